From an optimization exercise on the open Yosys and OpenROAD flow, aimed at small area and few clock cycles per item; shortcuts taken in it are not production practice. Function was checked by simulation only, so behaviour that the tests miss may differ from the original. Order is by start time. A run may have started before the one above it ended, and the first run may already hold edits. The series may have gaps, and a smaller design here may also do less where the tests do not look.

**config.mk**
```make
export PLATFORM = sky130hd
export DESIGN_NAME = mant_mult_foil_pipe
export DESIGN_NICKNAME = mant_mult_foil_pipe
export VERILOG_FILES = /design/flow/design.v
export SDC_FILE = /design/flow/constraint.sdc
export NUM_CORES = 4
export LEC_CHECK = 0
export CAP_MARGIN = 20
export CORE_MARGIN = 2
export CORE_UTILIZATION = 40
export SLEW_MARGIN = 20
```
**constraint.sdc**
```tcl
create_clock -name core_clock -period 12.0 [get_ports {clk}]
set_input_delay 2.4000 -clock core_clock [delete_from_list [all_inputs] [get_ports {clk}]]
set_output_delay 2.4000 -clock core_clock [all_outputs]
set_load 0.01 [all_outputs]
```
**design.v**
```verilog
package mant_mult_pkg;
  localparam int   STAGES      = 3;
  localparam logic STAGE_EMPTY = 1'b0;
  localparam logic STAGE_FULL  = 1'b1;
  function automatic int prod_width(input int mw);
    prod_width = 2 * mw + 2;
  endfunction
  function automatic int lod(input logic [63:0] m);
    lod = 0;
    for (int i = 0; i < 64; i++) begin
      if (m[i]) lod = i;
    end
  endfunction
  function automatic int drum_shift(input logic [63:0] m, input int k);
    if (m < (64'd1 << k)) drum_shift = 0;
    else                  drum_shift = lod(m) - k + 1;
  endfunction
  function automatic logic rne_up(input logic lsb, input logic guard, input logic sticky);
    rne_up = guard & (sticky | lsb);
  endfunction
endpackage
module drum_seg
#(
  parameter int MW = 23,
  parameter int K  = 9,
  parameter int SW = $clog2(MW + 1)
) (
  input  logic [MW-1:0] m,
  output logic [K-1:0]  t,
  output logic [SW-1:0] s
);
  int sh;
  always_comb begin
    sh = mant_mult_pkg::drum_shift(64'(m), K);
    s  = SW'(sh);
    if (sh == 0) t = K'(m);
    else         t = K'(m >> sh) | K'(1);
  end
endmodule
module mant_mult_foil_pipe
#(
  parameter int EW = 8,
  parameter int MW = 23,
  parameter int K  = 9
) (
  input  logic               clk,
  input  logic               rst,
  input  logic               in_valid,
  output logic               in_ready,
  input  logic [EW+MW-1:0]   a_operand,
  input  logic [EW+MW-1:0]   b_operand,
  input  logic               approx_en,
  output logic               out_valid,
  input  logic               out_ready,
  output logic               normalised,
  output logic [MW-1:0]      product_mantissa,
  output logic               round_carry
);
  localparam int PW = mant_mult_pkg::prod_width(MW);
  localparam int SW = $clog2(MW + 1);
  logic advance;
  logic [EW-1:0] a_exp, b_exp;
  logic [MW-1:0] a_man, b_man;
  logic [K-1:0]  a_t, b_t;
  logic [SW-1:0] a_s, b_s;
  logic          s1_valid;
  logic [K-1:0]  s1_ta, s1_tb;
  logic [SW-1:0] s1_sa, s1_sb;
  logic [MW-1:0] s1_ma, s1_mb;
  logic          s1_ha, s1_hb, s1_approx;
  logic          s2_valid;
  logic [PW-1:0] s2_p;
  logic          s3_valid;
  logic          s3_norm;
  logic [MW-1:0] s3_mant;
  logic          s3_carry;
  assign a_exp = a_operand[EW+MW-1:MW];
  assign b_exp = b_operand[EW+MW-1:MW];
  assign a_man = a_operand[MW-1:0];
  assign b_man = b_operand[MW-1:0];
  drum_seg #(.MW(MW), .K(K), .SW(SW)) u_seg_a (.m(a_man), .t(a_t), .s(a_s));
  drum_seg #(.MW(MW), .K(K), .SW(SW)) u_seg_b (.m(b_man), .t(b_t), .s(b_s));
  logic [PW-1:0] term_a, term_b, term_c, term_d, p_sum;
  logic [SW:0]   s_sum;
  always_comb begin
    term_a         = '0;
    term_a[2*MW]   = s1_ha & s1_hb;
    term_b         = s1_ha ? (PW'(s1_mb) << MW) : '0;
    term_c         = s1_hb ? (PW'(s1_ma) << MW) : '0;
    s_sum          = {1'b0, s1_sa} + {1'b0, s1_sb};
    if (s1_approx) term_d = (PW'(s1_ta) * PW'(s1_tb)) << s_sum;
    else           term_d = PW'(s1_ma) * PW'(s1_mb);
    p_sum          = term_a + term_b + term_c + term_d;
  end
  logic [PW-2:0] n_val;
  logic          lsb, guard, sticky;
  logic [MW:0]   rounded;
  always_comb begin
    n_val   = s2_p[PW-1] ? s2_p[PW-2:0] : {s2_p[PW-3:0], 1'b0};
    lsb     = n_val[PW-1-MW];
    guard   = n_val[PW-2-MW];
    sticky  = |n_val[PW-3-MW:0];
    rounded = {1'b0, n_val[PW-2:PW-1-MW]} + (MW+1)'(mant_mult_pkg::rne_up(lsb, guard, sticky));
  end
  assign advance      = !s3_valid | out_ready;
  assign in_ready = advance;
  always_ff @(posedge clk or posedge rst) begin
    if (rst) begin
      s1_valid  <= mant_mult_pkg::STAGE_EMPTY;
      s1_ta     <= '0;
      s1_tb     <= '0;
      s1_sa     <= '0;
      s1_sb     <= '0;
      s1_ma     <= '0;
      s1_mb     <= '0;
      s1_ha     <= 1'b0;
      s1_hb     <= 1'b0;
      s1_approx <= 1'b0;
      s2_valid  <= mant_mult_pkg::STAGE_EMPTY;
      s2_p      <= '0;
      s3_valid  <= mant_mult_pkg::STAGE_EMPTY;
      s3_norm   <= 1'b0;
      s3_mant   <= '0;
      s3_carry  <= 1'b0;
    end else if (advance) begin
      s1_valid <= in_valid;
      if (in_valid) begin
        s1_ta     <= a_t;
        s1_tb     <= b_t;
        s1_sa     <= a_s;
        s1_sb     <= b_s;
        s1_ma     <= a_man;
        s1_mb     <= b_man;
        s1_ha     <= |a_exp;
        s1_hb     <= |b_exp;
        s1_approx <= approx_en;
      end
      s2_valid <= s1_valid;
      if (s1_valid) s2_p <= p_sum;
      s3_valid <= s2_valid;
      if (s2_valid) begin
        s3_norm  <= s2_p[PW-1];
        s3_carry <= rounded[MW];
        s3_mant  <= rounded[MW-1:0];
      end
    end
  end
  assign out_valid        = s3_valid;
  assign normalised       = s3_norm;
  assign product_mantissa = s3_mant;
  assign round_carry      = s3_carry;
endmodule
```
**run.sh**
```bash
#!/bin/bash
# synth_recipe.tcl (not shown) runs the flow's synth.tcl, then flattens the netlist and writes it again
# the make line also repeats each setting of config.mk as NAME=value (left out here)
make -C /OpenROAD-flow-scripts/flow DESIGN_CONFIG=/design/flow/config.mk WORK_HOME=/design/flow/orfs CLKGATE_MAP_FILE= SYNTH_SCRIPT=/design/flow/synth_recipe.tcl finish
```
==> flow_summary_export.csv, run 1 <==
group,metric,value,unit
run_status,outcome,"complete, no violations",
placed_design,io_buffers,93,
clocking,htreeDepth,4,
synth,syn_inst,3831,
global_route,antenna_found_initial,0,
worst_setup_path,path_class,"flop to flop",
finish,final.fill_count,7980,
finish,seq_area,0.003831,mm^2
finish,post_route_cells_drive_above_1_share,0.04624,
detailed_routing,routedWlPerCell,20.39,um
detailed_routing,via_per_inst,5.438,
synth,avgSynthCellArea,8.435,um^2
global_route,grt-ovfl-total,0,
synth,synth.yosys.seq_area_share,0.1185,
clocking,cts_resized,0,
sta,maxSlewViolCount,0,
global_route,grt_max_degree,86,
placed_design,dpl-instance-area,0.03427,mm^2
die,die_w,288.2,um
finish,final_cell_mix,"nand2_1, inv_1, fa_1, and2_1, ha_1",
clocking,ctsHoldBuffers,0,
clocking,path_clk_slew,0.08,ns
placed_design,gp_congestion,0.9685,
global_route,track_usage,0.2444,
worst_setup_path,path_depth,33,
global_route,use_met1,0.3344,
worst_setup_path,cp-end-kind,"flop",
synth,synth_top_area_cell,"fa_1",
worst_setup_path,crit_path_top_delay_cell,"dfrtp_1",
die,die_area,0.08307,mm^2
die,core,0.08029,mm^2
synth,ys_top_cells_by_area,"fa_1, dfrtp_1, ha_1",
synth,synth_cell_types,88,
sta,slew_headroom,0.2293,
detailed_routing,firstDrtPassIters,6,
synth,syn-cell-area,0.03231,mm^2
die,die_y,288.2,um
synth,async_flop_share,1.000,
sta,max_clock_freq,90.43,MHz
finish,nets,4615,
worst_setup_path,critical_path.max_fanout,25,
sta,setup_viol,0,
global_route,grt_pass1_wl,155900,um
detailed_routing,ant_nets,0,
die,initial_core_util,0.4025,
clocking,post_cts.repair.setup_buffers,0,
synth,ys_warn_count,2,
flow_run,cap_viol_max_count,0,
worst_setup_path,cp.arrival,11.42,ns
sta,tightest_slew,1.156,ns
global_route,met3_usage,0.03570,
worst_setup_path,cp_data_required_time,12.37,ns
worst_setup_path,start_kind,"flop",
sta,rsz0062_at_grt,"false",
clocking,cts_root_buffer,"clkbuf_16",
detailed_routing,drtIter0Drc,2108,
finish,multi_input_area,0.02537,mm^2
detailed_routing,routed_wl,99240,um
sta,hold_ws,0.4686,ns
worst_setup_path,crit_buf_inv,4,
detailed_routing,vias,26470,
finish,final_cell_area,0.03487,mm^2
clocking,clock_latency,0.49,ns
sta,hold_viol,0,
worst_setup_path,cp_slowest_stage_delay,1.08,ns
global_route,grt_pass1_vias,26540,
clocking,cts-buffers-inserted,17,
global_route,gr-usage-met2,0.4044,
synth,yosys.area.top_type_share,0.3178,
min_path,hold_class,"flop to flop",
synth,ys.flop_type,"dfrtp_1",
clocking,cts_tree,"done",
sta,post-route-period-util,0.9215,
synth,synth-edff-count,0,
die,io_pins,94,
worst_setup_path,cp_common_cell,"fa_1",
detailed_routing,drc,0,
sta,skew,0.01211,ns
finish,layout_commonest_cell,"nand2_1",
min_path,holdPathStages,2,
worst_setup_path,cpLargestDelayFamily,"adder cells",
synth,synth-seq-cells,153,
sta,fin_tns_setup,0,ns
worst_setup_path,r2r_cells,33,
clocking,cts_num_sinks,153,
clocking,clockBufferDepth,2,
sta,fin_crit,11.06,ns
global_route,grt-busiest-layer,"met2",
finish,area_growth,7.918,%
die,rows,104,
placed_design,hpwlAfterDp,79390,um
==> worst register-to-register path: cells and delay by family, from the launching register on <==
| kind | cells | cell delay, ns |
|---|---|---|
| and+or+nand+nor | 4 | 0.60 |
| xor gates and xnor gates | 2 | 0.57 |
| muxes | 1 | 0.27 |
| DFF | 1 | 1.08 |
| AOI/OAI and AO/OA | 12 | 3.84 |
| buffers and inverters | 4 | 0.20 |
| adders and majority gates | 10 | 4.41 |
==> state kept, by name, summed over array words and instances (netlist names), 5 cells and up <==
name / count
s2_p: 48
s1_tb: 9
s1_sa: 5
s1_ta: 9
s3_mant: 23
s1_ma: 23
s1_mb: 23
s1_sb: 5
==> final timing paths <==
path	from	to	slack (ns)
setup / recovery	s1_mb[2]$_DFFE_PP0P_	s2_p[47]$_DFFE_PP0P_	0.94
setup reg to reg	s1_mb[2]$_DFFE_PP0P_	s2_p[47]$_DFFE_PP0P_	0.94
hold / removal	s2_valid$_DFFE_PP0N_	s3_valid$_DFFE_PP0N_	0.47
max in group asynchronous	rst	s2_p[19]$_DFFE_PP0P_	8.11
hold reg to reg	s2_valid$_DFFE_PP0N_	s3_valid$_DFFE_PP0N_	0.47
min in group asynchronous	rst	s2_valid$_DFFE_PP0N_	2.42
==> through the flow <==
stage	setup WS (ns)	std cells	utilization
2_1_floorplan	2.463	3831	-
5_1_grt	0.2751	4866	0.4343
6_report	0.9423	4867	0.4343
3_5_place_dp	1.026	4834	0.4268
3_3_place_gp	1.282	4834	0.4268
4_1_cts	1.003	4866	0.4342
==> routing by layer <==
metal  routed length [um]  up-vias
met5                    0        -
met4                 2660        0
met3                 5932      135
met2                47450      841
met1                43200    13360
li1                     -    12130
==> kinds of logic (layout without fill, tap and decap cells) <==
kind of cell / count (synthesis) / after routing / synth area share
AOI/OAI and AO/OA: 569 / 569 / 0.1140
other: 0 / 1 / 0
xor gates and xnor gates: 103 / 103 / 0.02834
adders and majority gates: 755 / 755 / 0.4115
buffers and inverters: 838 / 813 / 0.09820
and+or+nand+nor: 1293 / 1293 / 0.1856
muxes: 120 / 120 / 0.04383
DFF: 153 / 153 / 0.1185
==> synthesized netlist by cell type (56+ instances only) <==
cell type,n
dfrtp_1,153
xnor2_1,56
and2_1,262
a21oi_1,141
nand2_1,710
o21ai_0,140
inv_1,624
mux2i_1,77
nor2_1,128
ha_1,242
clkbuf_1,187
fa_1,513
==> layout make-up <==
type | count | area share
clock inverter | 15 | 0.004844
antenna | 1 | 0.00007176
tap | 1060 | 0.03803
multi-input combinational | 2840 | 0.7274
clock buffer | 17 | 0.01220
timing repair buffer | 155 | 0.04004
sequential | 153 | 0.1099
inverter | 626 | 0.06753
Testbench counts, summed over its fixed seeds: cycles 16,024, items 16,000.
Power of run 1 is left out: the tool's default activity adds up to more than one toggle a clock period on the data nets, which glitch-free logic cannot reach.
==> run 2: changes to the inputs <==
==> design.v (replaced) <==
package mant_mult_pkg;
  function automatic logic rne_up(input logic lsb, input logic guard, input logic sticky);
    rne_up = guard & (sticky | lsb);
  endfunction
endpackage
module drum_seg
#(
  parameter int MW = 23,
  parameter int K  = 9
) (
  input  logic          approx,
  input  logic [MW-1:0] m,
  output logic [MW-1:0] d
);
  logic [MW:0] above;
  always_comb begin
    above[MW] = 1'b0;
    for (int i = MW - 1; i >= 0; i--) above[i] = above[i+1] | m[i];
    for (int i = 0; i < MW; i++) begin
      if (i + K > MW) d[i] = m[i];
      else if (i + K == MW) d[i] = m[i] | (approx & m[i+K-1]);
      else if (i == 0) d[i] = m[i] & ~(approx & above[i+K]);
      else d[i] = (m[i] & ~(approx & above[i+K])) | (approx & m[i+K-1] & ~above[i+K]);
    end
  end
endmodule
module mm_prod (
  input  logic [22:0] da, db, ma, mb,
  input  logic        ha, hb,
  output logic [47:0] sum_n, car_n
);
  logic bp_0_0, bp_0_1, bp_0_2, bp_0_3, bp_0_4, bp_0_5, bp_0_6, bp_0_7, bp_0_8, bp_0_9, bp_0_10, bp_0_11, bp_0_12, bp_0_13, bp_0_14, bp_0_15;
  logic bp_0_16, bp_0_17, bp_0_18, bp_0_19, bp_0_20, bp_0_21, bp_0_22, bp_0_23, bp_1_0, bp_1_1, bp_1_2, bp_1_3, bp_1_4, bp_1_5, bp_1_6, bp_1_7;
  logic bp_1_8, bp_1_9, bp_1_10, bp_1_11, bp_1_12, bp_1_13, bp_1_14, bp_1_15, bp_1_16, bp_1_17, bp_1_18, bp_1_19, bp_1_20, bp_1_21, bp_1_22, bp_1_23;
  logic bp_2_0, bp_2_1, bp_2_2, bp_2_3, bp_2_4, bp_2_5, bp_2_6, bp_2_7, bp_2_8, bp_2_9, bp_2_10, bp_2_11, bp_2_12, bp_2_13, bp_2_14, bp_2_15;
  logic bp_2_16, bp_2_17, bp_2_18, bp_2_19, bp_2_20, bp_2_21, bp_2_22, bp_2_23, bp_3_0, bp_3_1, bp_3_2, bp_3_3, bp_3_4, bp_3_5, bp_3_6, bp_3_7;
  logic bp_3_8, bp_3_9, bp_3_10, bp_3_11, bp_3_12, bp_3_13, bp_3_14, bp_3_15, bp_3_16, bp_3_17, bp_3_18, bp_3_19, bp_3_20, bp_3_21, bp_3_22, bp_3_23;
  logic bp_4_0, bp_4_1, bp_4_2, bp_4_3, bp_4_4, bp_4_5, bp_4_6, bp_4_7, bp_4_8, bp_4_9, bp_4_10, bp_4_11, bp_4_12, bp_4_13, bp_4_14, bp_4_15;
  logic bp_4_16, bp_4_17, bp_4_18, bp_4_19, bp_4_20, bp_4_21, bp_4_22, bp_4_23, bp_5_0, bp_5_1, bp_5_2, bp_5_3, bp_5_4, bp_5_5, bp_5_6, bp_5_7;
  logic bp_5_8, bp_5_9, bp_5_10, bp_5_11, bp_5_12, bp_5_13, bp_5_14, bp_5_15, bp_5_16, bp_5_17, bp_5_18, bp_5_19, bp_5_20, bp_5_21, bp_5_22, bp_5_23;
  logic bp_6_0, bp_6_1, bp_6_2, bp_6_3, bp_6_4, bp_6_5, bp_6_6, bp_6_7, bp_6_8, bp_6_9, bp_6_10, bp_6_11, bp_6_12, bp_6_13, bp_6_14, bp_6_15;
  logic bp_6_16, bp_6_17, bp_6_18, bp_6_19, bp_6_20, bp_6_21, bp_6_22, bp_6_23, bp_7_0, bp_7_1, bp_7_2, bp_7_3, bp_7_4, bp_7_5, bp_7_6, bp_7_7;
  logic bp_7_8, bp_7_9, bp_7_10, bp_7_11, bp_7_12, bp_7_13, bp_7_14, bp_7_15, bp_7_16, bp_7_17, bp_7_18, bp_7_19, bp_7_20, bp_7_21, bp_7_22, bp_7_23;
  logic bp_8_0, bp_8_1, bp_8_2, bp_8_3, bp_8_4, bp_8_5, bp_8_6, bp_8_7, bp_8_8, bp_8_9, bp_8_10, bp_8_11, bp_8_12, bp_8_13, bp_8_14, bp_8_15;
  logic bp_8_16, bp_8_17, bp_8_18, bp_8_19, bp_8_20, bp_8_21, bp_8_22, bp_8_23, bp_9_0, bp_9_1, bp_9_2, bp_9_3, bp_9_4, bp_9_5, bp_9_6, bp_9_7;
  logic bp_9_8, bp_9_9, bp_9_10, bp_9_11, bp_9_12, bp_9_13, bp_9_14, bp_9_15, bp_9_16, bp_9_17, bp_9_18, bp_9_19, bp_9_20, bp_9_21, bp_9_22, bp_9_23;
  logic bp_10_0, bp_10_1, bp_10_2, bp_10_3, bp_10_4, bp_10_5, bp_10_6, bp_10_7, bp_10_8, bp_10_9, bp_10_10, bp_10_11, bp_10_12, bp_10_13, bp_10_14, bp_10_15;
  logic bp_10_16, bp_10_17, bp_10_18, bp_10_19, bp_10_20, bp_10_21, bp_10_22, bp_10_23, bp_11_0, bp_11_1, bp_11_2, bp_11_3, bp_11_4, bp_11_5, bp_11_6, bp_11_7;
  logic bp_11_8, bp_11_9, bp_11_10, bp_11_11, bp_11_12, bp_11_13, bp_11_14, bp_11_15, bp_11_16, bp_11_17, bp_11_18, bp_11_19, bp_11_20, bp_11_21, bp_11_22, bp_11_23;
  logic nneg0, pneg0, nneg1, pneg1, nneg2, pneg2, nneg3, pneg3, nneg4, pneg4, nneg5, pneg5, nneg6, pneg6, nneg7, pneg7;
  logic nneg8, pneg8, nneg9, pneg9, nneg10, pneg10, pa_0, pb_0, pa_1, pb_1, pa_2, pb_2, pa_3, pb_3, pa_4, pb_4;
  logic pa_5, pb_5, pa_6, pb_6, pa_7, pb_7, pa_8, pb_8, pa_9, pb_9, pa_10, pb_10, pa_11, pb_11, pa_12, pb_12;
  logic pa_13, pb_13, pa_14, pb_14, pa_15, pb_15, pa_16, pb_16, pa_17, pb_17, pa_18, pb_18, pa_19, pb_19, pa_20, pb_20;
  logic pa_21, pb_21, pa_22, pb_22, phh, s1, c2, s3, c4, s5, c6, s7, c8, s9, s10, c11;
  logic s12, c13, s14, c15, s16, c17, s18, c19, s20, c21, s22, c23, s24, c25, s26, c27;
  logic s28, c29, s30, c31, s32, c33, s34, c35, s36, c37, s38, c39, s40, c41, s42, c43;
  logic s44, c45, s46, c47, s48, c49, s50, c51, s52, c53, s54, c55, s56, c57, s58, c59;
  logic s60, c61, s62, c63, s64, c65, s66, c67, s68, c69, s70, c71, s72, c73, s74, c75;
  logic s76, c77, s78, c79, s80, c81, s82, c83, s84, c85, s86, c87, s88, c89, s90, c91;
  logic s92, c93, s94, c95, s96, c97, s98, c99, s100, c101, s102, c103, s104, c105, s106, c107;
  logic s108, c109, s110, c111, s112, c113, s114, c115, s116, c117, s118, s119, c120, s121, c122, s123;
  logic c124, s125, c126, s127, c128, s129, c130, s131, c132, s133, c134, s135, c136, s137, c138, s139;
  logic c140, s141, c142, s143, c144, s145, c146, s147, c148, s149, c150, s151, c152, s153, c154, s155;
  logic c156, s157, c158, s159, c160, s161, c162, s163, c164, s165, c166, s167, c168, s169, c170, s171;
  logic c172, s173, c174, s175, c176, s177, c178, s179, c180, s181, c182, s183, c184, s185, c186, s187;
  logic c188, s189, c190, s191, c192, s193, c194, s195, c196, s197, c198, s199, c200, s201, c202, s203;
  logic c204, s205, c206, s207, c208, s209, c210, s211, c212, s213, c214, s215, c216, s217, c218, s219;
  logic c220, s221, c222, s223, c224, s225, c226, s227, c228, s229, c230, s231, c232, s233, c234, s235;
  logic c236, s237, c238, s239, c240, s241, c242, s243, c244, s245, c246, s247, c248, s249, c250, s251;
  logic c252, s253, c254, s255, c256, s257, c258, s259, c260, s261, c262, s263, c264, s265, c266, s267;
  logic c268, s269, c270, s271, c272, s273, c274, s275, c276, s277, c278, s279, c280, s281, c282, s283;
  logic c284, s285, s286, c287, s288, c289, s290, c291, s292, c293, s294, c295, s296, c297, s298, c299;
  logic s300, c301, s302, c303, s304, c305, s306, c307, s308, c309, s310, c311, s312, c313, s314, c315;
  logic s316, c317, s318, c319, s320, c321, s322, c323, s324, c325, s326, c327, s328, c329, s330, c331;
  logic s332, c333, s334, c335, s336, c337, s338, c339, s340, c341, s342, c343, s344, c345, s346, c347;
  logic s348, c349, s350, c351, s352, c353, s354, c355, s356, c357, s358, c359, s360, c361, s362, c363;
  logic s364, c365, s366, c367, s368, c369, s370, c371, s372, c373, s374, c375, s376, c377, s378, c379;
  logic s380, c381, s382, c383, s384, c385, s386, c387, s388, c389, s390, c391, s392, c393, s394, c395;
  logic s396, c397, s398, c399, s400, c401, s402, c403, s404, c405, s406, c407, s408, c409, s410, c411;
  logic s412, c413, s414, c415, s416, c417, s418, c419, s420, c421, s422, c423, s424, c425, s426, c427;
  logic s428, c429, s430, c431, s432, c433, s434, c435, s436, s437, c438, s439, c440, s441, c442, s443;
  logic c444, s445, c446, s447, c448, s449, c450, s451, c452, s453, c454, s455, c456, s457, c458, s459;
  logic c460, s461, c462, s463, c464, s465, c466, s467, c468, s469, c470, s471, c472, s473, c474, s475;
  logic c476, s477, c478, s479, c480, s481, c482, s483, c484, s485, c486, s487, c488, s489, c490, s491;
  logic c492, s493, c494, s495, c496, s497, c498, s499, c500, s501, c502, s503, c504, s505, c506, s507;
  logic c508, s509, c510, s511, c512, s513, c514, s515, c516, s517, c518, s519, c520, s521, s522, c523;
  logic s524, c525, s526, c527, s528, c529, s530, c531, s532, c533, s534, c535, s536, c537, s538, c539;
  logic s540, c541, s542, c543, s544, c545, s546, c547, s548, c549, s550, c551, s552, c553, s554, c555;
  logic s556, c557, s558, c559, s560, c561, s562, c563, s564, c565, s566, c567, s568, c569, s570, c571;
  logic s572, c573, s574, c575, s576, c577, s578, c579, s580, c581, s582, c583, s584, c585, s586, c587;
  logic s588, c589, s590, c591, s592, c593, s594, c595, s596, c597, s598, c599, s600, c601, s602, c603;
  logic s604, c605, s606, c607, s608, c609, s610, c611, s612;
  logic [23:0] y;
  assign y = {db, 1'b0};   
  logic [11:0] one, two, neg;
  logic [23:0] x;   
  assign x = {da, 1'b0};
  assign one[0] = db[0] ^ y[0];
  assign two[0] = (db[1] & ~db[0] & ~y[0]) | (~db[1] & db[0] & y[0]);
  assign neg[0] = db[1] & ~(db[0] & y[0]);
  assign one[1] = db[2] ^ y[2];
  assign two[1] = (db[3] & ~db[2] & ~y[2]) | (~db[3] & db[2] & y[2]);
  assign neg[1] = db[3] & ~(db[2] & y[2]);
  assign one[2] = db[4] ^ y[4];
  assign two[2] = (db[5] & ~db[4] & ~y[4]) | (~db[5] & db[4] & y[4]);
  assign neg[2] = db[5] & ~(db[4] & y[4]);
  assign one[3] = db[6] ^ y[6];
  assign two[3] = (db[7] & ~db[6] & ~y[6]) | (~db[7] & db[6] & y[6]);
  assign neg[3] = db[7] & ~(db[6] & y[6]);
  assign one[4] = db[8] ^ y[8];
  assign two[4] = (db[9] & ~db[8] & ~y[8]) | (~db[9] & db[8] & y[8]);
  assign neg[4] = db[9] & ~(db[8] & y[8]);
  assign one[5] = db[10] ^ y[10];
  assign two[5] = (db[11] & ~db[10] & ~y[10]) | (~db[11] & db[10] & y[10]);
  assign neg[5] = db[11] & ~(db[10] & y[10]);
  assign one[6] = db[12] ^ y[12];
  assign two[6] = (db[13] & ~db[12] & ~y[12]) | (~db[13] & db[12] & y[12]);
  assign neg[6] = db[13] & ~(db[12] & y[12]);
  assign one[7] = db[14] ^ y[14];
  assign two[7] = (db[15] & ~db[14] & ~y[14]) | (~db[15] & db[14] & y[14]);
  assign neg[7] = db[15] & ~(db[14] & y[14]);
  assign one[8] = db[16] ^ y[16];
  assign two[8] = (db[17] & ~db[16] & ~y[16]) | (~db[17] & db[16] & y[16]);
  assign neg[8] = db[17] & ~(db[16] & y[16]);
  assign one[9] = db[18] ^ y[18];
  assign two[9] = (db[19] & ~db[18] & ~y[18]) | (~db[19] & db[18] & y[18]);
  assign neg[9] = db[19] & ~(db[18] & y[18]);
  assign one[10] = db[20] ^ y[20];
  assign two[10] = (db[21] & ~db[20] & ~y[20]) | (~db[21] & db[20] & y[20]);
  assign neg[10] = db[21] & ~(db[20] & y[20]);
  assign one[11] = db[22] ^ y[22];
  assign two[11] = (1'b0 & ~db[22] & ~y[22]) | (~1'b0 & db[22] & y[22]);
  assign neg[11] = 1'b0 & ~(db[22] & y[22]);
  logic [23:0] z0;   
  assign z0 = x[23:0] ^ {24{neg[0]}};
  assign bp_0_0 = ~((one[0] & z0[1]) | (two[0] & z0[0]));
  assign bp_0_1 = ~((one[0] & z0[2]) | (two[0] & z0[1]));
  assign bp_0_2 = ~((one[0] & z0[3]) | (two[0] & z0[2]));
  assign bp_0_3 = ~((one[0] & z0[4]) | (two[0] & z0[3]));
  assign bp_0_4 = ~((one[0] & z0[5]) | (two[0] & z0[4]));
  assign bp_0_5 = ~((one[0] & z0[6]) | (two[0] & z0[5]));
  assign bp_0_6 = ~((one[0] & z0[7]) | (two[0] & z0[6]));
  assign bp_0_7 = ~((one[0] & z0[8]) | (two[0] & z0[7]));
  assign bp_0_8 = ~((one[0] & z0[9]) | (two[0] & z0[8]));
  assign bp_0_9 = ~((one[0] & z0[10]) | (two[0] & z0[9]));
  assign bp_0_10 = ~((one[0] & z0[11]) | (two[0] & z0[10]));
  assign bp_0_11 = ~((one[0] & z0[12]) | (two[0] & z0[11]));
  assign bp_0_12 = ~((one[0] & z0[13]) | (two[0] & z0[12]));
  assign bp_0_13 = ~((one[0] & z0[14]) | (two[0] & z0[13]));
  assign bp_0_14 = ~((one[0] & z0[15]) | (two[0] & z0[14]));
  assign bp_0_15 = ~((one[0] & z0[16]) | (two[0] & z0[15]));
  assign bp_0_16 = ~((one[0] & z0[17]) | (two[0] & z0[16]));
  assign bp_0_17 = ~((one[0] & z0[18]) | (two[0] & z0[17]));
  assign bp_0_18 = ~((one[0] & z0[19]) | (two[0] & z0[18]));
  assign bp_0_19 = ~((one[0] & z0[20]) | (two[0] & z0[19]));
  assign bp_0_20 = ~((one[0] & z0[21]) | (two[0] & z0[20]));
  assign bp_0_21 = ~((one[0] & z0[22]) | (two[0] & z0[21]));
  assign bp_0_22 = ~((one[0] & z0[23]) | (two[0] & z0[22]));
  assign bp_0_23 = ~((one[0] & neg[0]) | (two[0] & z0[23]));
  logic [23:0] z1;   
  assign z1 = x[23:0] ^ {24{neg[1]}};
  assign bp_1_0 = ~((one[1] & z1[1]) | (two[1] & z1[0]));
  assign bp_1_1 = ~((one[1] & z1[2]) | (two[1] & z1[1]));
  assign bp_1_2 = ~((one[1] & z1[3]) | (two[1] & z1[2]));
  assign bp_1_3 = ~((one[1] & z1[4]) | (two[1] & z1[3]));
  assign bp_1_4 = ~((one[1] & z1[5]) | (two[1] & z1[4]));
  assign bp_1_5 = ~((one[1] & z1[6]) | (two[1] & z1[5]));
  assign bp_1_6 = ~((one[1] & z1[7]) | (two[1] & z1[6]));
  assign bp_1_7 = ~((one[1] & z1[8]) | (two[1] & z1[7]));
  assign bp_1_8 = ~((one[1] & z1[9]) | (two[1] & z1[8]));
  assign bp_1_9 = ~((one[1] & z1[10]) | (two[1] & z1[9]));
  assign bp_1_10 = ~((one[1] & z1[11]) | (two[1] & z1[10]));
  assign bp_1_11 = ~((one[1] & z1[12]) | (two[1] & z1[11]));
  assign bp_1_12 = ~((one[1] & z1[13]) | (two[1] & z1[12]));
  assign bp_1_13 = ~((one[1] & z1[14]) | (two[1] & z1[13]));
  assign bp_1_14 = ~((one[1] & z1[15]) | (two[1] & z1[14]));
  assign bp_1_15 = ~((one[1] & z1[16]) | (two[1] & z1[15]));
  assign bp_1_16 = ~((one[1] & z1[17]) | (two[1] & z1[16]));
  assign bp_1_17 = ~((one[1] & z1[18]) | (two[1] & z1[17]));
  assign bp_1_18 = ~((one[1] & z1[19]) | (two[1] & z1[18]));
  assign bp_1_19 = ~((one[1] & z1[20]) | (two[1] & z1[19]));
  assign bp_1_20 = ~((one[1] & z1[21]) | (two[1] & z1[20]));
  assign bp_1_21 = ~((one[1] & z1[22]) | (two[1] & z1[21]));
  assign bp_1_22 = ~((one[1] & z1[23]) | (two[1] & z1[22]));
  assign bp_1_23 = ~((one[1] & neg[1]) | (two[1] & z1[23]));
  logic [23:0] z2;   
  assign z2 = x[23:0] ^ {24{neg[2]}};
  assign bp_2_0 = ~((one[2] & z2[1]) | (two[2] & z2[0]));
  assign bp_2_1 = ~((one[2] & z2[2]) | (two[2] & z2[1]));
  assign bp_2_2 = ~((one[2] & z2[3]) | (two[2] & z2[2]));
  assign bp_2_3 = ~((one[2] & z2[4]) | (two[2] & z2[3]));
  assign bp_2_4 = ~((one[2] & z2[5]) | (two[2] & z2[4]));
  assign bp_2_5 = ~((one[2] & z2[6]) | (two[2] & z2[5]));
  assign bp_2_6 = ~((one[2] & z2[7]) | (two[2] & z2[6]));
  assign bp_2_7 = ~((one[2] & z2[8]) | (two[2] & z2[7]));
  assign bp_2_8 = ~((one[2] & z2[9]) | (two[2] & z2[8]));
  assign bp_2_9 = ~((one[2] & z2[10]) | (two[2] & z2[9]));
  assign bp_2_10 = ~((one[2] & z2[11]) | (two[2] & z2[10]));
  assign bp_2_11 = ~((one[2] & z2[12]) | (two[2] & z2[11]));
  assign bp_2_12 = ~((one[2] & z2[13]) | (two[2] & z2[12]));
  assign bp_2_13 = ~((one[2] & z2[14]) | (two[2] & z2[13]));
  assign bp_2_14 = ~((one[2] & z2[15]) | (two[2] & z2[14]));
  assign bp_2_15 = ~((one[2] & z2[16]) | (two[2] & z2[15]));
  assign bp_2_16 = ~((one[2] & z2[17]) | (two[2] & z2[16]));
  assign bp_2_17 = ~((one[2] & z2[18]) | (two[2] & z2[17]));
  assign bp_2_18 = ~((one[2] & z2[19]) | (two[2] & z2[18]));
  assign bp_2_19 = ~((one[2] & z2[20]) | (two[2] & z2[19]));
  assign bp_2_20 = ~((one[2] & z2[21]) | (two[2] & z2[20]));
  assign bp_2_21 = ~((one[2] & z2[22]) | (two[2] & z2[21]));
  assign bp_2_22 = ~((one[2] & z2[23]) | (two[2] & z2[22]));
  assign bp_2_23 = ~((one[2] & neg[2]) | (two[2] & z2[23]));
  logic [23:0] z3;   
  assign z3 = x[23:0] ^ {24{neg[3]}};
  assign bp_3_0 = ~((one[3] & z3[1]) | (two[3] & z3[0]));
  assign bp_3_1 = ~((one[3] & z3[2]) | (two[3] & z3[1]));
  assign bp_3_2 = ~((one[3] & z3[3]) | (two[3] & z3[2]));
  assign bp_3_3 = ~((one[3] & z3[4]) | (two[3] & z3[3]));
  assign bp_3_4 = ~((one[3] & z3[5]) | (two[3] & z3[4]));
  assign bp_3_5 = ~((one[3] & z3[6]) | (two[3] & z3[5]));
  assign bp_3_6 = ~((one[3] & z3[7]) | (two[3] & z3[6]));
  assign bp_3_7 = ~((one[3] & z3[8]) | (two[3] & z3[7]));
  assign bp_3_8 = ~((one[3] & z3[9]) | (two[3] & z3[8]));
  assign bp_3_9 = ~((one[3] & z3[10]) | (two[3] & z3[9]));
  assign bp_3_10 = ~((one[3] & z3[11]) | (two[3] & z3[10]));
  assign bp_3_11 = ~((one[3] & z3[12]) | (two[3] & z3[11]));
  assign bp_3_12 = ~((one[3] & z3[13]) | (two[3] & z3[12]));
  assign bp_3_13 = ~((one[3] & z3[14]) | (two[3] & z3[13]));
  assign bp_3_14 = ~((one[3] & z3[15]) | (two[3] & z3[14]));
  assign bp_3_15 = ~((one[3] & z3[16]) | (two[3] & z3[15]));
  assign bp_3_16 = ~((one[3] & z3[17]) | (two[3] & z3[16]));
  assign bp_3_17 = ~((one[3] & z3[18]) | (two[3] & z3[17]));
  assign bp_3_18 = ~((one[3] & z3[19]) | (two[3] & z3[18]));
  assign bp_3_19 = ~((one[3] & z3[20]) | (two[3] & z3[19]));
  assign bp_3_20 = ~((one[3] & z3[21]) | (two[3] & z3[20]));
  assign bp_3_21 = ~((one[3] & z3[22]) | (two[3] & z3[21]));
  assign bp_3_22 = ~((one[3] & z3[23]) | (two[3] & z3[22]));
  assign bp_3_23 = ~((one[3] & neg[3]) | (two[3] & z3[23]));
  logic [23:0] z4;   
  assign z4 = x[23:0] ^ {24{neg[4]}};
  assign bp_4_0 = ~((one[4] & z4[1]) | (two[4] & z4[0]));
  assign bp_4_1 = ~((one[4] & z4[2]) | (two[4] & z4[1]));
  assign bp_4_2 = ~((one[4] & z4[3]) | (two[4] & z4[2]));
  assign bp_4_3 = ~((one[4] & z4[4]) | (two[4] & z4[3]));
  assign bp_4_4 = ~((one[4] & z4[5]) | (two[4] & z4[4]));
  assign bp_4_5 = ~((one[4] & z4[6]) | (two[4] & z4[5]));
  assign bp_4_6 = ~((one[4] & z4[7]) | (two[4] & z4[6]));
  assign bp_4_7 = ~((one[4] & z4[8]) | (two[4] & z4[7]));
  assign bp_4_8 = ~((one[4] & z4[9]) | (two[4] & z4[8]));
  assign bp_4_9 = ~((one[4] & z4[10]) | (two[4] & z4[9]));
  assign bp_4_10 = ~((one[4] & z4[11]) | (two[4] & z4[10]));
  assign bp_4_11 = ~((one[4] & z4[12]) | (two[4] & z4[11]));
  assign bp_4_12 = ~((one[4] & z4[13]) | (two[4] & z4[12]));
  assign bp_4_13 = ~((one[4] & z4[14]) | (two[4] & z4[13]));
  assign bp_4_14 = ~((one[4] & z4[15]) | (two[4] & z4[14]));
  assign bp_4_15 = ~((one[4] & z4[16]) | (two[4] & z4[15]));
  assign bp_4_16 = ~((one[4] & z4[17]) | (two[4] & z4[16]));
  assign bp_4_17 = ~((one[4] & z4[18]) | (two[4] & z4[17]));
  assign bp_4_18 = ~((one[4] & z4[19]) | (two[4] & z4[18]));
  assign bp_4_19 = ~((one[4] & z4[20]) | (two[4] & z4[19]));
  assign bp_4_20 = ~((one[4] & z4[21]) | (two[4] & z4[20]));
  assign bp_4_21 = ~((one[4] & z4[22]) | (two[4] & z4[21]));
  assign bp_4_22 = ~((one[4] & z4[23]) | (two[4] & z4[22]));
  assign bp_4_23 = ~((one[4] & neg[4]) | (two[4] & z4[23]));
  logic [23:0] z5;   
  assign z5 = x[23:0] ^ {24{neg[5]}};
  assign bp_5_0 = ~((one[5] & z5[1]) | (two[5] & z5[0]));
  assign bp_5_1 = ~((one[5] & z5[2]) | (two[5] & z5[1]));
  assign bp_5_2 = ~((one[5] & z5[3]) | (two[5] & z5[2]));
  assign bp_5_3 = ~((one[5] & z5[4]) | (two[5] & z5[3]));
  assign bp_5_4 = ~((one[5] & z5[5]) | (two[5] & z5[4]));
  assign bp_5_5 = ~((one[5] & z5[6]) | (two[5] & z5[5]));
  assign bp_5_6 = ~((one[5] & z5[7]) | (two[5] & z5[6]));
  assign bp_5_7 = ~((one[5] & z5[8]) | (two[5] & z5[7]));
  assign bp_5_8 = ~((one[5] & z5[9]) | (two[5] & z5[8]));
  assign bp_5_9 = ~((one[5] & z5[10]) | (two[5] & z5[9]));
  assign bp_5_10 = ~((one[5] & z5[11]) | (two[5] & z5[10]));
  assign bp_5_11 = ~((one[5] & z5[12]) | (two[5] & z5[11]));
  assign bp_5_12 = ~((one[5] & z5[13]) | (two[5] & z5[12]));
  assign bp_5_13 = ~((one[5] & z5[14]) | (two[5] & z5[13]));
  assign bp_5_14 = ~((one[5] & z5[15]) | (two[5] & z5[14]));
  assign bp_5_15 = ~((one[5] & z5[16]) | (two[5] & z5[15]));
  assign bp_5_16 = ~((one[5] & z5[17]) | (two[5] & z5[16]));
  assign bp_5_17 = ~((one[5] & z5[18]) | (two[5] & z5[17]));
  assign bp_5_18 = ~((one[5] & z5[19]) | (two[5] & z5[18]));
  assign bp_5_19 = ~((one[5] & z5[20]) | (two[5] & z5[19]));
  assign bp_5_20 = ~((one[5] & z5[21]) | (two[5] & z5[20]));
  assign bp_5_21 = ~((one[5] & z5[22]) | (two[5] & z5[21]));
  assign bp_5_22 = ~((one[5] & z5[23]) | (two[5] & z5[22]));
  assign bp_5_23 = ~((one[5] & neg[5]) | (two[5] & z5[23]));
  logic [23:0] z6;   
  assign z6 = x[23:0] ^ {24{neg[6]}};
  assign bp_6_0 = ~((one[6] & z6[1]) | (two[6] & z6[0]));
  assign bp_6_1 = ~((one[6] & z6[2]) | (two[6] & z6[1]));
  assign bp_6_2 = ~((one[6] & z6[3]) | (two[6] & z6[2]));
  assign bp_6_3 = ~((one[6] & z6[4]) | (two[6] & z6[3]));
  assign bp_6_4 = ~((one[6] & z6[5]) | (two[6] & z6[4]));
  assign bp_6_5 = ~((one[6] & z6[6]) | (two[6] & z6[5]));
  assign bp_6_6 = ~((one[6] & z6[7]) | (two[6] & z6[6]));
  assign bp_6_7 = ~((one[6] & z6[8]) | (two[6] & z6[7]));
  assign bp_6_8 = ~((one[6] & z6[9]) | (two[6] & z6[8]));
  assign bp_6_9 = ~((one[6] & z6[10]) | (two[6] & z6[9]));
  assign bp_6_10 = ~((one[6] & z6[11]) | (two[6] & z6[10]));
  assign bp_6_11 = ~((one[6] & z6[12]) | (two[6] & z6[11]));
  assign bp_6_12 = ~((one[6] & z6[13]) | (two[6] & z6[12]));
  assign bp_6_13 = ~((one[6] & z6[14]) | (two[6] & z6[13]));
  assign bp_6_14 = ~((one[6] & z6[15]) | (two[6] & z6[14]));
  assign bp_6_15 = ~((one[6] & z6[16]) | (two[6] & z6[15]));
  assign bp_6_16 = ~((one[6] & z6[17]) | (two[6] & z6[16]));
  assign bp_6_17 = ~((one[6] & z6[18]) | (two[6] & z6[17]));
  assign bp_6_18 = ~((one[6] & z6[19]) | (two[6] & z6[18]));
  assign bp_6_19 = ~((one[6] & z6[20]) | (two[6] & z6[19]));
  assign bp_6_20 = ~((one[6] & z6[21]) | (two[6] & z6[20]));
  assign bp_6_21 = ~((one[6] & z6[22]) | (two[6] & z6[21]));
  assign bp_6_22 = ~((one[6] & z6[23]) | (two[6] & z6[22]));
  assign bp_6_23 = ~((one[6] & neg[6]) | (two[6] & z6[23]));
  logic [23:0] z7;   
  assign z7 = x[23:0] ^ {24{neg[7]}};
  assign bp_7_0 = ~((one[7] & z7[1]) | (two[7] & z7[0]));
  assign bp_7_1 = ~((one[7] & z7[2]) | (two[7] & z7[1]));
  assign bp_7_2 = ~((one[7] & z7[3]) | (two[7] & z7[2]));
  assign bp_7_3 = ~((one[7] & z7[4]) | (two[7] & z7[3]));
  assign bp_7_4 = ~((one[7] & z7[5]) | (two[7] & z7[4]));
  assign bp_7_5 = ~((one[7] & z7[6]) | (two[7] & z7[5]));
  assign bp_7_6 = ~((one[7] & z7[7]) | (two[7] & z7[6]));
  assign bp_7_7 = ~((one[7] & z7[8]) | (two[7] & z7[7]));
  assign bp_7_8 = ~((one[7] & z7[9]) | (two[7] & z7[8]));
  assign bp_7_9 = ~((one[7] & z7[10]) | (two[7] & z7[9]));
  assign bp_7_10 = ~((one[7] & z7[11]) | (two[7] & z7[10]));
  assign bp_7_11 = ~((one[7] & z7[12]) | (two[7] & z7[11]));
  assign bp_7_12 = ~((one[7] & z7[13]) | (two[7] & z7[12]));
  assign bp_7_13 = ~((one[7] & z7[14]) | (two[7] & z7[13]));
  assign bp_7_14 = ~((one[7] & z7[15]) | (two[7] & z7[14]));
  assign bp_7_15 = ~((one[7] & z7[16]) | (two[7] & z7[15]));
  assign bp_7_16 = ~((one[7] & z7[17]) | (two[7] & z7[16]));
  assign bp_7_17 = ~((one[7] & z7[18]) | (two[7] & z7[17]));
  assign bp_7_18 = ~((one[7] & z7[19]) | (two[7] & z7[18]));
  assign bp_7_19 = ~((one[7] & z7[20]) | (two[7] & z7[19]));
  assign bp_7_20 = ~((one[7] & z7[21]) | (two[7] & z7[20]));
  assign bp_7_21 = ~((one[7] & z7[22]) | (two[7] & z7[21]));
  assign bp_7_22 = ~((one[7] & z7[23]) | (two[7] & z7[22]));
  assign bp_7_23 = ~((one[7] & neg[7]) | (two[7] & z7[23]));
  logic [23:0] z8;   
  assign z8 = x[23:0] ^ {24{neg[8]}};
  assign bp_8_0 = ~((one[8] & z8[1]) | (two[8] & z8[0]));
  assign bp_8_1 = ~((one[8] & z8[2]) | (two[8] & z8[1]));
  assign bp_8_2 = ~((one[8] & z8[3]) | (two[8] & z8[2]));
  assign bp_8_3 = ~((one[8] & z8[4]) | (two[8] & z8[3]));
  assign bp_8_4 = ~((one[8] & z8[5]) | (two[8] & z8[4]));
  assign bp_8_5 = ~((one[8] & z8[6]) | (two[8] & z8[5]));
  assign bp_8_6 = ~((one[8] & z8[7]) | (two[8] & z8[6]));
  assign bp_8_7 = ~((one[8] & z8[8]) | (two[8] & z8[7]));
  assign bp_8_8 = ~((one[8] & z8[9]) | (two[8] & z8[8]));
  assign bp_8_9 = ~((one[8] & z8[10]) | (two[8] & z8[9]));
  assign bp_8_10 = ~((one[8] & z8[11]) | (two[8] & z8[10]));
  assign bp_8_11 = ~((one[8] & z8[12]) | (two[8] & z8[11]));
  assign bp_8_12 = ~((one[8] & z8[13]) | (two[8] & z8[12]));
  assign bp_8_13 = ~((one[8] & z8[14]) | (two[8] & z8[13]));
  assign bp_8_14 = ~((one[8] & z8[15]) | (two[8] & z8[14]));
  assign bp_8_15 = ~((one[8] & z8[16]) | (two[8] & z8[15]));
  assign bp_8_16 = ~((one[8] & z8[17]) | (two[8] & z8[16]));
  assign bp_8_17 = ~((one[8] & z8[18]) | (two[8] & z8[17]));
  assign bp_8_18 = ~((one[8] & z8[19]) | (two[8] & z8[18]));
  assign bp_8_19 = ~((one[8] & z8[20]) | (two[8] & z8[19]));
  assign bp_8_20 = ~((one[8] & z8[21]) | (two[8] & z8[20]));
  assign bp_8_21 = ~((one[8] & z8[22]) | (two[8] & z8[21]));
  assign bp_8_22 = ~((one[8] & z8[23]) | (two[8] & z8[22]));
  assign bp_8_23 = ~((one[8] & neg[8]) | (two[8] & z8[23]));
  logic [23:0] z9;   
  assign z9 = x[23:0] ^ {24{neg[9]}};
  assign bp_9_0 = ~((one[9] & z9[1]) | (two[9] & z9[0]));
  assign bp_9_1 = ~((one[9] & z9[2]) | (two[9] & z9[1]));
  assign bp_9_2 = ~((one[9] & z9[3]) | (two[9] & z9[2]));
  assign bp_9_3 = ~((one[9] & z9[4]) | (two[9] & z9[3]));
  assign bp_9_4 = ~((one[9] & z9[5]) | (two[9] & z9[4]));
  assign bp_9_5 = ~((one[9] & z9[6]) | (two[9] & z9[5]));
  assign bp_9_6 = ~((one[9] & z9[7]) | (two[9] & z9[6]));
  assign bp_9_7 = ~((one[9] & z9[8]) | (two[9] & z9[7]));
  assign bp_9_8 = ~((one[9] & z9[9]) | (two[9] & z9[8]));
  assign bp_9_9 = ~((one[9] & z9[10]) | (two[9] & z9[9]));
  assign bp_9_10 = ~((one[9] & z9[11]) | (two[9] & z9[10]));
  assign bp_9_11 = ~((one[9] & z9[12]) | (two[9] & z9[11]));
  assign bp_9_12 = ~((one[9] & z9[13]) | (two[9] & z9[12]));
  assign bp_9_13 = ~((one[9] & z9[14]) | (two[9] & z9[13]));
  assign bp_9_14 = ~((one[9] & z9[15]) | (two[9] & z9[14]));
  assign bp_9_15 = ~((one[9] & z9[16]) | (two[9] & z9[15]));
  assign bp_9_16 = ~((one[9] & z9[17]) | (two[9] & z9[16]));
  assign bp_9_17 = ~((one[9] & z9[18]) | (two[9] & z9[17]));
  assign bp_9_18 = ~((one[9] & z9[19]) | (two[9] & z9[18]));
  assign bp_9_19 = ~((one[9] & z9[20]) | (two[9] & z9[19]));
  assign bp_9_20 = ~((one[9] & z9[21]) | (two[9] & z9[20]));
  assign bp_9_21 = ~((one[9] & z9[22]) | (two[9] & z9[21]));
  assign bp_9_22 = ~((one[9] & z9[23]) | (two[9] & z9[22]));
  assign bp_9_23 = ~((one[9] & neg[9]) | (two[9] & z9[23]));
  logic [23:0] z10;   
  assign z10 = x[23:0] ^ {24{neg[10]}};
  assign bp_10_0 = ~((one[10] & z10[1]) | (two[10] & z10[0]));
  assign bp_10_1 = ~((one[10] & z10[2]) | (two[10] & z10[1]));
  assign bp_10_2 = ~((one[10] & z10[3]) | (two[10] & z10[2]));
  assign bp_10_3 = ~((one[10] & z10[4]) | (two[10] & z10[3]));
  assign bp_10_4 = ~((one[10] & z10[5]) | (two[10] & z10[4]));
  assign bp_10_5 = ~((one[10] & z10[6]) | (two[10] & z10[5]));
  assign bp_10_6 = ~((one[10] & z10[7]) | (two[10] & z10[6]));
  assign bp_10_7 = ~((one[10] & z10[8]) | (two[10] & z10[7]));
  assign bp_10_8 = ~((one[10] & z10[9]) | (two[10] & z10[8]));
  assign bp_10_9 = ~((one[10] & z10[10]) | (two[10] & z10[9]));
  assign bp_10_10 = ~((one[10] & z10[11]) | (two[10] & z10[10]));
  assign bp_10_11 = ~((one[10] & z10[12]) | (two[10] & z10[11]));
  assign bp_10_12 = ~((one[10] & z10[13]) | (two[10] & z10[12]));
  assign bp_10_13 = ~((one[10] & z10[14]) | (two[10] & z10[13]));
  assign bp_10_14 = ~((one[10] & z10[15]) | (two[10] & z10[14]));
  assign bp_10_15 = ~((one[10] & z10[16]) | (two[10] & z10[15]));
  assign bp_10_16 = ~((one[10] & z10[17]) | (two[10] & z10[16]));
  assign bp_10_17 = ~((one[10] & z10[18]) | (two[10] & z10[17]));
  assign bp_10_18 = ~((one[10] & z10[19]) | (two[10] & z10[18]));
  assign bp_10_19 = ~((one[10] & z10[20]) | (two[10] & z10[19]));
  assign bp_10_20 = ~((one[10] & z10[21]) | (two[10] & z10[20]));
  assign bp_10_21 = ~((one[10] & z10[22]) | (two[10] & z10[21]));
  assign bp_10_22 = ~((one[10] & z10[23]) | (two[10] & z10[22]));
  assign bp_10_23 = ~((one[10] & neg[10]) | (two[10] & z10[23]));
  logic [23:0] z11;   
  assign z11 = x[23:0] ^ {24{neg[11]}};
  assign bp_11_0 = ~((one[11] & z11[1]) | (two[11] & z11[0]));
  assign bp_11_1 = ~((one[11] & z11[2]) | (two[11] & z11[1]));
  assign bp_11_2 = ~((one[11] & z11[3]) | (two[11] & z11[2]));
  assign bp_11_3 = ~((one[11] & z11[4]) | (two[11] & z11[3]));
  assign bp_11_4 = ~((one[11] & z11[5]) | (two[11] & z11[4]));
  assign bp_11_5 = ~((one[11] & z11[6]) | (two[11] & z11[5]));
  assign bp_11_6 = ~((one[11] & z11[7]) | (two[11] & z11[6]));
  assign bp_11_7 = ~((one[11] & z11[8]) | (two[11] & z11[7]));
  assign bp_11_8 = ~((one[11] & z11[9]) | (two[11] & z11[8]));
  assign bp_11_9 = ~((one[11] & z11[10]) | (two[11] & z11[9]));
  assign bp_11_10 = ~((one[11] & z11[11]) | (two[11] & z11[10]));
  assign bp_11_11 = ~((one[11] & z11[12]) | (two[11] & z11[11]));
  assign bp_11_12 = ~((one[11] & z11[13]) | (two[11] & z11[12]));
  assign bp_11_13 = ~((one[11] & z11[14]) | (two[11] & z11[13]));
  assign bp_11_14 = ~((one[11] & z11[15]) | (two[11] & z11[14]));
  assign bp_11_15 = ~((one[11] & z11[16]) | (two[11] & z11[15]));
  assign bp_11_16 = ~((one[11] & z11[17]) | (two[11] & z11[16]));
  assign bp_11_17 = ~((one[11] & z11[18]) | (two[11] & z11[17]));
  assign bp_11_18 = ~((one[11] & z11[19]) | (two[11] & z11[18]));
  assign bp_11_19 = ~((one[11] & z11[20]) | (two[11] & z11[19]));
  assign bp_11_20 = ~((one[11] & z11[21]) | (two[11] & z11[20]));
  assign bp_11_21 = ~((one[11] & z11[22]) | (two[11] & z11[21]));
  assign bp_11_22 = ~((one[11] & z11[23]) | (two[11] & z11[22]));
  assign bp_11_23 = ~((one[11] & neg[11]) | (two[11] & z11[23]));
  logic [11:0] nneg_w;
  assign nneg0 = ~neg[0];
  assign pneg0 = neg[0];
  assign nneg1 = ~neg[1];
  assign pneg1 = neg[1];
  assign nneg2 = ~neg[2];
  assign pneg2 = neg[2];
  assign nneg3 = ~neg[3];
  assign pneg3 = neg[3];
  assign nneg4 = ~neg[4];
  assign pneg4 = neg[4];
  assign nneg5 = ~neg[5];
  assign pneg5 = neg[5];
  assign nneg6 = ~neg[6];
  assign pneg6 = neg[6];
  assign nneg7 = ~neg[7];
  assign pneg7 = neg[7];
  assign nneg8 = ~neg[8];
  assign pneg8 = neg[8];
  assign nneg9 = ~neg[9];
  assign pneg9 = neg[9];
  assign nneg10 = ~neg[10];
  assign pneg10 = neg[10];
  assign pa_0 = ~(hb & ma[0]);
  assign pb_0 = ~(ha & mb[0]);
  assign pa_1 = ~(hb & ma[1]);
  assign pb_1 = ~(ha & mb[1]);
  assign pa_2 = ~(hb & ma[2]);
  assign pb_2 = ~(ha & mb[2]);
  assign pa_3 = ~(hb & ma[3]);
  assign pb_3 = ~(ha & mb[3]);
  assign pa_4 = ~(hb & ma[4]);
  assign pb_4 = ~(ha & mb[4]);
  assign pa_5 = ~(hb & ma[5]);
  assign pb_5 = ~(ha & mb[5]);
  assign pa_6 = ~(hb & ma[6]);
  assign pb_6 = ~(ha & mb[6]);
  assign pa_7 = ~(hb & ma[7]);
  assign pb_7 = ~(ha & mb[7]);
  assign pa_8 = ~(hb & ma[8]);
  assign pb_8 = ~(ha & mb[8]);
  assign pa_9 = ~(hb & ma[9]);
  assign pb_9 = ~(ha & mb[9]);
  assign pa_10 = ~(hb & ma[10]);
  assign pb_10 = ~(ha & mb[10]);
  assign pa_11 = ~(hb & ma[11]);
  assign pb_11 = ~(ha & mb[11]);
  assign pa_12 = ~(hb & ma[12]);
  assign pb_12 = ~(ha & mb[12]);
  assign pa_13 = ~(hb & ma[13]);
  assign pb_13 = ~(ha & mb[13]);
  assign pa_14 = ~(hb & ma[14]);
  assign pb_14 = ~(ha & mb[14]);
  assign pa_15 = ~(hb & ma[15]);
  assign pb_15 = ~(ha & mb[15]);
  assign pa_16 = ~(hb & ma[16]);
  assign pb_16 = ~(ha & mb[16]);
  assign pa_17 = ~(hb & ma[17]);
  assign pb_17 = ~(ha & mb[17]);
  assign pa_18 = ~(hb & ma[18]);
  assign pb_18 = ~(ha & mb[18]);
  assign pa_19 = ~(hb & ma[19]);
  assign pb_19 = ~(ha & mb[19]);
  assign pa_20 = ~(hb & ma[20]);
  assign pb_20 = ~(ha & mb[20]);
  assign pa_21 = ~(hb & ma[21]);
  assign pb_21 = ~(ha & mb[21]);
  assign pa_22 = ~(hb & ma[22]);
  assign pb_22 = ~(ha & mb[22]);
  assign phh = ~(ha & hb);
  mm_ha_n u_s1 (.a_n(bp_0_23), .b_n(bp_1_21), .s_n(s1), .c_n(c2));
  mm_fa u_s3 (.a(bp_1_22), .b(bp_2_20), .c(bp_3_18), .s(s3), .co(c4));
  mm_fa u_s5 (.a(bp_1_23), .b(bp_2_21), .c(bp_3_19), .s(s5), .co(c6));
  mm_fa u_s7 (.a(bp_2_22), .b(bp_3_20), .c(bp_4_18), .s(s7), .co(c8));
  assign s9 = ~bp_2_23;
  mm_ha_n u_s10 (.a_n(bp_0_16), .b_n(bp_1_14), .s_n(s10), .c_n(c11));
  mm_ha_n u_s12 (.a_n(bp_0_17), .b_n(bp_1_15), .s_n(s12), .c_n(c13));
  mm_fa u_s14 (.a(bp_0_18), .b(bp_1_16), .c(bp_2_14), .s(s14), .co(c15));
  mm_ha_n u_s16 (.a_n(bp_3_12), .b_n(bp_4_10), .s_n(s16), .c_n(c17));
  mm_fa u_s18 (.a(bp_0_19), .b(bp_1_17), .c(bp_2_15), .s(s18), .co(c19));
  mm_ha_n u_s20 (.a_n(bp_3_13), .b_n(bp_4_11), .s_n(s20), .c_n(c21));
  mm_fa u_s22 (.a(bp_0_20), .b(bp_1_18), .c(bp_2_16), .s(s22), .co(c23));
  mm_fa u_s24 (.a(bp_3_14), .b(bp_4_12), .c(bp_5_10), .s(s24), .co(c25));
  mm_ha_n u_s26 (.a_n(bp_6_8), .b_n(bp_7_6), .s_n(s26), .c_n(c27));
  mm_fa u_s28 (.a(bp_0_21), .b(bp_1_19), .c(bp_2_17), .s(s28), .co(c29));
  mm_fa u_s30 (.a(bp_3_15), .b(bp_4_13), .c(bp_5_11), .s(s30), .co(c31));
  mm_ha_n u_s32 (.a_n(bp_6_9), .b_n(bp_7_7), .s_n(s32), .c_n(c33));
  mm_fa u_s34 (.a(bp_0_22), .b(bp_1_20), .c(bp_2_18), .s(s34), .co(c35));
  mm_fa u_s36 (.a(bp_3_16), .b(bp_4_14), .c(bp_5_12), .s(s36), .co(c37));
  mm_fa u_s38 (.a(bp_6_10), .b(bp_7_8), .c(bp_8_6), .s(s38), .co(c39));
  mm_fa u_s40 (.a(bp_2_19), .b(bp_3_17), .c(bp_4_15), .s(s40), .co(c41));
  mm_fa u_s42 (.a(bp_5_13), .b(bp_6_11), .c(bp_7_9), .s(s42), .co(c43));
  mm_fa u_s44 (.a(bp_8_7), .b(bp_9_5), .c(bp_10_3), .s(s44), .co(c45));
  mm_ha_n u_s46 (.a_n(bp_11_1), .b_n(pa_0), .s_n(s46), .c_n(c47));
  mm_fa u_s48 (.a(bp_4_16), .b(bp_5_14), .c(bp_6_12), .s(s48), .co(c49));
  mm_fa u_s50 (.a(bp_7_10), .b(bp_8_8), .c(bp_9_6), .s(s50), .co(c51));
  mm_fa u_s52 (.a(bp_10_4), .b(bp_11_2), .c(nneg0), .s(s52), .co(c53));
  mm_fa u_s54 (.a(pa_1), .b(pb_1), .c(c2), .s(s54), .co(c55));
  mm_fa u_s56 (.a(bp_4_17), .b(bp_5_15), .c(bp_6_13), .s(s56), .co(c57));
  mm_fa u_s58 (.a(bp_7_11), .b(bp_8_9), .c(bp_9_7), .s(s58), .co(c59));
  mm_fa u_s60 (.a(bp_10_5), .b(bp_11_3), .c(nneg0), .s(s60), .co(c61));
  mm_fa u_s62 (.a(pa_2), .b(pb_2), .c(c4), .s(s62), .co(c63));
  mm_fa u_s64 (.a(bp_5_16), .b(bp_6_14), .c(bp_7_12), .s(s64), .co(c65));
  mm_fa u_s66 (.a(bp_8_10), .b(bp_9_8), .c(bp_10_6), .s(s66), .co(c67));
  mm_fa u_s68 (.a(bp_11_4), .b(pneg1), .c(pneg0), .s(s68), .co(c69));
  mm_fa u_s70 (.a(pa_3), .b(pb_3), .c(c6), .s(s70), .co(c71));
  mm_fa u_s72 (.a(bp_3_21), .b(bp_4_19), .c(bp_5_17), .s(s72), .co(c73));
  mm_fa u_s74 (.a(bp_6_15), .b(bp_7_13), .c(bp_8_11), .s(s74), .co(c75));
  mm_fa u_s76 (.a(bp_9_9), .b(bp_10_7), .c(bp_11_5), .s(s76), .co(c77));
  mm_fa u_s78 (.a(pa_4), .b(pb_4), .c(c8), .s(s78), .co(c79));
  mm_fa u_s80 (.a(bp_3_22), .b(bp_4_20), .c(bp_5_18), .s(s80), .co(c81));
  mm_fa u_s82 (.a(bp_6_16), .b(bp_7_14), .c(bp_8_12), .s(s82), .co(c83));
  mm_fa u_s84 (.a(bp_9_10), .b(bp_10_8), .c(bp_11_6), .s(s84), .co(c85));
  mm_fa u_s86 (.a(pneg2), .b(pa_5), .c(pb_5), .s(s86), .co(c87));
  mm_ha u_s88 (.a(bp_3_23), .b(bp_4_21), .s(s88), .co(c89));
  mm_fa u_s90 (.a(bp_5_19), .b(bp_6_17), .c(bp_7_15), .s(s90), .co(c91));
  mm_fa u_s92 (.a(bp_8_13), .b(bp_9_11), .c(bp_10_9), .s(s92), .co(c93));
  mm_ha_n u_s94 (.a_n(bp_11_7), .b_n(pa_6), .s_n(s94), .c_n(c95));
  mm_fa u_s96 (.a(bp_4_22), .b(bp_5_20), .c(bp_6_18), .s(s96), .co(c97));
  mm_fa u_s98 (.a(bp_7_16), .b(bp_8_14), .c(bp_9_12), .s(s98), .co(c99));
  mm_fa u_s100 (.a(bp_10_10), .b(bp_11_8), .c(pneg3), .s(s100), .co(c101));
  mm_ha u_s102 (.a(bp_4_23), .b(bp_5_21), .s(s102), .co(c103));
  mm_fa u_s104 (.a(bp_6_19), .b(bp_7_17), .c(bp_8_15), .s(s104), .co(c105));
  mm_ha_n u_s106 (.a_n(bp_9_13), .b_n(bp_10_11), .s_n(s106), .c_n(c107));
  mm_fa u_s108 (.a(bp_5_22), .b(bp_6_20), .c(bp_7_18), .s(s108), .co(c109));
  mm_fa u_s110 (.a(bp_8_16), .b(bp_9_14), .c(bp_10_12), .s(s110), .co(c111));
  mm_ha u_s112 (.a(bp_5_23), .b(bp_6_21), .s(s112), .co(c113));
  mm_ha_n u_s114 (.a_n(bp_7_19), .b_n(bp_8_17), .s_n(s114), .c_n(c115));
  mm_fa u_s116 (.a(bp_6_22), .b(bp_7_20), .c(bp_8_18), .s(s116), .co(c117));
  assign s118 = ~bp_6_23;
  mm_ha_n u_s119 (.a_n(bp_0_10), .b_n(bp_1_8), .s_n(s119), .c_n(c120));
  mm_ha_n u_s121 (.a_n(bp_0_11), .b_n(bp_1_9), .s_n(s121), .c_n(c122));
  mm_fa u_s123 (.a(bp_0_12), .b(bp_1_10), .c(bp_2_8), .s(s123), .co(c124));
  mm_ha_n u_s125 (.a_n(bp_3_6), .b_n(bp_4_4), .s_n(s125), .c_n(c126));
  mm_fa u_s127 (.a(bp_0_13), .b(bp_1_11), .c(bp_2_9), .s(s127), .co(c128));
  mm_ha_n u_s129 (.a_n(bp_3_7), .b_n(bp_4_5), .s_n(s129), .c_n(c130));
  mm_fa u_s131 (.a(bp_0_14), .b(bp_1_12), .c(bp_2_10), .s(s131), .co(c132));
  mm_fa u_s133 (.a(bp_3_8), .b(bp_4_6), .c(bp_5_4), .s(s133), .co(c134));
  mm_ha_n u_s135 (.a_n(bp_6_2), .b_n(bp_7_0), .s_n(s135), .c_n(c136));
  mm_fa u_s137 (.a(bp_0_15), .b(bp_1_13), .c(bp_2_11), .s(s137), .co(c138));
  mm_fa u_s139 (.a(bp_3_9), .b(bp_4_7), .c(bp_5_5), .s(s139), .co(c140));
  mm_ha_n u_s141 (.a_n(bp_6_3), .b_n(bp_7_1), .s_n(s141), .c_n(c142));
  mm_fa u_s143 (.a(bp_2_12), .b(bp_3_10), .c(bp_4_8), .s(s143), .co(c144));
  mm_fa u_s145 (.a(bp_5_6), .b(bp_6_4), .c(bp_7_2), .s(s145), .co(c146));
  mm_fa u_s147 (.a(bp_8_0), .b(nneg8), .c(s10), .s(s147), .co(c148));
  mm_fa u_s149 (.a(bp_2_13), .b(bp_3_11), .c(bp_4_9), .s(s149), .co(c150));
  mm_fa u_s151 (.a(bp_5_7), .b(bp_6_5), .c(bp_7_3), .s(s151), .co(c152));
  mm_fa u_s153 (.a(bp_8_1), .b(c11), .c(s12), .s(s153), .co(c154));
  mm_fa u_s155 (.a(bp_5_8), .b(bp_6_6), .c(bp_7_4), .s(s155), .co(c156));
  mm_fa u_s157 (.a(bp_8_2), .b(bp_9_0), .c(nneg9), .s(s157), .co(c158));
  mm_fa u_s159 (.a(c13), .b(s14), .c(s16), .s(s159), .co(c160));
  mm_fa u_s161 (.a(bp_5_9), .b(bp_6_7), .c(bp_7_5), .s(s161), .co(c162));
  mm_fa u_s163 (.a(bp_8_3), .b(bp_9_1), .c(c15), .s(s163), .co(c164));
  mm_fa u_s165 (.a(c17), .b(s18), .c(s20), .s(s165), .co(c166));
  mm_fa u_s167 (.a(bp_8_4), .b(bp_9_2), .c(bp_10_0), .s(s167), .co(c168));
  mm_fa u_s169 (.a(nneg10), .b(c19), .c(c21), .s(s169), .co(c170));
  mm_fa u_s171 (.a(s22), .b(s24), .c(s26), .s(s171), .co(c172));
  mm_fa u_s173 (.a(bp_8_5), .b(bp_9_3), .c(bp_10_1), .s(s173), .co(c174));
  mm_fa u_s175 (.a(c23), .b(c25), .c(c27), .s(s175), .co(c176));
  mm_fa u_s177 (.a(s28), .b(s30), .c(s32), .s(s177), .co(c178));
  mm_fa u_s179 (.a(bp_9_4), .b(bp_10_2), .c(bp_11_0), .s(s179), .co(c180));
  mm_fa u_s181 (.a(c29), .b(c31), .c(c33), .s(s181), .co(c182));
  mm_fa u_s183 (.a(s34), .b(s36), .c(s38), .s(s183), .co(c184));
  mm_fa u_s185 (.a(pb_0), .b(s1), .c(c35), .s(s185), .co(c186));
  mm_fa u_s187 (.a(c37), .b(c39), .c(s40), .s(s187), .co(c188));
  mm_fa u_s189 (.a(s42), .b(s44), .c(s46), .s(s189), .co(c190));
  mm_fa u_s191 (.a(s3), .b(c41), .c(c43), .s(s191), .co(c192));
  mm_fa u_s193 (.a(c45), .b(c47), .c(s48), .s(s193), .co(c194));
  mm_fa u_s195 (.a(s50), .b(s52), .c(s54), .s(s195), .co(c196));
  mm_fa u_s197 (.a(s5), .b(c49), .c(c51), .s(s197), .co(c198));
  mm_fa u_s199 (.a(c53), .b(c55), .c(s56), .s(s199), .co(c200));
  mm_fa u_s201 (.a(s58), .b(s60), .c(s62), .s(s201), .co(c202));
  mm_fa u_s203 (.a(s7), .b(c57), .c(c59), .s(s203), .co(c204));
  mm_fa u_s205 (.a(c61), .b(c63), .c(s64), .s(s205), .co(c206));
  mm_fa u_s207 (.a(s66), .b(s68), .c(s70), .s(s207), .co(c208));
  mm_fa u_s209 (.a(s9), .b(c65), .c(c67), .s(s209), .co(c210));
  mm_fa u_s211 (.a(c69), .b(c71), .c(s72), .s(s211), .co(c212));
  mm_fa u_s213 (.a(s74), .b(s76), .c(s78), .s(s213), .co(c214));
  mm_fa u_s215 (.a(bp_2_23), .b(c73), .c(c75), .s(s215), .co(c216));
  mm_fa u_s217 (.a(c77), .b(c79), .c(s80), .s(s217), .co(c218));
  mm_fa u_s219 (.a(s82), .b(s84), .c(s86), .s(s219), .co(c220));
  mm_fa u_s221 (.a(pb_6), .b(c81), .c(c83), .s(s221), .co(c222));
  mm_fa u_s223 (.a(c85), .b(c87), .c(s88), .s(s223), .co(c224));
  mm_fa u_s225 (.a(s90), .b(s92), .c(s94), .s(s225), .co(c226));
  mm_fa u_s227 (.a(pa_7), .b(pb_7), .c(c89), .s(s227), .co(c228));
  mm_fa u_s229 (.a(c91), .b(c93), .c(c95), .s(s229), .co(c230));
  mm_fa u_s231 (.a(s96), .b(s98), .c(s100), .s(s231), .co(c232));
  mm_fa u_s233 (.a(bp_11_9), .b(pa_8), .c(pb_8), .s(s233), .co(c234));
  mm_fa u_s235 (.a(c97), .b(c99), .c(c101), .s(s235), .co(c236));
  mm_fa u_s237 (.a(s102), .b(s104), .c(s106), .s(s237), .co(c238));
  mm_fa u_s239 (.a(bp_11_10), .b(pneg4), .c(pa_9), .s(s239), .co(c240));
  mm_fa u_s241 (.a(pb_9), .b(c103), .c(c105), .s(s241), .co(c242));
  mm_fa u_s243 (.a(c107), .b(s108), .c(s110), .s(s243), .co(c244));
  mm_fa u_s245 (.a(bp_9_15), .b(bp_10_13), .c(bp_11_11), .s(s245), .co(c246));
  mm_fa u_s247 (.a(pa_10), .b(pb_10), .c(c109), .s(s247), .co(c248));
  mm_fa u_s249 (.a(c111), .b(s112), .c(s114), .s(s249), .co(c250));
  mm_fa u_s251 (.a(bp_9_16), .b(bp_10_14), .c(bp_11_12), .s(s251), .co(c252));
  mm_fa u_s253 (.a(pneg5), .b(pa_11), .c(pb_11), .s(s253), .co(c254));
  mm_fa u_s255 (.a(c113), .b(c115), .c(s116), .s(s255), .co(c256));
  mm_fa u_s257 (.a(bp_7_21), .b(bp_8_19), .c(bp_9_17), .s(s257), .co(c258));
  mm_fa u_s259 (.a(bp_10_15), .b(bp_11_13), .c(pa_12), .s(s259), .co(c260));
  mm_fa u_s261 (.a(pb_12), .b(c117), .c(s118), .s(s261), .co(c262));
  mm_fa u_s263 (.a(bp_7_22), .b(bp_8_20), .c(bp_9_18), .s(s263), .co(c264));
  mm_fa u_s265 (.a(bp_10_16), .b(bp_11_14), .c(pneg6), .s(s265), .co(c266));
  mm_fa u_s267 (.a(pa_13), .b(pb_13), .c(bp_6_23), .s(s267), .co(c268));
  mm_ha u_s269 (.a(bp_7_23), .b(bp_8_21), .s(s269), .co(c270));
  mm_fa u_s271 (.a(bp_9_19), .b(bp_10_17), .c(bp_11_15), .s(s271), .co(c272));
  mm_ha_n u_s273 (.a_n(pa_14), .b_n(pb_14), .s_n(s273), .c_n(c274));
  mm_fa u_s275 (.a(bp_8_22), .b(bp_9_20), .c(bp_10_18), .s(s275), .co(c276));
  mm_fa u_s277 (.a(bp_11_16), .b(pneg7), .c(pa_15), .s(s277), .co(c278));
  mm_ha u_s279 (.a(bp_8_23), .b(bp_9_21), .s(s279), .co(c280));
  mm_ha_n u_s281 (.a_n(bp_10_19), .b_n(bp_11_17), .s_n(s281), .c_n(c282));
  mm_fa u_s283 (.a(bp_9_22), .b(bp_10_20), .c(bp_11_18), .s(s283), .co(c284));
  assign s285 = ~bp_9_23;
  mm_ha_n u_s286 (.a_n(bp_0_6), .b_n(bp_1_4), .s_n(s286), .c_n(c287));
  mm_ha_n u_s288 (.a_n(bp_0_7), .b_n(bp_1_5), .s_n(s288), .c_n(c289));
  mm_fa u_s290 (.a(bp_0_8), .b(bp_1_6), .c(bp_2_4), .s(s290), .co(c291));
  mm_ha_n u_s292 (.a_n(bp_3_2), .b_n(bp_4_0), .s_n(s292), .c_n(c293));
  mm_fa u_s294 (.a(bp_0_9), .b(bp_1_7), .c(bp_2_5), .s(s294), .co(c295));
  mm_ha_n u_s296 (.a_n(bp_3_3), .b_n(bp_4_1), .s_n(s296), .c_n(c297));
  mm_fa u_s298 (.a(bp_2_6), .b(bp_3_4), .c(bp_4_2), .s(s298), .co(c299));
  mm_fa u_s300 (.a(bp_5_0), .b(nneg5), .c(s119), .s(s300), .co(c301));
  mm_fa u_s302 (.a(bp_2_7), .b(bp_3_5), .c(bp_4_3), .s(s302), .co(c303));
  mm_fa u_s304 (.a(bp_5_1), .b(c120), .c(s121), .s(s304), .co(c305));
  mm_fa u_s306 (.a(bp_5_2), .b(bp_6_0), .c(nneg6), .s(s306), .co(c307));
  mm_fa u_s308 (.a(c122), .b(s123), .c(s125), .s(s308), .co(c309));
  mm_fa u_s310 (.a(bp_5_3), .b(bp_6_1), .c(c124), .s(s310), .co(c311));
  mm_fa u_s312 (.a(c126), .b(s127), .c(s129), .s(s312), .co(c313));
  mm_fa u_s314 (.a(nneg7), .b(c128), .c(c130), .s(s314), .co(c315));
  mm_fa u_s316 (.a(s131), .b(s133), .c(s135), .s(s316), .co(c317));
  mm_fa u_s318 (.a(c132), .b(c134), .c(c136), .s(s318), .co(c319));
  mm_fa u_s320 (.a(s137), .b(s139), .c(s141), .s(s320), .co(c321));
  mm_fa u_s322 (.a(c138), .b(c140), .c(c142), .s(s322), .co(c323));
  mm_fa u_s324 (.a(s143), .b(s145), .c(s147), .s(s324), .co(c325));
  mm_fa u_s326 (.a(c144), .b(c146), .c(c148), .s(s326), .co(c327));
  mm_fa u_s328 (.a(s149), .b(s151), .c(s153), .s(s328), .co(c329));
  mm_fa u_s330 (.a(c150), .b(c152), .c(c154), .s(s330), .co(c331));
  mm_fa u_s332 (.a(s155), .b(s157), .c(s159), .s(s332), .co(c333));
  mm_fa u_s334 (.a(c156), .b(c158), .c(c160), .s(s334), .co(c335));
  mm_fa u_s336 (.a(s161), .b(s163), .c(s165), .s(s336), .co(c337));
  mm_fa u_s338 (.a(c162), .b(c164), .c(c166), .s(s338), .co(c339));
  mm_fa u_s340 (.a(s167), .b(s169), .c(s171), .s(s340), .co(c341));
  mm_fa u_s342 (.a(c168), .b(c170), .c(c172), .s(s342), .co(c343));
  mm_fa u_s344 (.a(s173), .b(s175), .c(s177), .s(s344), .co(c345));
  mm_fa u_s346 (.a(c174), .b(c176), .c(c178), .s(s346), .co(c347));
  mm_fa u_s348 (.a(s179), .b(s181), .c(s183), .s(s348), .co(c349));
  mm_fa u_s350 (.a(c180), .b(c182), .c(c184), .s(s350), .co(c351));
  mm_fa u_s352 (.a(s185), .b(s187), .c(s189), .s(s352), .co(c353));
  mm_fa u_s354 (.a(c186), .b(c188), .c(c190), .s(s354), .co(c355));
  mm_fa u_s356 (.a(s191), .b(s193), .c(s195), .s(s356), .co(c357));
  mm_fa u_s358 (.a(c192), .b(c194), .c(c196), .s(s358), .co(c359));
  mm_fa u_s360 (.a(s197), .b(s199), .c(s201), .s(s360), .co(c361));
  mm_fa u_s362 (.a(c198), .b(c200), .c(c202), .s(s362), .co(c363));
  mm_fa u_s364 (.a(s203), .b(s205), .c(s207), .s(s364), .co(c365));
  mm_fa u_s366 (.a(c204), .b(c206), .c(c208), .s(s366), .co(c367));
  mm_fa u_s368 (.a(s209), .b(s211), .c(s213), .s(s368), .co(c369));
  mm_fa u_s370 (.a(c210), .b(c212), .c(c214), .s(s370), .co(c371));
  mm_fa u_s372 (.a(s215), .b(s217), .c(s219), .s(s372), .co(c373));
  mm_fa u_s374 (.a(c216), .b(c218), .c(c220), .s(s374), .co(c375));
  mm_fa u_s376 (.a(s221), .b(s223), .c(s225), .s(s376), .co(c377));
  mm_fa u_s378 (.a(c222), .b(c224), .c(c226), .s(s378), .co(c379));
  mm_fa u_s380 (.a(s227), .b(s229), .c(s231), .s(s380), .co(c381));
  mm_fa u_s382 (.a(c228), .b(c230), .c(c232), .s(s382), .co(c383));
  mm_fa u_s384 (.a(s233), .b(s235), .c(s237), .s(s384), .co(c385));
  mm_fa u_s386 (.a(c234), .b(c236), .c(c238), .s(s386), .co(c387));
  mm_fa u_s388 (.a(s239), .b(s241), .c(s243), .s(s388), .co(c389));
  mm_fa u_s390 (.a(c240), .b(c242), .c(c244), .s(s390), .co(c391));
  mm_fa u_s392 (.a(s245), .b(s247), .c(s249), .s(s392), .co(c393));
  mm_fa u_s394 (.a(c246), .b(c248), .c(c250), .s(s394), .co(c395));
  mm_fa u_s396 (.a(s251), .b(s253), .c(s255), .s(s396), .co(c397));
  mm_fa u_s398 (.a(c252), .b(c254), .c(c256), .s(s398), .co(c399));
  mm_fa u_s400 (.a(s257), .b(s259), .c(s261), .s(s400), .co(c401));
  mm_fa u_s402 (.a(c258), .b(c260), .c(c262), .s(s402), .co(c403));
  mm_fa u_s404 (.a(s263), .b(s265), .c(s267), .s(s404), .co(c405));
  mm_fa u_s406 (.a(c264), .b(c266), .c(c268), .s(s406), .co(c407));
  mm_fa u_s408 (.a(s269), .b(s271), .c(s273), .s(s408), .co(c409));
  mm_fa u_s410 (.a(pb_15), .b(c270), .c(c272), .s(s410), .co(c411));
  mm_fa u_s412 (.a(c274), .b(s275), .c(s277), .s(s412), .co(c413));
  mm_fa u_s414 (.a(pa_16), .b(pb_16), .c(c276), .s(s414), .co(c415));
  mm_fa u_s416 (.a(c278), .b(s279), .c(s281), .s(s416), .co(c417));
  mm_fa u_s418 (.a(pneg8), .b(pa_17), .c(pb_17), .s(s418), .co(c419));
  mm_fa u_s420 (.a(c280), .b(c282), .c(s283), .s(s420), .co(c421));
  mm_fa u_s422 (.a(bp_10_21), .b(bp_11_19), .c(pa_18), .s(s422), .co(c423));
  mm_fa u_s424 (.a(pb_18), .b(c284), .c(s285), .s(s424), .co(c425));
  mm_fa u_s426 (.a(bp_10_22), .b(bp_11_20), .c(pneg9), .s(s426), .co(c427));
  mm_fa u_s428 (.a(pa_19), .b(pb_19), .c(bp_9_23), .s(s428), .co(c429));
  mm_ha u_s430 (.a(bp_10_23), .b(bp_11_21), .s(s430), .co(c431));
  mm_ha_n u_s432 (.a_n(pa_20), .b_n(pb_20), .s_n(s432), .c_n(c433));
  mm_fa u_s434 (.a(bp_11_22), .b(pneg10), .c(pa_21), .s(s434), .co(c435));
  assign s436 = ~bp_11_23;
  mm_ha_n u_s437 (.a_n(bp_0_4), .b_n(bp_1_2), .s_n(s437), .c_n(c438));
  mm_ha_n u_s439 (.a_n(bp_0_5), .b_n(bp_1_3), .s_n(s439), .c_n(c440));
  mm_fa u_s441 (.a(bp_2_2), .b(bp_3_0), .c(nneg3), .s(s441), .co(c442));
  mm_fa u_s443 (.a(bp_2_3), .b(bp_3_1), .c(c287), .s(s443), .co(c444));
  mm_fa u_s445 (.a(nneg4), .b(c289), .c(s290), .s(s445), .co(c446));
  mm_fa u_s447 (.a(c291), .b(c293), .c(s294), .s(s447), .co(c448));
  mm_fa u_s449 (.a(c295), .b(c297), .c(s298), .s(s449), .co(c450));
  mm_fa u_s451 (.a(c299), .b(c301), .c(s302), .s(s451), .co(c452));
  mm_fa u_s453 (.a(c303), .b(c305), .c(s306), .s(s453), .co(c454));
  mm_fa u_s455 (.a(c307), .b(c309), .c(s310), .s(s455), .co(c456));
  mm_fa u_s457 (.a(c311), .b(c313), .c(s314), .s(s457), .co(c458));
  mm_fa u_s459 (.a(c315), .b(c317), .c(s318), .s(s459), .co(c460));
  mm_fa u_s461 (.a(c319), .b(c321), .c(s322), .s(s461), .co(c462));
  mm_fa u_s463 (.a(c323), .b(c325), .c(s326), .s(s463), .co(c464));
  mm_fa u_s465 (.a(c327), .b(c329), .c(s330), .s(s465), .co(c466));
  mm_fa u_s467 (.a(c331), .b(c333), .c(s334), .s(s467), .co(c468));
  mm_fa u_s469 (.a(c335), .b(c337), .c(s338), .s(s469), .co(c470));
  mm_fa u_s471 (.a(c339), .b(c341), .c(s342), .s(s471), .co(c472));
  mm_fa u_s473 (.a(c343), .b(c345), .c(s346), .s(s473), .co(c474));
  mm_fa u_s475 (.a(c347), .b(c349), .c(s350), .s(s475), .co(c476));
  mm_fa u_s477 (.a(c351), .b(c353), .c(s354), .s(s477), .co(c478));
  mm_fa u_s479 (.a(c355), .b(c357), .c(s358), .s(s479), .co(c480));
  mm_fa u_s481 (.a(c359), .b(c361), .c(s362), .s(s481), .co(c482));
  mm_fa u_s483 (.a(c363), .b(c365), .c(s366), .s(s483), .co(c484));
  mm_fa u_s485 (.a(c367), .b(c369), .c(s370), .s(s485), .co(c486));
  mm_fa u_s487 (.a(c371), .b(c373), .c(s374), .s(s487), .co(c488));
  mm_fa u_s489 (.a(c375), .b(c377), .c(s378), .s(s489), .co(c490));
  mm_fa u_s491 (.a(c379), .b(c381), .c(s382), .s(s491), .co(c492));
  mm_fa u_s493 (.a(c383), .b(c385), .c(s386), .s(s493), .co(c494));
  mm_fa u_s495 (.a(c387), .b(c389), .c(s390), .s(s495), .co(c496));
  mm_fa u_s497 (.a(c391), .b(c393), .c(s394), .s(s497), .co(c498));
  mm_fa u_s499 (.a(c395), .b(c397), .c(s398), .s(s499), .co(c500));
  mm_fa u_s501 (.a(c399), .b(c401), .c(s402), .s(s501), .co(c502));
  mm_fa u_s503 (.a(c403), .b(c405), .c(s406), .s(s503), .co(c504));
  mm_fa u_s505 (.a(c407), .b(c409), .c(s410), .s(s505), .co(c506));
  mm_fa u_s507 (.a(c411), .b(c413), .c(s414), .s(s507), .co(c508));
  mm_fa u_s509 (.a(c415), .b(c417), .c(s418), .s(s509), .co(c510));
  mm_fa u_s511 (.a(c419), .b(c421), .c(s422), .s(s511), .co(c512));
  mm_fa u_s513 (.a(c423), .b(c425), .c(s426), .s(s513), .co(c514));
  mm_fa u_s515 (.a(c427), .b(c429), .c(s430), .s(s515), .co(c516));
  mm_fa u_s517 (.a(pb_21), .b(c431), .c(c433), .s(s517), .co(c518));
  mm_fa u_s519 (.a(pa_22), .b(pb_22), .c(c435), .s(s519), .co(c520));
  assign s521 = ~phh;
  mm_ha_n u_s522 (.a_n(bp_0_2), .b_n(bp_1_0), .s_n(s522), .c_n(c523));
  mm_ha_n u_s524 (.a_n(bp_0_3), .b_n(bp_1_1), .s_n(s524), .c_n(c525));
  mm_fa u_s526 (.a(bp_2_0), .b(nneg2), .c(s437), .s(s526), .co(c527));
  mm_fa u_s528 (.a(bp_2_1), .b(c438), .c(s439), .s(s528), .co(c529));
  mm_fa u_s530 (.a(s286), .b(c440), .c(s441), .s(s530), .co(c531));
  mm_fa u_s532 (.a(s288), .b(c442), .c(s443), .s(s532), .co(c533));
  mm_fa u_s534 (.a(s292), .b(c444), .c(s445), .s(s534), .co(c535));
  mm_fa u_s536 (.a(s296), .b(c446), .c(s447), .s(s536), .co(c537));
  mm_fa u_s538 (.a(s300), .b(c448), .c(s449), .s(s538), .co(c539));
  mm_fa u_s540 (.a(s304), .b(c450), .c(s451), .s(s540), .co(c541));
  mm_fa u_s542 (.a(s308), .b(c452), .c(s453), .s(s542), .co(c543));
  mm_fa u_s544 (.a(s312), .b(c454), .c(s455), .s(s544), .co(c545));
  mm_fa u_s546 (.a(s316), .b(c456), .c(s457), .s(s546), .co(c547));
  mm_fa u_s548 (.a(s320), .b(c458), .c(s459), .s(s548), .co(c549));
  mm_fa u_s550 (.a(s324), .b(c460), .c(s461), .s(s550), .co(c551));
  mm_fa u_s552 (.a(s328), .b(c462), .c(s463), .s(s552), .co(c553));
  mm_fa u_s554 (.a(s332), .b(c464), .c(s465), .s(s554), .co(c555));
  mm_fa u_s556 (.a(s336), .b(c466), .c(s467), .s(s556), .co(c557));
  mm_fa u_s558 (.a(s340), .b(c468), .c(s469), .s(s558), .co(c559));
  mm_fa u_s560 (.a(s344), .b(c470), .c(s471), .s(s560), .co(c561));
  mm_fa u_s562 (.a(s348), .b(c472), .c(s473), .s(s562), .co(c563));
  mm_fa u_s564 (.a(s352), .b(c474), .c(s475), .s(s564), .co(c565));
  mm_fa u_s566 (.a(s356), .b(c476), .c(s477), .s(s566), .co(c567));
  mm_fa u_s568 (.a(s360), .b(c478), .c(s479), .s(s568), .co(c569));
  mm_fa u_s570 (.a(s364), .b(c480), .c(s481), .s(s570), .co(c571));
  mm_fa u_s572 (.a(s368), .b(c482), .c(s483), .s(s572), .co(c573));
  mm_fa u_s574 (.a(s372), .b(c484), .c(s485), .s(s574), .co(c575));
  mm_fa u_s576 (.a(s376), .b(c486), .c(s487), .s(s576), .co(c577));
  mm_fa u_s578 (.a(s380), .b(c488), .c(s489), .s(s578), .co(c579));
  mm_fa u_s580 (.a(s384), .b(c490), .c(s491), .s(s580), .co(c581));
  mm_fa u_s582 (.a(s388), .b(c492), .c(s493), .s(s582), .co(c583));
  mm_fa u_s584 (.a(s392), .b(c494), .c(s495), .s(s584), .co(c585));
  mm_fa u_s586 (.a(s396), .b(c496), .c(s497), .s(s586), .co(c587));
  mm_fa u_s588 (.a(s400), .b(c498), .c(s499), .s(s588), .co(c589));
  mm_fa u_s590 (.a(s404), .b(c500), .c(s501), .s(s590), .co(c591));
  mm_fa u_s592 (.a(s408), .b(c502), .c(s503), .s(s592), .co(c593));
  mm_fa u_s594 (.a(s412), .b(c504), .c(s505), .s(s594), .co(c595));
  mm_fa u_s596 (.a(s416), .b(c506), .c(s507), .s(s596), .co(c597));
  mm_fa u_s598 (.a(s420), .b(c508), .c(s509), .s(s598), .co(c599));
  mm_fa u_s600 (.a(s424), .b(c510), .c(s511), .s(s600), .co(c601));
  mm_fa u_s602 (.a(s428), .b(c512), .c(s513), .s(s602), .co(c603));
  mm_fa u_s604 (.a(s432), .b(c514), .c(s515), .s(s604), .co(c605));
  mm_fa u_s606 (.a(s434), .b(c516), .c(s517), .s(s606), .co(c607));
  mm_fa u_s608 (.a(s436), .b(c518), .c(s519), .s(s608), .co(c609));
  mm_fa u_s610 (.a(bp_11_23), .b(c520), .c(s521), .s(s610), .co(c611));
  assign s612 = ~phh;
  assign sum_n = {c611, c609, c607, c605, c603, c601, c599, c597, c595, c593, c591, c589, c587, c585, c583, c581, c579, c577, c575, c573, c571, c569, c567, c565, c563, c561, c559, c557, c555, c553, c551, c549, c547, c545, c543, c541, c539, c537, c535, c533, c531, c529, c527, c525, c523, nneg1, bp_0_1, bp_0_0};
  assign car_n = {s612, s610, s608, s606, s604, s602, s600, s598, s596, s594, s592, s590, s588, s586, s584, s582, s580, s578, s576, s574, s572, s570, s568, s566, s564, s562, s560, s558, s556, s554, s552, s550, s548, s546, s544, s542, s540, s538, s536, s534, s532, s530, s528, s526, s524, s522, 1'b1, nneg0};
endmodule
module mm_fa (input logic a, b, c, output logic s, co);
  assign s  = a ^ b ^ c;
  assign co = (a & b) | (a & c) | (b & c);
endmodule
module mm_ha (input logic a, b, output logic s, co);
  assign s  = a ^ b;
  assign co = a & b;
endmodule
module mm_ha_n (input logic a_n, b_n, output logic s_n, c_n);
  assign s_n = ~(a_n ^ b_n);
  assign c_n = a_n | b_n;
endmodule
module mant_mult_foil_pipe
#(
  parameter int EW = 8,
  parameter int MW = 23,
  parameter int K  = 9
) (
  input  logic               clk,
  input  logic               rst,
  input  logic               in_valid,
  output logic               in_ready,
  input  logic [EW+MW-1:0]   a_operand,
  input  logic [EW+MW-1:0]   b_operand,
  input  logic               approx_en,
  output logic               out_valid,
  input  logic               out_ready,
  output logic               normalised,
  output logic [MW-1:0]      product_mantissa,
  output logic               round_carry
);
  localparam int PW = 2 * MW + 2;
  logic [MW-1:0] ma, mb, da, db;
  logic          ha, hb;
  assign ma = a_operand[MW-1:0];
  assign mb = b_operand[MW-1:0];
  assign ha = |a_operand[EW+MW-1:MW];
  assign hb = |b_operand[EW+MW-1:MW];
  drum_seg #(.MW(MW), .K(K)) u_seg_a (.approx(approx_en), .m(ma), .d(da));
  drum_seg #(.MW(MW), .K(K)) u_seg_b (.approx(approx_en), .m(mb), .d(db));
  logic [PW-1:0] p, sum_n, car_n;
  logic          norm, lsb, guard, sticky;
  mm_prod u_prod (.da(da), .db(db), .ma(ma), .mb(mb), .ha(ha), .hb(hb), .sum_n(sum_n), .car_n(car_n));
  always_comb begin
    p      = ~sum_n + ~car_n;
    norm   = p[PW-1];
    lsb    = norm ? p[MW+1] : p[MW];
    guard  = norm ? p[MW]   : p[MW-1];
    sticky = norm ? |p[MW-1:0] : |p[MW-2:0];
  end
  logic          r_norm, r_up;
  logic [MW:0]   r_top;
  logic advance;
  assign advance  = !out_valid | out_ready;
  assign in_ready = advance;
  always_ff @(posedge clk or posedge rst) begin
    if (rst) out_valid <= 1'b0;
    else if (advance) out_valid <= in_valid;
  end
  always_ff @(posedge clk) begin
    if (advance) begin
      r_norm <= norm;
      r_top  <= p[PW-2:MW];
      r_up   <= mant_mult_pkg::rne_up(lsb, guard, sticky);
    end
  end
  logic [MW-1:0] mant;
  assign mant = r_norm ? r_top[MW:1] : r_top[MW-1:0];
  assign normalised = r_norm;
  assign {round_carry, product_mantissa} = {1'b0, mant} + (MW+1)'(r_up);
endmodule
--- a/config.mk
+++ b/config.mk
@@ -11 +11,3 @@
 export SLEW_MARGIN = 20
+export SYNTH_HIERARCHICAL = 1
+export SYNTH_MINIMUM_KEEP_SIZE = 0
==> run 2 against run 1 <==
Compared with the run above: fmax up 3.8%; cell area decreased by 45%; clock skew down 0.0086 ns; non-clock buffer count shrank 9; global-route usage is 0.57 points higher; synthesized cell count is 45% lower; sequential cell count down 126; register-to-register slack gained 9.8 ns; cell count decreased by 47%; die area fell by 41%; largest cell class unchanged.
==> flow_summary_export.csv, run 2 <==
group,metric,value,unit
finish,post_route_cells_drive_above_1_share,0.05414,
sta,fin_crit,10.65,ns
placed_design,gp_congestion,0.9518,
die,io_pins,94,
sta,rsz0062_at_grt,"false",
detailed_routing,routed_wl,60990,um
clocking,cts_resized,0,
clocking,clockBufferDepth,2,
worst_setup_path,cp_data_required_time,12.13,ns
clocking,cts_root_buffer,"clkbuf_16",
synth,yosys.area.top_type_share,0.2879,
clocking,cts_num_sinks,27,
synth,ys.flop_type,"edfxtp_1",
die,die_area,0.04868,mm^2
synth,avgSynthCellArea,8.843,um^2
synth,synth-edff-count,26,
clocking,htreeDepth,1,
sta,post-route-period-util,0.8875,
sta,tightest_slew,1.227,ns
sta,fin_ws,1.350,ns
synth,synth-seq-cells,27,
synth,ys_top_cells_by_area,"fa_1, xnor2_1, a22oi_1",
global_route,grt_pass1_vias,15590,
worst_setup_path,start_kind,"primary input",
placed_design,dpl_worst_slack,1.183,ns
synth,syn-cell-area,0.01877,mm^2
synth,synth.most_common_cell,"fa_1",
detailed_routing,drc,0,
sta,skew,0.003459,ns
die,initial_core_util,0.4041,
clocking,post_cts.repair.setup_buffers,0,
detailed_routing,routedWlPerCell,23.43,um
synth,async_flop_share,0.03704,
sta,hold_viol,0,
die,core,0.04646,mm^2
synth,synth.yosys.seq_area_share,0.04292,
detailed_routing,firstDrtPassIters,8,
finish,top_register,"r_top",
synth,ys_warn_count,8,
clocking,clock_latency,0.26,ns
finish,final_cell_mix,"fa_1, xnor2_1, a22oi_1, inv_1",
flow_run,cap_viol_max_count,0,
finish,final.fill_count,4613,
worst_setup_path,path_class,"primary input to flop",
finish,layout_commonest_cell,"fa_1",
detailed_routing,ant_nets,0,
global_route,grt_max_degree,69,
detailed_routing,drtIter0Drc,1589,
synth,syn_inst,2123,
die,rows,79,
clocking,path_clk_slew,0.06,ns
global_route,grt-ovfl-total,0,
global_route,antenna_found_initial,0,
synth,synthTopCellsByCount,"fa_1, xnor2_1, a22oi_1, inv_1, buf_4",
sta,fin_tns_setup,0,ns
synth,synth_top_area_cell,"fa_1",
global_route,track_usage,0.2501,
finish,fin_util,0.4130,
sta,slew_headroom,0.1822,
worst_setup_path,cp.arrival,10.78,ns
finish,nets,2427,
finish,largest_reg_flops,24,
sta,maxSlewViolCount,0,
detailed_routing,via_per_inst,5.980,
detailed_routing,vias,15570,
synth,synth_cell_types,88,
die,die_y,220.6,um
min_path,hold_class,"flop to flop",
global_route,grt_pass1_wl,92770,um
finish,area_growth,2.213,%
placed_design,hpwlAfterDp,47970,um
sta,setup_viol,0,
sta,max_clock_freq,93.90,MHz
die,die_w,220.6,um
placed_design,io_buffers,93,
clocking,cts-buffers-inserted,3,
clocking,ctsHoldBuffers,0,
worst_setup_path,cp-end-kind,"flop",
worst_setup_path,critical_path.max_fanout,24,
clocking,cts_tree,"done",
run_status,outcome,"complete, no violations",
-- run 2: cell types whose count changed in the layout (fill, tap and decap cells not counted), sizes merged, moves of 106 or more --
cell   change
nand2    -608
ha       -148
inv      -403
and2     -255
xnor2    +210
a22oi    +243
fa       -243
o21ai    -106
dfrtp    -152
-- run 2: path summary, 6_finish.rpt --
| path | start | end | slack (ns) | depth (start not counted) |
|---|---|---|---|---|
| max | b_operand[19] | r_up$_DFFE_PP_ | 1.35 | 26 |
| min | out_valid$_DFFE_PP0P_ | out_valid$_DFFE_PP0P_ | 0.93 | 2 |
| max reg2reg | out_valid$_DFFE_PP0P_ | r_norm$_DFFE_PP_ | 10.79 | 1 |
| min reg2reg | out_valid$_DFFE_PP0P_ | out_valid$_DFFE_PP0P_ | 0.93 | 2 |
| max in group asynchronous | rst | out_valid$_DFFE_PP0P_ | 9.63 | 2 |
| min in group asynchronous | rst | out_valid$_DFFE_PP0P_ | 2.28 | 2 |
-- run 2: per-stage QoR --
| step | hold slack [ns] | cells | instance area [um^2] |
|---|---|---|---|
| after global placement | 1.247 | 2598 | 19080 |
| after CTS | 0.9671 | 2602 | 19190 |
| after global routing | 1.020 | 2602 | 19190 |
| after floorplan | 1.181 | 2123 | 18770 |
| after detailed placement | 0.9545 | 2598 | 19100 |
| final | 0.9282 | 2603 | 19190 |
-- run 2: layout make-up --
cell class	count	area, um^2	share of cell area
Antenna cell	1	2.502	0.0001304
Clock buffer	3	75.07	0.003912
Multi-Input combinational cell	1587	15350	0.7998
Inverter	231	867.1	0.04519
Sequential cell	27	805.8	0.04199
Clock inverter	1	7.507	0.0003912
Tap cell	607	759.5	0.03958
Timing Repair Buffer	146	1324	0.06899
-- run 2: kinds of logic (layout without fill, tap and decap cells) --
kind of cell,Yosys count,in the layout,synth area share
DFF,27,27,0.04292
buffers and inverters,509,381,0.1440
muxes,22,22,0.01206
adders and majority gates,364,364,0.3506
xor gates and xnor gates,307,307,0.1440
other,1,2,0.0001998
AOI/OAI and AO/OA,573,573,0.2168
and+or+nand+nor,320,320,0.08938
-- run 2: per-module statistics from Yosys, one instance, submodules excluded, excerpt --
module / times used / cells
mm_prod: 1 / 948
mant_mult_foil_pipe: 1 / 654
mm_ha_n: 28 / 5
mm_fa: 269 / 1
mm_ha: 6 / 1
-- run 2: critical path, stage by stage --
cell and delay (ns):
clkdlybuf4s50_1 0.65, or4_4 0.63, or3_1 0.37, a21oi_1 0.52
ha_1 0.30, nand2b_1 0.11, buf_4 0.39, xnor2_1 0.20
a22oi_1 0.14, fa_1 0.44, fa_1 0.51, fa_1 0.43
fa_1 0.40, fa_1 0.56, fa_1 0.54, inv_1 0.05
ha_1 0.34, a21o_1 0.20, a21o_1 0.17, a21oi_1 0.21
o22a_1 0.20, o31a_4 0.17, o211ai_4 0.10, or4b_1 0.50
nand3_1 0.09, o32a_1 0.14
-- run 2: routing by layer --
metal	track usage	wire length, um	share of wire	vias to the layer above
met5	0	0	0	-
met4	0.1213	3478	0.057	0
met3	0.05086	5866	0.096	177
met2	0.3751	25880	0.42	860
met1	0.3434	25760	0.42	7598
li1	-	-	-	6930
Testbench counts for the RTL of run 2, summed over its fixed seeds: cycles 16,008, items 16,000.
Power of run 2 is left out for the same reason.
==> run 3: changes to the inputs <==
--- a/design.v
+++ b/design.v
@@ -515,3 +515,3 @@
   assign phh = ~(ha & hb);
-  mm_ha_n u_s1 (.a_n(bp_0_23), .b_n(bp_1_21), .s_n(s1), .c_n(c2));
+  mm_fa u_s1 (.a(bp_0_23), .b(bp_1_21), .c(1'b1), .s(s1), .co(c2));   
   mm_fa u_s3 (.a(bp_1_22), .b(bp_2_20), .c(bp_3_18), .s(s3), .co(c4));
@@ -520,14 +520,14 @@
   assign s9 = ~bp_2_23;
-  mm_ha_n u_s10 (.a_n(bp_0_16), .b_n(bp_1_14), .s_n(s10), .c_n(c11));
-  mm_ha_n u_s12 (.a_n(bp_0_17), .b_n(bp_1_15), .s_n(s12), .c_n(c13));
+  mm_fa u_s10 (.a(bp_0_16), .b(bp_1_14), .c(1'b1), .s(s10), .co(c11));   
+  mm_fa u_s12 (.a(bp_0_17), .b(bp_1_15), .c(1'b1), .s(s12), .co(c13));   
   mm_fa u_s14 (.a(bp_0_18), .b(bp_1_16), .c(bp_2_14), .s(s14), .co(c15));
-  mm_ha_n u_s16 (.a_n(bp_3_12), .b_n(bp_4_10), .s_n(s16), .c_n(c17));
+  mm_fa u_s16 (.a(bp_3_12), .b(bp_4_10), .c(1'b1), .s(s16), .co(c17));   
   mm_fa u_s18 (.a(bp_0_19), .b(bp_1_17), .c(bp_2_15), .s(s18), .co(c19));
-  mm_ha_n u_s20 (.a_n(bp_3_13), .b_n(bp_4_11), .s_n(s20), .c_n(c21));
+  mm_fa u_s20 (.a(bp_3_13), .b(bp_4_11), .c(1'b1), .s(s20), .co(c21));   
   mm_fa u_s22 (.a(bp_0_20), .b(bp_1_18), .c(bp_2_16), .s(s22), .co(c23));
   mm_fa u_s24 (.a(bp_3_14), .b(bp_4_12), .c(bp_5_10), .s(s24), .co(c25));
-  mm_ha_n u_s26 (.a_n(bp_6_8), .b_n(bp_7_6), .s_n(s26), .c_n(c27));
+  mm_fa u_s26 (.a(bp_6_8), .b(bp_7_6), .c(1'b1), .s(s26), .co(c27));   
   mm_fa u_s28 (.a(bp_0_21), .b(bp_1_19), .c(bp_2_17), .s(s28), .co(c29));
   mm_fa u_s30 (.a(bp_3_15), .b(bp_4_13), .c(bp_5_11), .s(s30), .co(c31));
-  mm_ha_n u_s32 (.a_n(bp_6_9), .b_n(bp_7_7), .s_n(s32), .c_n(c33));
+  mm_fa u_s32 (.a(bp_6_9), .b(bp_7_7), .c(1'b1), .s(s32), .co(c33));   
   mm_fa u_s34 (.a(bp_0_22), .b(bp_1_20), .c(bp_2_18), .s(s34), .co(c35));
@@ -538,3 +538,3 @@
   mm_fa u_s44 (.a(bp_8_7), .b(bp_9_5), .c(bp_10_3), .s(s44), .co(c45));
-  mm_ha_n u_s46 (.a_n(bp_11_1), .b_n(pa_0), .s_n(s46), .c_n(c47));
+  mm_fa u_s46 (.a(bp_11_1), .b(pa_0), .c(1'b1), .s(s46), .co(c47));   
   mm_fa u_s48 (.a(bp_4_16), .b(bp_5_14), .c(bp_6_12), .s(s48), .co(c49));
@@ -562,3 +562,3 @@
   mm_fa u_s92 (.a(bp_8_13), .b(bp_9_11), .c(bp_10_9), .s(s92), .co(c93));
-  mm_ha_n u_s94 (.a_n(bp_11_7), .b_n(pa_6), .s_n(s94), .c_n(c95));
+  mm_fa u_s94 (.a(bp_11_7), .b(pa_6), .c(1'b1), .s(s94), .co(c95));   
   mm_fa u_s96 (.a(bp_4_22), .b(bp_5_20), .c(bp_6_18), .s(s96), .co(c97));
@@ -568,3 +568,3 @@
   mm_fa u_s104 (.a(bp_6_19), .b(bp_7_17), .c(bp_8_15), .s(s104), .co(c105));
-  mm_ha_n u_s106 (.a_n(bp_9_13), .b_n(bp_10_11), .s_n(s106), .c_n(c107));
+  mm_fa u_s106 (.a(bp_9_13), .b(bp_10_11), .c(1'b1), .s(s106), .co(c107));   
   mm_fa u_s108 (.a(bp_5_22), .b(bp_6_20), .c(bp_7_18), .s(s108), .co(c109));
@@ -572,17 +572,17 @@
   mm_ha u_s112 (.a(bp_5_23), .b(bp_6_21), .s(s112), .co(c113));
-  mm_ha_n u_s114 (.a_n(bp_7_19), .b_n(bp_8_17), .s_n(s114), .c_n(c115));
+  mm_fa u_s114 (.a(bp_7_19), .b(bp_8_17), .c(1'b1), .s(s114), .co(c115));   
   mm_fa u_s116 (.a(bp_6_22), .b(bp_7_20), .c(bp_8_18), .s(s116), .co(c117));
   assign s118 = ~bp_6_23;
-  mm_ha_n u_s119 (.a_n(bp_0_10), .b_n(bp_1_8), .s_n(s119), .c_n(c120));
-  mm_ha_n u_s121 (.a_n(bp_0_11), .b_n(bp_1_9), .s_n(s121), .c_n(c122));
+  mm_fa u_s119 (.a(bp_0_10), .b(bp_1_8), .c(1'b1), .s(s119), .co(c120));   
+  mm_fa u_s121 (.a(bp_0_11), .b(bp_1_9), .c(1'b1), .s(s121), .co(c122));   
   mm_fa u_s123 (.a(bp_0_12), .b(bp_1_10), .c(bp_2_8), .s(s123), .co(c124));
-  mm_ha_n u_s125 (.a_n(bp_3_6), .b_n(bp_4_4), .s_n(s125), .c_n(c126));
+  mm_fa u_s125 (.a(bp_3_6), .b(bp_4_4), .c(1'b1), .s(s125), .co(c126));   
   mm_fa u_s127 (.a(bp_0_13), .b(bp_1_11), .c(bp_2_9), .s(s127), .co(c128));
-  mm_ha_n u_s129 (.a_n(bp_3_7), .b_n(bp_4_5), .s_n(s129), .c_n(c130));
+  mm_fa u_s129 (.a(bp_3_7), .b(bp_4_5), .c(1'b1), .s(s129), .co(c130));   
   mm_fa u_s131 (.a(bp_0_14), .b(bp_1_12), .c(bp_2_10), .s(s131), .co(c132));
   mm_fa u_s133 (.a(bp_3_8), .b(bp_4_6), .c(bp_5_4), .s(s133), .co(c134));
-  mm_ha_n u_s135 (.a_n(bp_6_2), .b_n(bp_7_0), .s_n(s135), .c_n(c136));
+  mm_fa u_s135 (.a(bp_6_2), .b(bp_7_0), .c(1'b1), .s(s135), .co(c136));   
   mm_fa u_s137 (.a(bp_0_15), .b(bp_1_13), .c(bp_2_11), .s(s137), .co(c138));
   mm_fa u_s139 (.a(bp_3_9), .b(bp_4_7), .c(bp_5_5), .s(s139), .co(c140));
-  mm_ha_n u_s141 (.a_n(bp_6_3), .b_n(bp_7_1), .s_n(s141), .c_n(c142));
+  mm_fa u_s141 (.a(bp_6_3), .b(bp_7_1), .c(1'b1), .s(s141), .co(c142));   
   mm_fa u_s143 (.a(bp_2_12), .b(bp_3_10), .c(bp_4_8), .s(s143), .co(c144));
@@ -652,3 +652,3 @@
   mm_fa u_s271 (.a(bp_9_19), .b(bp_10_17), .c(bp_11_15), .s(s271), .co(c272));
-  mm_ha_n u_s273 (.a_n(pa_14), .b_n(pb_14), .s_n(s273), .c_n(c274));
+  mm_fa u_s273 (.a(pa_14), .b(pb_14), .c(1'b1), .s(s273), .co(c274));   
   mm_fa u_s275 (.a(bp_8_22), .b(bp_9_20), .c(bp_10_18), .s(s275), .co(c276));
@@ -656,11 +656,11 @@
   mm_ha u_s279 (.a(bp_8_23), .b(bp_9_21), .s(s279), .co(c280));
-  mm_ha_n u_s281 (.a_n(bp_10_19), .b_n(bp_11_17), .s_n(s281), .c_n(c282));
+  mm_fa u_s281 (.a(bp_10_19), .b(bp_11_17), .c(1'b1), .s(s281), .co(c282));   
   mm_fa u_s283 (.a(bp_9_22), .b(bp_10_20), .c(bp_11_18), .s(s283), .co(c284));
   assign s285 = ~bp_9_23;
-  mm_ha_n u_s286 (.a_n(bp_0_6), .b_n(bp_1_4), .s_n(s286), .c_n(c287));
-  mm_ha_n u_s288 (.a_n(bp_0_7), .b_n(bp_1_5), .s_n(s288), .c_n(c289));
+  mm_fa u_s286 (.a(bp_0_6), .b(bp_1_4), .c(1'b1), .s(s286), .co(c287));   
+  mm_fa u_s288 (.a(bp_0_7), .b(bp_1_5), .c(1'b1), .s(s288), .co(c289));   
   mm_fa u_s290 (.a(bp_0_8), .b(bp_1_6), .c(bp_2_4), .s(s290), .co(c291));
-  mm_ha_n u_s292 (.a_n(bp_3_2), .b_n(bp_4_0), .s_n(s292), .c_n(c293));
+  mm_fa u_s292 (.a(bp_3_2), .b(bp_4_0), .c(1'b1), .s(s292), .co(c293));   
   mm_fa u_s294 (.a(bp_0_9), .b(bp_1_7), .c(bp_2_5), .s(s294), .co(c295));
-  mm_ha_n u_s296 (.a_n(bp_3_3), .b_n(bp_4_1), .s_n(s296), .c_n(c297));
+  mm_fa u_s296 (.a(bp_3_3), .b(bp_4_1), .c(1'b1), .s(s296), .co(c297));   
   mm_fa u_s298 (.a(bp_2_6), .b(bp_3_4), .c(bp_4_2), .s(s298), .co(c299));
@@ -732,7 +732,7 @@
   mm_ha u_s430 (.a(bp_10_23), .b(bp_11_21), .s(s430), .co(c431));
-  mm_ha_n u_s432 (.a_n(pa_20), .b_n(pb_20), .s_n(s432), .c_n(c433));
+  mm_fa u_s432 (.a(pa_20), .b(pb_20), .c(1'b1), .s(s432), .co(c433));   
   mm_fa u_s434 (.a(bp_11_22), .b(pneg10), .c(pa_21), .s(s434), .co(c435));
   assign s436 = ~bp_11_23;
-  mm_ha_n u_s437 (.a_n(bp_0_4), .b_n(bp_1_2), .s_n(s437), .c_n(c438));
-  mm_ha_n u_s439 (.a_n(bp_0_5), .b_n(bp_1_3), .s_n(s439), .c_n(c440));
+  mm_fa u_s437 (.a(bp_0_4), .b(bp_1_2), .c(1'b1), .s(s437), .co(c438));   
+  mm_fa u_s439 (.a(bp_0_5), .b(bp_1_3), .c(1'b1), .s(s439), .co(c440));   
   mm_fa u_s441 (.a(bp_2_2), .b(bp_3_0), .c(nneg3), .s(s441), .co(c442));
@@ -778,4 +778,4 @@
   assign s521 = ~phh;
-  mm_ha_n u_s522 (.a_n(bp_0_2), .b_n(bp_1_0), .s_n(s522), .c_n(c523));
-  mm_ha_n u_s524 (.a_n(bp_0_3), .b_n(bp_1_1), .s_n(s524), .c_n(c525));
+  mm_fa u_s522 (.a(bp_0_2), .b(bp_1_0), .c(1'b1), .s(s522), .co(c523));   
+  mm_fa u_s524 (.a(bp_0_3), .b(bp_1_1), .c(1'b1), .s(s524), .co(c525));   
   mm_fa u_s526 (.a(bp_2_0), .b(nneg2), .c(s437), .s(s526), .co(c527));
@@ -835,6 +835,2 @@
 endmodule
-module mm_ha_n (input logic a_n, b_n, output logic s_n, c_n);
-  assign s_n = ~(a_n ^ b_n);
-  assign c_n = a_n | b_n;
-endmodule
 module mant_mult_foil_pipe
@@ -867,7 +863,8 @@
   drum_seg #(.MW(MW), .K(K)) u_seg_b (.approx(approx_en), .m(mb), .d(db));
-  logic [PW-1:0] p, sum_n, car_n;
+  logic [PW-1:0] p, p_n, sum_n, car_n;
   logic          norm, lsb, guard, sticky;
   mm_prod u_prod (.da(da), .db(db), .ma(ma), .mb(mb), .ha(ha), .hb(hb), .sum_n(sum_n), .car_n(car_n));
+  mm_add #(.W(PW)) u_add (.a(sum_n), .b(car_n), .cin(1'b1), .s(p_n));
   always_comb begin
-    p      = ~sum_n + ~car_n;
+    p      = ~p_n;
     norm   = p[PW-1];
@@ -898 +895,31 @@
 endmodule
+module mm_add #(
+  parameter int W = 48
+) (
+  input  logic [W-1:0] a, b,
+  input  logic         cin,
+  output logic [W-1:0] s
+);
+  logic [W-1:0] g, p, gc, pc;
+  always_comb begin
+    g  = a & b;
+    p  = a ^ b;
+    gc = g;
+    pc = p;
+    gc[0] = g[0] | (p[0] & cin);
+    for (int d = 1; d < W; d = d * 2) begin
+      for (int i = 2 * d - 1; i < W; i = i + 2 * d) begin
+        gc[i] = gc[i] | (pc[i] & gc[i-d]);
+        pc[i] = pc[i] & pc[i-d];
+      end
+    end
+    for (int d = (1 << ($clog2(W) - 1)) / 2; d >= 1; d = d / 2) begin
+      for (int i = 3 * d - 1; i < W; i = i + 2 * d) begin
+        gc[i] = gc[i] | (pc[i] & gc[i-d]);
+        pc[i] = pc[i] & pc[i-d];
+      end
+    end
+    s[0] = p[0] ^ cin;
+    for (int i = 1; i < W; i++) s[i] = p[i] ^ gc[i-1];
+  end
+endmodule
==> run 3 against run 2 <==
Compared with the run above: still clean; critical path depth grew 3; worst setup slack lost 0.63 ns; count of clock-buffer cells in the layout is the same; critical endpoint unchanged.
==> flow_summary_export.csv, run 3 <==
group,metric,value,unit
synth,ys.flop_type,"edfxtp_1",
worst_setup_path,crit_path_top_delay_cell,"or4_4",
worst_setup_path,critical_path.max_fanout,22,
sta,fin_tns_setup,0,ns
clocking,htreeDepth,1,
die,core,0.04393,mm^2
finish,area_growth,3.690,%
synth,ys_top_cells_by_area,"fa_1, xnor2_1, a22oi_1",
clocking,post_cts.repair.setup_buffers,0,
sta,maxSlewViolCount,0,
global_route,track_usage,0.2378,
sta,fin_crit,11.28,ns
worst_setup_path,cp_slowest_stage_delay,0.65,ns
worst_setup_path,cpLargestDelayFamily,"adder cells",
synth,avgSynthCellArea,9.835,um^2
detailed_routing,ant_nets,0,
finish,layout_commonest_cell,"fa_1",
die,rows,77,
placed_design,gp_congestion,0.9682,
finish,post_route_cells_drive_above_1_share,0.06907,
synth,syn_inst,1800,
sta,hold_viol,0,
synth,async_flop_share,0.03704,
worst_setup_path,cp-end-kind,"flop",
die,initial_core_util,0.4030,
synth,ys_warn_count,9,
finish,largest_reg_flops,24,
finish,top_register,"r_top",
detailed_routing,via_per_inst,5.963,
worst_setup_path,cp.arrival,11.39,ns
global_route,grt_pass1_vias,14080,
placed_design,io_buffers,93,
synth,synth_cell_types,79,
clocking,cts_tree,"done",
global_route,grt-busiest-layer,"met2",
run_status,outcome,"complete, no violations",
clocking,cts_root_buffer,"clkbuf_16",
worst_setup_path,start_kind,"primary input",
sta,slew_headroom,0.2910,
global_route,grt_pass1_wl,84700,um
global_route,grt-ovfl-total,0,
sta,post-route-period-util,0.9396,
detailed_routing,drc,0,
finish,nets,2176,
clocking,cts_num_sinks,27,
flow_run,cap_viol_max_count,0,
synth,syn-cell-area,0.01770,mm^2
synth,yosys.area.top_type_share,0.3641,
global_route,met3_usage,0.06539,
synth,synth-seq-cells,27,
synth,synth.most_common_cell,"fa_1",
die,io_pins,94,
worst_setup_path,cp_data_required_time,12.12,ns
worst_setup_path,crit_buf_inv,3,
placed_design,hpwlAfterDp,44850,um
clocking,ctsHoldBuffers,0,
clocking,clock_latency,0.26,ns
finish,final_cell_mix,"fa_1, a22oi_1, xnor2_1, clkdlybuf4s50_1, nand2_1",
sta,skew,0.005816,ns
global_route,gr-usage-met2,0.3705,
synth,synth-edff-count,26,
global_route,use_met1,0.3265,
detailed_routing,firstDrtPassIters,6,
detailed_routing,drtIter0Drc,1200,
die,die_w,214.4,um
global_route,grt_max_degree,69,
synth,synth_top_area_cell,"fa_1",
global_route,antenna_found_initial,1,
sta,rsz0062_at_grt,"false",
die,die_area,0.04596,mm^2
min_path,hold_class,"flop to flop",
sta,max_clock_freq,88.69,MHz
die,die_y,214.4,um
sta,setup_viol,0,
clocking,clockBufferDepth,2,
clocking,path_clk_slew,0.07,ns
detailed_routing,routedWlPerCell,23.99,um
clocking,cts_resized,0,
synth,synthTopCellsByCount,"fa_1, a22oi_1, xnor2_1, buf_4, nand2_1",
clocking,cts-buffers-inserted,3,
worst_setup_path,cp_common_cell,"fa_1",
worst_setup_path,path_class,"primary input to flop",
detailed_routing,routed_wl,55550,um
sta,tightest_slew,1.064,ns
synth,synth.yosys.seq_area_share,0.04552,
detailed_routing,vias,13810,
## run 3: cell count changes after synthesis, sizes merged, moves of 6 or more
cell / change
inv: -160
fa: +52
a21oi: -31
ha: -31
o21ai: -21
a21o: -20
nor2: -19
nand2: -17
xnor2: -16
and3: -8
o21a: -8
o211ai: -6
## run 3: final timing paths
| check | cells after the start | slack, ns | startpoint | end |
|---|---|---|---|---|
| worst min-delay path | 3 | 0.77 | out_valid$_DFFE_PP0P_ | out_valid$_DFFE_PP0P_ |
| worst max register to register | 2 | 10.90 | out_valid$_DFFE_PP0P_ | r_top[7]$_DFFE_PP_ |
| max in group asynchronous | 2 | 9.64 | rst | out_valid$_DFFE_PP0P_ |
| worst max-delay path | 29 | 0.72 | b_operand[21] | r_up$_DFFE_PP_ |
| worst min register to register | 3 | 0.77 | out_valid$_DFFE_PP0P_ | out_valid$_DFFE_PP0P_ |
| min in group asynchronous | 2 | 2.27 | rst | out_valid$_DFFE_PP0P_ |
## run 3: layout make-up
class / instances / area (um^2)
diodes: 1 / 2.502
clock buffers: 3 / 75.07
clock inverters: 1 / 5.005
fillers: 4301 / 25580
inverters: 72 / 270.3
multi-input cells: 1459 / 15000
flip-flops and latches: 27 / 805.8
well taps: 592 / 740.7
repair buffers: 161 / 1461
## run 3: through the flow
step,utilization,area (um^2),worst slack (ns),cells,hold slack (ns)
global placement,0.4160,18270,0.6966,2311,0.7554
finish,0.4178,18360,0.7243,2316,0.7701
floorplan,-,17810,1.691,1828,1.181
CTS,0.4178,18350,0.7795,2315,0.7809
detailed placement,0.4160,18270,0.5307,2311,0.7639
global route,0.4178,18350,0.1646,2315,0.8367
## run 3: per-module statistics from Yosys, one instance, submodules excluded, excerpt
| module | times used | cells |
|---|---|---|
| mm_fa | 297 | 1 |
| mm_prod | 1 | 948 |
| mant_mult_foil_pipe | 1 | 218 |
| mm_ha | 6 | 1 |
## run 3: tightest hold or removal path: cells and delay by family, from the launching register on
family | cells | cell delay (ns)
flops | 1 | 0.34
buf+inv | 1 | 0.23
simple gates | 2 | 0.16
## run 3: cell families after synthesis
family | share of synthesized area
AOI/OAI and AO/OA | 0.1848
other | 0.0004242
muxes | 0.01378
buffers and inverters | 0.1170
xor gates and xnor gates | 0.1459
adders and majority gates | 0.4087
DFF | 0.04552
and+or+nand+nor | 0.08396
## run 3: per-layer routing
layer / up-vias / share of wire
met1: 7004 / 0.42
li1: 5996 / -
met4: 0 / 0.027
met5: - / 0
met3: 81 / 0.11
met2: 730 / 0.44
Testbench counts for the RTL of run 3, summed over its fixed seeds: cycles 16,008, items 16,000.
Power of run 3 is left out for the same reason.
==> run 4: changes to the inputs <==
==> flow/run.sh (new file) <==
#!/bin/bash
# Standard layout, with the port buffers inserted as the smallest buffer
# (the resizer still upsizes or buffers them where timing or slew needs it).
cp standard.sh standard_sh.txt
export BUFFER_PORTS_ARGS="-buffer_cell sky130_fd_sc_hd__buf_1"
bash standard.sh > standard.log 2>&1
==> standard.sh (new file) <==
#!/bin/bash
# synth_recipe.tcl (not shown) runs the flow's synth.tcl, then flattens the netlist and writes it again
# the make line also repeats each setting of config.mk as NAME=value (left out here)
make -C /OpenROAD-flow-scripts/flow DESIGN_CONFIG=/design/flow/config.mk WORK_HOME=/design/flow/orfs CLKGATE_MAP_FILE= SYNTH_SCRIPT=/design/flow/synth_recipe.tcl "${@:-finish}"
removed: run.sh
==> run 4 against run 3 <==
Compared with the run above: still clean on timing, DRC and antenna; die area stayed put; fmax rose by 4.6%; register-to-register slack worse by 0.02 ns; area after synthesis stayed put; critical path depth unchanged.
==> flow_summary_export.csv, run 4 <==
group,metric,value,unit
run_status,outcome,"complete, no violations",
placed_design,hpwlAfterDp,44840,um
finish,final_cell_mix,"fa_1, a22oi_1, xnor2_1, buf_1, nand2_1",
finish,largest_reg_flops,24,
finish,insertedDiodeCount,0,
synth,synth-seq-cells,27,
synth,syn_inst,1800,
synth,synth.most_common_cell,"fa_1",
worst_setup_path,critical_path.max_fanout,18,
global_route,grt_pass1_vias,14370,
placed_design,gp_congestion,0.9604,
detailed_routing,firstDrtPassIters,5,
global_route,grt_max_degree,49,
die,core,0.04393,mm^2
clocking,post_cts.repair.setup_buffers,0,
clocking,cts_root_buffer,"clkbuf_16",
placed_design,dpl-instance-area,0.01765,mm^2
flow_run,cap_viol_max_count,0,
sta,fin_tns_setup,0,ns
synth,synth.yosys.seq_area_share,0.04552,
sta,fin_ws,1.225,ns
clocking,ctsHoldBuffers,0,
finish,post_route_cells_drive_above_1_share,0.06919,
synth,synthTopCellsByCount,"fa_1, a22oi_1, xnor2_1, buf_4, nand2_1",
worst_setup_path,crit_path_top_delay_cell,"or4_4",
synth,async_flop_share,0.03704,
die,io_pins,94,
synth,ys_warn_count,9,
worst_setup_path,cpLargestDelayFamily,"adder cells",
die,initial_core_util,0.4030,
detailed_routing,ant_nets,0,
sta,tightest_slew,1.273,ns
clocking,clockBufferDepth,2,
clocking,cts_num_sinks,27,
die,die_area,0.04596,mm^2
placed_design,dpl_worst_slack,0.9024,ns
synth,avgSynthCellArea,9.835,um^2
global_route,grt-ovfl-total,0,
finish,top_register,"r_top",
sta,rsz0062_at_grt,"false",
global_route,track_usage,0.2395,
worst_setup_path,path_class,"primary input to flop",
sta,hold_viol,0,
sta,hold_ws,0.7763,ns
sta,setup_viol,0,
detailed_routing,drtIter0Drc,1280,
worst_setup_path,cp_slowest_stage_delay,0.59,ns
finish,layout_commonest_cell,"fa_1",
finish,nets,2173,
detailed_routing,routed_wl,55310,um
synth,syn-cell-area,0.01770,mm^2
worst_setup_path,crit_buf_inv,3,
synth,ys_top_cells_by_area,"fa_1, xnor2_1, a22oi_1",
clocking,cts-buffers-inserted,3,
sta,max_clock_freq,92.81,MHz
min_path,hold_class,"flop to flop",
synth,yosys.area.top_type_share,0.3641,
finish,area_growth,0.2263,%
sta,fin_crit,10.77,ns
sta,slew_headroom,0.1515,
detailed_routing,vias,13720,
detailed_routing,drc,0,
finish,final_cell_area,0.01774,mm^2
sta,post-route-period-util,0.8979,
worst_setup_path,start_kind,"primary input",
die,rows,77,
global_route,antenna_found_initial,0,
clocking,cts_resized,0,
detailed_routing,via_per_inst,5.932,
worst_setup_path,cp-end-kind,"flop",
clocking,cts_tree,"done",
worst_setup_path,cp.arrival,10.79,ns
sta,skew,0.003159,ns
worst_setup_path,cp_common_cell,"fa_1",
placed_design,io_buffers,93,
worst_setup_path,cp_data_required_time,12.02,ns
die,die_y,214.4,um
detailed_routing,routedWlPerCell,23.92,um
synth,synth_cell_types,79,
global_route,grt_pass1_wl,85400,um
clocking,clock_latency,0.26,ns
synth,synth_top_area_cell,"fa_1",
die,die_w,214.4,um
clocking,htreeDepth,1,
synth,ys.flop_type,"edfxtp_1",
synth,synth-edff-count,26,
clocking,path_clk_slew,0.07,ns
sta,maxSlewViolCount,0,
run 4: through the flow:
step	std cells	utilization
6_report	2312	0.4039
5_1_grt	2312	0.4039
4_1_cts	2311	0.4036
3_5_place_dp	2307	0.4017
3_3_place_gp	2307	0.4016
2_1_floorplan	1828	-
run 4: metal layers:
layer	up-vias	global-route usage	wire, um
met5	-	0	0
met4	0	0.06898	1838
met3	101	0.07319	5997
met2	663	0.3762	24600
met1	6964	0.3190	22870
li1	5987	-	-
run 4: cells by family after synthesis:
| group | Yosys count | share of synthesized area |
|---|---|---|
| DFF | 27 | 0.04552 |
| adders and majority gates | 385 | 0.4087 |
| buffers and inverters | 342 | 0.1170 |
| AOI/OAI and AO/OA | 456 | 0.1848 |
| and+or+nand+nor | 270 | 0.08396 |
| other | 2 | 0.0004242 |
| muxes | 24 | 0.01378 |
| xor gates and xnor gates | 294 | 0.1459 |
run 4: per-module statistics from Yosys (local to each module, per instance), excerpt:
module	flops+latches	area, um^2	times used	cells inside
mm_fa	0	20.02	297	1
mm_ha	0	12.51	6	1
mant_mult_foil_pipe	27	2063	1	218
mm_prod	0	6960	1	948
run 4: tightest hold or removal path: cells and delay by family (launching register included):
family	cells	cell delay, ns
buffers and inverters	1	0.23
DFF	1	0.34
and+or+nand+nor	2	0.17
run 4: final cells by class:
cell class,count,area [um^2]
Clock buffer,3,75.07
Clock inverter,1,7.507
Fill cell,4403,26190
Inverter,72,270.3
Multi-Input combinational cell,1459,15000
Sequential cell,27,805.8
Tap cell,592,740.7
Timing Repair Buffer,158,843.3
run 4: final timing paths:
check	endpoint	cells past startpoint	slack, ns	startpoint
worst min register to register	out_valid$_DFFE_PP0P_	3	0.78	out_valid$_DFFE_PP0P_
worst max-delay path	r_up$_DFFE_PP_	29	1.23	b_operand[19]
min in group asynchronous	out_valid$_DFFE_PP0P_	2	1.95	rst
max in group asynchronous	out_valid$_DFFE_PP0P_	2	9.96	rst
worst min-delay path	out_valid$_DFFE_PP0P_	3	0.78	out_valid$_DFFE_PP0P_
worst max register to register	r_top[2]$_DFFE_PP_	2	10.88	out_valid$_DFFE_PP0P_
Power of run 4 is left out for the same reason.
==> run 5: changes to the inputs <==
--- a/design.v
+++ b/design.v
@@ -1,2 +1,13 @@
 package mant_mult_pkg;
+  function automatic logic [22:0] drum(input logic approx, input logic [22:0] m);
+    logic [23:0] above;   
+    above[23] = 1'b0;
+    for (int i = 22; i >= 0; i--) above[i] = above[i+1] | m[i];
+    for (int i = 0; i < 23; i++) begin
+      if (i + 9 > 23)       drum[i] = m[i];
+      else if (i + 9 == 23) drum[i] = m[i] | (approx & m[i+8]);
+      else if (i == 0)      drum[i] = m[i] & ~(approx & above[i+9]);
+      else                  drum[i] = (m[i] & ~(approx & above[i+9])) | (approx & m[i+8] & ~above[i+9]);
+    end
+  endfunction
   function automatic logic rne_up(input logic lsb, input logic guard, input logic sticky);
@@ -5,28 +16,10 @@
 endpackage
-module drum_seg
-#(
-  parameter int MW = 23,
-  parameter int K  = 9
-) (
-  input  logic          approx,
-  input  logic [MW-1:0] m,
-  output logic [MW-1:0] d
-);
-  logic [MW:0] above;
-  always_comb begin
-    above[MW] = 1'b0;
-    for (int i = MW - 1; i >= 0; i--) above[i] = above[i+1] | m[i];
-    for (int i = 0; i < MW; i++) begin
-      if (i + K > MW) d[i] = m[i];
-      else if (i + K == MW) d[i] = m[i] | (approx & m[i+K-1]);
-      else if (i == 0) d[i] = m[i] & ~(approx & above[i+K]);
-      else d[i] = (m[i] & ~(approx & above[i+K])) | (approx & m[i+K-1] & ~above[i+K]);
-    end
-  end
-endmodule
 module mm_prod (
-  input  logic [22:0] da, db, ma, mb,
-  input  logic        ha, hb,
+  input  logic [22:0] ma, mb,
+  input  logic        ha, hb, approx,
   output logic [47:0] sum_n, car_n
 );
+  logic [22:0] da, db;
+  assign da = mant_mult_pkg::drum(approx, ma);
+  assign db = mant_mult_pkg::drum(approx, mb);
   logic bp_0_0, bp_0_1, bp_0_2, bp_0_3, bp_0_4, bp_0_5, bp_0_6, bp_0_7, bp_0_8, bp_0_9, bp_0_10, bp_0_11, bp_0_12, bp_0_13, bp_0_14, bp_0_15;
@@ -855,3 +848,3 @@
   localparam int PW = 2 * MW + 2;
-  logic [MW-1:0] ma, mb, da, db;
+  logic [MW-1:0] ma, mb;
   logic          ha, hb;
@@ -861,7 +854,5 @@
   assign hb = |b_operand[EW+MW-1:MW];
-  drum_seg #(.MW(MW), .K(K)) u_seg_a (.approx(approx_en), .m(ma), .d(da));
-  drum_seg #(.MW(MW), .K(K)) u_seg_b (.approx(approx_en), .m(mb), .d(db));
   logic [PW-1:0] p, p_n, sum_n, car_n;
   logic          norm, lsb, guard, sticky;
-  mm_prod u_prod (.da(da), .db(db), .ma(ma), .mb(mb), .ha(ha), .hb(hb), .sum_n(sum_n), .car_n(car_n));
+  mm_prod u_prod (.approx(approx_en), .ma(ma), .mb(mb), .ha(ha), .hb(hb), .sum_n(sum_n), .car_n(car_n));
   mm_add #(.W(PW)) u_add (.a(sum_n), .b(car_n), .cin(1'b1), .s(p_n));
@@ -875,3 +866,3 @@
   logic          r_norm, r_up;
-  logic [MW:0]   r_top;
+  logic [MW-1:0] r_mant;
   logic advance;
@@ -886,3 +877,3 @@
       r_norm <= norm;
-      r_top  <= p[PW-2:MW];
+      r_mant <= norm ? p[PW-2:MW+1] : p[PW-3:MW];
       r_up   <= mant_mult_pkg::rne_up(lsb, guard, sticky);
@@ -890,6 +881,4 @@
   end
-  logic [MW-1:0] mant;
-  assign mant = r_norm ? r_top[MW:1] : r_top[MW-1:0];
   assign normalised = r_norm;
-  assign {round_carry, product_mantissa} = {1'b0, mant} + (MW+1)'(r_up);
+  assign {round_carry, product_mantissa} = {1'b0, r_mant} + (MW+1)'(r_up);
 endmodule
--- a/flow/run.sh
+++ b/flow/run.sh
@@ -3,3 +3,2 @@
 # (the resizer still upsizes or buffers them where timing or slew needs it).
-cp standard.sh standard_sh.txt
 export BUFFER_PORTS_ARGS="-buffer_cell sky130_fd_sc_hd__buf_1"
==> run 5 against run 4 <==
Compared with the run above: area after synthesis down 4.6%; fmax down 6.6%; routed wire length up 0.46%; largest cell class unchanged; register-to-register slack about the same; die area down 4.5%; hold slack about the same; via count down 2.3%; worst setup slack worse by 0.76 ns; utilization up 1.0 points; count of clock-buffer cells in the layout up 1; clock skew up 0.0020 ns; synthesized cell count down 4.6%.
==> flow_summary_export.csv, run 5 <==
group,metric,value,unit
global_route,grt_max_degree,33,
finish,insertedDiodeCount,0,
sta,skew,0.005125,ns
synth,synth.yosys.seq_area_share,0.04594,
sta,setup_viol,0,
finish,final.fill_count,4075,
worst_setup_path,cp-end-kind,"flop",
die,die_y,209.5,um
synth,synth_top_area_cell,"fa_1",
synth,ys_warn_count,9,
synth,ys_top_cells_by_area,"fa_1, xnor2_1, a22oi_1",
sta,tightest_slew,1.126,ns
worst_setup_path,r2r_cells,2,
detailed_routing,firstDrtPassIters,7,
finish,final_cell_area,0.01729,mm^2
sta,fin_crit,11.54,ns
flow_run,cap_viol_max_count,0,
min_path,holdPathStages,3,
clocking,htreeDepth,1,
clocking,post_cts.repair.setup_buffers,0,
finish,largest_reg_flops,23,
synth,syn_inst,1718,
detailed_routing,routed_wl,55560,um
clocking,cts_resized,0,
clocking,cts_root_buffer,"clkbuf_16",
finish,post_route_cells_drive_above_1_share,0.06931,
synth,synth_cell_types,80,
die,die_w,209.5,um
placed_design,dpl-instance-area,0.01720,mm^2
worst_setup_path,critical_path.max_fanout,26,
detailed_routing,drc,0,
die,io_pins,94,
worst_setup_path,crit_path_top_delay_cell,"fa_1",
worst_setup_path,cp_slowest_stage_delay,0.55,ns
synth,synth.most_common_cell,"fa_1",
min_path,hold_class,"flop to flop",
global_route,track_usage,0.2529,
placed_design,io_buffers,93,
worst_setup_path,r2r_end,"r_mant[3]$_DFFE_PP_",
min_path,hp-start,"out_valid$_DFFE_PP0P_",
detailed_routing,via_per_inst,6.016,
synth,ys.flop_type,"edfxtp_1",
worst_setup_path,start_kind,"primary input",
clocking,path_clk_slew,0.07,ns
synth,synthTopCellsByCount,"fa_1, a22oi_1, xnor2_1, buf_4, nand2_1",
detailed_routing,vias,13400,
worst_setup_path,r2r_slack,10.88,ns
global_route,grt-ovfl-total,0,
worst_setup_path,cp_data_required_time,12.01,ns
min_path,holdPathEnd,"out_valid$_DFFE_PP0P_",
sta,max_clock_freq,86.66,MHz
global_route,antenna_found_initial,2,
worst_setup_path,cp_common_cell,"fa_1",
finish,layout_commonest_cell,"fa_1",
clocking,ctsHoldBuffers,0,
worst_setup_path,path_class,"primary input to flop",
clocking,cts_tree,"done",
sta,maxSlewViolCount,0,
worst_setup_path,rr_startpoint,"out_valid$_DFFE_PP0P_",
synth,yosys.area.top_type_share,0.3818,
worst_setup_path,cp.arrival,11.55,ns
synth,avgSynthCellArea,9.828,um^2
detailed_routing,drtIter0Drc,1143,
sta,hold_ws,0.7765,ns
clocking,cts_num_sinks,26,
global_route,grt_pass1_vias,13850,
clocking,clockBufferDepth,2,
sta,slew_headroom,0.2423,
finish,final_cell_mix,"fa_1, a22oi_1, xnor2_1, nand2_1, buf_1",
finish,area_growth,2.386,%
clocking,cts-buffers-inserted,3,
synth,synth-edff-count,25,
placed_design,gp_congestion,0.9657,
die,rows,75,
clocking,clock_latency,0.26,ns
die,die_area,0.04387,mm^2
synth,async_flop_share,0.03846,
sta,rsz0062_at_grt,"false",
detailed_routing,ant_nets,0,
die,core,0.04176,mm^2
detailed_routing,routedWlPerCell,24.95,um
die,initial_core_util,0.4043,
global_route,grt_pass1_wl,83860,um
synth,syn-cell-area,0.01688,mm^2
synth,synth-seq-cells,26,
sta,hold_viol,0,
placed_design,hpwlAfterDp,45940,um
finish,top_register,"r_mant",
sta,post-route-period-util,0.9616,
run_status,outcome,"complete, no violations",
finish,nets,2142,
sta,fin_tns_setup,0,ns
-- run 5: cell types whose count changed after synthesis, sizes merged, moves of 7 or more --
cell | previous run | this run
inv | 71 | 53
o21ai | 18 | 28
xnor2 | 250 | 236
nor3b | 9 | 1
clkbuf | 41 | 75
buf | 229 | 153
nor3 | 21 | 12
a31oi | 22 | 13
a211oi | 26 | 12
nor2 | 21 | 46
o21a | 12 | 5
nor2b | 35 | 3
nand2 | 85 | 94
-- run 5: metal layers --
layer | up-vias | wire length (um) | share of wire | global-route usage
li1 | 5851 | - | - | -
met1 | 6774 | 23250 | 0.42 | 0.3396
met2 | 663 | 24700 | 0.44 | 0.3992
met3 | 106 | 5309 | 0.096 | 0.06135
met4 | 4 | 2268 | 0.041 | 0.09122
met5 | - | 27 | 0.00049 | 0
-- run 5: logic make-up (layout without fill, tap and decap cells) --
group	count (synthesis)	in the layout	synth area share
simple gates	266	266	0.08003
flops	26	26	0.04594
compound gates	446	446	0.1873
buf+inv	286	228	0.09655
fa+ha+maj	386	386	0.4292
mux	25	25	0.01482
other cells	2	30	0.0004448
xor+xnor	281	281	0.1458
-- run 5: worst max-delay path: cells and delay by family --
family / cells / cell delay [ns]
AOI/OAI and AO/OA: 12 / 2.41
xor gates and xnor gates: 2 / 0.41
adders and majority gates: 10 / 3.98
buffers and inverters: 4 / 0.69
and+or+nand+nor: 4 / 1.66
-- run 5: final cells by class --
cell class              count  area (um^2)  area share
clock buffers               4        88.84    0.005139
inverters                  56        210.2     0.01216
multi-input cells        1434        14630      0.8460
flip-flops and latches     26        775.7     0.04487
well taps                 539        674.4     0.03901
repair buffers            168        913.4     0.05283
-- run 5: worst max path at each step --
stage / from / endpoint
3_3_place_gp: b_operand[22] / r_up$_DFFE_PP_
3_5_place_dp: b_operand[22] / r_up$_DFFE_PP_
2_1_floorplan: b_operand[21] / r_mant[10]$_DFFE_PP_
4_1_cts: b_operand[22] / r_up$_DFFE_PP_
6_report: b_operand[22] / r_up$_DFFE_PP_
5_1_grt: b_operand[22] / r_up$_DFFE_PP_
-- run 5: Yosys stat by module (local to each module, per instance), a selection --
module	cells inside	copies in the design	cell area [um^2]
mant_mult_foil_pipe	141	1	1593
mm_prod	1054	1	7286
mm_fa	1	297	20.02
mm_ha	1	6	12.51
-- run 5: stage by stage --
step,std cells,util,worst slack [ns]
finish,2227,0.4140,0.4604
global placement,2223,0.4119,0.4962
floorplan,1746,-,0.4352
CTS,2227,0.4140,0.5027
detailed placement,2223,0.4119,0.2471
global route,2227,0.4140,0.03961
Testbench counts for the RTL of run 5, summed over its fixed seeds: cycles 16,008, items 16,000.
Power of run 5 is left out for the same reason.
==> run 6: changes to the inputs <==
--- a/design.v
+++ b/design.v
@@ -882,3 +882,8 @@
   assign normalised = r_norm;
-  assign {round_carry, product_mantissa} = {1'b0, r_mant} + (MW+1)'(r_up);
+  logic [MW:0] inc_c;
+  assign inc_c[0] = r_up;
+  for (genvar i = 0; i < MW; i++) begin : g_inc
+    mm_ha u_inc (.a(r_mant[i]), .b(inc_c[i]), .s(product_mantissa[i]), .co(inc_c[i+1]));
+  end
+  assign round_carry = inc_c[MW];
 endmodule
@@ -892,5 +897,6 @@
   logic [W-1:0] g, p, gc, pc;
+  for (genvar i = 0; i < W; i++) begin : g_gp
+    mm_ha u_gp (.a(a[i]), .b(b[i]), .s(p[i]), .co(g[i]));
+  end
   always_comb begin
-    g  = a & b;
-    p  = a ^ b;
     gc = g;
==> run 6 against run 5 <==
Compared with the run above: still clean; cell count is 1.3% lower; die area is 1.5% lower; utilization is 0.30 points higher.
==> flow_summary_export.csv, run 6 <==
group,metric,value,unit
run_status,outcome,"complete, no violations",
detailed_routing,routedWlPerCell,25.56,um
worst_setup_path,cp_slowest_stage_delay,0.54,ns
finish,final.fill_count,4113,
detailed_routing,ant_nets,0,
sta,fin_crit,11.42,ns
worst_setup_path,cp-end-kind,"flop",
finish,post_route_cells_drive_above_1_share,0.07623,
worst_setup_path,cp_data_required_time,12.04,ns
finish,seq_area,775.7,um^2
finish,top_register,"r_mant",
synth,syn_inst,1687,
sta,slew_headroom,0.2623,
finish,largest_reg_flops,23,
worst_setup_path,critical_path.max_fanout,26,
clocking,post_cts.repair.setup_buffers,0,
synth,avgSynthCellArea,9.852,um^2
synth,synth_top_area_cell,"fa_1",
detailed_routing,routed_wl,56200,um
die,core,0.04092,mm^2
synth,ys_top_cells_by_area,"fa_1, xnor2_1, a22oi_1",
synth,async_flop_share,0.03846,
clocking,path_clk_slew,0.07,ns
die,rows,74,
global_route,grt_max_degree,33,
clocking,cts_num_sinks,26,
synth,synth.yosys.seq_area_share,0.04668,
global_route,grt_pass1_vias,13670,
clocking,clock_latency,0.27,ns
clocking,cts_resized,0,
sta,rsz0062_at_grt,"false",
sta,hold_viol,0,
synth,syn-cell-area,0.01662,mm^2
finish,final_cell_mix,"fa_1, a22oi_1, xnor2_1, ha_1, buf_1",
worst_setup_path,cp.arrival,11.46,ns
sta,tightest_slew,1.107,ns
placed_design,hpwlAfterDp,46210,um
clocking,cts_tree,"done",
sta,fin_tns_setup,0,ns
sta,max_clock_freq,87.55,MHz
sta,skew,0.002322,ns
clocking,cts-buffers-inserted,3,
finish,multi_input_area,0.01445,mm^2
detailed_routing,via_per_inst,6.097,
synth,synth-seq-cells,26,
die,initial_core_util,0.4061,
die,die_area,0.04320,mm^2
sta,setup_viol,0,
global_route,grt-ovfl-total,0,
synth,synthTopCellsByCount,"fa_1, a22oi_1, xnor2_1, ha_1, buf_4",
die,die_y,207.8,um
synth,yosys.area.top_type_share,0.3578,
worst_setup_path,path_class,"primary input to flop",
worst_setup_path,crit_path_top_delay_cell,"fa_1",
finish,area_growth,2.688,%
placed_design,gp_congestion,0.9898,
synth,synth_cell_types,76,
die,io_pins,94,
placed_design,io_buffers,93,
clocking,htreeDepth,1,
global_route,grt_pass1_wl,84450,um
detailed_routing,vias,13410,
synth,synth-edff-count,25,
detailed_routing,firstDrtPassIters,7,
sta,post-route-period-util,0.9519,
clocking,ctsHoldBuffers,0,
detailed_routing,drtIter0Drc,1386,
synth,ys.flop_type,"edfxtp_1",
clocking,clockBufferDepth,2,
global_route,antenna_found_initial,1,
flow_run,cap_viol_max_count,0,
worst_setup_path,cp_common_cell,"fa_1",
die,die_w,207.8,um
detailed_routing,drc,0,
worst_setup_path,start_kind,"primary input",
min_path,hold_class,"flop to flop",
synth,ys_warn_count,9,
global_route,track_usage,0.2564,
sta,maxSlewViolCount,0,
clocking,cts_root_buffer,"clkbuf_16",
finish,nets,2145,
synth,synth.most_common_cell,"fa_1",
finish,layout_commonest_cell,"fa_1",
==> run 6: final cells by class <==
class,count,area share
Clock inverter,1,0.0002199
Sequential cell,26,0.04545
Multi-Input combinational cell,1427,0.8465
Tap cell,532,0.03900
Timing Repair Buffer,176,0.05704
Clock buffer,3,0.004399
Antenna cell,1,0.0001466
Inverter,33,0.007258
==> run 6: stage by stage <==
stage	worst slack [ns]	area, um^2	utilization	cells	hold slack [ns]
6_report	0.5774	17070	0.4170	2199	0.7775
4_1_cts	0.6782	17060	0.4169	2198	0.7934
3_5_place_dp	0.4167	16980	0.4149	2194	0.7766
5_1_grt	0.1821	17060	0.4170	2198	0.8359
3_3_place_gp	0.5540	16980	0.4149	2194	0.7620
2_1_floorplan	1.301	16720	-	1715	1.160
==> run 6: worst paths after layout <==
path | cells after the start | start | slack (ns) | endpoint
setup / recovery | 33 | b_operand[21] | 0.58 | r_up$_DFFE_PP_
hold / removal | 3 | out_valid$_DFFE_PP0P_ | 0.78 | out_valid$_DFFE_PP0P_
setup reg to reg | 2 | out_valid$_DFFE_PP0P_ | 10.87 | r_mant[20]$_DFFE_PP_
hold reg to reg | 3 | out_valid$_DFFE_PP0P_ | 0.78 | out_valid$_DFFE_PP0P_
max in group asynchronous | 2 | rst | 9.99 | out_valid$_DFFE_PP0P_
min in group asynchronous | 2 | rst | 1.92 | out_valid$_DFFE_PP0P_
==> run 6: cells by family after synthesis <==
family / Yosys count / share of synthesized area
AO/OA/AOI/OAI: 448 / 0.1904
XOR/XNOR: 259 / 0.1365
adder cells (fa/ha/maj): 411 / 0.4436
buffers and inverters: 262 / 0.09313
flip-flops: 26 / 0.04668
multiplexers: 25 / 0.01506
other: 2 / 0.0004519
AND/OR/NAND/NOR: 254 / 0.07423
==> run 6: critical path: cells and delay by family <==
kind	cells	cell delay (ns)
AOI/OAI and AO/OA	12	2.34
xor gates and xnor gates	2	0.37
and+or+nand+nor	5	1.87
buffers and inverters	4	0.76
adders and majority gates	10	3.67
==> run 6: routing by layer <==
| layer | part of all wire | track usage | vias up |
|---|---|---|---|
| met4 | 0.048 | 0.1034 | 0 |
| met3 | 0.11 | 0.07095 | 128 |
| met1 | 0.41 | 0.3463 | 6735 |
| li1 | - | - | 5801 |
| met5 | 0 | 0 | - |
| met2 | 0.44 | 0.3885 | 743 |
==> run 6: modules after synthesis (local to each module, per instance), excerpt <==
module,area [um^2],times used,cells
mm_prod,7286,1,1054
mm_fa,20.02,297,1
mant_mult_foil_pipe,1172,1,74
mm_ha,12.51,77,1
Testbench counts for the RTL of run 6, summed over its fixed seeds: cycles 16,008, items 16,000.
Power of run 6 is left out for the same reason.
==> run 7: changes to the inputs <==
--- a/design.v
+++ b/design.v
@@ -508,3 +508,4 @@
   assign phh = ~(ha & hb);
-  mm_fa u_s1 (.a(bp_0_23), .b(bp_1_21), .c(1'b1), .s(s1), .co(c2));   
+  mm_xnor2 u_s1 (.a(bp_0_23), .b(bp_1_21), .y(s1));   
+  mm_or2 u_c2 (.a(bp_0_23), .b(bp_1_21), .y(c2));
   mm_fa u_s3 (.a(bp_1_22), .b(bp_2_20), .c(bp_3_18), .s(s3), .co(c4));
@@ -513,14 +514,20 @@
   assign s9 = ~bp_2_23;
-  mm_fa u_s10 (.a(bp_0_16), .b(bp_1_14), .c(1'b1), .s(s10), .co(c11));   
-  mm_fa u_s12 (.a(bp_0_17), .b(bp_1_15), .c(1'b1), .s(s12), .co(c13));   
+  mm_xnor2 u_s10 (.a(bp_0_16), .b(bp_1_14), .y(s10));   
+  mm_or2 u_c11 (.a(bp_0_16), .b(bp_1_14), .y(c11));
+  mm_xnor2 u_s12 (.a(bp_0_17), .b(bp_1_15), .y(s12));   
+  mm_or2 u_c13 (.a(bp_0_17), .b(bp_1_15), .y(c13));
   mm_fa u_s14 (.a(bp_0_18), .b(bp_1_16), .c(bp_2_14), .s(s14), .co(c15));
-  mm_fa u_s16 (.a(bp_3_12), .b(bp_4_10), .c(1'b1), .s(s16), .co(c17));   
+  mm_xnor2 u_s16 (.a(bp_3_12), .b(bp_4_10), .y(s16));   
+  mm_or2 u_c17 (.a(bp_3_12), .b(bp_4_10), .y(c17));
   mm_fa u_s18 (.a(bp_0_19), .b(bp_1_17), .c(bp_2_15), .s(s18), .co(c19));
-  mm_fa u_s20 (.a(bp_3_13), .b(bp_4_11), .c(1'b1), .s(s20), .co(c21));   
+  mm_xnor2 u_s20 (.a(bp_3_13), .b(bp_4_11), .y(s20));   
+  mm_or2 u_c21 (.a(bp_3_13), .b(bp_4_11), .y(c21));
   mm_fa u_s22 (.a(bp_0_20), .b(bp_1_18), .c(bp_2_16), .s(s22), .co(c23));
   mm_fa u_s24 (.a(bp_3_14), .b(bp_4_12), .c(bp_5_10), .s(s24), .co(c25));
-  mm_fa u_s26 (.a(bp_6_8), .b(bp_7_6), .c(1'b1), .s(s26), .co(c27));   
+  mm_xnor2 u_s26 (.a(bp_6_8), .b(bp_7_6), .y(s26));   
+  mm_or2 u_c27 (.a(bp_6_8), .b(bp_7_6), .y(c27));
   mm_fa u_s28 (.a(bp_0_21), .b(bp_1_19), .c(bp_2_17), .s(s28), .co(c29));
   mm_fa u_s30 (.a(bp_3_15), .b(bp_4_13), .c(bp_5_11), .s(s30), .co(c31));
-  mm_fa u_s32 (.a(bp_6_9), .b(bp_7_7), .c(1'b1), .s(s32), .co(c33));   
+  mm_xnor2 u_s32 (.a(bp_6_9), .b(bp_7_7), .y(s32));   
+  mm_or2 u_c33 (.a(bp_6_9), .b(bp_7_7), .y(c33));
   mm_fa u_s34 (.a(bp_0_22), .b(bp_1_20), .c(bp_2_18), .s(s34), .co(c35));
@@ -531,3 +538,4 @@
   mm_fa u_s44 (.a(bp_8_7), .b(bp_9_5), .c(bp_10_3), .s(s44), .co(c45));
-  mm_fa u_s46 (.a(bp_11_1), .b(pa_0), .c(1'b1), .s(s46), .co(c47));   
+  mm_xnor2 u_s46 (.a(bp_11_1), .b(pa_0), .y(s46));   
+  mm_or2 u_c47 (.a(bp_11_1), .b(pa_0), .y(c47));
   mm_fa u_s48 (.a(bp_4_16), .b(bp_5_14), .c(bp_6_12), .s(s48), .co(c49));
@@ -555,3 +563,4 @@
   mm_fa u_s92 (.a(bp_8_13), .b(bp_9_11), .c(bp_10_9), .s(s92), .co(c93));
-  mm_fa u_s94 (.a(bp_11_7), .b(pa_6), .c(1'b1), .s(s94), .co(c95));   
+  mm_xnor2 u_s94 (.a(bp_11_7), .b(pa_6), .y(s94));   
+  mm_or2 u_c95 (.a(bp_11_7), .b(pa_6), .y(c95));
   mm_fa u_s96 (.a(bp_4_22), .b(bp_5_20), .c(bp_6_18), .s(s96), .co(c97));
@@ -561,3 +570,4 @@
   mm_fa u_s104 (.a(bp_6_19), .b(bp_7_17), .c(bp_8_15), .s(s104), .co(c105));
-  mm_fa u_s106 (.a(bp_9_13), .b(bp_10_11), .c(1'b1), .s(s106), .co(c107));   
+  mm_xnor2 u_s106 (.a(bp_9_13), .b(bp_10_11), .y(s106));   
+  mm_or2 u_c107 (.a(bp_9_13), .b(bp_10_11), .y(c107));
   mm_fa u_s108 (.a(bp_5_22), .b(bp_6_20), .c(bp_7_18), .s(s108), .co(c109));
@@ -565,17 +575,24 @@
   mm_ha u_s112 (.a(bp_5_23), .b(bp_6_21), .s(s112), .co(c113));
-  mm_fa u_s114 (.a(bp_7_19), .b(bp_8_17), .c(1'b1), .s(s114), .co(c115));   
+  mm_xnor2 u_s114 (.a(bp_7_19), .b(bp_8_17), .y(s114));   
+  mm_or2 u_c115 (.a(bp_7_19), .b(bp_8_17), .y(c115));
   mm_fa u_s116 (.a(bp_6_22), .b(bp_7_20), .c(bp_8_18), .s(s116), .co(c117));
   assign s118 = ~bp_6_23;
-  mm_fa u_s119 (.a(bp_0_10), .b(bp_1_8), .c(1'b1), .s(s119), .co(c120));   
-  mm_fa u_s121 (.a(bp_0_11), .b(bp_1_9), .c(1'b1), .s(s121), .co(c122));   
+  mm_xnor2 u_s119 (.a(bp_0_10), .b(bp_1_8), .y(s119));   
+  mm_or2 u_c120 (.a(bp_0_10), .b(bp_1_8), .y(c120));
+  mm_xnor2 u_s121 (.a(bp_0_11), .b(bp_1_9), .y(s121));   
+  mm_or2 u_c122 (.a(bp_0_11), .b(bp_1_9), .y(c122));
   mm_fa u_s123 (.a(bp_0_12), .b(bp_1_10), .c(bp_2_8), .s(s123), .co(c124));
-  mm_fa u_s125 (.a(bp_3_6), .b(bp_4_4), .c(1'b1), .s(s125), .co(c126));   
+  mm_xnor2 u_s125 (.a(bp_3_6), .b(bp_4_4), .y(s125));   
+  mm_or2 u_c126 (.a(bp_3_6), .b(bp_4_4), .y(c126));
   mm_fa u_s127 (.a(bp_0_13), .b(bp_1_11), .c(bp_2_9), .s(s127), .co(c128));
-  mm_fa u_s129 (.a(bp_3_7), .b(bp_4_5), .c(1'b1), .s(s129), .co(c130));   
+  mm_xnor2 u_s129 (.a(bp_3_7), .b(bp_4_5), .y(s129));   
+  mm_or2 u_c130 (.a(bp_3_7), .b(bp_4_5), .y(c130));
   mm_fa u_s131 (.a(bp_0_14), .b(bp_1_12), .c(bp_2_10), .s(s131), .co(c132));
   mm_fa u_s133 (.a(bp_3_8), .b(bp_4_6), .c(bp_5_4), .s(s133), .co(c134));
-  mm_fa u_s135 (.a(bp_6_2), .b(bp_7_0), .c(1'b1), .s(s135), .co(c136));   
+  mm_xnor2 u_s135 (.a(bp_6_2), .b(bp_7_0), .y(s135));   
+  mm_or2 u_c136 (.a(bp_6_2), .b(bp_7_0), .y(c136));
   mm_fa u_s137 (.a(bp_0_15), .b(bp_1_13), .c(bp_2_11), .s(s137), .co(c138));
   mm_fa u_s139 (.a(bp_3_9), .b(bp_4_7), .c(bp_5_5), .s(s139), .co(c140));
-  mm_fa u_s141 (.a(bp_6_3), .b(bp_7_1), .c(1'b1), .s(s141), .co(c142));   
+  mm_xnor2 u_s141 (.a(bp_6_3), .b(bp_7_1), .y(s141));   
+  mm_or2 u_c142 (.a(bp_6_3), .b(bp_7_1), .y(c142));
   mm_fa u_s143 (.a(bp_2_12), .b(bp_3_10), .c(bp_4_8), .s(s143), .co(c144));
@@ -645,3 +662,4 @@
   mm_fa u_s271 (.a(bp_9_19), .b(bp_10_17), .c(bp_11_15), .s(s271), .co(c272));
-  mm_fa u_s273 (.a(pa_14), .b(pb_14), .c(1'b1), .s(s273), .co(c274));   
+  mm_xnor2 u_s273 (.a(pa_14), .b(pb_14), .y(s273));   
+  mm_or2 u_c274 (.a(pa_14), .b(pb_14), .y(c274));
   mm_fa u_s275 (.a(bp_8_22), .b(bp_9_20), .c(bp_10_18), .s(s275), .co(c276));
@@ -649,11 +667,16 @@
   mm_ha u_s279 (.a(bp_8_23), .b(bp_9_21), .s(s279), .co(c280));
-  mm_fa u_s281 (.a(bp_10_19), .b(bp_11_17), .c(1'b1), .s(s281), .co(c282));   
+  mm_xnor2 u_s281 (.a(bp_10_19), .b(bp_11_17), .y(s281));   
+  mm_or2 u_c282 (.a(bp_10_19), .b(bp_11_17), .y(c282));
   mm_fa u_s283 (.a(bp_9_22), .b(bp_10_20), .c(bp_11_18), .s(s283), .co(c284));
   assign s285 = ~bp_9_23;
-  mm_fa u_s286 (.a(bp_0_6), .b(bp_1_4), .c(1'b1), .s(s286), .co(c287));   
-  mm_fa u_s288 (.a(bp_0_7), .b(bp_1_5), .c(1'b1), .s(s288), .co(c289));   
+  mm_xnor2 u_s286 (.a(bp_0_6), .b(bp_1_4), .y(s286));   
+  mm_or2 u_c287 (.a(bp_0_6), .b(bp_1_4), .y(c287));
+  mm_xnor2 u_s288 (.a(bp_0_7), .b(bp_1_5), .y(s288));   
+  mm_or2 u_c289 (.a(bp_0_7), .b(bp_1_5), .y(c289));
   mm_fa u_s290 (.a(bp_0_8), .b(bp_1_6), .c(bp_2_4), .s(s290), .co(c291));
-  mm_fa u_s292 (.a(bp_3_2), .b(bp_4_0), .c(1'b1), .s(s292), .co(c293));   
+  mm_xnor2 u_s292 (.a(bp_3_2), .b(bp_4_0), .y(s292));   
+  mm_or2 u_c293 (.a(bp_3_2), .b(bp_4_0), .y(c293));
   mm_fa u_s294 (.a(bp_0_9), .b(bp_1_7), .c(bp_2_5), .s(s294), .co(c295));
-  mm_fa u_s296 (.a(bp_3_3), .b(bp_4_1), .c(1'b1), .s(s296), .co(c297));   
+  mm_xnor2 u_s296 (.a(bp_3_3), .b(bp_4_1), .y(s296));   
+  mm_or2 u_c297 (.a(bp_3_3), .b(bp_4_1), .y(c297));
   mm_fa u_s298 (.a(bp_2_6), .b(bp_3_4), .c(bp_4_2), .s(s298), .co(c299));
@@ -725,7 +748,10 @@
   mm_ha u_s430 (.a(bp_10_23), .b(bp_11_21), .s(s430), .co(c431));
-  mm_fa u_s432 (.a(pa_20), .b(pb_20), .c(1'b1), .s(s432), .co(c433));   
+  mm_xnor2 u_s432 (.a(pa_20), .b(pb_20), .y(s432));   
+  mm_or2 u_c433 (.a(pa_20), .b(pb_20), .y(c433));
   mm_fa u_s434 (.a(bp_11_22), .b(pneg10), .c(pa_21), .s(s434), .co(c435));
   assign s436 = ~bp_11_23;
-  mm_fa u_s437 (.a(bp_0_4), .b(bp_1_2), .c(1'b1), .s(s437), .co(c438));   
-  mm_fa u_s439 (.a(bp_0_5), .b(bp_1_3), .c(1'b1), .s(s439), .co(c440));   
+  mm_xnor2 u_s437 (.a(bp_0_4), .b(bp_1_2), .y(s437));   
+  mm_or2 u_c438 (.a(bp_0_4), .b(bp_1_2), .y(c438));
+  mm_xnor2 u_s439 (.a(bp_0_5), .b(bp_1_3), .y(s439));   
+  mm_or2 u_c440 (.a(bp_0_5), .b(bp_1_3), .y(c440));
   mm_fa u_s441 (.a(bp_2_2), .b(bp_3_0), .c(nneg3), .s(s441), .co(c442));
@@ -771,4 +797,6 @@
   assign s521 = ~phh;
-  mm_fa u_s522 (.a(bp_0_2), .b(bp_1_0), .c(1'b1), .s(s522), .co(c523));   
-  mm_fa u_s524 (.a(bp_0_3), .b(bp_1_1), .c(1'b1), .s(s524), .co(c525));   
+  mm_xnor2 u_s522 (.a(bp_0_2), .b(bp_1_0), .y(s522));   
+  mm_or2 u_c523 (.a(bp_0_2), .b(bp_1_0), .y(c523));
+  mm_xnor2 u_s524 (.a(bp_0_3), .b(bp_1_1), .y(s524));   
+  mm_or2 u_c525 (.a(bp_0_3), .b(bp_1_1), .y(c525));
   mm_fa u_s526 (.a(bp_2_0), .b(nneg2), .c(s437), .s(s526), .co(c527));
@@ -824,2 +852,8 @@
 endmodule
+module mm_xnor2 (input logic a, b, output logic y);
+  assign y = ~(a ^ b);
+endmodule
+module mm_or2 (input logic a, b, output logic y);
+  assign y = a | b;
+endmodule
 module mm_ha (input logic a, b, output logic s, co);
==> flow/run.sh (replaced) <==
#!/bin/bash
# Standard layout, with the port buffers inserted as the smallest buffer
# (the resizer still upsizes or buffers them where timing or slew needs it),
# and the synthesis buffers removed at floorplan instead of at global placement.
export BUFFER_PORTS_ARGS="-buffer_cell sky130_fd_sc_hd__buf_1"
export REMOVE_ABC_BUFFERS=1
bash standard.sh > standard.log 2>&1
--- a/config.mk
+++ b/config.mk
@@ -10,2 +10,3 @@
 export CORE_UTILIZATION = 40
+export GPL_TIMING_DRIVEN = 0
 export SLEW_MARGIN = 20
==> run 7 against run 6 <==
Compared with the run above: still clean; die area decreased by 0.83%; hold slack worse by 0.091 ns; sequential cell count unchanged; area after synthesis shrank 0.84%; fmax shrank 2.5%; first-iteration DRC count decreased by 6.1%; routed wire length decreased by 6.6%; utilization decreased by 0.10 points; critical endpoint unchanged; global-route usage down 0.66 points; via count down 1.8%; non-clock buffer count fell by 46; clock skew up 0.0014 ns.
==> flow_summary_export.csv, run 7 <==
group,metric,value,unit
run_status,outcome,"complete, no violations",
synth,synth_cell_types,76,
synth,ys_top_cells_by_area,"fa_1, xnor2_1, a22oi_1",
clocking,ctsHoldBuffers,0,
finish,post_route_cells_drive_above_1_share,0.07460,
synth,yosys.area.top_type_share,0.3268,
min_path,hp-start,"out_valid$_DFFE_PP0P_",
global_route,track_usage,0.2498,
sta,slew_headroom,0.2087,
synth,synth-edff-count,25,
finish,area_growth,2.840,%
detailed_routing,drtIter0Drc,1302,
global_route,grt-ovfl-total,0,
placed_design,hpwlAfterDp,42130,um
die,rows,74,
worst_setup_path,start_kind,"primary input",
finish,top_register,"r_mant",
sta,fin_ws,0.2799,ns
synth,synth.yosys.seq_area_share,0.04707,
global_route,gr-usage-met2,0.4064,
worst_setup_path,path_depth,36,
sta,tightest_slew,1.187,ns
placed_design,dpl_worst_slack,-1.507,ns
placed_design,gp_congestion,0.9696,
finish,nets,2073,
detailed_routing,routed_wl,52480,um
detailed_routing,firstDrtPassIters,7,
synth,avgSynthCellArea,9.609,um^2
synth,synth_top_area_cell,"fa_1",
synth,synth-seq-cells,26,
global_route,met3_usage,0.05965,
worst_setup_path,rr_startpoint,"out_valid$_DFFE_PP0P_",
detailed_routing,routedWlPerCell,24.35,um
clocking,htreeDepth,1,
clocking,path_clk_slew,0.08,ns
worst_setup_path,cp-end-kind,"flop",
global_route,grt_pass1_wl,81290,um
clocking,cts_root_buffer,"clkbuf_16",
worst_setup_path,crit_path_top_delay_cell,"or4b_4",
detailed_routing,ant_nets,0,
die,initial_core_util,0.4045,
min_path,holdPathStages,2,
worst_setup_path,r2r_slack,10.87,ns
sta,setup_viol,0,
synth,syn-cell-area,0.01648,mm^2
die,die_y,207.0,um
worst_setup_path,crit_buf_inv,7,
die,die_w,207.0,um
clocking,cts-buffers-inserted,3,
finish,layout_commonest_cell,"fa_1",
sta,fin_crit,11.72,ns
global_route,use_met1,0.3296,
worst_setup_path,r2r_end,"r_mant[22]$_DFFE_PP_",
finish,final.fill_count,4037,
worst_setup_path,critical_path.max_fanout,17,
sta,hold_viol,0,
clocking,clock_latency,0.29,ns
worst_setup_path,cpLargestDelayFamily,"adder cells",
worst_setup_path,r2r_cells,2,
detailed_routing,drc,0,
synth,async_flop_share,0.03846,
clocking,cts_tree,"done",
worst_setup_path,cp_slowest_stage_delay,0.55,ns
detailed_routing,via_per_inst,6.108,
worst_setup_path,cp_data_required_time,12.05,ns
die,die_area,0.04284,mm^2
clocking,clockBufferDepth,2,
synth,ys_warn_count,9,
flow_run,cap_viol_max_count,0,
detailed_routing,vias,13160,
global_route,grt-busiest-layer,"met2",
worst_setup_path,cp_common_cell,"fa_1",
finish,largest_reg_flops,23,
worst_setup_path,path_class,"primary input to flop",
global_route,grt_pass1_vias,13700,
placed_design,io_buffers,93,
finish,final_cell_mix,"fa_1, xnor2_1, a22oi_1, ha_1, nand2_1",
die,io_pins,94,
min_path,holdPathEnd,"out_valid$_DFFE_PP0P_",
clocking,cts_num_sinks,26,
synth,ys.flop_type,"edfxtp_1",
synth,syn_inst,1715,
sta,skew,0.003732,ns
min_path,hold_class,"flop to flop",
synth,synthTopCellsByCount,"fa_1, xnor2_1, a22oi_1, ha_1, buf_4",
global_route,antenna_found_initial,3,
die,core,0.04074,mm^2
worst_setup_path,cp.arrival,11.77,ns
sta,post-route-period-util,0.9767,
global_route,grt_max_degree,37,
sta,max_clock_freq,85.32,MHz
sta,maxSlewViolCount,0,
==> run 7: cell count changes after synthesis <==
cell,change
fa_1,-28
or2_1,+28
xnor2_1,+28
==> run 7: what timing repair did <==
item / CTS / global route
pin swaps: 0 / 3
resized for setup: 12 / 6
hold endpoints to repair: 0 / 0
endpoints found under the setup margin: 25 / 16
setup buffers: 0 / 10
cloned: 1 / 1
==> run 7: per-layer routing <==
layer  vias to the layer above  part of all wire  wire length (um)
li1                       5782                 -                 -
met1                      6566              0.41             21390
met2                       702              0.46             24050
met3                       109             0.097              5084
met4                         4             0.037              1938
met5                         -           0.00046                24
==> run 7: metrics by stage <==
stage | TNS, ns | instance area (um^2) | hold slack, ns | std cells | util
after CTS | 0 | 16850 | 0.7117 | 2143 | 0.4135
after global placement | -128.27 | 16070 | 1.500 | 2111 | 0.3945
final | 0 | 16950 | 0.6867 | 2155 | 0.4160
after global routing | -0.009710 | 16950 | 0.7583 | 2155 | 0.4160
after floorplan | -17.80 | 15060 | 1.160 | 1486 | -
after detailed placement | -27.21 | 16670 | 0.6906 | 2138 | 0.4093
==> run 7: kinds of logic (layout without fill, tap and decap cells) <==
family | after synthesis | after routing | synth area share
other | 2 | 3 | 0.0004557
multiplexers | 25 | 25 | 0.01518
buffers and inverters | 262 | 167 | 0.09392
AO/OA/AOI/OAI | 448 | 449 | 0.1920
XOR/XNOR | 287 | 287 | 0.1525
AND/OR/NAND/NOR | 282 | 283 | 0.08549
adder cells (fa/ha/maj) | 383 | 383 | 0.4133
flip-flops | 26 | 26 | 0.04707
==> run 7: worst register-to-register path, delay by kind of cell (launching register included) <==
kind | cells | cell delay (ns)
flip-flops | 1 | 0.39
buffers and inverters | 1 | 0.21
AND/OR/NAND/NOR | 1 | 0.21
==> run 7: worst max-delay path by stage <==
stage	endpoint	from
3_5_place_dp	r_up$_DFFE_PP_	b_operand[21]
4_1_cts	r_up$_DFFE_PP_	b_operand[21]
5_1_grt	r_up$_DFFE_PP_	b_operand[21]
6_report	r_up$_DFFE_PP_	b_operand[21]
2_1_floorplan	r_up$_DFFE_PP_	b_operand[21]
3_3_place_gp	r_up$_DFFE_PP_	approx_en
==> run 7: layout make-up <==
type | instances | area, um^2 | area share
Antenna cell | 1 | 2.502 | 0.0001477
Clock buffer | 3 | 75.07 | 0.004430
Clock inverter | 1 | 30.03 | 0.001772
Inverter | 33 | 127.6 | 0.007530
Multi-Input combinational cell | 1429 | 14420 | 0.8509
Sequential cell | 26 | 775.7 | 0.04577
Tap cell | 532 | 665.6 | 0.03928
Timing Repair Buffer | 130 | 850.8 | 0.05020
==> run 7: per-module statistics from Yosys (local to each module, per instance), excerpt <==
module / cells inside / area, um^2 / copies in the design
mant_mult_foil_pipe: 74 / 1172 / 1
mm_fa: 1 / 20.02 / 269
mm_ha: 1 / 12.51 / 77
mm_or2: 1 / 6.256 / 28
mm_prod: 1054 / 7286 / 1
mm_xnor2: 1 / 8.758 / 28
Testbench counts for the RTL of run 7, summed over its fixed seeds: cycles 16,008, items 16,000.
Power of run 7 is left out for the same reason.
==> run 8: changes to the inputs <==
==> flow/run.sh (replaced) <==
#!/bin/bash
# Standard layout, with the port buffers inserted as the smallest buffer
# (the resizer still upsizes or buffers them where timing or slew needs it).
export BUFFER_PORTS_ARGS="-buffer_cell sky130_fd_sc_hd__buf_1"
bash standard.sh > standard.log 2>&1
--- a/config.mk
+++ b/config.mk
@@ -10,3 +10,2 @@
 export CORE_UTILIZATION = 40
-export GPL_TIMING_DRIVEN = 0
 export SLEW_MARGIN = 20
==> run 8 against run 7 <==
Compared with the run above: non-clock buffer count increased by 40; sequential cell count stayed put; count of clock-buffer cells in the layout unchanged; die area did not move; clock skew rose by 0.0010 ns; via count rose by 1.9%; sequential share of layout area rose by 0.050 points; critical endpoint unchanged; worst setup slack better by 0.34 ns; largest cell class unchanged.
==> flow_summary_export.csv, run 8 <==
group,metric,value,unit
finish,multi_input_area,0.01419,mm^2
clocking,cts_root_buffer,"clkbuf_16",
synth,async_flop_share,0.03846,
die,initial_core_util,0.4045,
detailed_routing,met1_length,22540,um
finish,area_growth,1.724,%
synth,synth-seq-cells,26,
die,die_y,207.0,um
synth,syn_inst,1715,
synth,synthTopCellsByCount,"fa_1, xnor2_1, a22oi_1, ha_1, buf_4",
sta,skew,0.004740,ns
finish,nets,2111,
run_status,outcome,"complete, no violations",
synth,synth_top_area_cell,"fa_1",
finish,final.fill_count,4061,
finish,final_cell_area,0.01676,mm^2
placed_design,io_buffers,93,
clocking,post_cts.repair.setup_buffers,0,
clocking,cts-buffers-inserted,3,
die,core,0.04074,mm^2
worst_setup_path,crit_path_top_delay_cell,"or4b_2",
clocking,cts_tree,"done",
die,io_pins,94,
finish,seq_area,775.7,um^2
sta,post-route-period-util,0.9481,
die,die_area,0.04284,mm^2
placed_design,dpl-instance-area,0.01668,mm^2
worst_setup_path,critical_path.max_fanout,7,
synth,ys.flop_type,"edfxtp_1",
global_route,grt_max_degree,33,
worst_setup_path,path_class,"primary input to flop",
sta,hold_viol,0,
finish,top_register,"r_mant",
sta,fin_crit,11.38,ns
sta,fin_tns_setup,0,ns
detailed_routing,routed_wl,54340,um
synth,synth_cell_types,76,
finish,final_cell_mix,"fa_1, xnor2_1, a22oi_1, ha_1, buf_1",
synth,yosys.area.top_type_share,0.3268,
die,die_w,207.0,um
sta,maxSlewViolCount,0,
finish,post_route_cells_drive_above_1_share,0.07169,
detailed_routing,wl_met3,5326,um
worst_setup_path,start_kind,"primary input",
detailed_routing,drtIter0Drc,1347,
synth,syn-cell-area,0.01648,mm^2
finish,insertedDiodeCount,0,
global_route,antenna_found_initial,0,
global_route,track_usage,0.2583,
detailed_routing,route.top_layer_used,"met4",
clocking,clock_latency,0.28,ns
finish,largest_reg_flops,23,
min_path,hold_class,"flop to flop",
die,rows,74,
worst_setup_path,cp-end-kind,"flop",
sta,slew_headroom,0.2476,
placed_design,gp_congestion,1.000,
synth,ys_top_cells_by_area,"fa_1, xnor2_1, a22oi_1",
detailed_routing,vias,13410,
worst_setup_path,cp.arrival,11.41,ns
clocking,path_clk_slew,0.07,ns
clocking,clockBufferDepth,2,
clocking,cts_num_sinks,26,
sta,rsz0062_at_grt,"false",
detailed_routing,firstDrtPassIters,6,
detailed_routing,via_per_inst,6.116,
sta,max_clock_freq,87.89,MHz
detailed_routing,drc,0,
global_route,grt-ovfl-total,0,
detailed_routing,ant_nets,0,
global_route,grt_pass1_wl,82310,um
synth,synth-edff-count,25,
placed_design,hpwlAfterDp,44750,um
synth,avgSynthCellArea,9.609,um^2
detailed_routing,dr_wl_met2,23750,um
flow_run,cap_viol_max_count,0,
synth,ys_warn_count,9,
sta,setup_viol,0,
synth,synth.yosys.seq_area_share,0.04707,
worst_setup_path,r2r_slack,10.85,ns
clocking,ctsHoldBuffers,0,
finish,layout_commonest_cell,"fa_1",
worst_setup_path,cp_common_cell,"fa_1",
worst_setup_path,cp_data_required_time,12.04,ns
worst_setup_path,cp_slowest_stage_delay,0.65,ns
sta,tightest_slew,1.126,ns
detailed_routing,routedWlPerCell,24.79,um
clocking,htreeDepth,1,
global_route,grt_pass1_vias,13600,
-- run 8: cell counts after synthesis --
Identical to the previous run, type by type.
-- run 8: cell families after synthesis --
group / after synthesis / synth area share
flops: 26 / 0.04707
fa+ha+maj: 383 / 0.4133
other cells: 2 / 0.0004557
xor+xnor: 287 / 0.1525
mux: 25 / 0.01518
buf+inv: 262 / 0.09392
compound gates: 448 / 0.1920
simple gates: 282 / 0.08549
-- run 8: critical path, delay by kind of cell --
family,cells,cell delay [ns]
buffers and inverters,2,0.28
AO/OA/AOI/OAI,13,2.61
adder cells (fa/ha/maj),10,3.78
XOR/XNOR,2,0.34
AND/OR/NAND/NOR,5,1.99
-- run 8: final cells by class --
class,instances,area share
well taps,532,0.03971
repair buffers,170,0.05546
multi-input cells,1427,0.8465
inverters,33,0.007389
clock inverters,1,0.0002239
clock buffers,3,0.004478
flip-flops and latches,26,0.04628
-- run 8: what timing repair did --
action	CTS	global route
endpoints found under the hold margin	0	0
gates resized for setup	0	1
setup endpoints to repair	0	1
-- run 8: final timing paths --
kind / end / from / cells after the start
hold / removal: out_valid$_DFFE_PP0P_ / out_valid$_DFFE_PP0P_ / 3
setup / recovery: r_up$_DFFE_PP_ / b_operand[21] / 32
setup reg to reg: r_mant[19]$_DFFE_PP_ / out_valid$_DFFE_PP0P_ / 2
min in group asynchronous: out_valid$_DFFE_PP0P_ / rst / 2
hold reg to reg: out_valid$_DFFE_PP0P_ / out_valid$_DFFE_PP0P_ / 3
max in group asynchronous: out_valid$_DFFE_PP0P_ / rst / 2
-- run 8: modules after synthesis (local to each module, per instance), a selection --
module,flops+latches,times used
mm_prod,0,1
mm_or2,0,28
mm_fa,0,269
mm_ha,0,77
mant_mult_foil_pipe,26,1
mm_xnor2,0,28
-- run 8: through the flow --
| step | cells | hold slack, ns | setup slack, ns | util |
|---|---|---|---|---|
| global placement | 2188 | 0.7619 | 0.6280 | 0.4095 |
| global route | 2192 | 0.8742 | 0.07775 | 0.4115 |
| CTS | 2192 | 0.8175 | 0.6574 | 0.4115 |
| floorplan | 1715 | 1.160 | 1.325 | - |
| finish | 2192 | 0.8053 | 0.6225 | 0.4115 |
| detailed placement | 2188 | 0.8008 | 0.3986 | 0.4096 |
-- run 8: routing by layer --
layer | vias to the layer above | track usage
met5 | - | 0
met4 | 0 | 0.1061
met3 | 106 | 0.06389
met2 | 717 | 0.3956
met1 | 6733 | 0.3490
li1 | 5851 | -
Power of run 8 is left out for the same reason.
==> run 9: changes to the inputs <==
--- a/config.mk
+++ b/config.mk
@@ -7,6 +7,7 @@
 export LEC_CHECK = 0
-export CAP_MARGIN = 20
+export CAP_MARGIN = 0
 export CORE_MARGIN = 2
 export CORE_UTILIZATION = 40
-export SLEW_MARGIN = 20
+export CTS_BUF_LIST = sky130_fd_sc_hd__clkbuf_8
+export SLEW_MARGIN = 0
 export SYNTH_HIERARCHICAL = 1
==> run 9 against run 8 <==
Compared with the run above: clock skew about the same; synthesized cell count unchanged; hold slack improved by 0.0049 ns; fmax decreased by 0.22%; count of clock-buffer cells in the layout unchanged; critical path depth unchanged; critical path type unchanged; highest routed layer unchanged.
==> flow_summary_export.csv, run 9 <==
group,metric,value,unit
run_status,outcome,"complete, no violations",
worst_setup_path,cp_slowest_stage_delay,0.65,ns
die,initial_core_util,0.4045,
synth,syn-cell-area,0.01648,mm^2
placed_design,hpwlAfterDp,44720,um
worst_setup_path,crit_path_top_delay_cell,"or4b_2",
sta,hold_viol,0,
synth,synth_top_area_cell,"fa_1",
sta,skew,0.004490,ns
finish,final_cell_mix,"fa_1, xnor2_1, a22oi_1, ha_1, buf_1",
clocking,cts_num_sinks,26,
die,die_area,0.04284,mm^2
finish,top_register,"r_mant",
global_route,track_usage,0.2588,
synth,syn_inst,1715,
global_route,grt_pass1_vias,13500,
detailed_routing,drtIter0Drc,1295,
min_path,holdPathStages,3,
die,io_pins,94,
clocking,clockBufferDepth,2,
worst_setup_path,path_class,"primary input to flop",
die,core,0.04074,mm^2
synth,ys.flop_type,"edfxtp_1",
synth,synth-edff-count,25,
sta,setup_viol,0,
detailed_routing,vias,13460,
detailed_routing,routed_wl,54340,um
sta,post-route-period-util,0.9503,
finish,area_growth,1.495,%
clocking,ctsHoldBuffers,0,
synth,avgSynthCellArea,9.609,um^2
clocking,cts_root_buffer,"clkbuf_8",
detailed_routing,firstDrtPassIters,5,
synth,yosys.area_share.xor_xnor,0.1525,
synth,synth_simple_gate_area_frac,0.08549,
global_route,grt_max_degree,33,
global_route,grt_pass1_wl,82900,um
finish,insertedDiodeCount,0,
synth,synth_cell_types,76,
sta,tightest_slew,1.230,ns
synth,yosys.area.top_type_share,0.3268,
sta,maxSlewViolCount,0,
synth,ys_warn_count,9,
die,rows,74,
clocking,cts_resized,0,
sta,slew_headroom,0.1743,
detailed_routing,drc,0,
finish,post_route_cells_drive_above_1_share,0.07108,
placed_design,io_buffers,93,
worst_setup_path,cp_data_required_time,12.06,ns
synth,synth.yosys.seq_area_share,0.04707,
sta,fin_crit,11.40,ns
detailed_routing,ant_nets,0,
detailed_routing,via_per_inst,6.141,
clocking,clock_latency,0.30,ns
synth,synth-compound-area-share,0.1920,
detailed_routing,routedWlPerCell,24.79,um
clocking,htreeDepth,1,
synth,synth_comb_area_leader,"adder cells",
worst_setup_path,r2r_cells,2,
sta,max_clock_freq,87.70,MHz
worst_setup_path,cp-end-kind,"flop",
synth,synthTopCellsByCount,"fa_1, xnor2_1, a22oi_1, ha_1, buf_4",
finish,nets,2111,
sta,rsz0062_at_grt,"false",
worst_setup_path,start_kind,"primary input",
clocking,cts_tree,"done",
flow_run,cap_viol_max_count,0,
clocking,post_cts.repair.setup_buffers,0,
worst_setup_path,critical_path.max_fanout,7,
finish,layout_commonest_cell,"fa_1",
synth,synth_mux_area_frac,0.01518,
worst_setup_path,cp.arrival,11.47,ns
global_route,antenna_found_initial,0,
die,die_w,207.0,um
synth,synth-seq-cells,26,
sta,fin_tns_setup,0,ns
placed_design,gp_congestion,1.000,
synth,ys_top_cells_by_area,"fa_1, xnor2_1, a22oi_1",
worst_setup_path,cp_common_cell,"fa_1",
synth,synthAdderAreaFrac,0.4133,
finish,largest_reg_flops,23,
clocking,cts-buffers-inserted,3,
synth,async_flop_share,0.03846,
clocking,path_clk_slew,0.10,ns
min_path,hold_class,"flop to flop",
global_route,grt-ovfl-total,0,
die,die_y,207.0,um
run 9: cell counts after synthesis:
No cell type changed its count.
run 9: layout make-up:
class | count | area, um^2
tap | 532 | 665.6
sequential | 26 | 775.7
clock inverter | 1 | 3.754
multi-input combinational | 1427 | 14190
clock buffer | 3 | 41.29
inverter | 33 | 123.9
fill | 4030 | 24010
timing repair buffer | 170 | 929.6
run 9: per-layer routing:
metal	wire, um	up-vias	part of all wire	track usage
met5	0	-	0	0
met3	5421	105	0.10	0.04490
li1	-	5847	-	-
met2	23830	796	0.44	0.3995
met1	22590	6713	0.42	0.3638
met4	2497	0	0.046	0.09498
run 9: worst max-delay path, delay by kind of cell:
family | cells | cell delay (ns)
adders and majority gates | 10 | 3.77
buffers and inverters | 2 | 0.26
and+or+nand+nor | 5 | 2.01
AOI/OAI and AO/OA | 13 | 2.65
xor gates and xnor gates | 2 | 0.33
run 9: cell families after synthesis:
logic type	after synthesis
xor gates and xnor gates	287
AOI/OAI and AO/OA	448
buffers and inverters	262
other	2
adders and majority gates	383
and+or+nand+nor	282
muxes	25
DFF	26
run 9: per-module statistics from Yosys, one instance, submodules excluded, a selection:
module / cells / cell area, um^2 / copies in the design
mant_mult_foil_pipe: 74 / 1172 / 1
mm_fa: 1 / 20.02 / 269
mm_ha: 1 / 12.51 / 77
mm_or2: 1 / 6.256 / 28
mm_prod: 1054 / 7286 / 1
mm_xnor2: 1 / 8.758 / 28
run 9: final timing paths:
kind,from,endpoint,slack (ns)
worst max-delay path,b_operand[21],r_up$_DFFE_PP_,0.60
worst min-delay path,out_valid$_DFFE_PP0P_,out_valid$_DFFE_PP0P_,0.81
worst max register to register,out_valid$_DFFE_PP0P_,r_mant[21]$_DFFE_PP_,10.86
worst min register to register,out_valid$_DFFE_PP0P_,out_valid$_DFFE_PP0P_,0.81
max in group asynchronous,rst,out_valid$_DFFE_PP0P_,10.01
min in group asynchronous,rst,out_valid$_DFFE_PP0P_,1.90
run 9: per-stage QoR:
stage	std cells	area [um^2]	utilization	setup WS [ns]	hold WS, ns
floorplan	1715	16480	-	1.325	1.160
global placement	2188	16680	0.4095	0.6280	0.7619
detailed placement	2188	16680	0.4095	0.4830	0.7996
CTS	2192	16730	0.4106	0.8087	0.8285
global route	2192	16730	0.4106	0.1813	0.8827
finish	2192	16730	0.4106	0.5969	0.8102
Power of run 9 is left out for the same reason.
==> run 10: changes to the inputs <==
--- a/config.mk
+++ b/config.mk
@@ -7,7 +7,6 @@
 export LEC_CHECK = 0
-export CAP_MARGIN = 0
+export CAP_MARGIN = 20
 export CORE_MARGIN = 2
-export CORE_UTILIZATION = 40
-export CTS_BUF_LIST = sky130_fd_sc_hd__clkbuf_8
-export SLEW_MARGIN = 0
+export CORE_UTILIZATION = 60
+export SLEW_MARGIN = 20
 export SYNTH_HIERARCHICAL = 1
==> run 10 against run 9 <==
Compared with the run above: still clean on timing, DRC and antenna; fmax is 1.6% higher; area after synthesis unchanged; synthesized cell count unchanged; clock skew decreased by 0.0020 ns; sequential share of layout area up 0.060 points; critical path depth increased by 1; global-route usage up 14 points; worst setup slack improved by 0.18 ns; routed wire length is 3.4% higher; register-to-register slack got worse by 0.08 ns; critical path type unchanged; critical endpoint unchanged; largest cell class unchanged; highest routed layer unchanged.
==> flow_summary_export.csv, run 10 <==
group,metric,value,unit
synth,ys_warn_count,9,
sta,rsz0062_at_grt,"false",
sta,setup_viol,0,
placed_design,gp_congestion,0.9670,
clocking,post_cts.repair.setup_buffers,0,
clocking,cts_root_buffer,"clkbuf_16",
placed_design,io_buffers,93,
synth,syn-cell-area,0.01648,mm^2
die,die_area,0.02881,mm^2
worst_setup_path,r2r_slack,10.78,ns
worst_setup_path,cp.arrival,11.23,ns
sta,fin_crit,11.22,ns
detailed_routing,drtIter0Drc,1784,
global_route,grt-ovfl-total,0,
synth,synth_cell_types,76,
synth,ys.flop_type,"edfxtp_1",
min_path,hold_class,"flop to flop",
worst_setup_path,cp_slowest_stage_delay,0.53,ns
detailed_routing,routedWlPerCell,28.20,um
finish,multi_input_area,0.01423,mm^2
synth,synth-edff-count,25,
synth,synth.yosys.seq_area_share,0.04707,
clocking,clock_latency,0.25,ns
global_route,track_usage,0.3968,
die,die_y,169.7,um
finish,final.fill_count,2418,
detailed_routing,routed_wl,56210,um
clocking,cts_num_sinks,26,
die,initial_core_util,0.6115,
finish,top_register,"r_mant",
die,rows,60,
global_route,grt_max_degree,33,
clocking,htreeDepth,1,
synth,synthTopCellsByCount,"fa_1, xnor2_1, a22oi_1, ha_1, buf_4",
die,io_pins,94,
clocking,cts_resized,0,
finish,final_cell_area,0.01651,mm^2
worst_setup_path,start_kind,"primary input",
finish,largest_reg_flops,23,
die,core,0.02695,mm^2
sta,fin_tns_setup,0,ns
synth,synth-seq-cells,26,
detailed_routing,ant_nets,0,
finish,layout_commonest_cell,"fa_1",
clocking,path_clk_slew,0.06,ns
worst_setup_path,crit_path_top_delay_cell,"fa_1",
flow_run,cap_viol_max_count,0,
finish,post_route_cells_drive_above_1_share,0.07087,
detailed_routing,vias,13570,
finish,nets,2102,
worst_setup_path,path_class,"primary input to flop",
synth,ys_top_cells_by_area,"fa_1, xnor2_1, a22oi_1",
sta,skew,0.002469,ns
worst_setup_path,critical_path.max_fanout,26,
sta,maxSlewViolCount,0,
die,die_w,169.7,um
run_status,outcome,"complete, no violations",
placed_design,placedCellCount,1988,
synth,syn_inst,1715,
worst_setup_path,cp_common_cell,"fa_1",
synth,synth_top_area_cell,"fa_1",
finish,seq_area,775.7,um^2
global_route,antenna_found_initial,1,
synth,yosys.area.top_type_share,0.3268,
clocking,clockBufferDepth,2,
worst_setup_path,cp_data_required_time,12.01,ns
sta,hold_viol,0,
global_route,grt_pass1_wl,85180,um
sta,max_clock_freq,89.12,MHz
global_route,grt_pass1_vias,13730,
sta,post-route-period-util,0.9351,
sta,tightest_slew,1.128,ns
detailed_routing,drc,0,
finish,finalNonFillerCells,1993,
detailed_routing,via_per_inst,6.807,
worst_setup_path,cp-end-kind,"flop",
clocking,cts-buffers-inserted,3,
synth,avgSynthCellArea,9.609,um^2
clocking,ctsHoldBuffers,0,
finish,area_growth,0.1896,%
clocking,cts_tree,"done",
sta,slew_headroom,0.2479,
placed_design,dpl-instance-area,0.01641,mm^2
synth,async_flop_share,0.03846,
finish,final_cell_mix,"fa_1, xnor2_1, a22oi_1, ha_1, buf_1",
placed_design,hpwlAfterDp,44890,um
detailed_routing,firstDrtPassIters,6,
run 10: cell counts after synthesis:
No cell type changed its count.
run 10: path summary, 6_finish.rpt:
| path | startpoint | to | cells after the start |
|---|---|---|---|
| hold / removal | out_valid$_DFFE_PP0P_ | out_valid$_DFFE_PP0P_ | 2 |
| hold reg to reg | out_valid$_DFFE_PP0P_ | out_valid$_DFFE_PP0P_ | 2 |
| setup reg to reg | out_valid$_DFFE_PP0P_ | r_mant[16]$_DFFE_PP_ | 1 |
| max in group asynchronous | rst | out_valid$_DFFE_PP0P_ | 2 |
| setup / recovery | b_operand[21] | r_up$_DFFE_PP_ | 33 |
| min in group asynchronous | rst | out_valid$_DFFE_PP0P_ | 2 |
run 10: metal layers:
layer / global-route usage / up-vias / part of all wire
met2: 0.5828 / 893 / 0.41
met3: 0.1266 / 126 / 0.14
li1: - / 5824 / -
met4: 0.1096 / 0 / 0.037
met1: 0.5647 / 6724 / 0.41
met5: 0 / - / 0
run 10: through the flow:
stage / hold WS, ns / utilization / setup WS, ns
finish: 0.9405 / 0.6126 / 0.7791
global route: 1.064 / 0.6125 / 0.2887
CTS: 0.9759 / 0.6122 / 0.7904
floorplan: 1.160 / - / 1.325
detailed placement: 0.9568 / 0.6089 / 0.5140
global placement: 1.285 / 0.6080 / 0.6243
run 10: area by class of cell:
type | count | share of cell area
antenna | 1 | 0.0001516
tap | 341 | 0.02584
sequential | 26 | 0.04698
clock buffer | 4 | 0.005380
timing repair buffer | 161 | 0.05221
multi-input combinational | 1427 | 0.8619
inverter | 33 | 0.007502
run 10: Yosys stat by module, one instance, submodules excluded, excerpt:
module	cell area (um^2)	times used
mant_mult_foil_pipe	1172	1
mm_ha	12.51	77
mm_or2	6.256	28
mm_fa	20.02	269
mm_xnor2	8.758	28
mm_prod	7286	1
run 10: cells by family (layout without fill, tap and decap cells):
logic type                 Yosys count  after routing  share of synthesized area
and+or+nand+nor                    282            282                    0.08549
xor gates and xnor gates           287            287                     0.1525
other                                2              3                  0.0004557
adders and majority gates          383            383                     0.4133
AOI/OAI and AO/OA                  448            448                     0.1920
muxes                               25             25                    0.01518
DFF                                 26             26                    0.04707
buffers and inverters              262            198                    0.09392
run 10: critical path: cells and delay by family:
kind	cells	cell delay, ns
compound gates	12	1.95
xor+xnor	2	0.38
fa+ha+maj	10	3.68
buf+inv	4	0.75
simple gates	5	2.07
Power of run 10 is left out for the same reason.
==> run 11: changes to the inputs <==
--- a/config.mk
+++ b/config.mk
@@ -10,2 +10,3 @@
 export CORE_UTILIZATION = 60
+export CTS_BUF_LIST = sky130_fd_sc_hd__clkbuf_8
 export SLEW_MARGIN = 20
==> run 11 against run 10 <==
Compared with the run above: global-route usage about the same; register-to-register slack about the same; cell count unchanged; via count up 0.51%; sequential cell count unchanged; die area unchanged; cell area down 0.20%; utilization down 0.13 points; area after synthesis unchanged; first-iteration DRC count up 2.8%.
==> flow_summary_export.csv, run 11 <==
group,metric,value,unit
sta,fin_tns_setup,0,ns
worst_setup_path,cp_slowest_stage_delay,0.53,ns
worst_setup_path,cpLargestDelayFamily,"adder cells",
synth,syn_inst,1715,
placed_design,placedCellCount,1988,
sta,skew,0.001656,ns
placed_design,dpl-instance-area,0.01641,mm^2
flow_run,cap_viol_max_count,0,
sta,slew_headroom,0.2612,
clocking,cts_num_sinks,26,
worst_setup_path,r2r_slack,10.77,ns
sta,fin_crit,11.19,ns
worst_setup_path,path_class,"primary input to flop",
synth,ys_warn_count,9,
worst_setup_path,start_kind,"primary input",
worst_setup_path,rr_startpoint,"out_valid$_DFFE_PP0P_",
worst_setup_path,critical_path.max_fanout,26,
sta,setup_viol,0,
clocking,clock_latency,0.26,ns
finish,final_cell_mix,"fa_1, xnor2_1, a22oi_1, ha_1, buf_1",
synth,avgSynthCellArea,9.609,um^2
worst_setup_path,cp.arrival,11.22,ns
synth,synthTopCellsByCount,"fa_1, xnor2_1, a22oi_1, ha_1, buf_4",
sta,rsz0062_at_grt,"false",
worst_setup_path,cp-end-kind,"flop",
synth,synth_top_area_cell,"fa_1",
worst_setup_path,startpoint,"b_operand[21]",
detailed_routing,ant_nets,0,
detailed_routing,firstDrtPassIters,7,
worst_setup_path,endpoint,"r_up$_DFFE_PP_",
die,initial_core_util,0.6115,
synth,synth.yosys.seq_area_share,0.04707,
clocking,htreeDepth,1,
global_route,antenna_found_initial,1,
sta,post-route-period-util,0.9328,
finish,nets,2102,
synth,yosys.area.top_type_share,0.3268,
clocking,cts_resized,0,
detailed_routing,drtIter0Drc,1834,
detailed_routing,drc,0,
die,die_area,0.02881,mm^2
placed_design,hpwlAfterDp,44890,um
placed_design,io_buffers,93,
sta,max_clock_freq,89.33,MHz
finish,layout_commonest_cell,"fa_1",
synth,synth_cell_types,76,
worst_setup_path,cp_common_cell,"fa_1",
detailed_routing,routed_wl,56160,um
clocking,post_cts.repair.setup_buffers,0,
run_status,outcome,"complete, no violations",
global_route,grt_pass1_wl,85150,um
clocking,cts_tree,"done",
sta,tightest_slew,1.108,ns
synth,ys.flop_type,"edfxtp_1",
finish,final_cell_area,0.01648,mm^2
finish,largest_reg_flops,23,
worst_setup_path,r2r_cells,1,
finish,top_register,"r_mant",
synth,synth-edff-count,25,
finish,finalNonFillerCells,1993,
clocking,cts_root_buffer,"clkbuf_8",
clocking,ctsHoldBuffers,0,
die,io_pins,94,
global_route,grt_pass1_vias,13730,
synth,synth-seq-cells,26,
finish,post_route_cells_drive_above_1_share,0.07087,
worst_setup_path,crit_buf_inv,4,
sta,hold_viol,0,
die,rows,60,
clocking,clockBufferDepth,2,
global_route,grt-ovfl-total,0,
synth,ys_top_cells_by_area,"fa_1, xnor2_1, a22oi_1",
placed_design,gp_congestion,0.9670,
die,die_w,169.7,um
die,core,0.02695,mm^2
synth,async_flop_share,0.03846,
worst_setup_path,path_depth,33,
worst_setup_path,crit_path_top_delay_cell,"fa_1",
global_route,track_usage,0.3966,
sta,maxSlewViolCount,0,
detailed_routing,via_per_inst,6.842,
worst_setup_path,r2r_end,"r_mant[16]$_DFFE_PP_",
detailed_routing,vias,13640,
worst_setup_path,cp_data_required_time,12.03,ns
synth,syn-cell-area,0.01648,mm^2
finish,area_growth,-0.01490,%
detailed_routing,routedWlPerCell,28.18,um
clocking,path_clk_slew,0.08,ns
clocking,cts-buffers-inserted,3,
min_path,hold_class,"flop to flop",
die,die_y,169.7,um
global_route,grt_max_degree,33,
[run 11: cell counts after synthesis]
No cell type changed its count.
[run 11: worst min-delay path by stage]
stage                                startpoint                    end  slack (ns)  depth (start not counted)
after floorplan           out_valid$_DFFE_PP0P_  out_valid$_DFFE_PP0P_        1.16                          2
after global placement    out_valid$_DFFE_PP0P_  out_valid$_DFFE_PP0P_        1.28                          2
after detailed placement  out_valid$_DFFE_PP0P_  out_valid$_DFFE_PP0P_        0.96                          2
after CTS                 out_valid$_DFFE_PP0P_  out_valid$_DFFE_PP0P_        0.98                          2
after global routing      out_valid$_DFFE_PP0P_  out_valid$_DFFE_PP0P_        1.07                          2
final                     out_valid$_DFFE_PP0P_  out_valid$_DFFE_PP0P_        0.95                          2
[run 11: area by class of cell]
type	instances	area (um^2)
inverter	33	123.9
multi-input combinational	1427	14230
clock buffer	4	55.05
sequential	26	775.7
antenna	1	2.502
tap	341	426.7
timing repair buffer	161	862.1
fill	2426	10470
[run 11: cell families after synthesis]
family	after synthesis	synth area share
xor gates and xnor gates	287	0.1525
muxes	25	0.01518
and+or+nand+nor	282	0.08549
AOI/OAI and AO/OA	448	0.1920
adders and majority gates	383	0.4133
other	2	0.0004557
DFF	26	0.04707
buffers and inverters	262	0.09392
[run 11: Yosys stat by module, one instance, submodules excluded, a selection]
module | flops+latches | copies in the design | cells
mm_or2 | 0 | 28 | 1
mm_xnor2 | 0 | 28 | 1
mm_ha | 0 | 77 | 1
mant_mult_foil_pipe | 26 | 1 | 74
mm_fa | 0 | 269 | 1
mm_prod | 0 | 1 | 1054
[run 11: tightest hold or removal path: stages, from the launching register on]
cell and delay [ns]:
dfrtp_1 0.36, nand2b_2 0.37, nand2b_1 0.19
[run 11: through the flow]
stage | hold WS [ns] | worst slack [ns] | util
global placement | 1.285 | 0.6243 | 0.6080
finish | 0.9545 | 0.8058 | 0.6114
global route | 1.072 | 0.3126 | 0.6113
CTS | 0.9802 | 0.8149 | 0.6109
detailed placement | 0.9568 | 0.5140 | 0.6089
floorplan | 1.160 | 1.325 | -
[run 11: metal layers]
| layer | track usage | routed length, um | vias up |
|---|---|---|---|
| met2 | 0.5826 | 22940 | 943 |
| met5 | 0 | 0 | - |
| li1 | - | - | 5833 |
| met4 | 0.1107 | 2188 | 0 |
| met3 | 0.1266 | 7557 | 147 |
| met1 | 0.5640 | 23470 | 6713 |
Power of run 11 is left out for the same reason.
==> run 12: changes to the inputs <==
==> flow/run.sh (replaced) <==
#!/bin/bash
# Standard layout, with the port buffers inserted as the smallest buffer
# (the resizer still upsizes or buffers them where timing or slew needs it), and
# timing-driven global placement not keeping the buffers its early, coarse
# repair_design passes insert (repair_design after placement adds what is needed).
export BUFFER_PORTS_ARGS="-buffer_cell sky130_fd_sc_hd__buf_1"
export GPL_KEEP_OVERFLOW=0
bash standard.sh > standard.log 2>&1
==> run 12 against run 11 <==
Compared with the run above: still clean on timing, DRC and antenna; critical path depth increased by 3; first-iteration DRC count decreased by 0.71%; cell area increased by 1.4%; worst setup slack got worse by 0.34 ns; via count increased by 0.67%; sequential cell count unchanged; global-route usage decreased by 0.74 points.
==> flow_summary_export.csv, run 12 <==
group,metric,value,unit
sta,fin_crit,11.54,ns
worst_setup_path,rr_startpoint,"out_valid$_DFFE_PP0P_",
synth,synth_top_area_cell,"fa_1",
worst_setup_path,cp-end-kind,"flop",
worst_setup_path,cp_common_cell,"fa_1",
sta,fin_ws,0.4639,ns
die,rows,60,
sta,skew,0.008419,ns
detailed_routing,wl_met3,7268,um
worst_setup_path,r2r_slack,10.76,ns
detailed_routing,ant_nets,0,
global_route,grt_pass1_wl,83860,um
sta,tightest_slew,1.246,ns
synth,yosys.area.top_type_share,0.3268,
finish,largest_reg_flops,23,
sta,hold_viol,0,
die,die_w,169.7,um
die,die_y,169.7,um
synth,synth-edff-count,25,
die,die_area,0.02881,mm^2
finish,top_register,"r_mant",
run_status,outcome,"complete, no violations",
sta,post-route-period-util,0.9613,
min_path,holdPathStages,2,
finish,final_cell_mix,"fa_1, xnor2_1, a22oi_1, ha_1, nand2_1",
clocking,cts_root_buffer,"clkbuf_8",
synth,synthTopCellsByCount,"fa_1, xnor2_1, a22oi_1, ha_1, buf_4",
sta,setup_viol,0,
synth,synth_cell_types,76,
worst_setup_path,r2r_cells,1,
clocking,cts_num_sinks,26,
clocking,clockBufferDepth,2,
detailed_routing,routedWlPerCell,28.56,um
worst_setup_path,r2r_end,"r_mant[10]$_DFFE_PP_",
min_path,hold_class,"flop to flop",
synth,ys_warn_count,9,
sta,rsz0062_at_grt,"false",
clocking,cts_tree,"done",
global_route,grt_pass1_vias,13440,
synth,ys_top_cells_by_area,"fa_1, xnor2_1, a22oi_1",
global_route,grt-ovfl-total,0,
detailed_routing,firstDrtPassIters,6,
sta,slew_headroom,0.1694,
detailed_routing,met1_length,23370,um
placed_design,io_buffers,93,
clocking,path_clk_slew,0.09,ns
finish,nets,2065,
detailed_routing,vias,13730,
worst_setup_path,cp_slowest_stage_delay,0.53,ns
detailed_routing,dr_wl_met2,23290,um
placed_design,dpl_worst_slack,-0.7852,ns
finish,layout_commonest_cell,"fa_1",
worst_setup_path,start_kind,"primary input",
die,initial_core_util,0.6115,
clocking,clock_latency,0.27,ns
min_path,hp-start,"out_valid$_DFFE_PP0P_",
synth,ys.flop_type,"edfxtp_1",
die,core,0.02695,mm^2
worst_setup_path,path_class,"primary input to flop",
global_route,track_usage,0.3893,
finish,insertedDiodeCount,0,
finish,area_growth,1.336,%
detailed_routing,via_per_inst,7.022,
flow_run,cap_viol_max_count,0,
sta,max_clock_freq,86.68,MHz
worst_setup_path,cp_data_required_time,12.02,ns
synth,syn-cell-area,0.01648,mm^2
placed_design,gp_congestion,0.9905,
detailed_routing,routed_wl,55840,um
min_path,holdPathEnd,"out_valid$_DFFE_PP0P_",
synth,syn_inst,1715,
finish,post_route_cells_drive_above_1_share,0.06815,
placed_design,hpwlAfterDp,43680,um
sta,maxSlewViolCount,0,
global_route,antenna_found_initial,0,
detailed_routing,drtIter0Drc,1821,
detailed_routing,drc,0,
clocking,cts-buffers-inserted,3,
detailed_routing,route.top_layer_used,"met4",
synth,synth.yosys.seq_area_share,0.04707,
worst_setup_path,cp.arrival,11.56,ns
synth,async_flop_share,0.03846,
global_route,grt_max_degree,38,
synth,synth-seq-cells,26,
clocking,ctsHoldBuffers,0,
synth,avgSynthCellArea,9.609,um^2
die,io_pins,94,
finish,final.fill_count,2327,
worst_setup_path,crit_path_top_delay_cell,"fa_1",
clocking,htreeDepth,1,
worst_setup_path,critical_path.max_fanout,33,
-- run 12: cell counts after synthesis --
Identical to the previous run, type by type.
-- run 12: kinds of logic after synthesis --
logic type / Yosys count / synth area share
xor+xnor: 287 / 0.1525
buf+inv: 262 / 0.09392
flops: 26 / 0.04707
simple gates: 282 / 0.08549
mux: 25 / 0.01518
other cells: 2 / 0.0004557
compound gates: 448 / 0.1920
fa+ha+maj: 383 / 0.4133
-- run 12: modules after synthesis, one instance, submodules excluded, excerpt --
| module | cells inside | flops+latches |
|---|---|---|
| mant_mult_foil_pipe | 74 | 26 |
| mm_fa | 1 | 0 |
| mm_ha | 1 | 0 |
| mm_or2 | 1 | 0 |
| mm_prod | 1054 | 0 |
| mm_xnor2 | 1 | 0 |
-- run 12: how the worst max path moves through the flow --
stage          slack, ns        endpoint          start  cells after the start
6_report            0.46  r_up$_DFFE_PP_  b_operand[21]                     36
4_1_cts             0.05  r_up$_DFFE_PP_  b_operand[21]                     36
5_1_grt             0.02  r_up$_DFFE_PP_  b_operand[21]                     36
2_1_floorplan       1.33  r_up$_DFFE_PP_  b_operand[21]                     37
3_5_place_dp       -0.79  r_up$_DFFE_PP_  b_operand[21]                     36
3_3_place_gp       -3.70  r_up$_DFFE_PP_      approx_en                     30
-- run 12: layer usage --
metal	global-route usage	vias to the layer above
met5	0	-
met4	0.09996	0
met3	0.1075	121
met2	0.5684	995
met1	0.5715	6841
li1	-	5771
-- run 12: critical path, delay by kind of cell --
family	cells	cell delay, ns
AOI/OAI and AO/OA	12	2.29
xor gates and xnor gates	2	0.37
adders and majority gates	10	3.66
buffers and inverters	5	0.90
and+or+nand+nor	7	1.90
-- run 12: cell type report --
type                            instances  area (um^2)  area share
Multi-Input combinational cell       1428        14410      0.8629
Timing Repair Buffer                  123        888.4     0.05320
Sequential cell                        26        775.7     0.04645
Tap cell                              341        426.7     0.02555
Inverter                               33        127.6    0.007642
Clock buffer                            3        41.29    0.002472
Clock inverter                          1        30.03    0.001798
-- run 12: repair_timing --
action                     CTS  global route
setup endpoints to repair   10            10
setup buffers                1             3
resized for setup            2             6
pin swaps                    1             1
gates cloned                 0             1
-- run 12: through the flow --
stage               setup TNS [ns]    util  area, um^2  std cells  hold slack, ns
floorplan                        0       -       16480       1715           1.160
global placement            -82.53  0.5874       15830       1920           1.280
detailed placement          -5.385  0.6141       16550       1946          0.9743
CTS                              0  0.6173       16640       1951          0.9927
global route                     0  0.6196       16700       1955           1.047
finish                           0  0.6196       16700       1955          0.9632
Power of run 12 is left out for the same reason.
==> run 13: changes to the inputs <==
==> flow/run.sh (replaced) <==
#!/bin/bash
# Standard layout, with the port buffers inserted as the smallest buffer
# (the resizer still upsizes or buffers them where timing or slew needs it).
export BUFFER_PORTS_ARGS="-buffer_cell sky130_fd_sc_hd__buf_1"
bash standard.sh > standard.log 2>&1
--- a/config.mk
+++ b/config.mk
@@ -9,3 +9,3 @@
 export CORE_MARGIN = 2
-export CORE_UTILIZATION = 60
+export CORE_UTILIZATION = 75
 export CTS_BUF_LIST = sky130_fd_sc_hd__clkbuf_8
==> run 13 against run 12 <==
Compared with the run above: still clean on timing, DRC and antenna; synthesized cell count unchanged; cell area decreased by 1.7%; fmax increased by 1.1%; via count increased by 2.9%; highest routed layer unchanged.
==> flow_summary_export.csv, run 13 <==
group,metric,value,unit
synth,ys_warn_count,9,
sta,fin_crit,11.41,ns
worst_setup_path,cp.arrival,11.44,ns
clocking,cts-buffers-inserted,3,
synth,ys_top_cells_by_area,"fa_1, xnor2_1, a22oi_1",
sta,setup_viol,0,
synth,avgSynthCellArea,9.609,um^2
clocking,cts_tree,"done",
sta,fin_tns_setup,0,ns
detailed_routing,routed_wl,54150,um
clocking,cts_root_buffer,"clkbuf_8",
detailed_routing,routedWlPerCell,27.93,um
clocking,post_cts.repair.setup_buffers,0,
synth,async_flop_share,0.03846,
placed_design,io_buffers,93,
worst_setup_path,cp_common_cell,"fa_1",
detailed_routing,drtIter0Drc,2000,
die,core,0.02169,mm^2
worst_setup_path,cp-end-kind,"flop",
min_path,hold_class,"flop to flop",
clocking,ctsHoldBuffers,0,
placed_design,hpwlAfterDp,42820,um
die,die_w,152.2,um
run_status,outcome,"complete, no violations",
worst_setup_path,crit_path_top_delay_cell,"fa_1",
die,die_y,152.2,um
synth,syn_inst,1715,
synth,synth-seq-cells,26,
flow_run,cap_viol_max_count,0,
finish,insertedDiodeCount,0,
clocking,path_clk_slew,0.09,ns
global_route,grt-ovfl-total,0,
worst_setup_path,cp_data_required_time,12.03,ns
global_route,grt_max_degree,33,
worst_setup_path,start_kind,"primary input",
synth,synth-edff-count,25,
worst_setup_path,cp_slowest_stage_delay,0.54,ns
synth,synthTopCellsByCount,"fa_1, xnor2_1, a22oi_1, ha_1, buf_4",
worst_setup_path,path_class,"primary input to flop",
sta,rsz0062_at_grt,"false",
sta,max_clock_freq,87.61,MHz
die,io_pins,94,
finish,post_route_cells_drive_above_1_share,0.07173,
detailed_routing,via_per_inst,7.287,
clocking,htreeDepth,1,
die,rows,54,
finish,final_cell_mix,"fa_1, xnor2_1, a22oi_1, ha_1, buf_1",
clocking,cts_resized,0,
die,initial_core_util,0.7598,
finish,nets,2110,
sta,maxSlewViolCount,0,
sta,hold_viol,0,
finish,area_growth,-0.3644,%
synth,yosys.area.top_type_share,0.3268,
sta,post-route-period-util,0.9512,
global_route,antenna_found_initial,0,
clocking,clockBufferDepth,2,
clocking,clock_latency,0.27,ns
die,die_area,0.02317,mm^2
global_route,grt_pass1_vias,14330,
finish,largest_reg_flops,23,
global_route,grt_pass1_wl,81890,um
synth,syn-cell-area,0.01648,mm^2
detailed_routing,drc,0,
finish,top_register,"r_mant",
sta,tightest_slew,1.078,ns
detailed_routing,ant_nets,0,
synth,synth_top_area_cell,"fa_1",
synth,synth_cell_types,76,
sta,slew_headroom,0.2793,
sta,skew,0.005051,ns
clocking,cts_num_sinks,26,
detailed_routing,firstDrtPassIters,6,
worst_setup_path,critical_path.max_fanout,26,
placed_design,gp_congestion,1.039,
detailed_routing,vias,14130,
finish,layout_commonest_cell,"fa_1",
global_route,track_usage,0.4581,
synth,synth.yosys.seq_area_share,0.04707,
synth,ys.flop_type,"edfxtp_1",
## run 13: cell count changes in the layout (fill, tap and decap cells not counted), moves of 8 or more
cell and change:
buf_2 -9, buf_16 -8, buf_4 +72, a21oi_1 +8, buf_1 +8, a21oi_4 -10
## run 13: stage by stage
step | instances | utilization | setup WS, ns | hold slack [ns] | area, um^2
detailed placement | 1935 | 0.7543 | 0.4653 | 1.296 | 16360
floorplan | 1715 | - | 1.325 | 1.160 | 16480
finish | 1939 | 0.7571 | 0.5856 | 0.9969 | 16420
CTS | 1939 | 0.7568 | 0.7646 | 1.322 | 16410
global route | 1939 | 0.7571 | 0.3129 | 1.035 | 16420
global placement | 1935 | 0.7540 | 0.6381 | 1.217 | 16350
## run 13: Yosys stat by module (local to each module, per instance), a selection
module	flip-flops and latches	cells	area [um^2]
mm_or2	0	1	6.256
mm_fa	0	1	20.02
mant_mult_foil_pipe	26	74	1172
mm_prod	0	1054	7286
mm_xnor2	0	1	8.758
mm_ha	0	1	12.51
## run 13: critical path: cells and delay by family
family                     cells  cell delay (ns)
adders and majority gates      9             3.36
AOI/OAI and AO/OA             11             2.28
and+or+nand+nor                5             2.09
buffers and inverters          5             1.05
xor gates and xnor gates       2             0.26
## run 13: kinds of logic (layout without fill, tap and decap cells)
group	count (synthesis)	count (layout)	synth area share
AO/OA/AOI/OAI	448	448	0.1920
XOR/XNOR	287	287	0.1525
adder cells (fa/ha/maj)	383	383	0.4133
buffers and inverters	262	206	0.09392
flip-flops	26	26	0.04707
multiplexers	25	25	0.01518
other	2	2	0.0004557
AND/OR/NAND/NOR	282	282	0.08549
## run 13: layout make-up
type,instances,area (um^2)
timing repair buffer,169,920.9
sequential,26,775.7
tap,280,350.3
multi-input combinational,1427,14190
clock buffer,4,55.05
inverter,33,123.9
fill,1627,5269
## run 13: path summary, 6_finish.rpt
path / from / to / slack (ns) / cells after the start
setup / recovery: b_operand[21] / r_up$_DFFE_PP_ / 0.59 / 32
hold / removal: out_valid$_DFFE_PP0P_ / out_valid$_DFFE_PP0P_ / 1.0 / 2
setup reg to reg: out_valid$_DFFE_PP0P_ / r_mant[1]$_DFFE_PP_ / 10.73 / 1
hold reg to reg: out_valid$_DFFE_PP0P_ / out_valid$_DFFE_PP0P_ / 1.0 / 2
max in group asynchronous: rst / out_valid$_DFFE_PP0P_ / 10.00 / 2
min in group asynchronous: rst / out_valid$_DFFE_PP0P_ / 1.91 / 2
## run 13: per-layer routing
| layer | vias up | GRT usage | part of all wire |
|---|---|---|---|
| li1 | 5852 | - | - |
| met1 | 6841 | 0.6352 | 0.37 |
| met2 | 1222 | 0.6589 | 0.41 |
| met3 | 215 | 0.1536 | 0.16 |
| met4 | 0 | 0.2007 | 0.054 |
| met5 | - | 0 | 0 |
Power of run 13 is left out for the same reason.
==> run 14: changes to the inputs <==
--- a/config.mk
+++ b/config.mk
@@ -9,4 +9,5 @@
 export CORE_MARGIN = 2
-export CORE_UTILIZATION = 75
+export CORE_UTILIZATION = 60
 export CTS_BUF_LIST = sky130_fd_sc_hd__clkbuf_8
+export PLACE_DENSITY = 0.45
 export SLEW_MARGIN = 20
==> run 14 against run 13 <==
Compared with the run above: still clean on timing, DRC and antenna; cell count increased by 2.8%; register-to-register slack better by 0.04 ns; first-iteration DRC count down 8.3%; global-route usage decreased by 6.1 points; die area is 24% higher; area after synthesis unchanged; routed wire length is 3.7% higher; synthesized cell count unchanged; sequential cell count did not move; largest cell class unchanged; highest routed layer unchanged.
==> flow_summary_export.csv, run 14 <==
group,metric,value,unit
run_status,outcome,"complete, no violations",
clocking,clockBufferDepth,2,
global_route,track_usage,0.3966,
worst_setup_path,cp-end-kind,"flop",
synth,synth-seq-cells,26,
clocking,post_cts.repair.setup_buffers,0,
sta,maxSlewViolCount,0,
sta,tightest_slew,1.108,ns
finish,layout_commonest_cell,"fa_1",
sta,rsz0062_at_grt,"false",
die,io_pins,94,
die,rows,60,
die,core,0.02695,mm^2
detailed_routing,drtIter0Drc,1834,
die,initial_core_util,0.6115,
worst_setup_path,path_class,"primary input to flop",
sta,max_clock_freq,89.33,MHz
placed_design,gp_congestion,0.9670,
sta,slew_headroom,0.2612,
worst_setup_path,cp.arrival,11.22,ns
detailed_routing,route.top_layer_used,"met4",
finish,nets,2102,
synth,yosys.area.top_type_share,0.3268,
die,die_area,0.02881,mm^2
sta,hold_viol,0,
global_route,antenna_found_initial,1,
synth,synthTopCellsByCount,"fa_1, xnor2_1, a22oi_1, ha_1, buf_4",
worst_setup_path,cp_slowest_stage_delay,0.53,ns
synth,syn-cell-area,0.01648,mm^2
synth,synth-edff-count,25,
detailed_routing,routedWlPerCell,28.18,um
sta,fin_tns_setup,0,ns
synth,avgSynthCellArea,9.609,um^2
detailed_routing,firstDrtPassIters,7,
worst_setup_path,start_kind,"primary input",
synth,synth_cell_types,76,
synth,synth.yosys.seq_area_share,0.04707,
clocking,path_clk_slew,0.08,ns
worst_setup_path,cpLargestDelayFamily,"adder cells",
finish,final_cell_mix,"fa_1, xnor2_1, a22oi_1, ha_1, buf_1",
sta,setup_viol,0,
detailed_routing,dr_wl_met2,22940,um
synth,ys.flop_type,"edfxtp_1",
clocking,clock_latency,0.26,ns
worst_setup_path,cp_common_cell,"fa_1",
global_route,grt_pass1_vias,13730,
synth,async_flop_share,0.03846,
finish,final_cell_area,0.01648,mm^2
worst_setup_path,crit_buf_inv,4,
sta,post-route-period-util,0.9328,
clocking,cts_root_buffer,"clkbuf_8",
flow_run,cap_viol_max_count,0,
detailed_routing,via_per_inst,6.842,
global_route,grt_pass1_wl,85150,um
clocking,ctsHoldBuffers,0,
finish,final.fill_count,2426,
sta,fin_crit,11.19,ns
detailed_routing,drc,0,
finish,fin_util,0.6114,
detailed_routing,vias,13640,
finish,post_route_cells_drive_above_1_share,0.07087,
global_route,grt-ovfl-total,0,
sta,skew,0.001656,ns
detailed_routing,ant_nets,0,
placed_design,io_buffers,93,
detailed_routing,met1_length,23470,um
die,die_y,169.7,um
min_path,hold_class,"flop to flop",
clocking,htreeDepth,1,
placed_design,dpl-instance-area,0.01641,mm^2
worst_setup_path,cp_data_required_time,12.03,ns
clocking,cts_tree,"done",
finish,largest_reg_flops,23,
clocking,cts_num_sinks,26,
worst_setup_path,critical_path.max_fanout,26,
detailed_routing,wl_met3,7557,um
clocking,cts_resized,0,
synth,syn_inst,1715,
die,die_w,169.7,um
detailed_routing,routed_wl,56160,um
finish,top_register,"r_mant",
worst_setup_path,crit_path_top_delay_cell,"fa_1",
synth,synth_top_area_cell,"fa_1",
finish,area_growth,-0.01490,%
sta,hold_ws,0.9545,ns
clocking,cts-buffers-inserted,3,
placed_design,hpwlAfterDp,44890,um
global_route,grt_max_degree,33,
synth,ys_warn_count,9,
synth,ys_top_cells_by_area,"fa_1, xnor2_1, a22oi_1",
run 14: modules after synthesis (local to each module, per instance), excerpt:
module | cells inside | flip-flops and latches
mant_mult_foil_pipe | 74 | 26
mm_xnor2 | 1 | 0
mm_fa | 1 | 0
mm_ha | 1 | 0
mm_prod | 1054 | 0
mm_or2 | 1 | 0
run 14: layout make-up:
| cell class | instances | area (um^2) | share of cell area |
|---|---|---|---|
| tap | 341 | 426.7 | 0.02589 |
| clock buffer | 4 | 55.05 | 0.003341 |
| antenna | 1 | 2.502 | 0.0001519 |
| timing repair buffer | 161 | 862.1 | 0.05232 |
| multi-input combinational | 1427 | 14230 | 0.8637 |
| inverter | 33 | 123.9 | 0.007518 |
| sequential | 26 | 775.7 | 0.04708 |
run 14: cell families after synthesis:
logic type / share of synthesized area
mux: 0.01518
compound gates: 0.1920
fa+ha+maj: 0.4133
other cells: 0.0004557
buf+inv: 0.09392
simple gates: 0.08549
flops: 0.04707
xor+xnor: 0.1525
run 14: path summary, 6_finish.rpt:
| path | startpoint | end | slack [ns] | cells past startpoint |
|---|---|---|---|---|
| setup / recovery | b_operand[21] | r_up$_DFFE_PP_ | 0.81 | 33 |
| hold / removal | out_valid$_DFFE_PP0P_ | out_valid$_DFFE_PP0P_ | 0.95 | 2 |
| setup reg to reg | out_valid$_DFFE_PP0P_ | r_mant[16]$_DFFE_PP_ | 10.77 | 1 |
| hold reg to reg | out_valid$_DFFE_PP0P_ | out_valid$_DFFE_PP0P_ | 0.95 | 2 |
| max in group asynchronous | rst | out_valid$_DFFE_PP0P_ | 9.98 | 2 |
| min in group asynchronous | rst | out_valid$_DFFE_PP0P_ | 1.93 | 2 |
run 14: per-layer routing:
layer,vias up,track usage
met4,0,0.1107
met2,943,0.5826
met1,6713,0.5640
met3,147,0.1266
li1,5833,-
met5,-,0
run 14: stage by stage:
stage               setup WS, ns  cells
floorplan                  1.325   1715
global placement          0.6243   1987
detailed placement        0.5140   1988
CTS                       0.8149   1992
global route              0.3126   1992
finish                    0.8058   1993
Power of run 14 is left out for the same reason.
==> run 15: changes to the inputs <==
--- a/config.mk
+++ b/config.mk
@@ -11,3 +11,3 @@
 export CTS_BUF_LIST = sky130_fd_sc_hd__clkbuf_8
-export PLACE_DENSITY = 0.45
+export PLACE_DENSITY = 0.85
 export SLEW_MARGIN = 20
==> run 15 against run 14 <==
Compared with the run above: critical path depth unchanged; cell count unchanged; non-clock buffer count up 1; cell area down 0.32%; utilization down 0.20 points; highest routed layer unchanged.
==> flow_summary_export.csv, run 15 <==
group,metric,value,unit
detailed_routing,drtIter0Drc,2129,
worst_setup_path,cp-end-kind,"flop",
worst_setup_path,start_kind,"primary input",
worst_setup_path,crit_path_top_delay_cell,"nor3_1",
synth,ys_warn_count,9,
worst_setup_path,path_class,"primary input to flop",
detailed_routing,routed_wl,53930,um
min_path,hold_class,"flop to flop",
sta,tightest_slew,1.166,ns
sta,setup_viol,0,
global_route,grt-ovfl-total,0,
worst_setup_path,cp.arrival,11.78,ns
synth,ys_top_cells_by_area,"fa_1, xnor2_1, a22oi_1",
worst_setup_path,crit_buf_inv,4,
detailed_routing,firstDrtPassIters,7,
finish,layout_commonest_cell,"fa_1",
worst_setup_path,cp_slowest_stage_delay,0.56,ns
die,die_w,169.7,um
sta,post-route-period-util,0.9772,
synth,synth_cell_types,76,
clocking,cts-buffers-inserted,3,
detailed_routing,ant_nets,0,
finish,nets,2103,
finish,post_route_cells_drive_above_1_share,0.06477,
finish,insertedDiodeCount,0,
worst_setup_path,cp_data_required_time,12.05,ns
worst_setup_path,critical_path.max_fanout,22,
detailed_routing,vias,14300,
sta,hold_viol,0,
worst_setup_path,path_depth,33,
die,core,0.02695,mm^2
die,io_pins,94,
sta,rsz0062_at_grt,"false",
die,initial_core_util,0.6115,
finish,area_growth,-0.3341,%
clocking,htreeDepth,1,
global_route,grt_pass1_vias,14380,
global_route,track_usage,0.3753,
clocking,ctsHoldBuffers,0,
min_path,holdPathStages,3,
synth,synth-edff-count,25,
clocking,cts_resized,0,
clocking,path_clk_slew,0.09,ns
sta,maxSlewViolCount,0,
sta,skew,0.005947,ns
placed_design,gp_congestion,1.054,
synth,yosys.area.top_type_share,0.3268,
finish,largest_reg_flops,23,
clocking,cts_num_sinks,26,
sta,fin_crit,11.73,ns
finish,top_register,"r_mant",
worst_setup_path,r2r_cells,2,
finish,final_cell_mix,"fa_1, xnor2_1, a22oi_1, ha_1, buf_1",
placed_design,io_buffers,93,
synth,avgSynthCellArea,9.609,um^2
clocking,cts_root_buffer,"clkbuf_8",
finish,final.fill_count,2194,
synth,syn_inst,1715,
clocking,clock_latency,0.29,ns
synth,ys.flop_type,"edfxtp_1",
run_status,outcome,"complete, no violations",
worst_setup_path,cpLargestDelayFamily,"adder cells",
flow_run,cap_viol_max_count,0,
synth,synth_top_area_cell,"fa_1",
die,die_area,0.02881,mm^2
synth,synth-seq-cells,26,
synth,syn-cell-area,0.01648,mm^2
global_route,antenna_found_initial,0,
die,die_y,169.7,um
synth,async_flop_share,0.03846,
synth,synthTopCellsByCount,"fa_1, xnor2_1, a22oi_1, ha_1, buf_4",
detailed_routing,drc,0,
sta,fin_tns_setup,0,ns
detailed_routing,routedWlPerCell,27.06,um
die,rows,60,
global_route,grt_max_degree,35,
synth,synth.yosys.seq_area_share,0.04707,
clocking,cts_tree,"done",
placed_design,hpwlAfterDp,42220,um
clocking,post_cts.repair.setup_buffers,0,
global_route,grt_pass1_wl,81880,um
sta,max_clock_freq,85.28,MHz
sta,slew_headroom,0.2224,
clocking,clockBufferDepth,2,
detailed_routing,via_per_inst,7.175,
[run 15: cell types whose count changed in the layout (fill, tap and decap cells not counted), sizes merged]
| cell | previous run | this run |
|---|---|---|
| diode | 1 | 0 |
| clkbuf | 6 | 5 |
| buf | 159 | 161 |
[run 15: kinds of logic (layout without fill, tap and decap cells)]
| kind of cell | Yosys count | in the layout | synth area share |
|---|---|---|---|
| AOI/OAI and AO/OA | 448 | 448 | 0.1920 |
| xor gates and xnor gates | 287 | 287 | 0.1525 |
| adders and majority gates | 383 | 383 | 0.4133 |
| buffers and inverters | 262 | 199 | 0.09392 |
| DFF | 26 | 26 | 0.04707 |
| muxes | 25 | 25 | 0.01518 |
| other | 2 | 2 | 0.0004557 |
| and+or+nand+nor | 282 | 282 | 0.08549 |
[run 15: modules after synthesis (local to each module, per instance), excerpt]
module / cells inside / cell area [um^2]
mm_prod: 1054 / 7286
mm_fa: 1 / 20.02
mm_or2: 1 / 6.256
mm_xnor2: 1 / 8.758
mant_mult_foil_pipe: 74 / 1172
mm_ha: 1 / 12.51
[run 15: layer usage]
layer,vias to the layer above,global-route usage,part of all wire
met5,-,0,0
met4,0,0.2022,0.076
met3,298,0.1341,0.15
met2,1328,0.5567,0.41
met1,6847,0.4809,0.35
li1,5827,-,-
[run 15: per-stage QoR]
| stage | hold slack [ns] | cell area [um^2] | util | worst slack (ns) | std cells |
|---|---|---|---|---|---|
| after floorplan | 1.160 | 16480 | - | 1.325 | 1715 |
| after global placement | 0.7420 | 16370 | 0.6074 | 0.6512 | 1989 |
| after detailed placement | 0.8155 | 16370 | 0.6074 | 0.2502 | 1989 |
| after CTS | 0.8378 | 16420 | 0.6094 | 0.5441 | 1993 |
| after global routing | 0.8706 | 16420 | 0.6094 | 0.02688 | 1993 |
| final | 0.8138 | 16420 | 0.6094 | 0.2741 | 1993 |
[run 15: area by class of cell]
cell class | instances | area, um^2 | share of cell area
Inverter | 33 | 123.9 | 0.007542
Clock buffer | 4 | 55.05 | 0.003352
Sequential cell | 26 | 775.7 | 0.04723
Tap cell | 341 | 426.7 | 0.02598
Timing Repair Buffer | 162 | 868.3 | 0.05287
Multi-Input combinational cell | 1427 | 14170 | 0.8630
[run 15: worst paths after layout]
check	start	to	slack, ns
max	b_operand[21]	r_up$_DFFE_PP_	0.27
min	out_valid$_DFFE_PP0P_	out_valid$_DFFE_PP0P_	0.81
max reg2reg	out_valid$_DFFE_PP0P_	r_mant[10]$_DFFE_PP_	10.87
min reg2reg	out_valid$_DFFE_PP0P_	out_valid$_DFFE_PP0P_	0.81
max in group asynchronous	rst	out_valid$_DFFE_PP0P_	10.00
min in group asynchronous	rst	out_valid$_DFFE_PP0P_	1.91
[run 15: worst register-to-register path, delay by kind of cell (launching register included)]
| kind | cells | cell delay, ns |
|---|---|---|
| and+or+nand+nor | 1 | 0.07 |
| DFF | 1 | 0.39 |
| buffers and inverters | 1 | 0.33 |
Power of run 15 is left out for the same reason.
==> run 16: changes to the inputs <==
--- a/config.mk
+++ b/config.mk
@@ -11,3 +11,3 @@
 export CTS_BUF_LIST = sky130_fd_sc_hd__clkbuf_8
-export PLACE_DENSITY = 0.85
+export PLACE_DENSITY = 0.95
 export SLEW_MARGIN = 20
==> run 16 against run 15 <==
Compared with the run above: first-iteration DRC count fell by 2.8%; die area did not move; sequential cell count did not move; count of clock-buffer cells in the layout fell by 1; worst setup slack improved by 0.15 ns; register-to-register slack barely moved; sequential share of layout area barely moved; cell count rose by 0.45%; area after synthesis did not move; highest routed layer unchanged.
==> flow_summary_export.csv, run 16 <==
group,metric,value,unit
sta,max_clock_freq,86.39,MHz
worst_setup_path,cp_common_cell,"fa_1",
clocking,clock_latency,0.29,ns
finish,final_cell_mix,"fa_1, xnor2_1, a22oi_1, ha_1, buf_1",
synth,yosys.area.top_type_share,0.3268,
detailed_routing,drc,0,
sta,tightest_slew,1.139,ns
flow_run,cap_viol_max_count,0,
synth,synth-seq-cells,26,
worst_setup_path,crit_buf_inv,4,
synth,avgSynthCellArea,9.609,um^2
worst_setup_path,cp.arrival,11.62,ns
global_route,track_usage,0.3750,
synth,synth_cell_types,76,
sta,maxSlewViolCount,0,
worst_setup_path,cp_slowest_stage_delay,0.65,ns
synth,ys_warn_count,9,
finish,post_route_cells_drive_above_1_share,0.07104,
clocking,cts_num_sinks,26,
die,die_y,169.7,um
die,initial_core_util,0.6115,
clocking,htreeDepth,1,
clocking,cts-buffers-inserted,3,
sta,post-route-period-util,0.9646,
sta,slew_headroom,0.2404,
worst_setup_path,crit_path_top_delay_cell,"or4b_2",
finish,nets,2112,
min_path,hold_class,"flop to flop",
sta,fin_crit,11.58,ns
die,die_w,169.7,um
sta,fin_ws,0.4243,ns
global_route,grt_pass1_vias,14780,
finish,top_register,"r_mant",
detailed_routing,ant_nets,0,
synth,synth.yosys.seq_area_share,0.04707,
placed_design,placedCellCount,1997,
global_route,grt_pass1_wl,82240,um
die,rows,60,
finish,largest_reg_flops,23,
worst_setup_path,path_depth,31,
worst_setup_path,critical_path.max_fanout,17,
die,die_area,0.02881,mm^2
global_route,grt-ovfl-total,0,
clocking,cts_tree,"done",
worst_setup_path,start_kind,"primary input",
placed_design,io_buffers,93,
sta,skew,0.009077,ns
clocking,clockBufferDepth,2,
worst_setup_path,path_class,"primary input to flop",
worst_setup_path,cp-end-kind,"flop",
detailed_routing,routedWlPerCell,26.73,um
synth,syn-cell-area,0.01648,mm^2
detailed_routing,via_per_inst,7.177,
sta,setup_viol,0,
die,core,0.02695,mm^2
detailed_routing,vias,14370,
sta,fin_tns_setup,0,ns
synth,async_flop_share,0.03846,
detailed_routing,drtIter0Drc,2069,
die,io_pins,94,
clocking,path_clk_slew,0.09,ns
worst_setup_path,cpLargestDelayFamily,"adder cells",
worst_setup_path,r2r_cells,2,
detailed_routing,firstDrtPassIters,8,
sta,rsz0062_at_grt,"false",
synth,synth_top_area_cell,"fa_1",
sta,hold_viol,0,
synth,synth-edff-count,25,
finish,layout_commonest_cell,"fa_1",
finish,finalNonFillerCells,2002,
detailed_routing,routed_wl,53510,um
placed_design,dpl_worst_slack,0.1755,ns
placed_design,gp_congestion,1.082,
worst_setup_path,cp_data_required_time,12.05,ns
synth,ys_top_cells_by_area,"fa_1, xnor2_1, a22oi_1",
synth,synthTopCellsByCount,"fa_1, xnor2_1, a22oi_1, ha_1, buf_4",
synth,syn_inst,1715,
global_route,antenna_found_initial,0,
clocking,post_cts.repair.setup_buffers,0,
synth,ys.flop_type,"edfxtp_1",
global_route,grt_max_degree,33,
placed_design,hpwlAfterDp,42620,um
clocking,cts_root_buffer,"clkbuf_8",
min_path,holdPathStages,3,
finish,insertedDiodeCount,0,
run_status,outcome,"complete, no violations",
finish,area_growth,0.2733,%
[run 16: metal layers]
| metal | wire [um] | global-route usage | vias up | part of all wire |
|---|---|---|---|---|
| met4 | 3934 | 0.2048 | 0 | 0.074 |
| met1 | 18600 | 0.4728 | 6942 | 0.35 |
| met2 | 23500 | 0.5897 | 1284 | 0.44 |
| met5 | 0 | 0 | - | 0 |
| met3 | 7474 | 0.1003 | 315 | 0.14 |
| li1 | - | - | 5827 | - |
[run 16: worst min-delay path, stage by stage (launching register included)]
cell      delay (ns)
dfrtp_1         0.35
nand2b_1        0.06
buf_4           0.24
nand2b_1        0.11
[run 16: metrics by stage]
step / instance area [um^2] / hold slack [ns] / util
floorplan: 16480 / 1.160 / -
global placement: 16430 / 0.7407 / 0.6096
detailed placement: 16430 / 0.7770 / 0.6096
CTS: 16500 / 0.8024 / 0.6123
global route: 16520 / 0.8734 / 0.6131
finish: 16520 / 0.7983 / 0.6131
[run 16: cell type report]
type,count,area (um^2)
Fill cell,2089,10430
Timing Repair Buffer,171,933.4
Sequential cell,26,775.7
Inverter,33,123.9
Multi-Input combinational cell,1427,14190
Clock inverter,1,30.03
Clock buffer,3,41.29
Tap cell,341,426.7
[run 16: cells by family after synthesis]
kind of cell    after synthesis  share of synthesized area
buf+inv                     262                    0.09392
xor+xnor                    287                     0.1525
compound gates              448                     0.1920
fa+ha+maj                   383                     0.4133
flops                        26                    0.04707
simple gates                282                    0.08549
mux                          25                    0.01518
other cells                   2                  0.0004557
[run 16: repair_timing]
action                     in CTS  in global routing
gates resized for setup         0                  1
hold buffers                    0                  0
setup endpoints to repair       0                 15
[run 16: path summary, 6_finish.rpt]
| check | slack [ns] | startpoint | endpoint |
|---|---|---|---|
| hold / removal | 0.80 | out_valid$_DFFE_PP0P_ | out_valid$_DFFE_PP0P_ |
| setup reg to reg | 10.87 | out_valid$_DFFE_PP0P_ | r_mant[11]$_DFFE_PP_ |
| min in group asynchronous | 1.91 | rst | out_valid$_DFFE_PP0P_ |
| setup / recovery | 0.42 | b_operand[22] | r_up$_DFFE_PP_ |
| max in group asynchronous | 10.00 | rst | out_valid$_DFFE_PP0P_ |
| hold reg to reg | 0.80 | out_valid$_DFFE_PP0P_ | out_valid$_DFFE_PP0P_ |
[run 16: Yosys stat by module (local to each module, per instance), a selection]
module               area, um^2  copies in the design  flops+latches  cells inside
mm_prod                    7286                     1              0          1054
mant_mult_foil_pipe        1172                     1             26            74
mm_fa                     20.02                   269              0             1
mm_ha                     12.51                    77              0             1
mm_or2                    6.256                    28              0             1
mm_xnor2                  8.758                    28              0             1
Power of run 16 is left out for the same reason.

## what the ideal ports hide
The results above use ideal ports. As a check the final layouts listed here were re-extracted and re-timed, cells and wires unchanged.
Step 1 sets driving cells, clkbuf_16 on the clock port and buf_2 on the other inputs (assumed; they add their load-dependent delay and slew).
Step 2 moves the port delays by t, midway between the first and last clock arrival at a register: inputs arrive t later, outputs are due t later. That takes back most of the time a late clock gives input paths.
Slacks: ideal ports / drivers / drivers and shift; pairs: ideal ports / drivers.
| run | shift t [ns] | setup slack, ns | worst hold slack (ns) | worst register clock-pin slew, ns | worst slew at a driven data input, ns |
|---|---|---|---|---|---|
| run 1 | 0.538 | 0.942 / 0.942 / 0.942 | 0.469 / 0.469 / 0.469 | 0.08 / 0.08 | 0.08 |
| run 2 | 0.288 | 1.350 / 1.354 / 1.066 | 0.928 / 0.928 / 0.928 | 0.06 / 0.06 | 0.10 |
| run 3 | 0.290 | 0.724 / 0.730 / 0.440 | 0.770 / 0.770 / 0.770 | 0.07 / 0.07 | 0.07 |
| run 4 | 0.289 | 1.225 / 1.235 / 0.945 | 0.776 / 0.776 / 0.776 | 0.07 / 0.07 | 0.04 |
| run 5 | 0.288 | 0.460 / 0.467 / 0.179 | 0.776 / 0.776 / 0.776 | 0.07 / 0.07 | 0.03 |
| run 6 | 0.312 | 0.577 / 0.598 / 0.286 | 0.777 / 0.777 / 0.777 | 0.07 / 0.07 | 0.05 |
| run 7 | 0.335 | 0.280 / 0.290 / -0.044 | 0.687 / 0.687 / 0.687 | 0.09 / 0.09 | 0.09 |
| run 8 | 0.305 | 0.622 / 0.635 / 0.330 | 0.805 / 0.805 / 0.805 | 0.07 / 0.07 | 0.04 |
| run 9 | 0.323 | 0.597 / 0.600 / 0.277 | 0.810 / 0.810 / 0.810 | 0.10 / 0.10 | 0.04 |
| run 10 | 0.280 | 0.779 / 0.788 / 0.507 | 0.940 / 0.940 / 0.940 | 0.06 / 0.06 | 0.04 |
| run 11 | 0.285 | 0.806 / 0.809 / 0.524 | 0.954 / 0.954 / 0.954 | 0.08 / 0.08 | 0.04 |
| run 12 | 0.288 | 0.464 / 0.471 / 0.183 | 0.963 / 0.963 / 0.963 | 0.09 / 0.09 | 0.04 |
| run 13 | 0.292 | 0.586 / 0.589 / 0.297 | 0.997 / 0.997 / 0.997 | 0.09 / 0.09 | 0.05 |
| run 14 | 0.285 | 0.806 / 0.809 / 0.524 | 0.954 / 0.954 / 0.954 | 0.08 / 0.08 | 0.04 |
| run 15 | 0.321 | 0.274 / 0.287 / -0.034 | 0.814 / 0.814 / 0.814 | 0.10 / 0.10 | 0.04 |
| run 16 | 0.309 | 0.424 / 0.431 / 0.121 | 0.798 / 0.798 / 0.798 | 0.10 / 0.10 | 0.05 |
Met with ideal ports but missed after step 2: setup timing in run 7 and run 15. The setup slack of run 7, which loses most, moves by +0.010 ns with the drivers and by -0.324 ns with both steps.
